This design comes from an exercise in tuning for a short achievable clock period and few clock cycles per item on the open sky130 flow, not from production work.
In this exercise RTL edits were held to simulation tests only and were not proved equivalent to the original.
Order is by start time. A run may have started before the one above it ended, and the first run may already hold edits.
Some runs may be left out. An edit can pass the tests and still lose a function that they never use.

--- flow/run.sh ---
#!/bin/bash
# synth_recipe.tcl (not shown) runs the flow's synth.tcl, then flattens the netlist and writes it again
# the make line also repeats each setting of config.mk as NAME=value (left out here)
make -C /OpenROAD-flow-scripts/flow DESIGN_CONFIG=/design/flow/config.mk WORK_HOME=/design/flow/orfs CLKGATE_MAP_FILE= SYNTH_SCRIPT=/design/flow/synth_recipe.tcl finish
--- flow/config.mk ---
export PLATFORM = sky130hd
export DESIGN_NAME = cordic_iter
export DESIGN_NICKNAME = cordic_iter
export VERILOG_FILES = /design/flow/design.v
export SDC_FILE = /design/flow/constraint.sdc
export NUM_CORES = 4
export LEC_CHECK = 0
export CAP_MARGIN = 20
export CORE_MARGIN = 2
export CORE_UTILIZATION = 40
export SETUP_SLACK_MARGIN = 1.5
export SLEW_MARGIN = 20
export SYNTH_HIERARCHICAL = 1
export TNS_END_PERCENT = 100
--- flow/constraint.sdc ---
create_clock -name core_clock -period 10.0 [get_ports {i_clk}]
set_input_delay 2.0000 -clock core_clock [delete_from_list [all_inputs] [get_ports {i_clk}]]
set_output_delay 2.0000 -clock core_clock [all_outputs]
set_load 0.01 [all_outputs]
--- flow/design.v ---
module cordic_add #(parameter int N = 8) (
  input  logic [N-1:0] a,
  input  logic [N-1:0] b,
  input  logic         cin,
  output logic [N-1:0] s
);
  logic [N-1:0] p, gg, pp;
  always_comb begin
    p  = a ^ b;
    gg = a & b;
    pp = p;
    gg[0] = gg[0] | (p[0] & cin);
    for (int d = 1; d < N; d = d * 2) begin
      gg = gg | (pp & (gg << d));
      pp = pp & (pp << d);
    end
  end
  if (N > 1) begin : g_s
    assign s = p ^ {gg[N-2:0], cin};
  end else begin : g_s1
    assign s = p ^ cin;
  end
endmodule
module cordic_carry #(parameter int N = 8) (
  input  logic [N-1:0] a,
  input  logic [N-1:0] b,
  input  logic         cin,
  output logic         co
);
  logic [N-1:0] gg, pp;
  always_comb begin
    gg = a & b;
    pp = a ^ b;
    gg[0] = gg[0] | (pp[0] & cin);
    for (int d = 1; d < N; d = d * 2) begin
      gg = gg | (pp & (gg << d));
      pp = pp & (pp << d);
    end
  end
  assign co = gg[N-1];
endmodule
module cordic_sum4 #(parameter int N = 8) (
  input  logic [N-1:0] a,
  input  logic [N-1:0] b,
  input  logic [N-1:0] c,
  input  logic [N-1:0] d,
  input  logic         k0,
  input  logic         k1,
  input  logic         cin,
  output logic [N-1:0] s
);
  logic [N-1:0] s1, c1, s2, c2;
  assign s1 = a ^ b ^ c;
  assign c1 = {((a[N-2:0] & b[N-2:0]) | (a[N-2:0] & c[N-2:0]) | (b[N-2:0] & c[N-2:0])), k0};
  assign s2 = s1 ^ c1 ^ d;
  assign c2 = {((s1[N-2:0] & c1[N-2:0]) | (s1[N-2:0] & d[N-2:0]) | (c1[N-2:0] & d[N-2:0])), k1};
  cordic_add #(.N(N)) u_add (.a(s2), .b(c2), .cin(cin), .s(s));
endmodule
module cordic_sum3 #(parameter int N = 8) (
  input  logic [N-1:0] a,
  input  logic [N-1:0] b,
  input  logic [N-1:0] c,
  input  logic         cin,
  output logic [N-1:0] s
);
  logic [N-1:0] s1, c1;
  assign s1 = a ^ b ^ c;
  assign c1 = {((a[N-2:0] & b[N-2:0]) | (a[N-2:0] & c[N-2:0]) | (b[N-2:0] & c[N-2:0])), 1'b0};
  cordic_add #(.N(N)) u_add (.a(s1), .b(c1), .cin(cin), .s(s));
endmodule
module cordic_kmul #(parameter int N = 41) (
  input  logic [N-1:0] e,
  input  logic [N-1:0] cop,
  output logic [N-1:0] p
);
  logic [N-1:0] t0, t1, t2, t3, t4, t5, t6;
  logic [N-1:0] as, ac, bs, bc, cs, cc, ds, dc, es, ec, fs, fc;
  assign t0 = e;
  assign t1 = e << 2;
  assign t2 = ~(e << 4);
  assign t3 = ~(e << 7);
  assign t4 = ~(e << 10);
  assign t5 = e << 13;
  assign t6 = e << 15;
  assign as = t0 ^ t1 ^ t2;
  assign ac = ((t0 & t1) | (t0 & t2) | (t1 & t2)) << 1;
  assign bs = t3 ^ t4 ^ t5;
  assign bc = ((t3 & t4) | (t3 & t5) | (t4 & t5)) << 1;
  assign cs = as ^ ac ^ bs;
  assign cc = ((as & ac) | (as & bs) | (ac & bs)) << 1;
  assign ds = bc ^ t6 ^ cop;
  assign dc = ((bc & t6) | (bc & cop) | (t6 & cop)) << 1;
  assign es = cs ^ cc ^ ds;
  assign ec = ((cs & cc) | (cs & ds) | (cc & ds)) << 1;
  assign fs = es ^ ec ^ dc;
  assign fc = ((es & ec) | (es & dc) | (ec & dc)) << 1;
  cordic_add #(.N(N)) u_add (.a(fs), .b(fc), .cin(1'b0), .s(p));
endmodule
module cordic_iter (
  input  logic        i_clk,
  input  logic        i_rst,
  input  logic        i_valid,
  output logic        o_ready,
  input  logic        i_mode,
  input  logic [23:0] i_x,
  input  logic [23:0] i_y,
  input  logic [23:0] i_theta,
  output logic        o_valid,
  input  logic        i_ready,
  output logic [23:0] o_a,
  output logic [23:0] o_b,
  output logic [23:0] o_z
);
  logic [4:0] v;
  logic        hold;
  assign v[0]    = i_valid && o_ready;
  assign hold    = v[4] && !i_ready;
  assign o_ready = !(|v[4:1]) || (v[4] && i_ready);
  assign o_valid = v[4];
  always_ff @(posedge i_clk) begin
    if (i_rst)      v[4:1] <= '0;
    else if (!hold) v[4:1] <= v[3:0];
  end
  logic [25:0] o0_vx;
  logic [25:0] o0_vy;
  logic [23:0] o0_vz;
  logic [19:0] o0_rx;
  logic [19:0] o0_ry;
  logic [19:0] o0_rz;
  logic o0_md;
  logic o0_zr;
  logic [25:0] b0_X, b0_Y;
  assign b0_X = {{2{i_x[23]}}, i_x};
  assign b0_Y = {{2{i_y[23]}}, i_y};
  logic [24:0] b0_sxy;
  cordic_add #(.N(25)) u1_b0_sxy (.a(b0_X[24:0]), .b(b0_Y[24:0]), .cin(1'b0), .s(b0_sxy));
  logic [25:0] b0_dxy;
  cordic_add #(.N(26)) u2_b0_dxy (.a(b0_X), .b(~b0_Y), .cin(1'b1), .s(b0_dxy));
  logic [25:0] b0_dyx;
  cordic_add #(.N(26)) u3_b0_dyx (.a(b0_Y), .b(~b0_X), .cin(1'b1), .s(b0_dyx));
  logic [25:0] b0_nxy;
  cordic_sum3 #(.N(26)) u4_b0_nxy (.a(~b0_X), .b(~b0_Y), .c(26'h0000002), .cin(1'b0), .s(b0_nxy));
  logic [19:0] b0_z1b;
  cordic_add #(.N(20)) u5_b0_z1b (.a(i_theta[19:0]), .b(20'hda4d0), .cin(1'b0), .s(b0_z1b));
  logic [19:0] b0_z2a;
  cordic_add #(.N(20)) u6_b0_z2a (.a(i_theta[19:0]), .b(20'h25b30), .cin(1'b0), .s(b0_z2a));
  logic [19:0] b0_z0a;
  cordic_add #(.N(20)) u7_b0_z0a (.a(i_theta[19:0]), .b(20'h0c910), .cin(1'b0), .s(b0_z0a));
  logic [19:0] b0_z0b;
  cordic_add #(.N(20)) u8_b0_z0b (.a(i_theta[19:0]), .b(20'hf36f0), .cin(1'b0), .s(b0_z0b));
  always_comb begin
    if (!i_x[23]) begin
      o0_vx = i_y[23] ? {1'b0, b0_dxy[24:0]} : {1'b0, b0_sxy};
      o0_vy = i_y[23] ? {{1{b0_sxy[24]}}, b0_sxy} : b0_dyx;
      o0_vz = i_y[23] ? 24'hff36f0 : 24'h00c910;
    end else if (!i_y[23]) begin
      o0_vx = {1'b0, b0_dyx[24:0]};
      o0_vy = b0_nxy;
      o0_vz = 24'h025b30;
    end else begin
      o0_vx = {1'b0, b0_nxy[24:0]};
      o0_vy = b0_dxy;
      o0_vz = 24'hfda4d0;
    end
  end
  logic b0_q1, b0_q2;
  assign b0_q1 = $signed(i_theta) > $signed(24'h019220);
  assign b0_q2 = $signed(i_theta) < $signed(24'hfe6de0);
  always_comb begin
    if (b0_q1) begin
      o0_rx = 20'hf0000;
      o0_ry = 20'h10000;
      o0_rz = b0_z1b;
    end else if (b0_q2) begin
      o0_rx = 20'hf0000;
      o0_ry = 20'hf0000;
      o0_rz = b0_z2a;
    end else begin
      o0_rx = 20'h10000;
      o0_ry = i_theta[23] ? 20'hf0000 : 20'h10000;
      o0_rz = i_theta[23] ? b0_z0a : b0_z0b;
    end
  end
  assign o0_md = i_mode;
  assign o0_zr = (i_x == 24'd0) && (i_y == 24'd0);
  logic [25:0] i1_vx;
  logic [25:0] i1_vy;
  logic [23:0] i1_vz;
  logic [19:0] i1_rx;
  logic [19:0] i1_ry;
  logic [19:0] i1_rz;
  logic i1_md;
  logic i1_zr;
  assign i1_vx = o0_vx;
  assign i1_vy = o0_vy;
  assign i1_vz = o0_vz;
  assign i1_rx = o0_rx;
  assign i1_ry = o0_ry;
  assign i1_rz = o0_rz;
  assign i1_md = o0_md;
  assign i1_zr = o0_zr;
  logic [25:0] o1_vx;
  logic [25:0] o1_vy;
  logic [23:0] o1_vz;
  logic [19:0] o1_rx;
  logic [19:0] o1_ry;
  logic [19:0] o1_rz;
  logic o1_md;
  logic o1_zr;
  logic [24:0] b1v_x, b1v_X1, b1v_xt;
  logic [25:0] b1v_y, b1v_Y1, b1v_yt;
  assign b1v_x  = i1_vx[24:0];
  assign b1v_y  = i1_vy[25:0];
  assign b1v_X1 = b1v_x >> 1;
  assign b1v_xt = b1v_x >> 2;
  assign b1v_Y1 = {{1{b1v_y[25]}}, b1v_y[25:1]};
  assign b1v_yt = {{2{b1v_y[25]}}, b1v_y[25:2]};
  logic [25:0] b1v1_Q, b1v1_Qt;
  logic [24:0] b1v1_R, b1v1_Rt;
  assign b1v1_Q  = b1v_Y1;
  assign b1v1_R  = ~b1v_X1;
  assign b1v1_Qt = {{2{b1v1_Q[25]}}, b1v1_Q[25:2]};
  assign b1v1_Rt = ~(b1v_X1 >> 2);
  logic b1v1_kx;
  cordic_carry #(.N(2)) u9_b1v1_kx (.a(b1v_x[1:0]), .b(b1v1_Q[1:0]), .cin(1'b0), .co(b1v1_kx));
  logic b1v1_ky;
  cordic_carry #(.N(2)) u10_b1v1_ky (.a(b1v_y[1:0]), .b(b1v1_R[1:0]), .cin(1'b1), .co(b1v1_ky));
  logic [25:0] b1v1_y1;
  cordic_add #(.N(26)) u11_b1v1_y1 (.a(b1v_y), .b({{1{b1v1_R[24]}}, b1v1_R}), .cin(1'b1), .s(b1v1_y1));
  logic [24:0] b1v1_y2p;
  cordic_sum4 #(.N(25)) u12_b1v1_y2p (.a(b1v_y[24:0]), .b(b1v1_R), .c(~b1v_xt), .d(~b1v1_Qt[24:0]), .k0(1'b1), .k1(1'b1), .cin(~b1v1_kx), .s(b1v1_y2p));
  logic [24:0] b1v1_x2p;
  cordic_sum4 #(.N(25)) u13_b1v1_x2p (.a(b1v_x), .b(b1v1_Q[24:0]), .c(b1v_yt[24:0]), .d(b1v1_Rt), .k0(1'b0), .k1(1'b0), .cin(b1v1_ky), .s(b1v1_x2p));
  logic [24:0] b1v1_y2n;
  cordic_sum4 #(.N(25)) u14_b1v1_y2n (.a(b1v_y[24:0]), .b(b1v1_R), .c(b1v_xt), .d(b1v1_Qt[24:0]), .k0(1'b1), .k1(1'b0), .cin(b1v1_kx), .s(b1v1_y2n));
  logic [24:0] b1v1_x2n;
  cordic_sum4 #(.N(25)) u15_b1v1_x2n (.a(b1v_x), .b(b1v1_Q[24:0]), .c(~b1v_yt[24:0]), .d(~b1v1_Rt), .k0(1'b1), .k1(1'b0), .cin(~b1v1_ky), .s(b1v1_x2n));
  logic [25:0] b1v0_Q, b1v0_Qt;
  logic [24:0] b1v0_R, b1v0_Rt;
  assign b1v0_Q  = ~b1v_Y1;
  assign b1v0_R  = b1v_X1;
  assign b1v0_Qt = {{2{b1v0_Q[25]}}, b1v0_Q[25:2]};
  assign b1v0_Rt = (b1v_X1 >> 2);
  logic b1v0_kx;
  cordic_carry #(.N(2)) u16_b1v0_kx (.a(b1v_x[1:0]), .b(b1v0_Q[1:0]), .cin(1'b1), .co(b1v0_kx));
  logic b1v0_ky;
  cordic_carry #(.N(2)) u17_b1v0_ky (.a(b1v_y[1:0]), .b(b1v0_R[1:0]), .cin(1'b0), .co(b1v0_ky));
  logic [25:0] b1v0_y1;
  cordic_add #(.N(26)) u18_b1v0_y1 (.a(b1v_y), .b({{1{1'b0}}, b1v0_R}), .cin(1'b0), .s(b1v0_y1));
  logic [24:0] b1v0_y2p;
  cordic_sum4 #(.N(25)) u19_b1v0_y2p (.a(b1v_y[24:0]), .b(b1v0_R), .c(~b1v_xt), .d(~b1v0_Qt[24:0]), .k0(1'b1), .k1(1'b0), .cin(~b1v0_kx), .s(b1v0_y2p));
  logic [24:0] b1v0_x2p;
  cordic_sum4 #(.N(25)) u20_b1v0_x2p (.a(b1v_x), .b(b1v0_Q[24:0]), .c(b1v_yt[24:0]), .d(b1v0_Rt), .k0(1'b1), .k1(1'b0), .cin(b1v0_ky), .s(b1v0_x2p));
  logic [24:0] b1v0_y2n;
  cordic_sum4 #(.N(25)) u21_b1v0_y2n (.a(b1v_y[24:0]), .b(b1v0_R), .c(b1v_xt), .d(b1v0_Qt[24:0]), .k0(1'b0), .k1(1'b0), .cin(b1v0_kx), .s(b1v0_y2n));
  logic [24:0] b1v0_x2n;
  cordic_sum4 #(.N(25)) u22_b1v0_x2n (.a(b1v_x), .b(b1v0_Q[24:0]), .c(~b1v_yt[24:0]), .d(~b1v0_Rt), .k0(1'b1), .k1(1'b1), .cin(~b1v0_ky), .s(b1v0_x2n));
  logic [19:0] b1r_x, b1r_X1, b1r_xt;
  logic [19:0] b1r_y, b1r_Y1, b1r_yt;
  assign b1r_x  = i1_rx[19:0];
  assign b1r_y  = i1_ry[19:0];
  assign b1r_X1 = {{1{b1r_x[19]}}, b1r_x[19:1]};
  assign b1r_xt = {{2{b1r_x[19]}}, b1r_x[19:2]};
  assign b1r_Y1 = {{1{b1r_y[19]}}, b1r_y[19:1]};
  assign b1r_yt = {{2{b1r_y[19]}}, b1r_y[19:2]};
  logic [19:0] b1r1_Q, b1r1_Qt;
  logic [19:0] b1r1_R, b1r1_Rt;
  assign b1r1_Q  = b1r_Y1;
  assign b1r1_R  = ~b1r_X1;
  assign b1r1_Qt = {{2{b1r1_Q[19]}}, b1r1_Q[19:2]};
  assign b1r1_Rt = {{2{b1r1_R[19]}}, b1r1_R[19:2]};
  logic b1r1_kx;
  cordic_carry #(.N(2)) u23_b1r1_kx (.a(b1r_x[1:0]), .b(b1r1_Q[1:0]), .cin(1'b0), .co(b1r1_kx));
  logic b1r1_ky;
  cordic_carry #(.N(2)) u24_b1r1_ky (.a(b1r_y[1:0]), .b(b1r1_R[1:0]), .cin(1'b1), .co(b1r1_ky));
  logic [19:0] b1r1_y2p;
  cordic_sum4 #(.N(20)) u25_b1r1_y2p (.a(b1r_y), .b(b1r1_R), .c(~b1r_xt), .d(~b1r1_Qt), .k0(1'b1), .k1(1'b1), .cin(~b1r1_kx), .s(b1r1_y2p));
  logic [19:0] b1r1_x2p;
  cordic_sum4 #(.N(20)) u26_b1r1_x2p (.a(b1r_x), .b(b1r1_Q), .c(b1r_yt), .d(b1r1_Rt), .k0(1'b0), .k1(1'b0), .cin(b1r1_ky), .s(b1r1_x2p));
  logic [19:0] b1r1_y2n;
  cordic_sum4 #(.N(20)) u27_b1r1_y2n (.a(b1r_y), .b(b1r1_R), .c(b1r_xt), .d(b1r1_Qt), .k0(1'b1), .k1(1'b0), .cin(b1r1_kx), .s(b1r1_y2n));
  logic [19:0] b1r1_x2n;
  cordic_sum4 #(.N(20)) u28_b1r1_x2n (.a(b1r_x), .b(b1r1_Q), .c(~b1r_yt), .d(~b1r1_Rt), .k0(1'b1), .k1(1'b0), .cin(~b1r1_ky), .s(b1r1_x2n));
  logic [19:0] b1r0_Q, b1r0_Qt;
  logic [19:0] b1r0_R, b1r0_Rt;
  assign b1r0_Q  = ~b1r_Y1;
  assign b1r0_R  = b1r_X1;
  assign b1r0_Qt = {{2{b1r0_Q[19]}}, b1r0_Q[19:2]};
  assign b1r0_Rt = {{2{b1r0_R[19]}}, b1r0_R[19:2]};
  logic b1r0_kx;
  cordic_carry #(.N(2)) u29_b1r0_kx (.a(b1r_x[1:0]), .b(b1r0_Q[1:0]), .cin(1'b1), .co(b1r0_kx));
  logic b1r0_ky;
  cordic_carry #(.N(2)) u30_b1r0_ky (.a(b1r_y[1:0]), .b(b1r0_R[1:0]), .cin(1'b0), .co(b1r0_ky));
  logic [19:0] b1r0_y2p;
  cordic_sum4 #(.N(20)) u31_b1r0_y2p (.a(b1r_y), .b(b1r0_R), .c(~b1r_xt), .d(~b1r0_Qt), .k0(1'b1), .k1(1'b0), .cin(~b1r0_kx), .s(b1r0_y2p));
  logic [19:0] b1r0_x2p;
  cordic_sum4 #(.N(20)) u32_b1r0_x2p (.a(b1r_x), .b(b1r0_Q), .c(b1r_yt), .d(b1r0_Rt), .k0(1'b1), .k1(1'b0), .cin(b1r0_ky), .s(b1r0_x2p));
  logic [19:0] b1r0_y2n;
  cordic_sum4 #(.N(20)) u33_b1r0_y2n (.a(b1r_y), .b(b1r0_R), .c(b1r_xt), .d(b1r0_Qt), .k0(1'b0), .k1(1'b0), .cin(b1r0_kx), .s(b1r0_y2n));
  logic [19:0] b1r0_x2n;
  cordic_sum4 #(.N(20)) u34_b1r0_x2n (.a(b1r_x), .b(b1r0_Q), .c(~b1r_yt), .d(~b1r0_Rt), .k0(1'b1), .k1(1'b1), .cin(~b1r0_ky), .s(b1r0_x2n));
  logic [23:0] b1_vz11;
  cordic_add #(.N(24)) u35_b1_vz11 (.a(i1_vz), .b(24'h00b569), .cin(1'b0), .s(b1_vz11));
  logic [19:0] b1_rz11;
  cordic_add #(.N(20)) u36_b1_rz11 (.a(i1_rz), .b(20'h0b569), .cin(1'b0), .s(b1_rz11));
  logic [23:0] b1_vz10;
  cordic_add #(.N(24)) u37_b1_vz10 (.a(i1_vz), .b(24'h0037fb), .cin(1'b0), .s(b1_vz10));
  logic [19:0] b1_rz10;
  cordic_add #(.N(20)) u38_b1_rz10 (.a(i1_rz), .b(20'h037fb), .cin(1'b0), .s(b1_rz10));
  logic [23:0] b1_vz01;
  cordic_add #(.N(24)) u39_b1_vz01 (.a(i1_vz), .b(24'hffc805), .cin(1'b0), .s(b1_vz01));
  logic [19:0] b1_rz01;
  cordic_add #(.N(20)) u40_b1_rz01 (.a(i1_rz), .b(20'hfc805), .cin(1'b0), .s(b1_rz01));
  logic [23:0] b1_vz00;
  cordic_add #(.N(24)) u41_b1_vz00 (.a(i1_vz), .b(24'hff4a97), .cin(1'b0), .s(b1_vz00));
  logic [19:0] b1_rz00;
  cordic_add #(.N(20)) u42_b1_rz00 (.a(i1_rz), .b(20'hf4a97), .cin(1'b0), .s(b1_rz00));
  logic [19:0] b1_rz1a;
  cordic_add #(.N(20)) u43_b1_rz1a (.a(i1_rz), .b(20'h076b2), .cin(1'b0), .s(b1_rz1a));
  logic [19:0] b1_rz1b;
  cordic_add #(.N(20)) u44_b1_rz1b (.a(i1_rz), .b(20'hf894e), .cin(1'b0), .s(b1_rz1b));
  logic b1_vs1, b1_vs2;
  assign b1_vs1 = ~i1_vy[25];
  assign b1_vs2 = b1_vs1 ? ~b1v1_y1[25] : ~b1v0_y1[25];
  always_comb begin
    case ({b1_vs1, b1_vs2})
      2'b11:   begin o1_vx = {1'b0, b1v1_x2p}; o1_vy = {{1{b1v1_y2p[24]}}, b1v1_y2p}; o1_vz = b1_vz11; end
      2'b10:   begin o1_vx = {1'b0, b1v1_x2n}; o1_vy = {{1{b1v1_y2n[24]}}, b1v1_y2n}; o1_vz = b1_vz10; end
      2'b01:   begin o1_vx = {1'b0, b1v0_x2p}; o1_vy = {{1{b1v0_y2p[24]}}, b1v0_y2p}; o1_vz = b1_vz01; end
      default: begin o1_vx = {1'b0, b1v0_x2n}; o1_vy = {{1{b1v0_y2n[24]}}, b1v0_y2n}; o1_vz = b1_vz00; end
    endcase
  end
  logic b1_rs1, b1_rs2;
  assign b1_rs1 = i1_rz[19];
  assign b1_rs2 = b1_rs1 ? b1_rz1a[19] : b1_rz1b[19];
  always_comb begin
    case ({b1_rs1, b1_rs2})
      2'b11:   begin o1_rx = b1r1_x2p; o1_ry = b1r1_y2p; o1_rz = b1_rz11; end
      2'b10:   begin o1_rx = b1r1_x2n; o1_ry = b1r1_y2n; o1_rz = b1_rz10; end
      2'b01:   begin o1_rx = b1r0_x2p; o1_ry = b1r0_y2p; o1_rz = b1_rz01; end
      default: begin o1_rx = b1r0_x2n; o1_ry = b1r0_y2n; o1_rz = b1_rz00; end
    endcase
  end
  assign o1_md = i1_md;
  assign o1_zr = i1_zr;
  logic [25:0] i2_vx;
  logic [25:0] i2_vy;
  logic [23:0] i2_vz;
  logic [19:0] i2_rx;
  logic [19:0] i2_ry;
  logic [19:0] i2_rz;
  logic i2_md;
  logic i2_zr;
  logic [25:0] r1_vx;
  logic [25:0] r1_vy;
  logic [23:0] r1_vz;
  logic [19:0] r1_rx;
  logic [19:0] r1_ry;
  logic [19:0] r1_rz;
  logic r1_md;
  logic r1_zr;
  always_ff @(posedge i_clk) begin
    r1_vx <= o1_vx;
    r1_vy <= o1_vy;
    r1_vz <= o1_vz;
    r1_rx <= o1_rx;
    r1_ry <= o1_ry;
    r1_rz <= o1_rz;
    r1_md <= o1_md;
    r1_zr <= o1_zr;
  end
  assign i2_vx = r1_vx;
  assign i2_vy = r1_vy;
  assign i2_vz = r1_vz;
  assign i2_rx = r1_rx;
  assign i2_ry = r1_ry;
  assign i2_rz = r1_rz;
  assign i2_md = r1_md;
  assign i2_zr = r1_zr;
  logic [25:0] o2_vx;
  logic [25:0] o2_vy;
  logic [23:0] o2_vz;
  logic [19:0] o2_rx;
  logic [19:0] o2_ry;
  logic [19:0] o2_rz;
  logic o2_md;
  logic o2_zr;
  logic [24:0] b2v_x, b2v_X1, b2v_xt;
  logic [24:0] b2v_y, b2v_Y1, b2v_yt;
  assign b2v_x  = i2_vx[24:0];
  assign b2v_y  = i2_vy[24:0];
  assign b2v_X1 = b2v_x >> 3;
  assign b2v_xt = b2v_x >> 4;
  assign b2v_Y1 = {{3{b2v_y[24]}}, b2v_y[24:3]};
  assign b2v_yt = {{4{b2v_y[24]}}, b2v_y[24:4]};
  logic [24:0] b2v1_Q, b2v1_Qt;
  logic [24:0] b2v1_R, b2v1_Rt;
  assign b2v1_Q  = b2v_Y1;
  assign b2v1_R  = ~b2v_X1;
  assign b2v1_Qt = {{4{b2v1_Q[24]}}, b2v1_Q[24:4]};
  assign b2v1_Rt = ~(b2v_X1 >> 4);
  logic b2v1_kx;
  cordic_carry #(.N(4)) u45_b2v1_kx (.a(b2v_x[3:0]), .b(b2v1_Q[3:0]), .cin(1'b0), .co(b2v1_kx));
  logic b2v1_ky;
  cordic_carry #(.N(4)) u46_b2v1_ky (.a(b2v_y[3:0]), .b(b2v1_R[3:0]), .cin(1'b1), .co(b2v1_ky));
  logic [23:0] b2v1_y1;
  cordic_add #(.N(24)) u47_b2v1_y1 (.a(b2v_y[23:0]), .b(b2v1_R[23:0]), .cin(1'b1), .s(b2v1_y1));
  logic [22:0] b2v1_y2p;
  cordic_sum4 #(.N(23)) u48_b2v1_y2p (.a(b2v_y[22:0]), .b(b2v1_R[22:0]), .c(~b2v_xt[22:0]), .d(~b2v1_Qt[22:0]), .k0(1'b1), .k1(1'b1), .cin(~b2v1_kx), .s(b2v1_y2p));
  logic [24:0] b2v1_x2p;
  cordic_sum4 #(.N(25)) u49_b2v1_x2p (.a(b2v_x), .b(b2v1_Q), .c(b2v_yt), .d(b2v1_Rt), .k0(1'b0), .k1(1'b0), .cin(b2v1_ky), .s(b2v1_x2p));
  logic [22:0] b2v1_y2n;
  cordic_sum4 #(.N(23)) u50_b2v1_y2n (.a(b2v_y[22:0]), .b(b2v1_R[22:0]), .c(b2v_xt[22:0]), .d(b2v1_Qt[22:0]), .k0(1'b1), .k1(1'b0), .cin(b2v1_kx), .s(b2v1_y2n));
  logic [24:0] b2v1_x2n;
  cordic_sum4 #(.N(25)) u51_b2v1_x2n (.a(b2v_x), .b(b2v1_Q), .c(~b2v_yt), .d(~b2v1_Rt), .k0(1'b1), .k1(1'b0), .cin(~b2v1_ky), .s(b2v1_x2n));
  logic [24:0] b2v0_Q, b2v0_Qt;
  logic [24:0] b2v0_R, b2v0_Rt;
  assign b2v0_Q  = ~b2v_Y1;
  assign b2v0_R  = b2v_X1;
  assign b2v0_Qt = {{4{b2v0_Q[24]}}, b2v0_Q[24:4]};
  assign b2v0_Rt = (b2v_X1 >> 4);
  logic b2v0_kx;
  cordic_carry #(.N(4)) u52_b2v0_kx (.a(b2v_x[3:0]), .b(b2v0_Q[3:0]), .cin(1'b1), .co(b2v0_kx));
  logic b2v0_ky;
  cordic_carry #(.N(4)) u53_b2v0_ky (.a(b2v_y[3:0]), .b(b2v0_R[3:0]), .cin(1'b0), .co(b2v0_ky));
  logic [23:0] b2v0_y1;
  cordic_add #(.N(24)) u54_b2v0_y1 (.a(b2v_y[23:0]), .b(b2v0_R[23:0]), .cin(1'b0), .s(b2v0_y1));
  logic [22:0] b2v0_y2p;
  cordic_sum4 #(.N(23)) u55_b2v0_y2p (.a(b2v_y[22:0]), .b(b2v0_R[22:0]), .c(~b2v_xt[22:0]), .d(~b2v0_Qt[22:0]), .k0(1'b1), .k1(1'b0), .cin(~b2v0_kx), .s(b2v0_y2p));
  logic [24:0] b2v0_x2p;
  cordic_sum4 #(.N(25)) u56_b2v0_x2p (.a(b2v_x), .b(b2v0_Q), .c(b2v_yt), .d(b2v0_Rt), .k0(1'b1), .k1(1'b0), .cin(b2v0_ky), .s(b2v0_x2p));
  logic [22:0] b2v0_y2n;
  cordic_sum4 #(.N(23)) u57_b2v0_y2n (.a(b2v_y[22:0]), .b(b2v0_R[22:0]), .c(b2v_xt[22:0]), .d(b2v0_Qt[22:0]), .k0(1'b0), .k1(1'b0), .cin(b2v0_kx), .s(b2v0_y2n));
  logic [24:0] b2v0_x2n;
  cordic_sum4 #(.N(25)) u58_b2v0_x2n (.a(b2v_x), .b(b2v0_Q), .c(~b2v_yt), .d(~b2v0_Rt), .k0(1'b1), .k1(1'b1), .cin(~b2v0_ky), .s(b2v0_x2n));
  logic [19:0] b2r_x, b2r_X1, b2r_xt;
  logic [19:0] b2r_y, b2r_Y1, b2r_yt;
  assign b2r_x  = i2_rx[19:0];
  assign b2r_y  = i2_ry[19:0];
  assign b2r_X1 = {{3{b2r_x[19]}}, b2r_x[19:3]};
  assign b2r_xt = {{4{b2r_x[19]}}, b2r_x[19:4]};
  assign b2r_Y1 = {{3{b2r_y[19]}}, b2r_y[19:3]};
  assign b2r_yt = {{4{b2r_y[19]}}, b2r_y[19:4]};
  logic [19:0] b2r1_Q, b2r1_Qt;
  logic [19:0] b2r1_R, b2r1_Rt;
  assign b2r1_Q  = b2r_Y1;
  assign b2r1_R  = ~b2r_X1;
  assign b2r1_Qt = {{4{b2r1_Q[19]}}, b2r1_Q[19:4]};
  assign b2r1_Rt = {{4{b2r1_R[19]}}, b2r1_R[19:4]};
  logic b2r1_kx;
  cordic_carry #(.N(4)) u59_b2r1_kx (.a(b2r_x[3:0]), .b(b2r1_Q[3:0]), .cin(1'b0), .co(b2r1_kx));
  logic b2r1_ky;
  cordic_carry #(.N(4)) u60_b2r1_ky (.a(b2r_y[3:0]), .b(b2r1_R[3:0]), .cin(1'b1), .co(b2r1_ky));
  logic [19:0] b2r1_y2p;
  cordic_sum4 #(.N(20)) u61_b2r1_y2p (.a(b2r_y), .b(b2r1_R), .c(~b2r_xt), .d(~b2r1_Qt), .k0(1'b1), .k1(1'b1), .cin(~b2r1_kx), .s(b2r1_y2p));
  logic [19:0] b2r1_x2p;
  cordic_sum4 #(.N(20)) u62_b2r1_x2p (.a(b2r_x), .b(b2r1_Q), .c(b2r_yt), .d(b2r1_Rt), .k0(1'b0), .k1(1'b0), .cin(b2r1_ky), .s(b2r1_x2p));
  logic [19:0] b2r1_y2n;
  cordic_sum4 #(.N(20)) u63_b2r1_y2n (.a(b2r_y), .b(b2r1_R), .c(b2r_xt), .d(b2r1_Qt), .k0(1'b1), .k1(1'b0), .cin(b2r1_kx), .s(b2r1_y2n));
  logic [19:0] b2r1_x2n;
  cordic_sum4 #(.N(20)) u64_b2r1_x2n (.a(b2r_x), .b(b2r1_Q), .c(~b2r_yt), .d(~b2r1_Rt), .k0(1'b1), .k1(1'b0), .cin(~b2r1_ky), .s(b2r1_x2n));
  logic [19:0] b2r0_Q, b2r0_Qt;
  logic [19:0] b2r0_R, b2r0_Rt;
  assign b2r0_Q  = ~b2r_Y1;
  assign b2r0_R  = b2r_X1;
  assign b2r0_Qt = {{4{b2r0_Q[19]}}, b2r0_Q[19:4]};
  assign b2r0_Rt = {{4{b2r0_R[19]}}, b2r0_R[19:4]};
  logic b2r0_kx;
  cordic_carry #(.N(4)) u65_b2r0_kx (.a(b2r_x[3:0]), .b(b2r0_Q[3:0]), .cin(1'b1), .co(b2r0_kx));
  logic b2r0_ky;
  cordic_carry #(.N(4)) u66_b2r0_ky (.a(b2r_y[3:0]), .b(b2r0_R[3:0]), .cin(1'b0), .co(b2r0_ky));
  logic [19:0] b2r0_y2p;
  cordic_sum4 #(.N(20)) u67_b2r0_y2p (.a(b2r_y), .b(b2r0_R), .c(~b2r_xt), .d(~b2r0_Qt), .k0(1'b1), .k1(1'b0), .cin(~b2r0_kx), .s(b2r0_y2p));
  logic [19:0] b2r0_x2p;
  cordic_sum4 #(.N(20)) u68_b2r0_x2p (.a(b2r_x), .b(b2r0_Q), .c(b2r_yt), .d(b2r0_Rt), .k0(1'b1), .k1(1'b0), .cin(b2r0_ky), .s(b2r0_x2p));
  logic [19:0] b2r0_y2n;
  cordic_sum4 #(.N(20)) u69_b2r0_y2n (.a(b2r_y), .b(b2r0_R), .c(b2r_xt), .d(b2r0_Qt), .k0(1'b0), .k1(1'b0), .cin(b2r0_kx), .s(b2r0_y2n));
  logic [19:0] b2r0_x2n;
  cordic_sum4 #(.N(20)) u70_b2r0_x2n (.a(b2r_x), .b(b2r0_Q), .c(~b2r_yt), .d(~b2r0_Rt), .k0(1'b1), .k1(1'b1), .cin(~b2r0_ky), .s(b2r0_x2n));
  logic [23:0] b2_vz11;
  cordic_add #(.N(24)) u71_b2_vz11 (.a(i2_vz), .b(24'h002fd1), .cin(1'b0), .s(b2_vz11));
  logic [19:0] b2_rz11;
  cordic_add #(.N(20)) u72_b2_rz11 (.a(i2_rz), .b(20'h02fd1), .cin(1'b0), .s(b2_rz11));
  logic [23:0] b2_vz10;
  cordic_add #(.N(24)) u73_b2_vz10 (.a(i2_vz), .b(24'h000fdb), .cin(1'b0), .s(b2_vz10));
  logic [19:0] b2_rz10;
  cordic_add #(.N(20)) u74_b2_rz10 (.a(i2_rz), .b(20'h00fdb), .cin(1'b0), .s(b2_rz10));
  logic [23:0] b2_vz01;
  cordic_add #(.N(24)) u75_b2_vz01 (.a(i2_vz), .b(24'hfff025), .cin(1'b0), .s(b2_vz01));
  logic [19:0] b2_rz01;
  cordic_add #(.N(20)) u76_b2_rz01 (.a(i2_rz), .b(20'hff025), .cin(1'b0), .s(b2_rz01));
  logic [23:0] b2_vz00;
  cordic_add #(.N(24)) u77_b2_vz00 (.a(i2_vz), .b(24'hffd02f), .cin(1'b0), .s(b2_vz00));
  logic [19:0] b2_rz00;
  cordic_add #(.N(20)) u78_b2_rz00 (.a(i2_rz), .b(20'hfd02f), .cin(1'b0), .s(b2_rz00));
  logic [19:0] b2_rz1a;
  cordic_add #(.N(20)) u79_b2_rz1a (.a(i2_rz), .b(20'h01fd6), .cin(1'b0), .s(b2_rz1a));
  logic [19:0] b2_rz1b;
  cordic_add #(.N(20)) u80_b2_rz1b (.a(i2_rz), .b(20'hfe02a), .cin(1'b0), .s(b2_rz1b));
  logic b2_vs1, b2_vs2;
  assign b2_vs1 = ~i2_vy[24];
  assign b2_vs2 = b2_vs1 ? ~b2v1_y1[23] : ~b2v0_y1[23];
  always_comb begin
    case ({b2_vs1, b2_vs2})
      2'b11:   begin o2_vx = {1'b0, b2v1_x2p}; o2_vy = {{3{b2v1_y2p[22]}}, b2v1_y2p}; o2_vz = b2_vz11; end
      2'b10:   begin o2_vx = {1'b0, b2v1_x2n}; o2_vy = {{3{b2v1_y2n[22]}}, b2v1_y2n}; o2_vz = b2_vz10; end
      2'b01:   begin o2_vx = {1'b0, b2v0_x2p}; o2_vy = {{3{b2v0_y2p[22]}}, b2v0_y2p}; o2_vz = b2_vz01; end
      default: begin o2_vx = {1'b0, b2v0_x2n}; o2_vy = {{3{b2v0_y2n[22]}}, b2v0_y2n}; o2_vz = b2_vz00; end
    endcase
  end
  logic b2_rs1, b2_rs2;
  assign b2_rs1 = i2_rz[19];
  assign b2_rs2 = b2_rs1 ? b2_rz1a[19] : b2_rz1b[19];
  always_comb begin
    case ({b2_rs1, b2_rs2})
      2'b11:   begin o2_rx = b2r1_x2p; o2_ry = b2r1_y2p; o2_rz = b2_rz11; end
      2'b10:   begin o2_rx = b2r1_x2n; o2_ry = b2r1_y2n; o2_rz = b2_rz10; end
      2'b01:   begin o2_rx = b2r0_x2p; o2_ry = b2r0_y2p; o2_rz = b2_rz01; end
      default: begin o2_rx = b2r0_x2n; o2_ry = b2r0_y2n; o2_rz = b2_rz00; end
    endcase
  end
  assign o2_md = i2_md;
  assign o2_zr = i2_zr;
  logic [25:0] i3_vx;
  logic [25:0] i3_vy;
  logic [23:0] i3_vz;
  logic [19:0] i3_rx;
  logic [19:0] i3_ry;
  logic [19:0] i3_rz;
  logic i3_md;
  logic i3_zr;
  assign i3_vx = o2_vx;
  assign i3_vy = o2_vy;
  assign i3_vz = o2_vz;
  assign i3_rx = o2_rx;
  assign i3_ry = o2_ry;
  assign i3_rz = o2_rz;
  assign i3_md = o2_md;
  assign i3_zr = o2_zr;
  logic [25:0] o3_vx;
  logic [25:0] o3_vy;
  logic [23:0] o3_vz;
  logic [19:0] o3_rx;
  logic [19:0] o3_ry;
  logic [19:0] o3_rz;
  logic o3_md;
  logic o3_zr;
  logic [24:0] b3v_x, b3v_X1, b3v_xt;
  logic [22:0] b3v_y, b3v_Y1, b3v_yt;
  assign b3v_x  = i3_vx[24:0];
  assign b3v_y  = i3_vy[22:0];
  assign b3v_X1 = b3v_x >> 5;
  assign b3v_xt = b3v_x >> 6;
  assign b3v_Y1 = {{5{b3v_y[22]}}, b3v_y[22:5]};
  assign b3v_yt = {{6{b3v_y[22]}}, b3v_y[22:6]};
  logic [22:0] b3v1_Q, b3v1_Qt;
  logic [24:0] b3v1_R, b3v1_Rt;
  assign b3v1_Q  = b3v_Y1;
  assign b3v1_R  = ~b3v_X1;
  assign b3v1_Qt = {{6{b3v1_Q[22]}}, b3v1_Q[22:6]};
  assign b3v1_Rt = ~(b3v_X1 >> 6);
  logic b3v1_kx;
  cordic_carry #(.N(6)) u81_b3v1_kx (.a(b3v_x[5:0]), .b(b3v1_Q[5:0]), .cin(1'b0), .co(b3v1_kx));
  logic b3v1_ky;
  cordic_carry #(.N(6)) u82_b3v1_ky (.a(b3v_y[5:0]), .b(b3v1_R[5:0]), .cin(1'b1), .co(b3v1_ky));
  logic [21:0] b3v1_y1;
  cordic_add #(.N(22)) u83_b3v1_y1 (.a(b3v_y[21:0]), .b(b3v1_R[21:0]), .cin(1'b1), .s(b3v1_y1));
  logic [20:0] b3v1_y2p;
  cordic_sum4 #(.N(21)) u84_b3v1_y2p (.a(b3v_y[20:0]), .b(b3v1_R[20:0]), .c(~b3v_xt[20:0]), .d(~b3v1_Qt[20:0]), .k0(1'b1), .k1(1'b1), .cin(~b3v1_kx), .s(b3v1_y2p));
  logic [24:0] b3v1_x2p;
  cordic_sum4 #(.N(25)) u85_b3v1_x2p (.a(b3v_x), .b({{2{b3v1_Q[22]}}, b3v1_Q}), .c({{2{b3v_yt[22]}}, b3v_yt}), .d(b3v1_Rt), .k0(1'b0), .k1(1'b0), .cin(b3v1_ky), .s(b3v1_x2p));
  logic [20:0] b3v1_y2n;
  cordic_sum4 #(.N(21)) u86_b3v1_y2n (.a(b3v_y[20:0]), .b(b3v1_R[20:0]), .c(b3v_xt[20:0]), .d(b3v1_Qt[20:0]), .k0(1'b1), .k1(1'b0), .cin(b3v1_kx), .s(b3v1_y2n));
  logic [24:0] b3v1_x2n;
  cordic_sum4 #(.N(25)) u87_b3v1_x2n (.a(b3v_x), .b({{2{b3v1_Q[22]}}, b3v1_Q}), .c(~{{2{b3v_yt[22]}}, b3v_yt}), .d(~b3v1_Rt), .k0(1'b1), .k1(1'b0), .cin(~b3v1_ky), .s(b3v1_x2n));
  logic [22:0] b3v0_Q, b3v0_Qt;
  logic [24:0] b3v0_R, b3v0_Rt;
  assign b3v0_Q  = ~b3v_Y1;
  assign b3v0_R  = b3v_X1;
  assign b3v0_Qt = {{6{b3v0_Q[22]}}, b3v0_Q[22:6]};
  assign b3v0_Rt = (b3v_X1 >> 6);
  logic b3v0_kx;
  cordic_carry #(.N(6)) u88_b3v0_kx (.a(b3v_x[5:0]), .b(b3v0_Q[5:0]), .cin(1'b1), .co(b3v0_kx));
  logic b3v0_ky;
  cordic_carry #(.N(6)) u89_b3v0_ky (.a(b3v_y[5:0]), .b(b3v0_R[5:0]), .cin(1'b0), .co(b3v0_ky));
  logic [21:0] b3v0_y1;
  cordic_add #(.N(22)) u90_b3v0_y1 (.a(b3v_y[21:0]), .b(b3v0_R[21:0]), .cin(1'b0), .s(b3v0_y1));
  logic [20:0] b3v0_y2p;
  cordic_sum4 #(.N(21)) u91_b3v0_y2p (.a(b3v_y[20:0]), .b(b3v0_R[20:0]), .c(~b3v_xt[20:0]), .d(~b3v0_Qt[20:0]), .k0(1'b1), .k1(1'b0), .cin(~b3v0_kx), .s(b3v0_y2p));
  logic [24:0] b3v0_x2p;
  cordic_sum4 #(.N(25)) u92_b3v0_x2p (.a(b3v_x), .b({{2{b3v0_Q[22]}}, b3v0_Q}), .c({{2{b3v_yt[22]}}, b3v_yt}), .d(b3v0_Rt), .k0(1'b1), .k1(1'b0), .cin(b3v0_ky), .s(b3v0_x2p));
  logic [20:0] b3v0_y2n;
  cordic_sum4 #(.N(21)) u93_b3v0_y2n (.a(b3v_y[20:0]), .b(b3v0_R[20:0]), .c(b3v_xt[20:0]), .d(b3v0_Qt[20:0]), .k0(1'b0), .k1(1'b0), .cin(b3v0_kx), .s(b3v0_y2n));
  logic [24:0] b3v0_x2n;
  cordic_sum4 #(.N(25)) u94_b3v0_x2n (.a(b3v_x), .b({{2{b3v0_Q[22]}}, b3v0_Q}), .c(~{{2{b3v_yt[22]}}, b3v_yt}), .d(~b3v0_Rt), .k0(1'b1), .k1(1'b1), .cin(~b3v0_ky), .s(b3v0_x2n));
  logic [19:0] b3r_x, b3r_X1, b3r_xt;
  logic [19:0] b3r_y, b3r_Y1, b3r_yt;
  assign b3r_x  = i3_rx[19:0];
  assign b3r_y  = i3_ry[19:0];
  assign b3r_X1 = {{5{b3r_x[19]}}, b3r_x[19:5]};
  assign b3r_xt = {{6{b3r_x[19]}}, b3r_x[19:6]};
  assign b3r_Y1 = {{5{b3r_y[19]}}, b3r_y[19:5]};
  assign b3r_yt = {{6{b3r_y[19]}}, b3r_y[19:6]};
  logic [19:0] b3r1_Q, b3r1_Qt;
  logic [19:0] b3r1_R, b3r1_Rt;
  assign b3r1_Q  = b3r_Y1;
  assign b3r1_R  = ~b3r_X1;
  assign b3r1_Qt = {{6{b3r1_Q[19]}}, b3r1_Q[19:6]};
  assign b3r1_Rt = {{6{b3r1_R[19]}}, b3r1_R[19:6]};
  logic b3r1_kx;
  cordic_carry #(.N(6)) u95_b3r1_kx (.a(b3r_x[5:0]), .b(b3r1_Q[5:0]), .cin(1'b0), .co(b3r1_kx));
  logic b3r1_ky;
  cordic_carry #(.N(6)) u96_b3r1_ky (.a(b3r_y[5:0]), .b(b3r1_R[5:0]), .cin(1'b1), .co(b3r1_ky));
  logic [19:0] b3r1_y2p;
  cordic_sum4 #(.N(20)) u97_b3r1_y2p (.a(b3r_y), .b(b3r1_R), .c(~b3r_xt), .d(~b3r1_Qt), .k0(1'b1), .k1(1'b1), .cin(~b3r1_kx), .s(b3r1_y2p));
  logic [19:0] b3r1_x2p;
  cordic_sum4 #(.N(20)) u98_b3r1_x2p (.a(b3r_x), .b(b3r1_Q), .c(b3r_yt), .d(b3r1_Rt), .k0(1'b0), .k1(1'b0), .cin(b3r1_ky), .s(b3r1_x2p));
  logic [19:0] b3r1_y2n;
  cordic_sum4 #(.N(20)) u99_b3r1_y2n (.a(b3r_y), .b(b3r1_R), .c(b3r_xt), .d(b3r1_Qt), .k0(1'b1), .k1(1'b0), .cin(b3r1_kx), .s(b3r1_y2n));
  logic [19:0] b3r1_x2n;
  cordic_sum4 #(.N(20)) u100_b3r1_x2n (.a(b3r_x), .b(b3r1_Q), .c(~b3r_yt), .d(~b3r1_Rt), .k0(1'b1), .k1(1'b0), .cin(~b3r1_ky), .s(b3r1_x2n));
  logic [19:0] b3r0_Q, b3r0_Qt;
  logic [19:0] b3r0_R, b3r0_Rt;
  assign b3r0_Q  = ~b3r_Y1;
  assign b3r0_R  = b3r_X1;
  assign b3r0_Qt = {{6{b3r0_Q[19]}}, b3r0_Q[19:6]};
  assign b3r0_Rt = {{6{b3r0_R[19]}}, b3r0_R[19:6]};
  logic b3r0_kx;
  cordic_carry #(.N(6)) u101_b3r0_kx (.a(b3r_x[5:0]), .b(b3r0_Q[5:0]), .cin(1'b1), .co(b3r0_kx));
  logic b3r0_ky;
  cordic_carry #(.N(6)) u102_b3r0_ky (.a(b3r_y[5:0]), .b(b3r0_R[5:0]), .cin(1'b0), .co(b3r0_ky));
  logic [19:0] b3r0_y2p;
  cordic_sum4 #(.N(20)) u103_b3r0_y2p (.a(b3r_y), .b(b3r0_R), .c(~b3r_xt), .d(~b3r0_Qt), .k0(1'b1), .k1(1'b0), .cin(~b3r0_kx), .s(b3r0_y2p));
  logic [19:0] b3r0_x2p;
  cordic_sum4 #(.N(20)) u104_b3r0_x2p (.a(b3r_x), .b(b3r0_Q), .c(b3r_yt), .d(b3r0_Rt), .k0(1'b1), .k1(1'b0), .cin(b3r0_ky), .s(b3r0_x2p));
  logic [19:0] b3r0_y2n;
  cordic_sum4 #(.N(20)) u105_b3r0_y2n (.a(b3r_y), .b(b3r0_R), .c(b3r_xt), .d(b3r0_Qt), .k0(1'b0), .k1(1'b0), .cin(b3r0_kx), .s(b3r0_y2n));
  logic [19:0] b3r0_x2n;
  cordic_sum4 #(.N(20)) u106_b3r0_x2n (.a(b3r_x), .b(b3r0_Q), .c(~b3r_yt), .d(~b3r0_Rt), .k0(1'b1), .k1(1'b1), .cin(~b3r0_ky), .s(b3r0_x2n));
  logic [23:0] b3_vz11;
  cordic_add #(.N(24)) u107_b3_vz11 (.a(i3_vz), .b(24'h000bff), .cin(1'b0), .s(b3_vz11));
  logic [19:0] b3_rz11;
  cordic_add #(.N(20)) u108_b3_rz11 (.a(i3_rz), .b(20'h00bff), .cin(1'b0), .s(b3_rz11));
  logic [23:0] b3_vz10;
  cordic_add #(.N(24)) u109_b3_vz10 (.a(i3_vz), .b(24'h0003ff), .cin(1'b0), .s(b3_vz10));
  logic [19:0] b3_rz10;
  cordic_add #(.N(20)) u110_b3_rz10 (.a(i3_rz), .b(20'h003ff), .cin(1'b0), .s(b3_rz10));
  logic [23:0] b3_vz01;
  cordic_add #(.N(24)) u111_b3_vz01 (.a(i3_vz), .b(24'hfffc01), .cin(1'b0), .s(b3_vz01));
  logic [19:0] b3_rz01;
  cordic_add #(.N(20)) u112_b3_rz01 (.a(i3_rz), .b(20'hffc01), .cin(1'b0), .s(b3_rz01));
  logic [23:0] b3_vz00;
  cordic_add #(.N(24)) u113_b3_vz00 (.a(i3_vz), .b(24'hfff401), .cin(1'b0), .s(b3_vz00));
  logic [19:0] b3_rz00;
  cordic_add #(.N(20)) u114_b3_rz00 (.a(i3_rz), .b(20'hff401), .cin(1'b0), .s(b3_rz00));
  logic [19:0] b3_rz1a;
  cordic_add #(.N(20)) u115_b3_rz1a (.a(i3_rz), .b(20'h007ff), .cin(1'b0), .s(b3_rz1a));
  logic [19:0] b3_rz1b;
  cordic_add #(.N(20)) u116_b3_rz1b (.a(i3_rz), .b(20'hff801), .cin(1'b0), .s(b3_rz1b));
  logic b3_vs1, b3_vs2;
  assign b3_vs1 = ~i3_vy[22];
  assign b3_vs2 = b3_vs1 ? ~b3v1_y1[21] : ~b3v0_y1[21];
  always_comb begin
    case ({b3_vs1, b3_vs2})
      2'b11:   begin o3_vx = {1'b0, b3v1_x2p}; o3_vy = {{5{b3v1_y2p[20]}}, b3v1_y2p}; o3_vz = b3_vz11; end
      2'b10:   begin o3_vx = {1'b0, b3v1_x2n}; o3_vy = {{5{b3v1_y2n[20]}}, b3v1_y2n}; o3_vz = b3_vz10; end
      2'b01:   begin o3_vx = {1'b0, b3v0_x2p}; o3_vy = {{5{b3v0_y2p[20]}}, b3v0_y2p}; o3_vz = b3_vz01; end
      default: begin o3_vx = {1'b0, b3v0_x2n}; o3_vy = {{5{b3v0_y2n[20]}}, b3v0_y2n}; o3_vz = b3_vz00; end
    endcase
  end
  logic b3_rs1, b3_rs2;
  assign b3_rs1 = i3_rz[19];
  assign b3_rs2 = b3_rs1 ? b3_rz1a[19] : b3_rz1b[19];
  always_comb begin
    case ({b3_rs1, b3_rs2})
      2'b11:   begin o3_rx = b3r1_x2p; o3_ry = b3r1_y2p; o3_rz = b3_rz11; end
      2'b10:   begin o3_rx = b3r1_x2n; o3_ry = b3r1_y2n; o3_rz = b3_rz10; end
      2'b01:   begin o3_rx = b3r0_x2p; o3_ry = b3r0_y2p; o3_rz = b3_rz01; end
      default: begin o3_rx = b3r0_x2n; o3_ry = b3r0_y2n; o3_rz = b3_rz00; end
    endcase
  end
  assign o3_md = i3_md;
  assign o3_zr = i3_zr;
  logic [25:0] i4_vx;
  logic [25:0] i4_vy;
  logic [23:0] i4_vz;
  logic [19:0] i4_rx;
  logic [19:0] i4_ry;
  logic [19:0] i4_rz;
  logic i4_md;
  logic i4_zr;
  logic [25:0] r2_vx;
  logic [25:0] r2_vy;
  logic [23:0] r2_vz;
  logic [19:0] r2_rx;
  logic [19:0] r2_ry;
  logic [19:0] r2_rz;
  logic r2_md;
  logic r2_zr;
  always_ff @(posedge i_clk) begin
    r2_vx <= o3_vx;
    r2_vy <= o3_vy;
    r2_vz <= o3_vz;
    r2_rx <= o3_rx;
    r2_ry <= o3_ry;
    r2_rz <= o3_rz;
    r2_md <= o3_md;
    r2_zr <= o3_zr;
  end
  assign i4_vx = r2_vx;
  assign i4_vy = r2_vy;
  assign i4_vz = r2_vz;
  assign i4_rx = r2_rx;
  assign i4_ry = r2_ry;
  assign i4_rz = r2_rz;
  assign i4_md = r2_md;
  assign i4_zr = r2_zr;
  logic [25:0] o4_vx;
  logic [25:0] o4_vy;
  logic [23:0] o4_vz;
  logic [19:0] o4_rx;
  logic [19:0] o4_ry;
  logic [19:0] o4_rz;
  logic o4_md;
  logic o4_zr;
  logic [24:0] b4v_x, b4v_X1, b4v_xt;
  logic [20:0] b4v_y, b4v_Y1, b4v_yt;
  assign b4v_x  = i4_vx[24:0];
  assign b4v_y  = i4_vy[20:0];
  assign b4v_X1 = b4v_x >> 7;
  assign b4v_xt = b4v_x >> 8;
  assign b4v_Y1 = {{7{b4v_y[20]}}, b4v_y[20:7]};
  assign b4v_yt = {{8{b4v_y[20]}}, b4v_y[20:8]};
  logic [20:0] b4v1_Q, b4v1_Qt;
  logic [24:0] b4v1_R, b4v1_Rt;
  assign b4v1_Q  = b4v_Y1;
  assign b4v1_R  = ~b4v_X1;
  assign b4v1_Qt = {{8{b4v1_Q[20]}}, b4v1_Q[20:8]};
  assign b4v1_Rt = ~(b4v_X1 >> 8);
  logic b4v1_kx;
  cordic_carry #(.N(8)) u117_b4v1_kx (.a(b4v_x[7:0]), .b(b4v1_Q[7:0]), .cin(1'b0), .co(b4v1_kx));
  logic b4v1_ky;
  cordic_carry #(.N(8)) u118_b4v1_ky (.a(b4v_y[7:0]), .b(b4v1_R[7:0]), .cin(1'b1), .co(b4v1_ky));
  logic [19:0] b4v1_y1;
  cordic_add #(.N(20)) u119_b4v1_y1 (.a(b4v_y[19:0]), .b(b4v1_R[19:0]), .cin(1'b1), .s(b4v1_y1));
  logic [18:0] b4v1_y2p;
  cordic_sum4 #(.N(19)) u120_b4v1_y2p (.a(b4v_y[18:0]), .b(b4v1_R[18:0]), .c(~b4v_xt[18:0]), .d(~b4v1_Qt[18:0]), .k0(1'b1), .k1(1'b1), .cin(~b4v1_kx), .s(b4v1_y2p));
  logic [24:0] b4v1_x2p;
  cordic_sum4 #(.N(25)) u121_b4v1_x2p (.a(b4v_x), .b({{4{b4v1_Q[20]}}, b4v1_Q}), .c({{4{b4v_yt[20]}}, b4v_yt}), .d(b4v1_Rt), .k0(1'b0), .k1(1'b0), .cin(b4v1_ky), .s(b4v1_x2p));
  logic [18:0] b4v1_y2n;
  cordic_sum4 #(.N(19)) u122_b4v1_y2n (.a(b4v_y[18:0]), .b(b4v1_R[18:0]), .c(b4v_xt[18:0]), .d(b4v1_Qt[18:0]), .k0(1'b1), .k1(1'b0), .cin(b4v1_kx), .s(b4v1_y2n));
  logic [24:0] b4v1_x2n;
  cordic_sum4 #(.N(25)) u123_b4v1_x2n (.a(b4v_x), .b({{4{b4v1_Q[20]}}, b4v1_Q}), .c(~{{4{b4v_yt[20]}}, b4v_yt}), .d(~b4v1_Rt), .k0(1'b1), .k1(1'b0), .cin(~b4v1_ky), .s(b4v1_x2n));
  logic [20:0] b4v0_Q, b4v0_Qt;
  logic [24:0] b4v0_R, b4v0_Rt;
  assign b4v0_Q  = ~b4v_Y1;
  assign b4v0_R  = b4v_X1;
  assign b4v0_Qt = {{8{b4v0_Q[20]}}, b4v0_Q[20:8]};
  assign b4v0_Rt = (b4v_X1 >> 8);
  logic b4v0_kx;
  cordic_carry #(.N(8)) u124_b4v0_kx (.a(b4v_x[7:0]), .b(b4v0_Q[7:0]), .cin(1'b1), .co(b4v0_kx));
  logic b4v0_ky;
  cordic_carry #(.N(8)) u125_b4v0_ky (.a(b4v_y[7:0]), .b(b4v0_R[7:0]), .cin(1'b0), .co(b4v0_ky));
  logic [19:0] b4v0_y1;
  cordic_add #(.N(20)) u126_b4v0_y1 (.a(b4v_y[19:0]), .b(b4v0_R[19:0]), .cin(1'b0), .s(b4v0_y1));
  logic [18:0] b4v0_y2p;
  cordic_sum4 #(.N(19)) u127_b4v0_y2p (.a(b4v_y[18:0]), .b(b4v0_R[18:0]), .c(~b4v_xt[18:0]), .d(~b4v0_Qt[18:0]), .k0(1'b1), .k1(1'b0), .cin(~b4v0_kx), .s(b4v0_y2p));
  logic [24:0] b4v0_x2p;
  cordic_sum4 #(.N(25)) u128_b4v0_x2p (.a(b4v_x), .b({{4{b4v0_Q[20]}}, b4v0_Q}), .c({{4{b4v_yt[20]}}, b4v_yt}), .d(b4v0_Rt), .k0(1'b1), .k1(1'b0), .cin(b4v0_ky), .s(b4v0_x2p));
  logic [18:0] b4v0_y2n;
  cordic_sum4 #(.N(19)) u129_b4v0_y2n (.a(b4v_y[18:0]), .b(b4v0_R[18:0]), .c(b4v_xt[18:0]), .d(b4v0_Qt[18:0]), .k0(1'b0), .k1(1'b0), .cin(b4v0_kx), .s(b4v0_y2n));
  logic [24:0] b4v0_x2n;
  cordic_sum4 #(.N(25)) u130_b4v0_x2n (.a(b4v_x), .b({{4{b4v0_Q[20]}}, b4v0_Q}), .c(~{{4{b4v_yt[20]}}, b4v_yt}), .d(~b4v0_Rt), .k0(1'b1), .k1(1'b1), .cin(~b4v0_ky), .s(b4v0_x2n));
  logic [19:0] b4r_x, b4r_X1, b4r_xt;
  logic [19:0] b4r_y, b4r_Y1, b4r_yt;
  assign b4r_x  = i4_rx[19:0];
  assign b4r_y  = i4_ry[19:0];
  assign b4r_X1 = {{7{b4r_x[19]}}, b4r_x[19:7]};
  assign b4r_xt = {{8{b4r_x[19]}}, b4r_x[19:8]};
  assign b4r_Y1 = {{7{b4r_y[19]}}, b4r_y[19:7]};
  assign b4r_yt = {{8{b4r_y[19]}}, b4r_y[19:8]};
  logic [19:0] b4r1_Q, b4r1_Qt;
  logic [19:0] b4r1_R, b4r1_Rt;
  assign b4r1_Q  = b4r_Y1;
  assign b4r1_R  = ~b4r_X1;
  assign b4r1_Qt = {{8{b4r1_Q[19]}}, b4r1_Q[19:8]};
  assign b4r1_Rt = {{8{b4r1_R[19]}}, b4r1_R[19:8]};
  logic b4r1_kx;
  cordic_carry #(.N(8)) u131_b4r1_kx (.a(b4r_x[7:0]), .b(b4r1_Q[7:0]), .cin(1'b0), .co(b4r1_kx));
  logic b4r1_ky;
  cordic_carry #(.N(8)) u132_b4r1_ky (.a(b4r_y[7:0]), .b(b4r1_R[7:0]), .cin(1'b1), .co(b4r1_ky));
  logic [19:0] b4r1_y2p;
  cordic_sum4 #(.N(20)) u133_b4r1_y2p (.a(b4r_y), .b(b4r1_R), .c(~b4r_xt), .d(~b4r1_Qt), .k0(1'b1), .k1(1'b1), .cin(~b4r1_kx), .s(b4r1_y2p));
  logic [19:0] b4r1_x2p;
  cordic_sum4 #(.N(20)) u134_b4r1_x2p (.a(b4r_x), .b(b4r1_Q), .c(b4r_yt), .d(b4r1_Rt), .k0(1'b0), .k1(1'b0), .cin(b4r1_ky), .s(b4r1_x2p));
  logic [19:0] b4r1_y2n;
  cordic_sum4 #(.N(20)) u135_b4r1_y2n (.a(b4r_y), .b(b4r1_R), .c(b4r_xt), .d(b4r1_Qt), .k0(1'b1), .k1(1'b0), .cin(b4r1_kx), .s(b4r1_y2n));
  logic [19:0] b4r1_x2n;
  cordic_sum4 #(.N(20)) u136_b4r1_x2n (.a(b4r_x), .b(b4r1_Q), .c(~b4r_yt), .d(~b4r1_Rt), .k0(1'b1), .k1(1'b0), .cin(~b4r1_ky), .s(b4r1_x2n));
  logic [19:0] b4r0_Q, b4r0_Qt;
  logic [19:0] b4r0_R, b4r0_Rt;
  assign b4r0_Q  = ~b4r_Y1;
  assign b4r0_R  = b4r_X1;
  assign b4r0_Qt = {{8{b4r0_Q[19]}}, b4r0_Q[19:8]};
  assign b4r0_Rt = {{8{b4r0_R[19]}}, b4r0_R[19:8]};
  logic b4r0_kx;
  cordic_carry #(.N(8)) u137_b4r0_kx (.a(b4r_x[7:0]), .b(b4r0_Q[7:0]), .cin(1'b1), .co(b4r0_kx));
  logic b4r0_ky;
  cordic_carry #(.N(8)) u138_b4r0_ky (.a(b4r_y[7:0]), .b(b4r0_R[7:0]), .cin(1'b0), .co(b4r0_ky));
  logic [19:0] b4r0_y2p;
  cordic_sum4 #(.N(20)) u139_b4r0_y2p (.a(b4r_y), .b(b4r0_R), .c(~b4r_xt), .d(~b4r0_Qt), .k0(1'b1), .k1(1'b0), .cin(~b4r0_kx), .s(b4r0_y2p));
  logic [19:0] b4r0_x2p;
  cordic_sum4 #(.N(20)) u140_b4r0_x2p (.a(b4r_x), .b(b4r0_Q), .c(b4r_yt), .d(b4r0_Rt), .k0(1'b1), .k1(1'b0), .cin(b4r0_ky), .s(b4r0_x2p));
  logic [19:0] b4r0_y2n;
  cordic_sum4 #(.N(20)) u141_b4r0_y2n (.a(b4r_y), .b(b4r0_R), .c(b4r_xt), .d(b4r0_Qt), .k0(1'b0), .k1(1'b0), .cin(b4r0_kx), .s(b4r0_y2n));
  logic [19:0] b4r0_x2n;
  cordic_sum4 #(.N(20)) u142_b4r0_x2n (.a(b4r_x), .b(b4r0_Q), .c(~b4r_yt), .d(~b4r0_Rt), .k0(1'b1), .k1(1'b1), .cin(~b4r0_ky), .s(b4r0_x2n));
  logic [23:0] b4_vz11;
  cordic_add #(.N(24)) u143_b4_vz11 (.a(i4_vz), .b(24'h000300), .cin(1'b0), .s(b4_vz11));
  logic [19:0] b4_rz11;
  cordic_add #(.N(20)) u144_b4_rz11 (.a(i4_rz), .b(20'h00300), .cin(1'b0), .s(b4_rz11));
  logic [23:0] b4_vz10;
  cordic_add #(.N(24)) u145_b4_vz10 (.a(i4_vz), .b(24'h000100), .cin(1'b0), .s(b4_vz10));
  logic [19:0] b4_rz10;
  cordic_add #(.N(20)) u146_b4_rz10 (.a(i4_rz), .b(20'h00100), .cin(1'b0), .s(b4_rz10));
  logic [23:0] b4_vz01;
  cordic_add #(.N(24)) u147_b4_vz01 (.a(i4_vz), .b(24'hffff00), .cin(1'b0), .s(b4_vz01));
  logic [19:0] b4_rz01;
  cordic_add #(.N(20)) u148_b4_rz01 (.a(i4_rz), .b(20'hfff00), .cin(1'b0), .s(b4_rz01));
  logic [23:0] b4_vz00;
  cordic_add #(.N(24)) u149_b4_vz00 (.a(i4_vz), .b(24'hfffd00), .cin(1'b0), .s(b4_vz00));
  logic [19:0] b4_rz00;
  cordic_add #(.N(20)) u150_b4_rz00 (.a(i4_rz), .b(20'hffd00), .cin(1'b0), .s(b4_rz00));
  logic [19:0] b4_rz1a;
  cordic_add #(.N(20)) u151_b4_rz1a (.a(i4_rz), .b(20'h00200), .cin(1'b0), .s(b4_rz1a));
  logic [19:0] b4_rz1b;
  cordic_add #(.N(20)) u152_b4_rz1b (.a(i4_rz), .b(20'hffe00), .cin(1'b0), .s(b4_rz1b));
  logic b4_vs1, b4_vs2;
  assign b4_vs1 = ~i4_vy[20];
  assign b4_vs2 = b4_vs1 ? ~b4v1_y1[19] : ~b4v0_y1[19];
  always_comb begin
    case ({b4_vs1, b4_vs2})
      2'b11:   begin o4_vx = {1'b0, b4v1_x2p}; o4_vy = {{7{b4v1_y2p[18]}}, b4v1_y2p}; o4_vz = b4_vz11; end
      2'b10:   begin o4_vx = {1'b0, b4v1_x2n}; o4_vy = {{7{b4v1_y2n[18]}}, b4v1_y2n}; o4_vz = b4_vz10; end
      2'b01:   begin o4_vx = {1'b0, b4v0_x2p}; o4_vy = {{7{b4v0_y2p[18]}}, b4v0_y2p}; o4_vz = b4_vz01; end
      default: begin o4_vx = {1'b0, b4v0_x2n}; o4_vy = {{7{b4v0_y2n[18]}}, b4v0_y2n}; o4_vz = b4_vz00; end
    endcase
  end
  logic b4_rs1, b4_rs2;
  assign b4_rs1 = i4_rz[19];
  assign b4_rs2 = b4_rs1 ? b4_rz1a[19] : b4_rz1b[19];
  always_comb begin
    case ({b4_rs1, b4_rs2})
      2'b11:   begin o4_rx = b4r1_x2p; o4_ry = b4r1_y2p; o4_rz = b4_rz11; end
      2'b10:   begin o4_rx = b4r1_x2n; o4_ry = b4r1_y2n; o4_rz = b4_rz10; end
      2'b01:   begin o4_rx = b4r0_x2p; o4_ry = b4r0_y2p; o4_rz = b4_rz01; end
      default: begin o4_rx = b4r0_x2n; o4_ry = b4r0_y2n; o4_rz = b4_rz00; end
    endcase
  end
  assign o4_md = i4_md;
  assign o4_zr = i4_zr;
  logic [25:0] i5_vx;
  logic [25:0] i5_vy;
  logic [23:0] i5_vz;
  logic [19:0] i5_rx;
  logic [19:0] i5_ry;
  logic [19:0] i5_rz;
  logic i5_md;
  logic i5_zr;
  assign i5_vx = o4_vx;
  assign i5_vy = o4_vy;
  assign i5_vz = o4_vz;
  assign i5_rx = o4_rx;
  assign i5_ry = o4_ry;
  assign i5_rz = o4_rz;
  assign i5_md = o4_md;
  assign i5_zr = o4_zr;
  logic [25:0] o5_vx;
  logic [25:0] o5_vy;
  logic [23:0] o5_vz;
  logic [19:0] o5_rx;
  logic [19:0] o5_ry;
  logic [19:0] o5_rz;
  logic o5_md;
  logic o5_zr;
  logic [24:0] b5v_x, b5v_X1, b5v_xt;
  logic [18:0] b5v_y, b5v_Y1, b5v_yt;
  assign b5v_x  = i5_vx[24:0];
  assign b5v_y  = i5_vy[18:0];
  assign b5v_X1 = b5v_x >> 9;
  assign b5v_xt = b5v_x >> 10;
  assign b5v_Y1 = {{9{b5v_y[18]}}, b5v_y[18:9]};
  assign b5v_yt = {{10{b5v_y[18]}}, b5v_y[18:10]};
  logic [18:0] b5v1_Q, b5v1_Qt;
  logic [24:0] b5v1_R, b5v1_Rt;
  assign b5v1_Q  = b5v_Y1;
  assign b5v1_R  = ~b5v_X1;
  assign b5v1_Qt = {{10{b5v1_Q[18]}}, b5v1_Q[18:10]};
  assign b5v1_Rt = ~(b5v_X1 >> 10);
  logic b5v1_kx;
  cordic_carry #(.N(10)) u153_b5v1_kx (.a(b5v_x[9:0]), .b(b5v1_Q[9:0]), .cin(1'b0), .co(b5v1_kx));
  logic b5v1_ky;
  cordic_carry #(.N(10)) u154_b5v1_ky (.a(b5v_y[9:0]), .b(b5v1_R[9:0]), .cin(1'b1), .co(b5v1_ky));
  logic [17:0] b5v1_y1;
  cordic_add #(.N(18)) u155_b5v1_y1 (.a(b5v_y[17:0]), .b(b5v1_R[17:0]), .cin(1'b1), .s(b5v1_y1));
  logic [16:0] b5v1_y2p;
  cordic_sum4 #(.N(17)) u156_b5v1_y2p (.a(b5v_y[16:0]), .b(b5v1_R[16:0]), .c(~b5v_xt[16:0]), .d(~b5v1_Qt[16:0]), .k0(1'b1), .k1(1'b1), .cin(~b5v1_kx), .s(b5v1_y2p));
  logic [24:0] b5v1_x2p;
  cordic_sum4 #(.N(25)) u157_b5v1_x2p (.a(b5v_x), .b({{6{b5v1_Q[18]}}, b5v1_Q}), .c({{6{b5v_yt[18]}}, b5v_yt}), .d(b5v1_Rt), .k0(1'b0), .k1(1'b0), .cin(b5v1_ky), .s(b5v1_x2p));
  logic [16:0] b5v1_y2n;
  cordic_sum4 #(.N(17)) u158_b5v1_y2n (.a(b5v_y[16:0]), .b(b5v1_R[16:0]), .c(b5v_xt[16:0]), .d(b5v1_Qt[16:0]), .k0(1'b1), .k1(1'b0), .cin(b5v1_kx), .s(b5v1_y2n));
  logic [24:0] b5v1_x2n;
  cordic_sum4 #(.N(25)) u159_b5v1_x2n (.a(b5v_x), .b({{6{b5v1_Q[18]}}, b5v1_Q}), .c(~{{6{b5v_yt[18]}}, b5v_yt}), .d(~b5v1_Rt), .k0(1'b1), .k1(1'b0), .cin(~b5v1_ky), .s(b5v1_x2n));
  logic [18:0] b5v0_Q, b5v0_Qt;
  logic [24:0] b5v0_R, b5v0_Rt;
  assign b5v0_Q  = ~b5v_Y1;
  assign b5v0_R  = b5v_X1;
  assign b5v0_Qt = {{10{b5v0_Q[18]}}, b5v0_Q[18:10]};
  assign b5v0_Rt = (b5v_X1 >> 10);
  logic b5v0_kx;
  cordic_carry #(.N(10)) u160_b5v0_kx (.a(b5v_x[9:0]), .b(b5v0_Q[9:0]), .cin(1'b1), .co(b5v0_kx));
  logic b5v0_ky;
  cordic_carry #(.N(10)) u161_b5v0_ky (.a(b5v_y[9:0]), .b(b5v0_R[9:0]), .cin(1'b0), .co(b5v0_ky));
  logic [17:0] b5v0_y1;
  cordic_add #(.N(18)) u162_b5v0_y1 (.a(b5v_y[17:0]), .b(b5v0_R[17:0]), .cin(1'b0), .s(b5v0_y1));
  logic [16:0] b5v0_y2p;
  cordic_sum4 #(.N(17)) u163_b5v0_y2p (.a(b5v_y[16:0]), .b(b5v0_R[16:0]), .c(~b5v_xt[16:0]), .d(~b5v0_Qt[16:0]), .k0(1'b1), .k1(1'b0), .cin(~b5v0_kx), .s(b5v0_y2p));
  logic [24:0] b5v0_x2p;
  cordic_sum4 #(.N(25)) u164_b5v0_x2p (.a(b5v_x), .b({{6{b5v0_Q[18]}}, b5v0_Q}), .c({{6{b5v_yt[18]}}, b5v_yt}), .d(b5v0_Rt), .k0(1'b1), .k1(1'b0), .cin(b5v0_ky), .s(b5v0_x2p));
  logic [16:0] b5v0_y2n;
  cordic_sum4 #(.N(17)) u165_b5v0_y2n (.a(b5v_y[16:0]), .b(b5v0_R[16:0]), .c(b5v_xt[16:0]), .d(b5v0_Qt[16:0]), .k0(1'b0), .k1(1'b0), .cin(b5v0_kx), .s(b5v0_y2n));
  logic [24:0] b5v0_x2n;
  cordic_sum4 #(.N(25)) u166_b5v0_x2n (.a(b5v_x), .b({{6{b5v0_Q[18]}}, b5v0_Q}), .c(~{{6{b5v_yt[18]}}, b5v_yt}), .d(~b5v0_Rt), .k0(1'b1), .k1(1'b1), .cin(~b5v0_ky), .s(b5v0_x2n));
  logic [19:0] b5r_x, b5r_X1, b5r_xt;
  logic [19:0] b5r_y, b5r_Y1, b5r_yt;
  assign b5r_x  = i5_rx[19:0];
  assign b5r_y  = i5_ry[19:0];
  assign b5r_X1 = {{9{b5r_x[19]}}, b5r_x[19:9]};
  assign b5r_xt = {{10{b5r_x[19]}}, b5r_x[19:10]};
  assign b5r_Y1 = {{9{b5r_y[19]}}, b5r_y[19:9]};
  assign b5r_yt = {{10{b5r_y[19]}}, b5r_y[19:10]};
  logic [19:0] b5r1_Q, b5r1_Qt;
  logic [19:0] b5r1_R, b5r1_Rt;
  assign b5r1_Q  = b5r_Y1;
  assign b5r1_R  = ~b5r_X1;
  assign b5r1_Qt = {{10{b5r1_Q[19]}}, b5r1_Q[19:10]};
  assign b5r1_Rt = {{10{b5r1_R[19]}}, b5r1_R[19:10]};
  logic b5r1_kx;
  cordic_carry #(.N(10)) u167_b5r1_kx (.a(b5r_x[9:0]), .b(b5r1_Q[9:0]), .cin(1'b0), .co(b5r1_kx));
  logic b5r1_ky;
  cordic_carry #(.N(10)) u168_b5r1_ky (.a(b5r_y[9:0]), .b(b5r1_R[9:0]), .cin(1'b1), .co(b5r1_ky));
  logic [19:0] b5r1_y2p;
  cordic_sum4 #(.N(20)) u169_b5r1_y2p (.a(b5r_y), .b(b5r1_R), .c(~b5r_xt), .d(~b5r1_Qt), .k0(1'b1), .k1(1'b1), .cin(~b5r1_kx), .s(b5r1_y2p));
  logic [19:0] b5r1_x2p;
  cordic_sum4 #(.N(20)) u170_b5r1_x2p (.a(b5r_x), .b(b5r1_Q), .c(b5r_yt), .d(b5r1_Rt), .k0(1'b0), .k1(1'b0), .cin(b5r1_ky), .s(b5r1_x2p));
  logic [19:0] b5r1_y2n;
  cordic_sum4 #(.N(20)) u171_b5r1_y2n (.a(b5r_y), .b(b5r1_R), .c(b5r_xt), .d(b5r1_Qt), .k0(1'b1), .k1(1'b0), .cin(b5r1_kx), .s(b5r1_y2n));
  logic [19:0] b5r1_x2n;
  cordic_sum4 #(.N(20)) u172_b5r1_x2n (.a(b5r_x), .b(b5r1_Q), .c(~b5r_yt), .d(~b5r1_Rt), .k0(1'b1), .k1(1'b0), .cin(~b5r1_ky), .s(b5r1_x2n));
  logic [19:0] b5r0_Q, b5r0_Qt;
  logic [19:0] b5r0_R, b5r0_Rt;
  assign b5r0_Q  = ~b5r_Y1;
  assign b5r0_R  = b5r_X1;
  assign b5r0_Qt = {{10{b5r0_Q[19]}}, b5r0_Q[19:10]};
  assign b5r0_Rt = {{10{b5r0_R[19]}}, b5r0_R[19:10]};
  logic b5r0_kx;
  cordic_carry #(.N(10)) u173_b5r0_kx (.a(b5r_x[9:0]), .b(b5r0_Q[9:0]), .cin(1'b1), .co(b5r0_kx));
  logic b5r0_ky;
  cordic_carry #(.N(10)) u174_b5r0_ky (.a(b5r_y[9:0]), .b(b5r0_R[9:0]), .cin(1'b0), .co(b5r0_ky));
  logic [19:0] b5r0_y2p;
  cordic_sum4 #(.N(20)) u175_b5r0_y2p (.a(b5r_y), .b(b5r0_R), .c(~b5r_xt), .d(~b5r0_Qt), .k0(1'b1), .k1(1'b0), .cin(~b5r0_kx), .s(b5r0_y2p));
  logic [19:0] b5r0_x2p;
  cordic_sum4 #(.N(20)) u176_b5r0_x2p (.a(b5r_x), .b(b5r0_Q), .c(b5r_yt), .d(b5r0_Rt), .k0(1'b1), .k1(1'b0), .cin(b5r0_ky), .s(b5r0_x2p));
  logic [19:0] b5r0_y2n;
  cordic_sum4 #(.N(20)) u177_b5r0_y2n (.a(b5r_y), .b(b5r0_R), .c(b5r_xt), .d(b5r0_Qt), .k0(1'b0), .k1(1'b0), .cin(b5r0_kx), .s(b5r0_y2n));
  logic [19:0] b5r0_x2n;
  cordic_sum4 #(.N(20)) u178_b5r0_x2n (.a(b5r_x), .b(b5r0_Q), .c(~b5r_yt), .d(~b5r0_Rt), .k0(1'b1), .k1(1'b1), .cin(~b5r0_ky), .s(b5r0_x2n));
  logic [23:0] b5_vz11;
  cordic_add #(.N(24)) u179_b5_vz11 (.a(i5_vz), .b(24'h0000c0), .cin(1'b0), .s(b5_vz11));
  logic [19:0] b5_rz11;
  cordic_add #(.N(20)) u180_b5_rz11 (.a(i5_rz), .b(20'h000c0), .cin(1'b0), .s(b5_rz11));
  logic [23:0] b5_vz10;
  cordic_add #(.N(24)) u181_b5_vz10 (.a(i5_vz), .b(24'h000040), .cin(1'b0), .s(b5_vz10));
  logic [19:0] b5_rz10;
  cordic_add #(.N(20)) u182_b5_rz10 (.a(i5_rz), .b(20'h00040), .cin(1'b0), .s(b5_rz10));
  logic [23:0] b5_vz01;
  cordic_add #(.N(24)) u183_b5_vz01 (.a(i5_vz), .b(24'hffffc0), .cin(1'b0), .s(b5_vz01));
  logic [19:0] b5_rz01;
  cordic_add #(.N(20)) u184_b5_rz01 (.a(i5_rz), .b(20'hfffc0), .cin(1'b0), .s(b5_rz01));
  logic [23:0] b5_vz00;
  cordic_add #(.N(24)) u185_b5_vz00 (.a(i5_vz), .b(24'hffff40), .cin(1'b0), .s(b5_vz00));
  logic [19:0] b5_rz00;
  cordic_add #(.N(20)) u186_b5_rz00 (.a(i5_rz), .b(20'hfff40), .cin(1'b0), .s(b5_rz00));
  logic [19:0] b5_rz1a;
  cordic_add #(.N(20)) u187_b5_rz1a (.a(i5_rz), .b(20'h00080), .cin(1'b0), .s(b5_rz1a));
  logic [19:0] b5_rz1b;
  cordic_add #(.N(20)) u188_b5_rz1b (.a(i5_rz), .b(20'hfff80), .cin(1'b0), .s(b5_rz1b));
  logic b5_vs1, b5_vs2;
  assign b5_vs1 = ~i5_vy[18];
  assign b5_vs2 = b5_vs1 ? ~b5v1_y1[17] : ~b5v0_y1[17];
  always_comb begin
    case ({b5_vs1, b5_vs2})
      2'b11:   begin o5_vx = {1'b0, b5v1_x2p}; o5_vy = {{9{b5v1_y2p[16]}}, b5v1_y2p}; o5_vz = b5_vz11; end
      2'b10:   begin o5_vx = {1'b0, b5v1_x2n}; o5_vy = {{9{b5v1_y2n[16]}}, b5v1_y2n}; o5_vz = b5_vz10; end
      2'b01:   begin o5_vx = {1'b0, b5v0_x2p}; o5_vy = {{9{b5v0_y2p[16]}}, b5v0_y2p}; o5_vz = b5_vz01; end
      default: begin o5_vx = {1'b0, b5v0_x2n}; o5_vy = {{9{b5v0_y2n[16]}}, b5v0_y2n}; o5_vz = b5_vz00; end
    endcase
  end
  logic b5_rs1, b5_rs2;
  assign b5_rs1 = i5_rz[19];
  assign b5_rs2 = b5_rs1 ? b5_rz1a[19] : b5_rz1b[19];
  always_comb begin
    case ({b5_rs1, b5_rs2})
      2'b11:   begin o5_rx = b5r1_x2p; o5_ry = b5r1_y2p; o5_rz = b5_rz11; end
      2'b10:   begin o5_rx = b5r1_x2n; o5_ry = b5r1_y2n; o5_rz = b5_rz10; end
      2'b01:   begin o5_rx = b5r0_x2p; o5_ry = b5r0_y2p; o5_rz = b5_rz01; end
      default: begin o5_rx = b5r0_x2n; o5_ry = b5r0_y2n; o5_rz = b5_rz00; end
    endcase
  end
  assign o5_md = i5_md;
  assign o5_zr = i5_zr;
  logic [25:0] i6_vx;
  logic [25:0] i6_vy;
  logic [23:0] i6_vz;
  logic [19:0] i6_rx;
  logic [19:0] i6_ry;
  logic [19:0] i6_rz;
  logic i6_md;
  logic i6_zr;
  logic [25:0] r3_vx;
  logic [25:0] r3_vy;
  logic [23:0] r3_vz;
  logic [19:0] r3_rx;
  logic [19:0] r3_ry;
  logic [19:0] r3_rz;
  logic r3_md;
  logic r3_zr;
  always_ff @(posedge i_clk) begin
    r3_vx <= o5_vx;
    r3_vy <= o5_vy;
    r3_vz <= o5_vz;
    r3_rx <= o5_rx;
    r3_ry <= o5_ry;
    r3_rz <= o5_rz;
    r3_md <= o5_md;
    r3_zr <= o5_zr;
  end
  assign i6_vx = r3_vx;
  assign i6_vy = r3_vy;
  assign i6_vz = r3_vz;
  assign i6_rx = r3_rx;
  assign i6_ry = r3_ry;
  assign i6_rz = r3_rz;
  assign i6_md = r3_md;
  assign i6_zr = r3_zr;
  logic [25:0] o6_vx;
  logic [25:0] o6_vy;
  logic [23:0] o6_vz;
  logic [19:0] o6_rx;
  logic [19:0] o6_ry;
  logic [19:0] o6_rz;
  logic o6_md;
  logic o6_zr;
  logic [24:0] b6v_x, b6v_X1, b6v_xt;
  logic [16:0] b6v_y, b6v_Y1, b6v_yt;
  assign b6v_x  = i6_vx[24:0];
  assign b6v_y  = i6_vy[16:0];
  assign b6v_X1 = b6v_x >> 11;
  assign b6v_xt = b6v_x >> 12;
  assign b6v_Y1 = {{11{b6v_y[16]}}, b6v_y[16:11]};
  assign b6v_yt = {{12{b6v_y[16]}}, b6v_y[16:12]};
  logic [16:0] b6v1_Q, b6v1_Qt;
  logic [24:0] b6v1_R, b6v1_Rt;
  assign b6v1_Q  = b6v_Y1;
  assign b6v1_R  = ~b6v_X1;
  assign b6v1_Qt = {{12{b6v1_Q[16]}}, b6v1_Q[16:12]};
  assign b6v1_Rt = ~(b6v_X1 >> 12);
  logic b6v1_kx;
  cordic_carry #(.N(12)) u189_b6v1_kx (.a(b6v_x[11:0]), .b(b6v1_Q[11:0]), .cin(1'b0), .co(b6v1_kx));
  logic b6v1_ky;
  cordic_carry #(.N(12)) u190_b6v1_ky (.a(b6v_y[11:0]), .b(b6v1_R[11:0]), .cin(1'b1), .co(b6v1_ky));
  logic [15:0] b6v1_y1;
  cordic_add #(.N(16)) u191_b6v1_y1 (.a(b6v_y[15:0]), .b(b6v1_R[15:0]), .cin(1'b1), .s(b6v1_y1));
  logic [14:0] b6v1_y2p;
  cordic_sum4 #(.N(15)) u192_b6v1_y2p (.a(b6v_y[14:0]), .b(b6v1_R[14:0]), .c(~b6v_xt[14:0]), .d(~b6v1_Qt[14:0]), .k0(1'b1), .k1(1'b1), .cin(~b6v1_kx), .s(b6v1_y2p));
  logic [24:0] b6v1_x2p;
  cordic_sum4 #(.N(25)) u193_b6v1_x2p (.a(b6v_x), .b({{8{b6v1_Q[16]}}, b6v1_Q}), .c({{8{b6v_yt[16]}}, b6v_yt}), .d(b6v1_Rt), .k0(1'b0), .k1(1'b0), .cin(b6v1_ky), .s(b6v1_x2p));
  logic [14:0] b6v1_y2n;
  cordic_sum4 #(.N(15)) u194_b6v1_y2n (.a(b6v_y[14:0]), .b(b6v1_R[14:0]), .c(b6v_xt[14:0]), .d(b6v1_Qt[14:0]), .k0(1'b1), .k1(1'b0), .cin(b6v1_kx), .s(b6v1_y2n));
  logic [24:0] b6v1_x2n;
  cordic_sum4 #(.N(25)) u195_b6v1_x2n (.a(b6v_x), .b({{8{b6v1_Q[16]}}, b6v1_Q}), .c(~{{8{b6v_yt[16]}}, b6v_yt}), .d(~b6v1_Rt), .k0(1'b1), .k1(1'b0), .cin(~b6v1_ky), .s(b6v1_x2n));
  logic [16:0] b6v0_Q, b6v0_Qt;
  logic [24:0] b6v0_R, b6v0_Rt;
  assign b6v0_Q  = ~b6v_Y1;
  assign b6v0_R  = b6v_X1;
  assign b6v0_Qt = {{12{b6v0_Q[16]}}, b6v0_Q[16:12]};
  assign b6v0_Rt = (b6v_X1 >> 12);
  logic b6v0_kx;
  cordic_carry #(.N(12)) u196_b6v0_kx (.a(b6v_x[11:0]), .b(b6v0_Q[11:0]), .cin(1'b1), .co(b6v0_kx));
  logic b6v0_ky;
  cordic_carry #(.N(12)) u197_b6v0_ky (.a(b6v_y[11:0]), .b(b6v0_R[11:0]), .cin(1'b0), .co(b6v0_ky));
  logic [15:0] b6v0_y1;
  cordic_add #(.N(16)) u198_b6v0_y1 (.a(b6v_y[15:0]), .b(b6v0_R[15:0]), .cin(1'b0), .s(b6v0_y1));
  logic [14:0] b6v0_y2p;
  cordic_sum4 #(.N(15)) u199_b6v0_y2p (.a(b6v_y[14:0]), .b(b6v0_R[14:0]), .c(~b6v_xt[14:0]), .d(~b6v0_Qt[14:0]), .k0(1'b1), .k1(1'b0), .cin(~b6v0_kx), .s(b6v0_y2p));
  logic [24:0] b6v0_x2p;
  cordic_sum4 #(.N(25)) u200_b6v0_x2p (.a(b6v_x), .b({{8{b6v0_Q[16]}}, b6v0_Q}), .c({{8{b6v_yt[16]}}, b6v_yt}), .d(b6v0_Rt), .k0(1'b1), .k1(1'b0), .cin(b6v0_ky), .s(b6v0_x2p));
  logic [14:0] b6v0_y2n;
  cordic_sum4 #(.N(15)) u201_b6v0_y2n (.a(b6v_y[14:0]), .b(b6v0_R[14:0]), .c(b6v_xt[14:0]), .d(b6v0_Qt[14:0]), .k0(1'b0), .k1(1'b0), .cin(b6v0_kx), .s(b6v0_y2n));
  logic [24:0] b6v0_x2n;
  cordic_sum4 #(.N(25)) u202_b6v0_x2n (.a(b6v_x), .b({{8{b6v0_Q[16]}}, b6v0_Q}), .c(~{{8{b6v_yt[16]}}, b6v_yt}), .d(~b6v0_Rt), .k0(1'b1), .k1(1'b1), .cin(~b6v0_ky), .s(b6v0_x2n));
  logic [19:0] b6r_x, b6r_X1, b6r_xt;
  logic [19:0] b6r_y, b6r_Y1, b6r_yt;
  assign b6r_x  = i6_rx[19:0];
  assign b6r_y  = i6_ry[19:0];
  assign b6r_X1 = {{11{b6r_x[19]}}, b6r_x[19:11]};
  assign b6r_xt = {{12{b6r_x[19]}}, b6r_x[19:12]};
  assign b6r_Y1 = {{11{b6r_y[19]}}, b6r_y[19:11]};
  assign b6r_yt = {{12{b6r_y[19]}}, b6r_y[19:12]};
  logic [19:0] b6r1_Q, b6r1_Qt;
  logic [19:0] b6r1_R, b6r1_Rt;
  assign b6r1_Q  = b6r_Y1;
  assign b6r1_R  = ~b6r_X1;
  assign b6r1_Qt = {{12{b6r1_Q[19]}}, b6r1_Q[19:12]};
  assign b6r1_Rt = {{12{b6r1_R[19]}}, b6r1_R[19:12]};
  logic b6r1_kx;
  cordic_carry #(.N(12)) u203_b6r1_kx (.a(b6r_x[11:0]), .b(b6r1_Q[11:0]), .cin(1'b0), .co(b6r1_kx));
  logic b6r1_ky;
  cordic_carry #(.N(12)) u204_b6r1_ky (.a(b6r_y[11:0]), .b(b6r1_R[11:0]), .cin(1'b1), .co(b6r1_ky));
  logic [19:0] b6r1_y2p;
  cordic_sum4 #(.N(20)) u205_b6r1_y2p (.a(b6r_y), .b(b6r1_R), .c(~b6r_xt), .d(~b6r1_Qt), .k0(1'b1), .k1(1'b1), .cin(~b6r1_kx), .s(b6r1_y2p));
  logic [19:0] b6r1_x2p;
  cordic_sum4 #(.N(20)) u206_b6r1_x2p (.a(b6r_x), .b(b6r1_Q), .c(b6r_yt), .d(b6r1_Rt), .k0(1'b0), .k1(1'b0), .cin(b6r1_ky), .s(b6r1_x2p));
  logic [19:0] b6r1_y2n;
  cordic_sum4 #(.N(20)) u207_b6r1_y2n (.a(b6r_y), .b(b6r1_R), .c(b6r_xt), .d(b6r1_Qt), .k0(1'b1), .k1(1'b0), .cin(b6r1_kx), .s(b6r1_y2n));
  logic [19:0] b6r1_x2n;
  cordic_sum4 #(.N(20)) u208_b6r1_x2n (.a(b6r_x), .b(b6r1_Q), .c(~b6r_yt), .d(~b6r1_Rt), .k0(1'b1), .k1(1'b0), .cin(~b6r1_ky), .s(b6r1_x2n));
  logic [19:0] b6r0_Q, b6r0_Qt;
  logic [19:0] b6r0_R, b6r0_Rt;
  assign b6r0_Q  = ~b6r_Y1;
  assign b6r0_R  = b6r_X1;
  assign b6r0_Qt = {{12{b6r0_Q[19]}}, b6r0_Q[19:12]};
  assign b6r0_Rt = {{12{b6r0_R[19]}}, b6r0_R[19:12]};
  logic b6r0_kx;
  cordic_carry #(.N(12)) u209_b6r0_kx (.a(b6r_x[11:0]), .b(b6r0_Q[11:0]), .cin(1'b1), .co(b6r0_kx));
  logic b6r0_ky;
  cordic_carry #(.N(12)) u210_b6r0_ky (.a(b6r_y[11:0]), .b(b6r0_R[11:0]), .cin(1'b0), .co(b6r0_ky));
  logic [19:0] b6r0_y2p;
  cordic_sum4 #(.N(20)) u211_b6r0_y2p (.a(b6r_y), .b(b6r0_R), .c(~b6r_xt), .d(~b6r0_Qt), .k0(1'b1), .k1(1'b0), .cin(~b6r0_kx), .s(b6r0_y2p));
  logic [19:0] b6r0_x2p;
  cordic_sum4 #(.N(20)) u212_b6r0_x2p (.a(b6r_x), .b(b6r0_Q), .c(b6r_yt), .d(b6r0_Rt), .k0(1'b1), .k1(1'b0), .cin(b6r0_ky), .s(b6r0_x2p));
  logic [19:0] b6r0_y2n;
  cordic_sum4 #(.N(20)) u213_b6r0_y2n (.a(b6r_y), .b(b6r0_R), .c(b6r_xt), .d(b6r0_Qt), .k0(1'b0), .k1(1'b0), .cin(b6r0_kx), .s(b6r0_y2n));
  logic [19:0] b6r0_x2n;
  cordic_sum4 #(.N(20)) u214_b6r0_x2n (.a(b6r_x), .b(b6r0_Q), .c(~b6r_yt), .d(~b6r0_Rt), .k0(1'b1), .k1(1'b1), .cin(~b6r0_ky), .s(b6r0_x2n));
  logic [23:0] b6_vz11;
  cordic_add #(.N(24)) u215_b6_vz11 (.a(i6_vz), .b(24'h000030), .cin(1'b0), .s(b6_vz11));
  logic [19:0] b6_rz11;
  cordic_add #(.N(20)) u216_b6_rz11 (.a(i6_rz), .b(20'h00030), .cin(1'b0), .s(b6_rz11));
  logic [23:0] b6_vz10;
  cordic_add #(.N(24)) u217_b6_vz10 (.a(i6_vz), .b(24'h000010), .cin(1'b0), .s(b6_vz10));
  logic [19:0] b6_rz10;
  cordic_add #(.N(20)) u218_b6_rz10 (.a(i6_rz), .b(20'h00010), .cin(1'b0), .s(b6_rz10));
  logic [23:0] b6_vz01;
  cordic_add #(.N(24)) u219_b6_vz01 (.a(i6_vz), .b(24'hfffff0), .cin(1'b0), .s(b6_vz01));
  logic [19:0] b6_rz01;
  cordic_add #(.N(20)) u220_b6_rz01 (.a(i6_rz), .b(20'hffff0), .cin(1'b0), .s(b6_rz01));
  logic [23:0] b6_vz00;
  cordic_add #(.N(24)) u221_b6_vz00 (.a(i6_vz), .b(24'hffffd0), .cin(1'b0), .s(b6_vz00));
  logic [19:0] b6_rz00;
  cordic_add #(.N(20)) u222_b6_rz00 (.a(i6_rz), .b(20'hfffd0), .cin(1'b0), .s(b6_rz00));
  logic [19:0] b6_rz1a;
  cordic_add #(.N(20)) u223_b6_rz1a (.a(i6_rz), .b(20'h00020), .cin(1'b0), .s(b6_rz1a));
  logic [19:0] b6_rz1b;
  cordic_add #(.N(20)) u224_b6_rz1b (.a(i6_rz), .b(20'hfffe0), .cin(1'b0), .s(b6_rz1b));
  logic b6_vs1, b6_vs2;
  assign b6_vs1 = ~i6_vy[16];
  assign b6_vs2 = b6_vs1 ? ~b6v1_y1[15] : ~b6v0_y1[15];
  always_comb begin
    case ({b6_vs1, b6_vs2})
      2'b11:   begin o6_vx = {1'b0, b6v1_x2p}; o6_vy = {{11{b6v1_y2p[14]}}, b6v1_y2p}; o6_vz = b6_vz11; end
      2'b10:   begin o6_vx = {1'b0, b6v1_x2n}; o6_vy = {{11{b6v1_y2n[14]}}, b6v1_y2n}; o6_vz = b6_vz10; end
      2'b01:   begin o6_vx = {1'b0, b6v0_x2p}; o6_vy = {{11{b6v0_y2p[14]}}, b6v0_y2p}; o6_vz = b6_vz01; end
      default: begin o6_vx = {1'b0, b6v0_x2n}; o6_vy = {{11{b6v0_y2n[14]}}, b6v0_y2n}; o6_vz = b6_vz00; end
    endcase
  end
  logic b6_rs1, b6_rs2;
  assign b6_rs1 = i6_rz[19];
  assign b6_rs2 = b6_rs1 ? b6_rz1a[19] : b6_rz1b[19];
  always_comb begin
    case ({b6_rs1, b6_rs2})
      2'b11:   begin o6_rx = b6r1_x2p; o6_ry = b6r1_y2p; o6_rz = b6_rz11; end
      2'b10:   begin o6_rx = b6r1_x2n; o6_ry = b6r1_y2n; o6_rz = b6_rz10; end
      2'b01:   begin o6_rx = b6r0_x2p; o6_ry = b6r0_y2p; o6_rz = b6_rz01; end
      default: begin o6_rx = b6r0_x2n; o6_ry = b6r0_y2n; o6_rz = b6_rz00; end
    endcase
  end
  assign o6_md = i6_md;
  assign o6_zr = i6_zr;
  logic [25:0] i7_vx;
  logic [25:0] i7_vy;
  logic [23:0] i7_vz;
  logic [19:0] i7_rx;
  logic [19:0] i7_ry;
  logic [19:0] i7_rz;
  logic i7_md;
  logic i7_zr;
  assign i7_vx = o6_vx;
  assign i7_vy = o6_vy;
  assign i7_vz = o6_vz;
  assign i7_rx = o6_rx;
  assign i7_ry = o6_ry;
  assign i7_rz = o6_rz;
  assign i7_md = o6_md;
  assign i7_zr = o6_zr;
  logic [25:0] o7_vx;
  logic [25:0] o7_vy;
  logic [23:0] o7_vz;
  logic [19:0] o7_rx;
  logic [19:0] o7_ry;
  logic [19:0] o7_rz;
  logic o7_md;
  logic o7_zr;
  logic [24:0] b7v_x, b7v_X1, b7v_xt;
  logic [14:0] b7v_y, b7v_Y1, b7v_yt;
  assign b7v_x  = i7_vx[24:0];
  assign b7v_y  = i7_vy[14:0];
  assign b7v_X1 = b7v_x >> 13;
  assign b7v_xt = b7v_x >> 14;
  assign b7v_Y1 = {{13{b7v_y[14]}}, b7v_y[14:13]};
  assign b7v_yt = {{14{b7v_y[14]}}, b7v_y[14:14]};
  logic [14:0] b7v1_Q, b7v1_Qt;
  logic [24:0] b7v1_R, b7v1_Rt;
  assign b7v1_Q  = b7v_Y1;
  assign b7v1_R  = ~b7v_X1;
  assign b7v1_Qt = {{14{b7v1_Q[14]}}, b7v1_Q[14:14]};
  assign b7v1_Rt = ~(b7v_X1 >> 14);
  logic b7v1_kx;
  cordic_carry #(.N(14)) u225_b7v1_kx (.a(b7v_x[13:0]), .b(b7v1_Q[13:0]), .cin(1'b0), .co(b7v1_kx));
  logic b7v1_ky;
  cordic_carry #(.N(14)) u226_b7v1_ky (.a(b7v_y[13:0]), .b(b7v1_R[13:0]), .cin(1'b1), .co(b7v1_ky));
  logic [13:0] b7v1_y1;
  cordic_add #(.N(14)) u227_b7v1_y1 (.a(b7v_y[13:0]), .b(b7v1_R[13:0]), .cin(1'b1), .s(b7v1_y1));
  logic [12:0] b7v1_y2p;
  cordic_sum4 #(.N(13)) u228_b7v1_y2p (.a(b7v_y[12:0]), .b(b7v1_R[12:0]), .c(~b7v_xt[12:0]), .d(~b7v1_Qt[12:0]), .k0(1'b1), .k1(1'b1), .cin(~b7v1_kx), .s(b7v1_y2p));
  logic [24:0] b7v1_x2p;
  cordic_sum4 #(.N(25)) u229_b7v1_x2p (.a(b7v_x), .b({{10{b7v1_Q[14]}}, b7v1_Q}), .c({{10{b7v_yt[14]}}, b7v_yt}), .d(b7v1_Rt), .k0(1'b0), .k1(1'b0), .cin(b7v1_ky), .s(b7v1_x2p));
  logic [12:0] b7v1_y2n;
  cordic_sum4 #(.N(13)) u230_b7v1_y2n (.a(b7v_y[12:0]), .b(b7v1_R[12:0]), .c(b7v_xt[12:0]), .d(b7v1_Qt[12:0]), .k0(1'b1), .k1(1'b0), .cin(b7v1_kx), .s(b7v1_y2n));
  logic [24:0] b7v1_x2n;
  cordic_sum4 #(.N(25)) u231_b7v1_x2n (.a(b7v_x), .b({{10{b7v1_Q[14]}}, b7v1_Q}), .c(~{{10{b7v_yt[14]}}, b7v_yt}), .d(~b7v1_Rt), .k0(1'b1), .k1(1'b0), .cin(~b7v1_ky), .s(b7v1_x2n));
  logic [14:0] b7v0_Q, b7v0_Qt;
  logic [24:0] b7v0_R, b7v0_Rt;
  assign b7v0_Q  = ~b7v_Y1;
  assign b7v0_R  = b7v_X1;
  assign b7v0_Qt = {{14{b7v0_Q[14]}}, b7v0_Q[14:14]};
  assign b7v0_Rt = (b7v_X1 >> 14);
  logic b7v0_kx;
  cordic_carry #(.N(14)) u232_b7v0_kx (.a(b7v_x[13:0]), .b(b7v0_Q[13:0]), .cin(1'b1), .co(b7v0_kx));
  logic b7v0_ky;
  cordic_carry #(.N(14)) u233_b7v0_ky (.a(b7v_y[13:0]), .b(b7v0_R[13:0]), .cin(1'b0), .co(b7v0_ky));
  logic [13:0] b7v0_y1;
  cordic_add #(.N(14)) u234_b7v0_y1 (.a(b7v_y[13:0]), .b(b7v0_R[13:0]), .cin(1'b0), .s(b7v0_y1));
  logic [12:0] b7v0_y2p;
  cordic_sum4 #(.N(13)) u235_b7v0_y2p (.a(b7v_y[12:0]), .b(b7v0_R[12:0]), .c(~b7v_xt[12:0]), .d(~b7v0_Qt[12:0]), .k0(1'b1), .k1(1'b0), .cin(~b7v0_kx), .s(b7v0_y2p));
  logic [24:0] b7v0_x2p;
  cordic_sum4 #(.N(25)) u236_b7v0_x2p (.a(b7v_x), .b({{10{b7v0_Q[14]}}, b7v0_Q}), .c({{10{b7v_yt[14]}}, b7v_yt}), .d(b7v0_Rt), .k0(1'b1), .k1(1'b0), .cin(b7v0_ky), .s(b7v0_x2p));
  logic [12:0] b7v0_y2n;
  cordic_sum4 #(.N(13)) u237_b7v0_y2n (.a(b7v_y[12:0]), .b(b7v0_R[12:0]), .c(b7v_xt[12:0]), .d(b7v0_Qt[12:0]), .k0(1'b0), .k1(1'b0), .cin(b7v0_kx), .s(b7v0_y2n));
  logic [24:0] b7v0_x2n;
  cordic_sum4 #(.N(25)) u238_b7v0_x2n (.a(b7v_x), .b({{10{b7v0_Q[14]}}, b7v0_Q}), .c(~{{10{b7v_yt[14]}}, b7v_yt}), .d(~b7v0_Rt), .k0(1'b1), .k1(1'b1), .cin(~b7v0_ky), .s(b7v0_x2n));
  logic [19:0] b7r_x, b7r_X1, b7r_xt;
  logic [19:0] b7r_y, b7r_Y1, b7r_yt;
  assign b7r_x  = i7_rx[19:0];
  assign b7r_y  = i7_ry[19:0];
  assign b7r_X1 = {{13{b7r_x[19]}}, b7r_x[19:13]};
  assign b7r_xt = {{14{b7r_x[19]}}, b7r_x[19:14]};
  assign b7r_Y1 = {{13{b7r_y[19]}}, b7r_y[19:13]};
  assign b7r_yt = {{14{b7r_y[19]}}, b7r_y[19:14]};
  logic [19:0] b7r1_Q, b7r1_Qt;
  logic [19:0] b7r1_R, b7r1_Rt;
  assign b7r1_Q  = b7r_Y1;
  assign b7r1_R  = ~b7r_X1;
  assign b7r1_Qt = {{14{b7r1_Q[19]}}, b7r1_Q[19:14]};
  assign b7r1_Rt = {{14{b7r1_R[19]}}, b7r1_R[19:14]};
  logic b7r1_kx;
  cordic_carry #(.N(14)) u239_b7r1_kx (.a(b7r_x[13:0]), .b(b7r1_Q[13:0]), .cin(1'b0), .co(b7r1_kx));
  logic b7r1_ky;
  cordic_carry #(.N(14)) u240_b7r1_ky (.a(b7r_y[13:0]), .b(b7r1_R[13:0]), .cin(1'b1), .co(b7r1_ky));
  logic [19:0] b7r1_y2p;
  cordic_sum4 #(.N(20)) u241_b7r1_y2p (.a(b7r_y), .b(b7r1_R), .c(~b7r_xt), .d(~b7r1_Qt), .k0(1'b1), .k1(1'b1), .cin(~b7r1_kx), .s(b7r1_y2p));
  logic [19:0] b7r1_x2p;
  cordic_sum4 #(.N(20)) u242_b7r1_x2p (.a(b7r_x), .b(b7r1_Q), .c(b7r_yt), .d(b7r1_Rt), .k0(1'b0), .k1(1'b0), .cin(b7r1_ky), .s(b7r1_x2p));
  logic [19:0] b7r1_y2n;
  cordic_sum4 #(.N(20)) u243_b7r1_y2n (.a(b7r_y), .b(b7r1_R), .c(b7r_xt), .d(b7r1_Qt), .k0(1'b1), .k1(1'b0), .cin(b7r1_kx), .s(b7r1_y2n));
  logic [19:0] b7r1_x2n;
  cordic_sum4 #(.N(20)) u244_b7r1_x2n (.a(b7r_x), .b(b7r1_Q), .c(~b7r_yt), .d(~b7r1_Rt), .k0(1'b1), .k1(1'b0), .cin(~b7r1_ky), .s(b7r1_x2n));
  logic [19:0] b7r0_Q, b7r0_Qt;
  logic [19:0] b7r0_R, b7r0_Rt;
  assign b7r0_Q  = ~b7r_Y1;
  assign b7r0_R  = b7r_X1;
  assign b7r0_Qt = {{14{b7r0_Q[19]}}, b7r0_Q[19:14]};
  assign b7r0_Rt = {{14{b7r0_R[19]}}, b7r0_R[19:14]};
  logic b7r0_kx;
  cordic_carry #(.N(14)) u245_b7r0_kx (.a(b7r_x[13:0]), .b(b7r0_Q[13:0]), .cin(1'b1), .co(b7r0_kx));
  logic b7r0_ky;
  cordic_carry #(.N(14)) u246_b7r0_ky (.a(b7r_y[13:0]), .b(b7r0_R[13:0]), .cin(1'b0), .co(b7r0_ky));
  logic [19:0] b7r0_y2p;
  cordic_sum4 #(.N(20)) u247_b7r0_y2p (.a(b7r_y), .b(b7r0_R), .c(~b7r_xt), .d(~b7r0_Qt), .k0(1'b1), .k1(1'b0), .cin(~b7r0_kx), .s(b7r0_y2p));
  logic [19:0] b7r0_x2p;
  cordic_sum4 #(.N(20)) u248_b7r0_x2p (.a(b7r_x), .b(b7r0_Q), .c(b7r_yt), .d(b7r0_Rt), .k0(1'b1), .k1(1'b0), .cin(b7r0_ky), .s(b7r0_x2p));
  logic [19:0] b7r0_y2n;
  cordic_sum4 #(.N(20)) u249_b7r0_y2n (.a(b7r_y), .b(b7r0_R), .c(b7r_xt), .d(b7r0_Qt), .k0(1'b0), .k1(1'b0), .cin(b7r0_kx), .s(b7r0_y2n));
  logic [19:0] b7r0_x2n;
  cordic_sum4 #(.N(20)) u250_b7r0_x2n (.a(b7r_x), .b(b7r0_Q), .c(~b7r_yt), .d(~b7r0_Rt), .k0(1'b1), .k1(1'b1), .cin(~b7r0_ky), .s(b7r0_x2n));
  logic [23:0] b7_vz11;
  cordic_add #(.N(24)) u251_b7_vz11 (.a(i7_vz), .b(24'h00000c), .cin(1'b0), .s(b7_vz11));
  logic [19:0] b7_rz11;
  cordic_add #(.N(20)) u252_b7_rz11 (.a(i7_rz), .b(20'h0000c), .cin(1'b0), .s(b7_rz11));
  logic [23:0] b7_vz10;
  cordic_add #(.N(24)) u253_b7_vz10 (.a(i7_vz), .b(24'h000004), .cin(1'b0), .s(b7_vz10));
  logic [19:0] b7_rz10;
  cordic_add #(.N(20)) u254_b7_rz10 (.a(i7_rz), .b(20'h00004), .cin(1'b0), .s(b7_rz10));
  logic [23:0] b7_vz01;
  cordic_add #(.N(24)) u255_b7_vz01 (.a(i7_vz), .b(24'hfffffc), .cin(1'b0), .s(b7_vz01));
  logic [19:0] b7_rz01;
  cordic_add #(.N(20)) u256_b7_rz01 (.a(i7_rz), .b(20'hffffc), .cin(1'b0), .s(b7_rz01));
  logic [23:0] b7_vz00;
  cordic_add #(.N(24)) u257_b7_vz00 (.a(i7_vz), .b(24'hfffff4), .cin(1'b0), .s(b7_vz00));
  logic [19:0] b7_rz00;
  cordic_add #(.N(20)) u258_b7_rz00 (.a(i7_rz), .b(20'hffff4), .cin(1'b0), .s(b7_rz00));
  logic [19:0] b7_rz1a;
  cordic_add #(.N(20)) u259_b7_rz1a (.a(i7_rz), .b(20'h00008), .cin(1'b0), .s(b7_rz1a));
  logic [19:0] b7_rz1b;
  cordic_add #(.N(20)) u260_b7_rz1b (.a(i7_rz), .b(20'hffff8), .cin(1'b0), .s(b7_rz1b));
  logic b7_vs1, b7_vs2;
  assign b7_vs1 = ~i7_vy[14];
  assign b7_vs2 = b7_vs1 ? ~b7v1_y1[13] : ~b7v0_y1[13];
  always_comb begin
    case ({b7_vs1, b7_vs2})
      2'b11:   begin o7_vx = {1'b0, b7v1_x2p}; o7_vy = {{13{b7v1_y2p[12]}}, b7v1_y2p}; o7_vz = b7_vz11; end
      2'b10:   begin o7_vx = {1'b0, b7v1_x2n}; o7_vy = {{13{b7v1_y2n[12]}}, b7v1_y2n}; o7_vz = b7_vz10; end
      2'b01:   begin o7_vx = {1'b0, b7v0_x2p}; o7_vy = {{13{b7v0_y2p[12]}}, b7v0_y2p}; o7_vz = b7_vz01; end
      default: begin o7_vx = {1'b0, b7v0_x2n}; o7_vy = {{13{b7v0_y2n[12]}}, b7v0_y2n}; o7_vz = b7_vz00; end
    endcase
  end
  logic b7_rs1, b7_rs2;
  assign b7_rs1 = i7_rz[19];
  assign b7_rs2 = b7_rs1 ? b7_rz1a[19] : b7_rz1b[19];
  always_comb begin
    case ({b7_rs1, b7_rs2})
      2'b11:   begin o7_rx = b7r1_x2p; o7_ry = b7r1_y2p; o7_rz = b7_rz11; end
      2'b10:   begin o7_rx = b7r1_x2n; o7_ry = b7r1_y2n; o7_rz = b7_rz10; end
      2'b01:   begin o7_rx = b7r0_x2p; o7_ry = b7r0_y2p; o7_rz = b7_rz01; end
      default: begin o7_rx = b7r0_x2n; o7_ry = b7r0_y2n; o7_rz = b7_rz00; end
    endcase
  end
  assign o7_md = i7_md;
  assign o7_zr = i7_zr;
  logic [25:0] i8_vx;
  logic [25:0] i8_vy;
  logic [23:0] i8_vz;
  logic [19:0] i8_rx;
  logic [19:0] i8_ry;
  logic [19:0] i8_rz;
  logic i8_md;
  logic i8_zr;
  logic [25:0] r4_vx;
  logic [25:0] r4_vy;
  logic [23:0] r4_vz;
  logic [19:0] r4_rx;
  logic [19:0] r4_ry;
  logic [19:0] r4_rz;
  logic r4_md;
  logic r4_zr;
  always_ff @(posedge i_clk) begin
    if (!hold) begin
      r4_vx <= o7_vx;
      r4_vy <= o7_vy;
      r4_vz <= o7_vz;
      r4_rx <= o7_rx;
      r4_ry <= o7_ry;
      r4_rz <= o7_rz;
      r4_md <= o7_md;
      r4_zr <= o7_zr;
    end
  end
  assign i8_vx = r4_vx;
  assign i8_vy = r4_vy;
  assign i8_vz = r4_vz;
  assign i8_rx = r4_rx;
  assign i8_ry = r4_ry;
  assign i8_rz = r4_rz;
  assign i8_md = r4_md;
  assign i8_zr = r4_zr;
  logic [40:0] b8_vk;
  assign b8_vk = i8_vy[25] ? 41'h00000009b78 : 41'h00000000003;
  logic [40:0] b8_pv;
  cordic_kmul #(.N(41)) u261_b8_pv (.e({{16{1'b0}}, i8_vx[24:0]}), .cop(b8_vk), .p(b8_pv));
  logic [3:0] b8_kx_sel;
  logic [39:0] b8_kx;
  assign b8_kx_sel = {i8_rz[19], i8_ry[17:15]};
  assign b8_kx =
    (b8_kx_sel == 4'b0000) ? 40'h0000000003 :
    (b8_kx_sel == 4'b0001) ? 40'hffffff648e :
    (b8_kx_sel == 4'b0010) ? 40'hfffffec919 :
    (b8_kx_sel == 4'b0011) ? 40'hfffffe2da4 :
    (b8_kx_sel == 4'b0100) ? 40'h0000026dd7 :
    (b8_kx_sel == 4'b0101) ? 40'h000001d262 :
    (b8_kx_sel == 4'b0110) ? 40'h00000136ed :
    (b8_kx_sel == 4'b0111) ? 40'h0000009b78 :
    (b8_kx_sel == 4'b1000) ? 40'h0000000003 :
    (b8_kx_sel == 4'b1001) ? 40'h0000009b78 :
    (b8_kx_sel == 4'b1010) ? 40'h00000136ed :
    (b8_kx_sel == 4'b1011) ? 40'h000001d262 :
    (b8_kx_sel == 4'b1100) ? 40'hfffffd922f :
    (b8_kx_sel == 4'b1101) ? 40'hfffffe2da4 :
    (b8_kx_sel == 4'b1110) ? 40'hfffffec919 :
    40'hffffff648e;
  logic [3:0] b8_ky_sel;
  logic [39:0] b8_ky;
  assign b8_ky_sel = {i8_rz[19], i8_rx[17:15]};
  assign b8_ky =
    (b8_ky_sel == 4'b0000) ? 40'h0000000003 :
    (b8_ky_sel == 4'b0001) ? 40'h0000009b78 :
    (b8_ky_sel == 4'b0010) ? 40'h00000136ed :
    (b8_ky_sel == 4'b0011) ? 40'h000001d262 :
    (b8_ky_sel == 4'b0100) ? 40'hfffffd922f :
    (b8_ky_sel == 4'b0101) ? 40'hfffffe2da4 :
    (b8_ky_sel == 4'b0110) ? 40'hfffffec919 :
    (b8_ky_sel == 4'b0111) ? 40'hffffff648e :
    (b8_ky_sel == 4'b1000) ? 40'h0000000003 :
    (b8_ky_sel == 4'b1001) ? 40'hffffff648e :
    (b8_ky_sel == 4'b1010) ? 40'hfffffec919 :
    (b8_ky_sel == 4'b1011) ? 40'hfffffe2da4 :
    (b8_ky_sel == 4'b1100) ? 40'h0000026dd7 :
    (b8_ky_sel == 4'b1101) ? 40'h000001d262 :
    (b8_ky_sel == 4'b1110) ? 40'h00000136ed :
    40'h0000009b78;
  logic [39:0] b8_prx;
  cordic_kmul #(.N(40)) u262_b8_prx (.e({{20{i8_rx[19]}}, i8_rx}), .cop(b8_kx), .p(b8_prx));
  logic [39:0] b8_pry;
  cordic_kmul #(.N(40)) u263_b8_pry (.e({{20{i8_ry[19]}}, i8_ry}), .cop(b8_ky), .p(b8_pry));
  logic [23:0] b8_vz16a;
  cordic_add #(.N(24)) u264_b8_vz16a (.a(i8_vz), .b(24'h000002), .cin(1'b0), .s(b8_vz16a));
  logic [23:0] b8_vz16b;
  cordic_add #(.N(24)) u265_b8_vz16b (.a(i8_vz), .b(24'hfffffe), .cin(1'b0), .s(b8_vz16b));
  logic [19:0] b8_rz16a;
  cordic_add #(.N(20)) u266_b8_rz16a (.a(i8_rz), .b(20'h00002), .cin(1'b0), .s(b8_rz16a));
  logic [19:0] b8_rz16b;
  cordic_add #(.N(20)) u267_b8_rz16b (.a(i8_rz), .b(20'hffffe), .cin(1'b0), .s(b8_rz16b));
  logic [23:0] b8_va, b8_vz, b8_rz;
  assign b8_va = (b8_pv[40] | b8_pv[39]) ? 24'h7fffff : {1'b0, b8_pv[38:16]};
  assign b8_vz = i8_vy[25] ? b8_vz16b : b8_vz16a;
  assign b8_rz = i8_rz[19] ? {{4{b8_rz16a[19]}}, b8_rz16a} : {{4{b8_rz16b[19]}}, b8_rz16b};
  assign o_a = i8_md ? (i8_zr ? 24'd0 : b8_va) : b8_prx[39:16];
  assign o_b = i8_md ? 24'd0 : b8_pry[39:16];
  assign o_z = i8_md ? (i8_zr ? 24'd0 : b8_vz) : b8_rz;
endmodule
==> impl_metrics.ini, run 1 <==
[critical_path]
crit_fanout = 6
cp-end-kind = output pin
cp_common_cell = fa_1
crit_slowest_cell = fa_1
critPathArrivalTime_ns = 6.62
cp_num_buf_inv = 3
cp.required_ns = 8.00
startpoint_type = flop
max_stage_delay_ns = 0.55
cp-startpoint = i8_vx[8]$_DFFE_PN_
critPathTopFamily = adder cells
timing_worst_setup_path_type = reg2out
r2r_slack_ns = 1.62
reg2reg_from = r1_ry[14]$_DFF_P_
crit_chain = buf_6 > fa_1 > inv_1 > fa_1 > fa_1 > fa_1 > ha_4 > a21oi_2 > o21bai_1 > a221o_1 > a31oi_4 > o211ai_4 > a2111oi_4 > nor2_2 > xor2_2 > or2_4 > nor2_2 > nor2_1 > mux2_2 > dlygate4sd2_1

[outcome]
outcome = timing/DRC/antenna clean

[place]
port_buffers = 150
gp_congestion = 0.934
dpl.hpwl_um = 1040000
post_dp_cell_area_um2 = 470000

[floorplan]
start_util_pct = 40.1
fp.dieH_um = 1050
die_width_um = 1050
die-area_um2 = 1110000
io_pins = 151
core-area_um2 = 1090000
rows = 384

[route]
avgViaCountPerCell = 5.13
drc_errors = 0
routed_wl_um = 1260000
via_count = 377232
first_iter_violations = 23396
firstDrtPassIters = 6
wl_per_cell_um = 17.1
ant_nets = 0

[sta]
worst_pin_slew_ns = 1.23
finalMaxSlewViolations = 0
hold_viol_final = 0
maxSlewHeadroom_pct = 17.8
finalSetupViolations = 0
period_share_pct = 86.2
fmaxAchievable_mhz = 116
min_period_ns = 8.62
rsz0062_at_grt = yes
fin_skew_ns = 0.140
setup_tns_ns = 0

[clock_network]
cts_made_buffers = 95
cts.path.max_buffers = 4
clkLatencyLatePin_ns = 0.94
root_buffer = clkbuf_16
clkTransAtPathRegs_ns = 0.06
ctsHoldBuffers = 0
htree_levels = 3
clkSinkCount = 512
cts_tree = done

[global_route]
grt_pass1_wl_um = 2000000
grt_pass1_vias = 367951
grt.total_usage_pct = 22.3
antenna_found_initial = 24
gr-total-overflow = 0
grt_max_degree = 156

[min_path]
hp-class = reg2reg
hp-start = r2_md$_DFF_P_

[final_layout]
fin_area_um2 = 479000
drive_above_1_share_pct = 7.23
register_area_um2 = 11500
finalNetCount = 69205
fill_cells = 112557
multi_input_area_um2 = 377000
syn2layout_area_growth_pct = 9.11

[yosys]
synth_area_um2 = 439000
yosysWarningCount = 30
synthCells = 55946
syn_area_per_cell_um2 = 7.85

[flow_run]
drv_cap = 0
## worst reg2reg max path, delay by kind of cell (launching register included)
kind / cells / cell delay [ns]
adders and majority gates: 6 / 2.81
AOI/OAI and AO/OA: 10 / 2.61
buffers and inverters: 6 / 1.14
DFF: 1 / 0.67
and+or+nand+nor: 3 / 0.60
muxes: 1 / 0.27
xor gates and xnor gates: 1 / 0.12
## cell usage in the layout (no fill, tap or decap), types with 161 or more instances in the layout
cell and instances:
conb_1 3289, and2_1 296, fa_1 5445, a21oi_1 4485
nor2b_1 774, or2_2 161, a311oi_1 168, nor3_1 321
o31a_1 222, and3_1 330, a21oi_2 169, o21bai_1 444
mux2_2 190, nand4_1 582, nand2b_1 403, o21ai_1 279
o211ai_1 340, a211oi_1 1087, mux2i_1 923, nand3_1 895
dfxtp_1 326, a211oi_2 196, inv_2 200, inv_1 15012
o21a_1 806, nor2_1 1817, a31oi_1 374, ha_1 4523
a2111oi_0 333, xor2_1 1391, xnor2_1 2204, nand2_1 3008
a21o_1 1182, buf_4 976, o21ai_0 1368
## path summary, 6_finish.rpt
check | endpoint | cells past startpoint
min reg2reg | r3_md$_DFF_P_ | 0
min | r3_md$_DFF_P_ | 0
max | o_a[17] | 20
max reg2reg | r2_rx[18]$_DFF_P_ | 27
## state kept, by name, indices dropped and copies added, names as in the netlist, 21 cells and up
name / cells
i8_vx: 25
r1_vx: 25
r1_vy: 25
r1_vz: 24
r2_vx: 25
r2_vy: 21
r2_vz: 24
r3_vx: 25
r3_vz: 24
r4_vz: 24
## area by class of cell
| cell class | instances | share of cell area [%] |
|---|---|---|
| Antenna cell | 7 | 0.00366 |
| Clock buffer | 116 | 0.540 |
| Clock inverter | 54 | 0.116 |
| Inverter | 15297 | 12.1 |
| Multi-Input combinational cell | 41870 | 78.8 |
| Sequential cell | 512 | 2.40 |
| Tap cell | 14475 | 3.78 |
| Timing Repair Buffer | 1246 | 2.32 |
| Timing Repair inverter | 4 | 0.00522 |
## layer usage
metal / wire (µm) / share of wire (%) / GRT usage (%)
met1: 585000 / 46 / 31.0
met5: 64 / 0.0051 / 0
met2: 586000 / 46 / 38.0
met4: 33200 / 2.6 / 4.88
met3: 57600 / 4.6 / 1.53
## metrics by stage
stage / setup slack (ns) / hold slack (ns) / utilization [%] / cells
floorplan: -0.344 / 0.310 / - / 59229
detailed placement: 0.501 / 0.315 / 43.0 / 73083
global placement: 0.489 / 0.315 / 43.0 / 73083
CTS: 1.35 / 0.326 / 43.5 / 73397
global route: 1.14 / 0.333 / 43.8 / 73576
finish: 1.38 / 0.327 / 43.8 / 73581
## what timing repair did
item | 4_1_cts | 5_1_grt
pin swaps | 36 | 77
resized for setup | 329 | 472
setup buffers | 132 | 163
setup endpoints to repair | 144 | 264
gates cloned | 12 | 14
Testbench counts, summed over its fixed seeds: cycles 5,128, items 1,280.
Power of run 1 is left out: the tool's default activity adds up to more than one toggle a clock period on the data nets, which glitch-free logic cannot reach.
==> run 2: changes to the inputs <==
--- a/flow/design.v
+++ b/flow/design.v
@@ -69,4 +69,32 @@
   cordic_add #(.N(N)) u_add (.a(s1), .b(c1), .cin(cin), .s(s));
 endmodule
+module cordic_kcsa #(parameter int N = 41) (
+  input  logic [N-1:0] e,
+  input  logic [N-1:0] cop,
+  output logic [N-1:0] s,
+  output logic [N-1:0] c
+);
+  logic [N-1:0] t0, t1, t2, t3, t4, t5, t6;
+  logic [N-1:0] as, ac, bs, bc, cs, cc, ds, dc, es, ec;
+  assign t0 = e;
+  assign t1 = e << 2;
+  assign t2 = ~(e << 4);
+  assign t3 = ~(e << 7);
+  assign t4 = ~(e << 10);
+  assign t5 = e << 13;
+  assign t6 = e << 15;
+  assign as = t0 ^ t1 ^ t2;
+  assign ac = ((t0 & t1) | (t0 & t2) | (t1 & t2)) << 1;
+  assign bs = t3 ^ t4 ^ t5;
+  assign bc = ((t3 & t4) | (t3 & t5) | (t4 & t5)) << 1;
+  assign cs = as ^ ac ^ bs;
+  assign cc = ((as & ac) | (as & bs) | (ac & bs)) << 1;
+  assign ds = bc ^ t6 ^ cop;
+  assign dc = ((bc & t6) | (bc & cop) | (t6 & cop)) << 1;
+  assign es = cs ^ cc ^ ds;
+  assign ec = ((cs & cc) | (cs & ds) | (cc & ds)) << 1;
+  assign s  = es ^ ec ^ dc;
+  assign c  = ((es & ec) | (es & dc) | (ec & dc)) << 1;
+endmodule
 module cordic_kmul #(parameter int N = 41) (
   input  logic [N-1:0] e,
@@ -216,9 +244,10 @@
   assign b1v_Y1 = {{1{b1v_y[25]}}, b1v_y[25:1]};
   assign b1v_yt = {{2{b1v_y[25]}}, b1v_y[25:2]};
-  logic [25:0] b1v1_Q, b1v1_Qt;
+  logic [25:0] b1v1_Q, b1v1_Qt, b1v1_yt;
   logic [24:0] b1v1_R, b1v1_Rt;
-  assign b1v1_Q  = b1v_Y1;
+  assign b1v1_Q  = {{1{1'b0}}, b1v_y[25:1]};
+  assign b1v1_Qt = b1v1_Q >> 2;
+  assign b1v1_yt = {{2{1'b0}}, b1v_y[25:2]};
   assign b1v1_R  = ~b1v_X1;
-  assign b1v1_Qt = {{2{b1v1_Q[25]}}, b1v1_Q[25:2]};
   assign b1v1_Rt = ~(b1v_X1 >> 2);
   logic b1v1_kx;
@@ -227,18 +256,19 @@
   cordic_carry #(.N(2)) u10_b1v1_ky (.a(b1v_y[1:0]), .b(b1v1_R[1:0]), .cin(1'b1), .co(b1v1_ky));
   logic [25:0] b1v1_y1;
-  cordic_add #(.N(26)) u11_b1v1_y1 (.a(b1v_y), .b({{1{b1v1_R[24]}}, b1v1_R}), .cin(1'b1), .s(b1v1_y1));
+  cordic_add #(.N(26)) u11_b1v1_y1 (.a(b1v_y[25:0]), .b({{1{1'b1}}, b1v1_R}), .cin(1'b1), .s(b1v1_y1));
   logic [24:0] b1v1_y2p;
-  cordic_sum4 #(.N(25)) u12_b1v1_y2p (.a(b1v_y[24:0]), .b(b1v1_R), .c(~b1v_xt), .d(~b1v1_Qt[24:0]), .k0(1'b1), .k1(1'b1), .cin(~b1v1_kx), .s(b1v1_y2p));
+  cordic_sum4 #(.N(25)) u12_b1v1_y2p (.a(b1v_y[24:0]), .b(b1v1_R[24:0]), .c(~b1v_xt[24:0]), .d(~b1v1_Qt[24:0]), .k0(1'b1), .k1(1'b1), .cin(~b1v1_kx), .s(b1v1_y2p));
   logic [24:0] b1v1_x2p;
-  cordic_sum4 #(.N(25)) u13_b1v1_x2p (.a(b1v_x), .b(b1v1_Q[24:0]), .c(b1v_yt[24:0]), .d(b1v1_Rt), .k0(1'b0), .k1(1'b0), .cin(b1v1_ky), .s(b1v1_x2p));
+  cordic_sum4 #(.N(25)) u13_b1v1_x2p (.a(b1v_x[24:0]), .b(b1v1_Q[24:0]), .c(b1v1_yt[24:0]), .d(b1v1_Rt[24:0]), .k0(1'b0), .k1(1'b0), .cin(b1v1_ky), .s(b1v1_x2p));
   logic [24:0] b1v1_y2n;
-  cordic_sum4 #(.N(25)) u14_b1v1_y2n (.a(b1v_y[24:0]), .b(b1v1_R), .c(b1v_xt), .d(b1v1_Qt[24:0]), .k0(1'b1), .k1(1'b0), .cin(b1v1_kx), .s(b1v1_y2n));
+  cordic_sum4 #(.N(25)) u14_b1v1_y2n (.a(b1v_y[24:0]), .b(b1v1_R[24:0]), .c(b1v_xt[24:0]), .d(b1v1_Qt[24:0]), .k0(1'b1), .k1(1'b0), .cin(b1v1_kx), .s(b1v1_y2n));
   logic [24:0] b1v1_x2n;
-  cordic_sum4 #(.N(25)) u15_b1v1_x2n (.a(b1v_x), .b(b1v1_Q[24:0]), .c(~b1v_yt[24:0]), .d(~b1v1_Rt), .k0(1'b1), .k1(1'b0), .cin(~b1v1_ky), .s(b1v1_x2n));
-  logic [25:0] b1v0_Q, b1v0_Qt;
+  cordic_sum4 #(.N(25)) u15_b1v1_x2n (.a(b1v_x[24:0]), .b(b1v1_Q[24:0]), .c(~b1v1_yt[24:0]), .d(~b1v1_Rt[24:0]), .k0(1'b1), .k1(1'b0), .cin(~b1v1_ky), .s(b1v1_x2n));
+  logic [25:0] b1v0_Q, b1v0_Qt, b1v0_yt;
   logic [24:0] b1v0_R, b1v0_Rt;
-  assign b1v0_Q  = ~b1v_Y1;
+  assign b1v0_Q  = ~{{1{1'b1}}, b1v_y[25:1]};
+  assign b1v0_Qt = b1v0_Q >> 2;
+  assign b1v0_yt = {{2{1'b1}}, b1v_y[25:2]};
   assign b1v0_R  = b1v_X1;
-  assign b1v0_Qt = {{2{b1v0_Q[25]}}, b1v0_Q[25:2]};
   assign b1v0_Rt = (b1v_X1 >> 2);
   logic b1v0_kx;
@@ -247,13 +277,13 @@
   cordic_carry #(.N(2)) u17_b1v0_ky (.a(b1v_y[1:0]), .b(b1v0_R[1:0]), .cin(1'b0), .co(b1v0_ky));
   logic [25:0] b1v0_y1;
-  cordic_add #(.N(26)) u18_b1v0_y1 (.a(b1v_y), .b({{1{1'b0}}, b1v0_R}), .cin(1'b0), .s(b1v0_y1));
+  cordic_add #(.N(26)) u18_b1v0_y1 (.a(b1v_y[25:0]), .b({{1{1'b0}}, b1v0_R}), .cin(1'b0), .s(b1v0_y1));
   logic [24:0] b1v0_y2p;
-  cordic_sum4 #(.N(25)) u19_b1v0_y2p (.a(b1v_y[24:0]), .b(b1v0_R), .c(~b1v_xt), .d(~b1v0_Qt[24:0]), .k0(1'b1), .k1(1'b0), .cin(~b1v0_kx), .s(b1v0_y2p));
+  cordic_sum4 #(.N(25)) u19_b1v0_y2p (.a(b1v_y[24:0]), .b(b1v0_R[24:0]), .c(~b1v_xt[24:0]), .d(~b1v0_Qt[24:0]), .k0(1'b1), .k1(1'b0), .cin(~b1v0_kx), .s(b1v0_y2p));
   logic [24:0] b1v0_x2p;
-  cordic_sum4 #(.N(25)) u20_b1v0_x2p (.a(b1v_x), .b(b1v0_Q[24:0]), .c(b1v_yt[24:0]), .d(b1v0_Rt), .k0(1'b1), .k1(1'b0), .cin(b1v0_ky), .s(b1v0_x2p));
+  cordic_sum4 #(.N(25)) u20_b1v0_x2p (.a(b1v_x[24:0]), .b(b1v0_Q[24:0]), .c(b1v0_yt[24:0]), .d(b1v0_Rt[24:0]), .k0(1'b1), .k1(1'b0), .cin(b1v0_ky), .s(b1v0_x2p));
   logic [24:0] b1v0_y2n;
-  cordic_sum4 #(.N(25)) u21_b1v0_y2n (.a(b1v_y[24:0]), .b(b1v0_R), .c(b1v_xt), .d(b1v0_Qt[24:0]), .k0(1'b0), .k1(1'b0), .cin(b1v0_kx), .s(b1v0_y2n));
+  cordic_sum4 #(.N(25)) u21_b1v0_y2n (.a(b1v_y[24:0]), .b(b1v0_R[24:0]), .c(b1v_xt[24:0]), .d(b1v0_Qt[24:0]), .k0(1'b0), .k1(1'b0), .cin(b1v0_kx), .s(b1v0_y2n));
   logic [24:0] b1v0_x2n;
-  cordic_sum4 #(.N(25)) u22_b1v0_x2n (.a(b1v_x), .b(b1v0_Q[24:0]), .c(~b1v_yt[24:0]), .d(~b1v0_Rt), .k0(1'b1), .k1(1'b1), .cin(~b1v0_ky), .s(b1v0_x2n));
+  cordic_sum4 #(.N(25)) u22_b1v0_x2n (.a(b1v_x[24:0]), .b(b1v0_Q[24:0]), .c(~b1v0_yt[24:0]), .d(~b1v0_Rt[24:0]), .k0(1'b1), .k1(1'b1), .cin(~b1v0_ky), .s(b1v0_x2n));
   logic [19:0] b1r_x, b1r_X1, b1r_xt;
   logic [19:0] b1r_y, b1r_Y1, b1r_yt;
@@ -394,9 +424,10 @@
   assign b2v_Y1 = {{3{b2v_y[24]}}, b2v_y[24:3]};
   assign b2v_yt = {{4{b2v_y[24]}}, b2v_y[24:4]};
-  logic [24:0] b2v1_Q, b2v1_Qt;
+  logic [24:0] b2v1_Q, b2v1_Qt, b2v1_yt;
   logic [24:0] b2v1_R, b2v1_Rt;
-  assign b2v1_Q  = b2v_Y1;
+  assign b2v1_Q  = {{3{1'b0}}, b2v_y[24:3]};
+  assign b2v1_Qt = b2v1_Q >> 4;
+  assign b2v1_yt = {{4{1'b0}}, b2v_y[24:4]};
   assign b2v1_R  = ~b2v_X1;
-  assign b2v1_Qt = {{4{b2v1_Q[24]}}, b2v1_Q[24:4]};
   assign b2v1_Rt = ~(b2v_X1 >> 4);
   logic b2v1_kx;
@@ -409,14 +440,15 @@
   cordic_sum4 #(.N(23)) u48_b2v1_y2p (.a(b2v_y[22:0]), .b(b2v1_R[22:0]), .c(~b2v_xt[22:0]), .d(~b2v1_Qt[22:0]), .k0(1'b1), .k1(1'b1), .cin(~b2v1_kx), .s(b2v1_y2p));
   logic [24:0] b2v1_x2p;
-  cordic_sum4 #(.N(25)) u49_b2v1_x2p (.a(b2v_x), .b(b2v1_Q), .c(b2v_yt), .d(b2v1_Rt), .k0(1'b0), .k1(1'b0), .cin(b2v1_ky), .s(b2v1_x2p));
+  cordic_sum4 #(.N(25)) u49_b2v1_x2p (.a(b2v_x[24:0]), .b(b2v1_Q[24:0]), .c(b2v1_yt[24:0]), .d(b2v1_Rt[24:0]), .k0(1'b0), .k1(1'b0), .cin(b2v1_ky), .s(b2v1_x2p));
   logic [22:0] b2v1_y2n;
   cordic_sum4 #(.N(23)) u50_b2v1_y2n (.a(b2v_y[22:0]), .b(b2v1_R[22:0]), .c(b2v_xt[22:0]), .d(b2v1_Qt[22:0]), .k0(1'b1), .k1(1'b0), .cin(b2v1_kx), .s(b2v1_y2n));
   logic [24:0] b2v1_x2n;
-  cordic_sum4 #(.N(25)) u51_b2v1_x2n (.a(b2v_x), .b(b2v1_Q), .c(~b2v_yt), .d(~b2v1_Rt), .k0(1'b1), .k1(1'b0), .cin(~b2v1_ky), .s(b2v1_x2n));
-  logic [24:0] b2v0_Q, b2v0_Qt;
+  cordic_sum4 #(.N(25)) u51_b2v1_x2n (.a(b2v_x[24:0]), .b(b2v1_Q[24:0]), .c(~b2v1_yt[24:0]), .d(~b2v1_Rt[24:0]), .k0(1'b1), .k1(1'b0), .cin(~b2v1_ky), .s(b2v1_x2n));
+  logic [24:0] b2v0_Q, b2v0_Qt, b2v0_yt;
   logic [24:0] b2v0_R, b2v0_Rt;
-  assign b2v0_Q  = ~b2v_Y1;
+  assign b2v0_Q  = ~{{3{1'b1}}, b2v_y[24:3]};
+  assign b2v0_Qt = b2v0_Q >> 4;
+  assign b2v0_yt = {{4{1'b1}}, b2v_y[24:4]};
   assign b2v0_R  = b2v_X1;
-  assign b2v0_Qt = {{4{b2v0_Q[24]}}, b2v0_Q[24:4]};
   assign b2v0_Rt = (b2v_X1 >> 4);
   logic b2v0_kx;
@@ -429,9 +461,9 @@
   cordic_sum4 #(.N(23)) u55_b2v0_y2p (.a(b2v_y[22:0]), .b(b2v0_R[22:0]), .c(~b2v_xt[22:0]), .d(~b2v0_Qt[22:0]), .k0(1'b1), .k1(1'b0), .cin(~b2v0_kx), .s(b2v0_y2p));
   logic [24:0] b2v0_x2p;
-  cordic_sum4 #(.N(25)) u56_b2v0_x2p (.a(b2v_x), .b(b2v0_Q), .c(b2v_yt), .d(b2v0_Rt), .k0(1'b1), .k1(1'b0), .cin(b2v0_ky), .s(b2v0_x2p));
+  cordic_sum4 #(.N(25)) u56_b2v0_x2p (.a(b2v_x[24:0]), .b(b2v0_Q[24:0]), .c(b2v0_yt[24:0]), .d(b2v0_Rt[24:0]), .k0(1'b1), .k1(1'b0), .cin(b2v0_ky), .s(b2v0_x2p));
   logic [22:0] b2v0_y2n;
   cordic_sum4 #(.N(23)) u57_b2v0_y2n (.a(b2v_y[22:0]), .b(b2v0_R[22:0]), .c(b2v_xt[22:0]), .d(b2v0_Qt[22:0]), .k0(1'b0), .k1(1'b0), .cin(b2v0_kx), .s(b2v0_y2n));
   logic [24:0] b2v0_x2n;
-  cordic_sum4 #(.N(25)) u58_b2v0_x2n (.a(b2v_x), .b(b2v0_Q), .c(~b2v_yt), .d(~b2v0_Rt), .k0(1'b1), .k1(1'b1), .cin(~b2v0_ky), .s(b2v0_x2n));
+  cordic_sum4 #(.N(25)) u58_b2v0_x2n (.a(b2v_x[24:0]), .b(b2v0_Q[24:0]), .c(~b2v0_yt[24:0]), .d(~b2v0_Rt[24:0]), .k0(1'b1), .k1(1'b1), .cin(~b2v0_ky), .s(b2v0_x2n));
   logic [19:0] b2r_x, b2r_X1, b2r_xt;
   logic [19:0] b2r_y, b2r_Y1, b2r_yt;
@@ -554,9 +586,10 @@
   assign b3v_Y1 = {{5{b3v_y[22]}}, b3v_y[22:5]};
   assign b3v_yt = {{6{b3v_y[22]}}, b3v_y[22:6]};
-  logic [22:0] b3v1_Q, b3v1_Qt;
+  logic [22:0] b3v1_Q, b3v1_Qt, b3v1_yt;
   logic [24:0] b3v1_R, b3v1_Rt;
-  assign b3v1_Q  = b3v_Y1;
+  assign b3v1_Q  = {{5{1'b0}}, b3v_y[22:5]};
+  assign b3v1_Qt = b3v1_Q >> 6;
+  assign b3v1_yt = {{6{1'b0}}, b3v_y[22:6]};
   assign b3v1_R  = ~b3v_X1;
-  assign b3v1_Qt = {{6{b3v1_Q[22]}}, b3v1_Q[22:6]};
   assign b3v1_Rt = ~(b3v_X1 >> 6);
   logic b3v1_kx;
@@ -569,14 +602,15 @@
   cordic_sum4 #(.N(21)) u84_b3v1_y2p (.a(b3v_y[20:0]), .b(b3v1_R[20:0]), .c(~b3v_xt[20:0]), .d(~b3v1_Qt[20:0]), .k0(1'b1), .k1(1'b1), .cin(~b3v1_kx), .s(b3v1_y2p));
   logic [24:0] b3v1_x2p;
-  cordic_sum4 #(.N(25)) u85_b3v1_x2p (.a(b3v_x), .b({{2{b3v1_Q[22]}}, b3v1_Q}), .c({{2{b3v_yt[22]}}, b3v_yt}), .d(b3v1_Rt), .k0(1'b0), .k1(1'b0), .cin(b3v1_ky), .s(b3v1_x2p));
+  cordic_sum4 #(.N(25)) u85_b3v1_x2p (.a(b3v_x[24:0]), .b({{2{1'b0}}, b3v1_Q}), .c({{2{1'b0}}, b3v1_yt}), .d(b3v1_Rt[24:0]), .k0(1'b0), .k1(1'b0), .cin(b3v1_ky), .s(b3v1_x2p));
   logic [20:0] b3v1_y2n;
   cordic_sum4 #(.N(21)) u86_b3v1_y2n (.a(b3v_y[20:0]), .b(b3v1_R[20:0]), .c(b3v_xt[20:0]), .d(b3v1_Qt[20:0]), .k0(1'b1), .k1(1'b0), .cin(b3v1_kx), .s(b3v1_y2n));
   logic [24:0] b3v1_x2n;
-  cordic_sum4 #(.N(25)) u87_b3v1_x2n (.a(b3v_x), .b({{2{b3v1_Q[22]}}, b3v1_Q}), .c(~{{2{b3v_yt[22]}}, b3v_yt}), .d(~b3v1_Rt), .k0(1'b1), .k1(1'b0), .cin(~b3v1_ky), .s(b3v1_x2n));
-  logic [22:0] b3v0_Q, b3v0_Qt;
+  cordic_sum4 #(.N(25)) u87_b3v1_x2n (.a(b3v_x[24:0]), .b({{2{1'b0}}, b3v1_Q}), .c(~{{2{1'b0}}, b3v1_yt}), .d(~b3v1_Rt[24:0]), .k0(1'b1), .k1(1'b0), .cin(~b3v1_ky), .s(b3v1_x2n));
+  logic [22:0] b3v0_Q, b3v0_Qt, b3v0_yt;
   logic [24:0] b3v0_R, b3v0_Rt;
-  assign b3v0_Q  = ~b3v_Y1;
+  assign b3v0_Q  = ~{{5{1'b1}}, b3v_y[22:5]};
+  assign b3v0_Qt = b3v0_Q >> 6;
+  assign b3v0_yt = {{6{1'b1}}, b3v_y[22:6]};
   assign b3v0_R  = b3v_X1;
-  assign b3v0_Qt = {{6{b3v0_Q[22]}}, b3v0_Q[22:6]};
   assign b3v0_Rt = (b3v_X1 >> 6);
   logic b3v0_kx;
@@ -589,9 +623,9 @@
   cordic_sum4 #(.N(21)) u91_b3v0_y2p (.a(b3v_y[20:0]), .b(b3v0_R[20:0]), .c(~b3v_xt[20:0]), .d(~b3v0_Qt[20:0]), .k0(1'b1), .k1(1'b0), .cin(~b3v0_kx), .s(b3v0_y2p));
   logic [24:0] b3v0_x2p;
-  cordic_sum4 #(.N(25)) u92_b3v0_x2p (.a(b3v_x), .b({{2{b3v0_Q[22]}}, b3v0_Q}), .c({{2{b3v_yt[22]}}, b3v_yt}), .d(b3v0_Rt), .k0(1'b1), .k1(1'b0), .cin(b3v0_ky), .s(b3v0_x2p));
+  cordic_sum4 #(.N(25)) u92_b3v0_x2p (.a(b3v_x[24:0]), .b({{2{1'b0}}, b3v0_Q}), .c({{2{1'b1}}, b3v0_yt}), .d(b3v0_Rt[24:0]), .k0(1'b1), .k1(1'b0), .cin(b3v0_ky), .s(b3v0_x2p));
   logic [20:0] b3v0_y2n;
   cordic_sum4 #(.N(21)) u93_b3v0_y2n (.a(b3v_y[20:0]), .b(b3v0_R[20:0]), .c(b3v_xt[20:0]), .d(b3v0_Qt[20:0]), .k0(1'b0), .k1(1'b0), .cin(b3v0_kx), .s(b3v0_y2n));
   logic [24:0] b3v0_x2n;
-  cordic_sum4 #(.N(25)) u94_b3v0_x2n (.a(b3v_x), .b({{2{b3v0_Q[22]}}, b3v0_Q}), .c(~{{2{b3v_yt[22]}}, b3v_yt}), .d(~b3v0_Rt), .k0(1'b1), .k1(1'b1), .cin(~b3v0_ky), .s(b3v0_x2n));
+  cordic_sum4 #(.N(25)) u94_b3v0_x2n (.a(b3v_x[24:0]), .b({{2{1'b0}}, b3v0_Q}), .c(~{{2{1'b1}}, b3v0_yt}), .d(~b3v0_Rt[24:0]), .k0(1'b1), .k1(1'b1), .cin(~b3v0_ky), .s(b3v0_x2n));
   logic [19:0] b3r_x, b3r_X1, b3r_xt;
   logic [19:0] b3r_y, b3r_Y1, b3r_yt;
@@ -732,9 +766,10 @@
   assign b4v_Y1 = {{7{b4v_y[20]}}, b4v_y[20:7]};
   assign b4v_yt = {{8{b4v_y[20]}}, b4v_y[20:8]};
-  logic [20:0] b4v1_Q, b4v1_Qt;
+  logic [20:0] b4v1_Q, b4v1_Qt, b4v1_yt;
   logic [24:0] b4v1_R, b4v1_Rt;
-  assign b4v1_Q  = b4v_Y1;
+  assign b4v1_Q  = {{7{1'b0}}, b4v_y[20:7]};
+  assign b4v1_Qt = b4v1_Q >> 8;
+  assign b4v1_yt = {{8{1'b0}}, b4v_y[20:8]};
   assign b4v1_R  = ~b4v_X1;
-  assign b4v1_Qt = {{8{b4v1_Q[20]}}, b4v1_Q[20:8]};
   assign b4v1_Rt = ~(b4v_X1 >> 8);
   logic b4v1_kx;
@@ -747,14 +782,15 @@
   cordic_sum4 #(.N(19)) u120_b4v1_y2p (.a(b4v_y[18:0]), .b(b4v1_R[18:0]), .c(~b4v_xt[18:0]), .d(~b4v1_Qt[18:0]), .k0(1'b1), .k1(1'b1), .cin(~b4v1_kx), .s(b4v1_y2p));
   logic [24:0] b4v1_x2p;
-  cordic_sum4 #(.N(25)) u121_b4v1_x2p (.a(b4v_x), .b({{4{b4v1_Q[20]}}, b4v1_Q}), .c({{4{b4v_yt[20]}}, b4v_yt}), .d(b4v1_Rt), .k0(1'b0), .k1(1'b0), .cin(b4v1_ky), .s(b4v1_x2p));
+  cordic_sum4 #(.N(25)) u121_b4v1_x2p (.a(b4v_x[24:0]), .b({{4{1'b0}}, b4v1_Q}), .c({{4{1'b0}}, b4v1_yt}), .d(b4v1_Rt[24:0]), .k0(1'b0), .k1(1'b0), .cin(b4v1_ky), .s(b4v1_x2p));
   logic [18:0] b4v1_y2n;
   cordic_sum4 #(.N(19)) u122_b4v1_y2n (.a(b4v_y[18:0]), .b(b4v1_R[18:0]), .c(b4v_xt[18:0]), .d(b4v1_Qt[18:0]), .k0(1'b1), .k1(1'b0), .cin(b4v1_kx), .s(b4v1_y2n));
   logic [24:0] b4v1_x2n;
-  cordic_sum4 #(.N(25)) u123_b4v1_x2n (.a(b4v_x), .b({{4{b4v1_Q[20]}}, b4v1_Q}), .c(~{{4{b4v_yt[20]}}, b4v_yt}), .d(~b4v1_Rt), .k0(1'b1), .k1(1'b0), .cin(~b4v1_ky), .s(b4v1_x2n));
-  logic [20:0] b4v0_Q, b4v0_Qt;
+  cordic_sum4 #(.N(25)) u123_b4v1_x2n (.a(b4v_x[24:0]), .b({{4{1'b0}}, b4v1_Q}), .c(~{{4{1'b0}}, b4v1_yt}), .d(~b4v1_Rt[24:0]), .k0(1'b1), .k1(1'b0), .cin(~b4v1_ky), .s(b4v1_x2n));
+  logic [20:0] b4v0_Q, b4v0_Qt, b4v0_yt;
   logic [24:0] b4v0_R, b4v0_Rt;
-  assign b4v0_Q  = ~b4v_Y1;
+  assign b4v0_Q  = ~{{7{1'b1}}, b4v_y[20:7]};
+  assign b4v0_Qt = b4v0_Q >> 8;
+  assign b4v0_yt = {{8{1'b1}}, b4v_y[20:8]};
   assign b4v0_R  = b4v_X1;
-  assign b4v0_Qt = {{8{b4v0_Q[20]}}, b4v0_Q[20:8]};
   assign b4v0_Rt = (b4v_X1 >> 8);
   logic b4v0_kx;
@@ -767,9 +803,9 @@
   cordic_sum4 #(.N(19)) u127_b4v0_y2p (.a(b4v_y[18:0]), .b(b4v0_R[18:0]), .c(~b4v_xt[18:0]), .d(~b4v0_Qt[18:0]), .k0(1'b1), .k1(1'b0), .cin(~b4v0_kx), .s(b4v0_y2p));
   logic [24:0] b4v0_x2p;
-  cordic_sum4 #(.N(25)) u128_b4v0_x2p (.a(b4v_x), .b({{4{b4v0_Q[20]}}, b4v0_Q}), .c({{4{b4v_yt[20]}}, b4v_yt}), .d(b4v0_Rt), .k0(1'b1), .k1(1'b0), .cin(b4v0_ky), .s(b4v0_x2p));
+  cordic_sum4 #(.N(25)) u128_b4v0_x2p (.a(b4v_x[24:0]), .b({{4{1'b0}}, b4v0_Q}), .c({{4{1'b1}}, b4v0_yt}), .d(b4v0_Rt[24:0]), .k0(1'b1), .k1(1'b0), .cin(b4v0_ky), .s(b4v0_x2p));
   logic [18:0] b4v0_y2n;
   cordic_sum4 #(.N(19)) u129_b4v0_y2n (.a(b4v_y[18:0]), .b(b4v0_R[18:0]), .c(b4v_xt[18:0]), .d(b4v0_Qt[18:0]), .k0(1'b0), .k1(1'b0), .cin(b4v0_kx), .s(b4v0_y2n));
   logic [24:0] b4v0_x2n;
-  cordic_sum4 #(.N(25)) u130_b4v0_x2n (.a(b4v_x), .b({{4{b4v0_Q[20]}}, b4v0_Q}), .c(~{{4{b4v_yt[20]}}, b4v_yt}), .d(~b4v0_Rt), .k0(1'b1), .k1(1'b1), .cin(~b4v0_ky), .s(b4v0_x2n));
+  cordic_sum4 #(.N(25)) u130_b4v0_x2n (.a(b4v_x[24:0]), .b({{4{1'b0}}, b4v0_Q}), .c(~{{4{1'b1}}, b4v0_yt}), .d(~b4v0_Rt[24:0]), .k0(1'b1), .k1(1'b1), .cin(~b4v0_ky), .s(b4v0_x2n));
   logic [19:0] b4r_x, b4r_X1, b4r_xt;
   logic [19:0] b4r_y, b4r_Y1, b4r_yt;
@@ -892,9 +928,10 @@
   assign b5v_Y1 = {{9{b5v_y[18]}}, b5v_y[18:9]};
   assign b5v_yt = {{10{b5v_y[18]}}, b5v_y[18:10]};
-  logic [18:0] b5v1_Q, b5v1_Qt;
+  logic [18:0] b5v1_Q, b5v1_Qt, b5v1_yt;
   logic [24:0] b5v1_R, b5v1_Rt;
-  assign b5v1_Q  = b5v_Y1;
+  assign b5v1_Q  = {{9{1'b0}}, b5v_y[18:9]};
+  assign b5v1_Qt = b5v1_Q >> 10;
+  assign b5v1_yt = {{10{1'b0}}, b5v_y[18:10]};
   assign b5v1_R  = ~b5v_X1;
-  assign b5v1_Qt = {{10{b5v1_Q[18]}}, b5v1_Q[18:10]};
   assign b5v1_Rt = ~(b5v_X1 >> 10);
   logic b5v1_kx;
@@ -907,14 +944,15 @@
   cordic_sum4 #(.N(17)) u156_b5v1_y2p (.a(b5v_y[16:0]), .b(b5v1_R[16:0]), .c(~b5v_xt[16:0]), .d(~b5v1_Qt[16:0]), .k0(1'b1), .k1(1'b1), .cin(~b5v1_kx), .s(b5v1_y2p));
   logic [24:0] b5v1_x2p;
-  cordic_sum4 #(.N(25)) u157_b5v1_x2p (.a(b5v_x), .b({{6{b5v1_Q[18]}}, b5v1_Q}), .c({{6{b5v_yt[18]}}, b5v_yt}), .d(b5v1_Rt), .k0(1'b0), .k1(1'b0), .cin(b5v1_ky), .s(b5v1_x2p));
+  cordic_sum4 #(.N(25)) u157_b5v1_x2p (.a(b5v_x[24:0]), .b({{6{1'b0}}, b5v1_Q}), .c({{6{1'b0}}, b5v1_yt}), .d(b5v1_Rt[24:0]), .k0(1'b0), .k1(1'b0), .cin(b5v1_ky), .s(b5v1_x2p));
   logic [16:0] b5v1_y2n;
   cordic_sum4 #(.N(17)) u158_b5v1_y2n (.a(b5v_y[16:0]), .b(b5v1_R[16:0]), .c(b5v_xt[16:0]), .d(b5v1_Qt[16:0]), .k0(1'b1), .k1(1'b0), .cin(b5v1_kx), .s(b5v1_y2n));
   logic [24:0] b5v1_x2n;
-  cordic_sum4 #(.N(25)) u159_b5v1_x2n (.a(b5v_x), .b({{6{b5v1_Q[18]}}, b5v1_Q}), .c(~{{6{b5v_yt[18]}}, b5v_yt}), .d(~b5v1_Rt), .k0(1'b1), .k1(1'b0), .cin(~b5v1_ky), .s(b5v1_x2n));
-  logic [18:0] b5v0_Q, b5v0_Qt;
+  cordic_sum4 #(.N(25)) u159_b5v1_x2n (.a(b5v_x[24:0]), .b({{6{1'b0}}, b5v1_Q}), .c(~{{6{1'b0}}, b5v1_yt}), .d(~b5v1_Rt[24:0]), .k0(1'b1), .k1(1'b0), .cin(~b5v1_ky), .s(b5v1_x2n));
+  logic [18:0] b5v0_Q, b5v0_Qt, b5v0_yt;
   logic [24:0] b5v0_R, b5v0_Rt;
-  assign b5v0_Q  = ~b5v_Y1;
+  assign b5v0_Q  = ~{{9{1'b1}}, b5v_y[18:9]};
+  assign b5v0_Qt = b5v0_Q >> 10;
+  assign b5v0_yt = {{10{1'b1}}, b5v_y[18:10]};
   assign b5v0_R  = b5v_X1;
-  assign b5v0_Qt = {{10{b5v0_Q[18]}}, b5v0_Q[18:10]};
   assign b5v0_Rt = (b5v_X1 >> 10);
   logic b5v0_kx;
@@ -927,9 +965,9 @@
   cordic_sum4 #(.N(17)) u163_b5v0_y2p (.a(b5v_y[16:0]), .b(b5v0_R[16:0]), .c(~b5v_xt[16:0]), .d(~b5v0_Qt[16:0]), .k0(1'b1), .k1(1'b0), .cin(~b5v0_kx), .s(b5v0_y2p));
   logic [24:0] b5v0_x2p;
-  cordic_sum4 #(.N(25)) u164_b5v0_x2p (.a(b5v_x), .b({{6{b5v0_Q[18]}}, b5v0_Q}), .c({{6{b5v_yt[18]}}, b5v_yt}), .d(b5v0_Rt), .k0(1'b1), .k1(1'b0), .cin(b5v0_ky), .s(b5v0_x2p));
+  cordic_sum4 #(.N(25)) u164_b5v0_x2p (.a(b5v_x[24:0]), .b({{6{1'b0}}, b5v0_Q}), .c({{6{1'b1}}, b5v0_yt}), .d(b5v0_Rt[24:0]), .k0(1'b1), .k1(1'b0), .cin(b5v0_ky), .s(b5v0_x2p));
   logic [16:0] b5v0_y2n;
   cordic_sum4 #(.N(17)) u165_b5v0_y2n (.a(b5v_y[16:0]), .b(b5v0_R[16:0]), .c(b5v_xt[16:0]), .d(b5v0_Qt[16:0]), .k0(1'b0), .k1(1'b0), .cin(b5v0_kx), .s(b5v0_y2n));
   logic [24:0] b5v0_x2n;
-  cordic_sum4 #(.N(25)) u166_b5v0_x2n (.a(b5v_x), .b({{6{b5v0_Q[18]}}, b5v0_Q}), .c(~{{6{b5v_yt[18]}}, b5v_yt}), .d(~b5v0_Rt), .k0(1'b1), .k1(1'b1), .cin(~b5v0_ky), .s(b5v0_x2n));
+  cordic_sum4 #(.N(25)) u166_b5v0_x2n (.a(b5v_x[24:0]), .b({{6{1'b0}}, b5v0_Q}), .c(~{{6{1'b1}}, b5v0_yt}), .d(~b5v0_Rt[24:0]), .k0(1'b1), .k1(1'b1), .cin(~b5v0_ky), .s(b5v0_x2n));
   logic [19:0] b5r_x, b5r_X1, b5r_xt;
   logic [19:0] b5r_y, b5r_Y1, b5r_yt;
@@ -1037,12 +1075,14 @@
   logic r3_zr;
   always_ff @(posedge i_clk) begin
-    r3_vx <= o5_vx;
-    r3_vy <= o5_vy;
-    r3_vz <= o5_vz;
-    r3_rx <= o5_rx;
-    r3_ry <= o5_ry;
-    r3_rz <= o5_rz;
-    r3_md <= o5_md;
-    r3_zr <= o5_zr;
+    if (v[2]) begin
+      r3_vx <= o5_vx;
+      r3_vy <= o5_vy;
+      r3_vz <= o5_vz;
+      r3_rx <= o5_rx;
+      r3_ry <= o5_ry;
+      r3_rz <= o5_rz;
+      r3_md <= o5_md;
+      r3_zr <= o5_zr;
+    end
   end
   assign i6_vx = r3_vx;
@@ -1070,9 +1110,10 @@
   assign b6v_Y1 = {{11{b6v_y[16]}}, b6v_y[16:11]};
   assign b6v_yt = {{12{b6v_y[16]}}, b6v_y[16:12]};
-  logic [16:0] b6v1_Q, b6v1_Qt;
+  logic [16:0] b6v1_Q, b6v1_Qt, b6v1_yt;
   logic [24:0] b6v1_R, b6v1_Rt;
-  assign b6v1_Q  = b6v_Y1;
+  assign b6v1_Q  = {{11{1'b0}}, b6v_y[16:11]};
+  assign b6v1_Qt = b6v1_Q >> 12;
+  assign b6v1_yt = {{12{1'b0}}, b6v_y[16:12]};
   assign b6v1_R  = ~b6v_X1;
-  assign b6v1_Qt = {{12{b6v1_Q[16]}}, b6v1_Q[16:12]};
   assign b6v1_Rt = ~(b6v_X1 >> 12);
   logic b6v1_kx;
@@ -1085,14 +1126,15 @@
   cordic_sum4 #(.N(15)) u192_b6v1_y2p (.a(b6v_y[14:0]), .b(b6v1_R[14:0]), .c(~b6v_xt[14:0]), .d(~b6v1_Qt[14:0]), .k0(1'b1), .k1(1'b1), .cin(~b6v1_kx), .s(b6v1_y2p));
   logic [24:0] b6v1_x2p;
-  cordic_sum4 #(.N(25)) u193_b6v1_x2p (.a(b6v_x), .b({{8{b6v1_Q[16]}}, b6v1_Q}), .c({{8{b6v_yt[16]}}, b6v_yt}), .d(b6v1_Rt), .k0(1'b0), .k1(1'b0), .cin(b6v1_ky), .s(b6v1_x2p));
+  cordic_sum4 #(.N(25)) u193_b6v1_x2p (.a(b6v_x[24:0]), .b({{8{1'b0}}, b6v1_Q}), .c({{8{1'b0}}, b6v1_yt}), .d(b6v1_Rt[24:0]), .k0(1'b0), .k1(1'b0), .cin(b6v1_ky), .s(b6v1_x2p));
   logic [14:0] b6v1_y2n;
   cordic_sum4 #(.N(15)) u194_b6v1_y2n (.a(b6v_y[14:0]), .b(b6v1_R[14:0]), .c(b6v_xt[14:0]), .d(b6v1_Qt[14:0]), .k0(1'b1), .k1(1'b0), .cin(b6v1_kx), .s(b6v1_y2n));
   logic [24:0] b6v1_x2n;
-  cordic_sum4 #(.N(25)) u195_b6v1_x2n (.a(b6v_x), .b({{8{b6v1_Q[16]}}, b6v1_Q}), .c(~{{8{b6v_yt[16]}}, b6v_yt}), .d(~b6v1_Rt), .k0(1'b1), .k1(1'b0), .cin(~b6v1_ky), .s(b6v1_x2n));
-  logic [16:0] b6v0_Q, b6v0_Qt;
+  cordic_sum4 #(.N(25)) u195_b6v1_x2n (.a(b6v_x[24:0]), .b({{8{1'b0}}, b6v1_Q}), .c(~{{8{1'b0}}, b6v1_yt}), .d(~b6v1_Rt[24:0]), .k0(1'b1), .k1(1'b0), .cin(~b6v1_ky), .s(b6v1_x2n));
+  logic [16:0] b6v0_Q, b6v0_Qt, b6v0_yt;
   logic [24:0] b6v0_R, b6v0_Rt;
-  assign b6v0_Q  = ~b6v_Y1;
+  assign b6v0_Q  = ~{{11{1'b1}}, b6v_y[16:11]};
+  assign b6v0_Qt = b6v0_Q >> 12;
+  assign b6v0_yt = {{12{1'b1}}, b6v_y[16:12]};
   assign b6v0_R  = b6v_X1;
-  assign b6v0_Qt = {{12{b6v0_Q[16]}}, b6v0_Q[16:12]};
   assign b6v0_Rt = (b6v_X1 >> 12);
   logic b6v0_kx;
@@ -1105,9 +1147,9 @@
   cordic_sum4 #(.N(15)) u199_b6v0_y2p (.a(b6v_y[14:0]), .b(b6v0_R[14:0]), .c(~b6v_xt[14:0]), .d(~b6v0_Qt[14:0]), .k0(1'b1), .k1(1'b0), .cin(~b6v0_kx), .s(b6v0_y2p));
   logic [24:0] b6v0_x2p;
-  cordic_sum4 #(.N(25)) u200_b6v0_x2p (.a(b6v_x), .b({{8{b6v0_Q[16]}}, b6v0_Q}), .c({{8{b6v_yt[16]}}, b6v_yt}), .d(b6v0_Rt), .k0(1'b1), .k1(1'b0), .cin(b6v0_ky), .s(b6v0_x2p));
+  cordic_sum4 #(.N(25)) u200_b6v0_x2p (.a(b6v_x[24:0]), .b({{8{1'b0}}, b6v0_Q}), .c({{8{1'b1}}, b6v0_yt}), .d(b6v0_Rt[24:0]), .k0(1'b1), .k1(1'b0), .cin(b6v0_ky), .s(b6v0_x2p));
   logic [14:0] b6v0_y2n;
   cordic_sum4 #(.N(15)) u201_b6v0_y2n (.a(b6v_y[14:0]), .b(b6v0_R[14:0]), .c(b6v_xt[14:0]), .d(b6v0_Qt[14:0]), .k0(1'b0), .k1(1'b0), .cin(b6v0_kx), .s(b6v0_y2n));
   logic [24:0] b6v0_x2n;
-  cordic_sum4 #(.N(25)) u202_b6v0_x2n (.a(b6v_x), .b({{8{b6v0_Q[16]}}, b6v0_Q}), .c(~{{8{b6v_yt[16]}}, b6v_yt}), .d(~b6v0_Rt), .k0(1'b1), .k1(1'b1), .cin(~b6v0_ky), .s(b6v0_x2n));
+  cordic_sum4 #(.N(25)) u202_b6v0_x2n (.a(b6v_x[24:0]), .b({{8{1'b0}}, b6v0_Q}), .c(~{{8{1'b1}}, b6v0_yt}), .d(~b6v0_Rt[24:0]), .k0(1'b1), .k1(1'b1), .cin(~b6v0_ky), .s(b6v0_x2n));
   logic [19:0] b6r_x, b6r_X1, b6r_xt;
   logic [19:0] b6r_y, b6r_Y1, b6r_yt;
@@ -1230,9 +1272,10 @@
   assign b7v_Y1 = {{13{b7v_y[14]}}, b7v_y[14:13]};
   assign b7v_yt = {{14{b7v_y[14]}}, b7v_y[14:14]};
-  logic [14:0] b7v1_Q, b7v1_Qt;
+  logic [14:0] b7v1_Q, b7v1_Qt, b7v1_yt;
   logic [24:0] b7v1_R, b7v1_Rt;
-  assign b7v1_Q  = b7v_Y1;
+  assign b7v1_Q  = {{13{1'b0}}, b7v_y[14:13]};
+  assign b7v1_Qt = b7v1_Q >> 14;
+  assign b7v1_yt = {{14{1'b0}}, b7v_y[14:14]};
   assign b7v1_R  = ~b7v_X1;
-  assign b7v1_Qt = {{14{b7v1_Q[14]}}, b7v1_Q[14:14]};
   assign b7v1_Rt = ~(b7v_X1 >> 14);
   logic b7v1_kx;
@@ -1245,14 +1288,15 @@
   cordic_sum4 #(.N(13)) u228_b7v1_y2p (.a(b7v_y[12:0]), .b(b7v1_R[12:0]), .c(~b7v_xt[12:0]), .d(~b7v1_Qt[12:0]), .k0(1'b1), .k1(1'b1), .cin(~b7v1_kx), .s(b7v1_y2p));
   logic [24:0] b7v1_x2p;
-  cordic_sum4 #(.N(25)) u229_b7v1_x2p (.a(b7v_x), .b({{10{b7v1_Q[14]}}, b7v1_Q}), .c({{10{b7v_yt[14]}}, b7v_yt}), .d(b7v1_Rt), .k0(1'b0), .k1(1'b0), .cin(b7v1_ky), .s(b7v1_x2p));
+  cordic_sum4 #(.N(25)) u229_b7v1_x2p (.a(b7v_x[24:0]), .b({{10{1'b0}}, b7v1_Q}), .c({{10{1'b0}}, b7v1_yt}), .d(b7v1_Rt[24:0]), .k0(1'b0), .k1(1'b0), .cin(b7v1_ky), .s(b7v1_x2p));
   logic [12:0] b7v1_y2n;
   cordic_sum4 #(.N(13)) u230_b7v1_y2n (.a(b7v_y[12:0]), .b(b7v1_R[12:0]), .c(b7v_xt[12:0]), .d(b7v1_Qt[12:0]), .k0(1'b1), .k1(1'b0), .cin(b7v1_kx), .s(b7v1_y2n));
   logic [24:0] b7v1_x2n;
-  cordic_sum4 #(.N(25)) u231_b7v1_x2n (.a(b7v_x), .b({{10{b7v1_Q[14]}}, b7v1_Q}), .c(~{{10{b7v_yt[14]}}, b7v_yt}), .d(~b7v1_Rt), .k0(1'b1), .k1(1'b0), .cin(~b7v1_ky), .s(b7v1_x2n));
-  logic [14:0] b7v0_Q, b7v0_Qt;
+  cordic_sum4 #(.N(25)) u231_b7v1_x2n (.a(b7v_x[24:0]), .b({{10{1'b0}}, b7v1_Q}), .c(~{{10{1'b0}}, b7v1_yt}), .d(~b7v1_Rt[24:0]), .k0(1'b1), .k1(1'b0), .cin(~b7v1_ky), .s(b7v1_x2n));
+  logic [14:0] b7v0_Q, b7v0_Qt, b7v0_yt;
   logic [24:0] b7v0_R, b7v0_Rt;
-  assign b7v0_Q  = ~b7v_Y1;
+  assign b7v0_Q  = ~{{13{1'b1}}, b7v_y[14:13]};
+  assign b7v0_Qt = b7v0_Q >> 14;
+  assign b7v0_yt = {{14{1'b1}}, b7v_y[14:14]};
   assign b7v0_R  = b7v_X1;
-  assign b7v0_Qt = {{14{b7v0_Q[14]}}, b7v0_Q[14:14]};
   assign b7v0_Rt = (b7v_X1 >> 14);
   logic b7v0_kx;
@@ -1265,9 +1309,9 @@
   cordic_sum4 #(.N(13)) u235_b7v0_y2p (.a(b7v_y[12:0]), .b(b7v0_R[12:0]), .c(~b7v_xt[12:0]), .d(~b7v0_Qt[12:0]), .k0(1'b1), .k1(1'b0), .cin(~b7v0_kx), .s(b7v0_y2p));
   logic [24:0] b7v0_x2p;
-  cordic_sum4 #(.N(25)) u236_b7v0_x2p (.a(b7v_x), .b({{10{b7v0_Q[14]}}, b7v0_Q}), .c({{10{b7v_yt[14]}}, b7v_yt}), .d(b7v0_Rt), .k0(1'b1), .k1(1'b0), .cin(b7v0_ky), .s(b7v0_x2p));
+  cordic_sum4 #(.N(25)) u236_b7v0_x2p (.a(b7v_x[24:0]), .b({{10{1'b0}}, b7v0_Q}), .c({{10{1'b1}}, b7v0_yt}), .d(b7v0_Rt[24:0]), .k0(1'b1), .k1(1'b0), .cin(b7v0_ky), .s(b7v0_x2p));
   logic [12:0] b7v0_y2n;
   cordic_sum4 #(.N(13)) u237_b7v0_y2n (.a(b7v_y[12:0]), .b(b7v0_R[12:0]), .c(b7v_xt[12:0]), .d(b7v0_Qt[12:0]), .k0(1'b0), .k1(1'b0), .cin(b7v0_kx), .s(b7v0_y2n));
   logic [24:0] b7v0_x2n;
-  cordic_sum4 #(.N(25)) u238_b7v0_x2n (.a(b7v_x), .b({{10{b7v0_Q[14]}}, b7v0_Q}), .c(~{{10{b7v_yt[14]}}, b7v_yt}), .d(~b7v0_Rt), .k0(1'b1), .k1(1'b1), .cin(~b7v0_ky), .s(b7v0_x2n));
+  cordic_sum4 #(.N(25)) u238_b7v0_x2n (.a(b7v_x[24:0]), .b({{10{1'b0}}, b7v0_Q}), .c(~{{10{1'b1}}, b7v0_yt}), .d(~b7v0_Rt[24:0]), .k0(1'b1), .k1(1'b1), .cin(~b7v0_ky), .s(b7v0_x2n));
   logic [19:0] b7r_x, b7r_X1, b7r_xt;
   logic [19:0] b7r_y, b7r_Y1, b7r_yt;
@@ -1375,14 +1419,12 @@
   logic r4_zr;
   always_ff @(posedge i_clk) begin
-    if (!hold) begin
-      r4_vx <= o7_vx;
-      r4_vy <= o7_vy;
-      r4_vz <= o7_vz;
-      r4_rx <= o7_rx;
-      r4_ry <= o7_ry;
-      r4_rz <= o7_rz;
-      r4_md <= o7_md;
-      r4_zr <= o7_zr;
-    end
+    r4_vx <= o7_vx;
+    r4_vy <= o7_vy;
+    r4_vz <= o7_vz;
+    r4_rx <= o7_rx;
+    r4_ry <= o7_ry;
+    r4_rz <= o7_rz;
+    r4_md <= o7_md;
+    r4_zr <= o7_zr;
   end
   assign i8_vx = r4_vx;
@@ -1396,6 +1438,6 @@
   logic [40:0] b8_vk;
   assign b8_vk = i8_vy[25] ? 41'h00000009b78 : 41'h00000000003;
-  logic [40:0] b8_pv;
-  cordic_kmul #(.N(41)) u261_b8_pv (.e({{16{1'b0}}, i8_vx[24:0]}), .cop(b8_vk), .p(b8_pv));
+  logic [40:0] b8_pv_s, b8_pv_c;
+  cordic_kcsa #(.N(41)) u261_b8_pv (.e({{16{1'b0}}, i8_vx[24:0]}), .cop(b8_vk), .s(b8_pv_s), .c(b8_pv_c));
   logic [3:0] b8_kx_sel;
   logic [39:0] b8_kx;
@@ -1438,8 +1480,8 @@
     (b8_ky_sel == 4'b1110) ? 40'h00000136ed :
     40'h0000009b78;
-  logic [39:0] b8_prx;
-  cordic_kmul #(.N(40)) u262_b8_prx (.e({{20{i8_rx[19]}}, i8_rx}), .cop(b8_kx), .p(b8_prx));
-  logic [39:0] b8_pry;
-  cordic_kmul #(.N(40)) u263_b8_pry (.e({{20{i8_ry[19]}}, i8_ry}), .cop(b8_ky), .p(b8_pry));
+  logic [39:0] b8_prx_s, b8_prx_c;
+  cordic_kcsa #(.N(40)) u262_b8_prx (.e({{20{i8_rx[19]}}, i8_rx}), .cop(b8_kx), .s(b8_prx_s), .c(b8_prx_c));
+  logic [39:0] b8_pry_s, b8_pry_c;
+  cordic_kcsa #(.N(40)) u263_b8_pry (.e({{20{i8_ry[19]}}, i8_ry}), .cop(b8_ky), .s(b8_pry_s), .c(b8_pry_c));
   logic [23:0] b8_vz16a;
   cordic_add #(.N(24)) u264_b8_vz16a (.a(i8_vz), .b(24'h000002), .cin(1'b0), .s(b8_vz16a));
@@ -1450,10 +1492,43 @@
   logic [19:0] b8_rz16b;
   cordic_add #(.N(20)) u267_b8_rz16b (.a(i8_rz), .b(20'hffffe), .cin(1'b0), .s(b8_rz16b));
-  logic [23:0] b8_va, b8_vz, b8_rz;
-  assign b8_va = (b8_pv[40] | b8_pv[39]) ? 24'h7fffff : {1'b0, b8_pv[38:16]};
+  logic b8_sat1, b8_sat0, b8_vsat;
+  assign b8_sat1 = i8_vx[24:0] >= 25'd13814002;
+  assign b8_sat0 = i8_vx[24:0] >= 25'd13814001;
+  assign b8_vsat = i8_vy[25] ? b8_sat0 : b8_sat1;
+  logic [23:0] b8_vz, b8_rz;
   assign b8_vz = i8_vy[25] ? b8_vz16b : b8_vz16a;
   assign b8_rz = i8_rz[19] ? {{4{b8_rz16a[19]}}, b8_rz16a} : {{4{b8_rz16b[19]}}, b8_rz16b};
-  assign o_a = i8_md ? (i8_zr ? 24'd0 : b8_va) : b8_prx[39:16];
-  assign o_b = i8_md ? 24'd0 : b8_pry[39:16];
-  assign o_z = i8_md ? (i8_zr ? 24'd0 : b8_vz) : b8_rz;
+  logic f_vsat;
+  logic [40:0] f_pv_s;
+  logic [40:0] f_pv_c;
+  logic [39:0] f_prx_s;
+  logic [39:0] f_prx_c;
+  logic [39:0] f_pry_s;
+  logic [39:0] f_pry_c;
+  logic [23:0] f_vz;
+  logic [23:0] f_rz;
+  logic f_md;
+  logic f_zr;
+  assign f_vsat = b8_vsat;
+  assign f_pv_s = b8_pv_s;
+  assign f_pv_c = b8_pv_c;
+  assign f_prx_s = b8_prx_s;
+  assign f_prx_c = b8_prx_c;
+  assign f_pry_s = b8_pry_s;
+  assign f_pry_c = b8_pry_c;
+  assign f_vz = b8_vz;
+  assign f_rz = b8_rz;
+  assign f_md = i8_md;
+  assign f_zr = i8_zr;
+  logic [40:0] b8_pv;
+  cordic_add #(.N(41)) u268_b8_pv (.a(f_pv_s), .b(f_pv_c), .cin(1'b0), .s(b8_pv));
+  logic [39:0] b8_prx;
+  cordic_add #(.N(40)) u269_b8_prx (.a(f_prx_s), .b(f_prx_c), .cin(1'b0), .s(b8_prx));
+  logic [39:0] b8_pry;
+  cordic_add #(.N(40)) u270_b8_pry (.a(f_pry_s), .b(f_pry_c), .cin(1'b0), .s(b8_pry));
+  logic [23:0] b8_va;
+  assign b8_va = f_vsat ? 24'h7fffff : {1'b0, b8_pv[38:16]};
+  assign o_a = f_md ? (f_zr ? 24'd0 : b8_va) : b8_prx[39:16];
+  assign o_b = f_md ? 24'd0 : b8_pry[39:16];
+  assign o_z = f_md ? (f_zr ? 24'd0 : f_vz) : f_rz;
 endmodule
--- a/flow/config.mk
+++ b/flow/config.mk
@@ -9,5 +9,5 @@
 export CORE_MARGIN = 2
 export CORE_UTILIZATION = 40
-export SETUP_SLACK_MARGIN = 1.5
+export SETUP_SLACK_MARGIN = 3.0
 export SLEW_MARGIN = 20
 export SYNTH_HIERARCHICAL = 1
==> run 2 against run 1 <==
  * Area after synthesis increased by 0.73%
  * Critical path depth increased by 1
  * Largest cell class unchanged
  * Sequential share of layout area decreased by 0.13 points
  * Fmax increased by 7.1%
  * Count of clock-buffer cells in the layout decreased by 10
  * Cell count increased by 5.5%
  * Non-clock buffer count increased by 1780
  * Register-to-register slack improved by 0.60 ns
  * Still clean
  * Highest routed layer unchanged
  * Global-route usage increased by 1.6 points
==> impl_metrics.ini, run 2 <==
[critical_path]
cp-end-kind = output pin
timing_worst_setup_path_type = reg2out
cp.required_ns = 8.00
reg2reg_from = r3_ry[12]$_DFFE_PP_
crit_fanout = 5
startpoint_type = flop
r2r_cells = 33
r2r_slack_ns = 2.22
cp-startpoint = r4_rz[19]$_DFF_P_
crit-reg2reg-capture = r4_rx[18]$_DFF_P_
critPathArrivalTime_ns = 6.05

[final_layout]
syn2layout_area_growth_pct = 20.3
mostFrequentLayoutCell = inv_1
finalNetCount = 72996
final_cells = 77660
drive_above_1_share_pct = 15.9
layout_common_cells = inv_1 (14291), fa_1 (5258), conb_1 (4258), a21oi_1 (3929), ha_1 (3759)

[route]
firstDrtPassIters = 6
first_iter_violations = 24644
ant_nets = 0
routed_wl_um = 1390000
drc_errors = 0
via_count = 400424
wl_per_cell_um = 17.9
avgViaCountPerCell = 5.16

[sta]
maxSlewHeadroom_pct = 7.38
setup_ws_ns = 1.95
worst_pin_slew_ns = 1.39
finalMaxSlewViolations = 0
min_period_ns = 8.05
fin_skew_ns = 0.0950
hold_viol_final = 0
finalHoldWorstSlack_ns = 0.328
rsz0062_at_grt = yes
setup_tns_ns = 0
fmaxAchievable_mhz = 124
finalSetupViolations = 0
period_share_pct = 80.5

[place]
port_buffers = 150
dpl_worst_slack_ns = 0.541
dpl.hpwl_um = 1080000
dp_cells = 75363
gp_congestion = 0.928

[clock_network]
cts_tree = done
clkTransAtPathRegs_ns = 0.05
root_buffer = clkbuf_16
htree_levels = 3
cts.path.max_buffers = 4
ctsHoldBuffers = 0
cts_made_buffers = 89
clkSinkCount = 512
clkLatencyLatePin_ns = 0.97

[floorplan]
core-area_um2 = 1100000
io_pins = 151
rows = 386
die_width_um = 1060
start_util_pct = 40.1
fp.dieH_um = 1060
die-area_um2 = 1110000

[yosys]
yosysWarningCount = 30
synthCells = 57061
synth_area_um2 = 442000
syn_area_per_cell_um2 = 7.75

[min_path]
hp-start = r1_md$_DFF_P_
whs_path_depth = 0
hp-class = reg2reg
hold_path_end = r2_md$_DFF_P_

[global_route]
gr-total-overflow = 0
antenna_found_initial = 25
grt_pass1_vias = 390504
grt_pass1_wl_um = 2150000
grt.total_usage_pct = 23.9
grt_max_degree = 128

[flow_run]
drv_cap = 0

[outcome]
outcome = timing/DRC/antenna clean
run 2: area by class of cell:
cell class	count	area (µm²)
clock buffer	106	2450
timing repair buffer	3026	30400
antenna	23	57.6
sequential	512	12100
tap	14744	18400
clock inverter	54	639
multi-input combinational	44123	410000
fill	108326	572000
timing repair inverter	3	23.8
inverter	15069	57700
run 2: critical path, cell delays in order, from the launching register on:
cell and delay (ns):
dfxtp_4 0.52, clkinvlp_4 0.22, buf_8 0.18, mux2i_1 0.15, inv_1 0.09, fa_1 0.52
fa_1 0.56, inv_2 0.04, fa_2 0.45, ha_4 0.29, and3_4 0.20, and2_4 0.15
nand4_1 0.21, o2111ai_4 0.38, nand2_2 0.14, o211ai_1 0.25, nand2_1 0.10, xnor2_1 0.15
inv_1 0.05, o21ai_1 0.11, o31a_1 0.20, buf_2 0.15
run 2: what timing repair did:
action / 4_1_cts / 5_1_grt
setup endpoints to repair: 504 / 486
gates cloned: 56 / 39
pin swaps: 1588 / 1570
gates resized for setup: 5568 / 2618
setup buffers: 1335 / 684
run 2: how the worst max path moves through the flow:
stage | slack (ns) | to
after global placement | 0.46 | r1_vy[20]$_DFF_P_
after CTS | 1.88 | o_b[23]
after detailed placement | 0.54 | r1_vy[20]$_DFF_P_
after floorplan | -1.81 | r4_rx[17]$_DFF_P_
final | 1.95 | o_a[22]
after global routing | 1.69 | o_a[22]
run 2: metrics by stage:
stage          utilization (%)  area [µm²]
3_3_place_gp              43.1      476000
3_5_place_dp              43.1      476000
2_1_floorplan                -      460000
5_1_grt                   48.2      532000
4_1_cts                   46.6      514000
6_report                  48.2      532000
run 2: per-layer routing:
| metal | track usage, % | up-vias | share of wire, % |
|---|---|---|---|
| met1 | 32.1 | 194484 | 44 |
| met2 | 41.0 | 9002 | 47 |
| li1 | - | 194837 | - |
| met5 | 0 | - | 0.0088 |
| met4 | 7.62 | 18 | 4.0 |
| met3 | 1.71 | 2083 | 4.6 |
Testbench counts for the RTL of run 2, summed over its fixed seeds: cycles 5,128, items 1,280.
Power of run 2 is left out for the same reason.

==> separate check: timing with driven ports <==
No port has a modelled driver above. Below, the same layouts with a new extraction and two added sets of constraints. Step 1, drivers: a clkbuf_16 drives i_clk and a buf_2 each remaining input, both assumed. Step 2 moves the port delays by t, midway between the first and last clock arrival at a register: inputs arrive t later, outputs are due t later. That takes back most of the time a late clock gives input paths. Three values: no drivers, after step 1, after step 2; two values: the first two.
run | shift t [ns] | slack for setup (ns) | hold WS [ns] | worst setup path at the end | latest minus earliest clock arrival (ns)
run 1 | 1.052 | 1.380 / 1.204 / 0.806 | 0.327 / 0.327 / 0.327 | input to register | 0.152 / 0.152
run 2 | 1.088 | 1.951 / 1.783 / 1.827 | 0.328 / 0.328 / 0.328 | input to register | 0.098 / 0.098
After both steps setup and hold are still met in every run listed. For run 1, which loses most, drivers alone change the setup slack by -0.176 ns; drivers and shift together by -0.574 ns.
